Context: an optimization exercise on an open-source flow, tuned for small area and few clock cycles per item. The choices shown serve that exercise and are no tape-out recipe.
The RTL was checked by simulation tests, not by an equivalence proof against the original design.
Runs are listed by start time; runs that overlapped did not see each other's results, and the first one shown may already differ from the original design.
Not every run is shown, and edits may drop behaviour that the tests do not exercise.

File: design.v
package bfu_pkg;
  localparam int W_DEF    = 32;
  localparam int FRAC_DEF = 16;
  localparam logic [W_DEF-1:0] ONE = W_DEF'(1) << FRAC_DEF;
  typedef struct packed {
    logic [W_DEF-1:0] re;
    logic [W_DEF-1:0] im;
  } cplx_t;
endpackage
module cmult_conj_pipe
#(
  parameter int W    = bfu_pkg::W_DEF,
  parameter int FRAC = bfu_pkg::FRAC_DEF
) (
  input  logic         clk,
  input  logic         rst,
  input  logic         en_i,
  input  logic [W-1:0] x_r_i,
  input  logic [W-1:0] x_i_i,
  input  logic [W-1:0] w_r_i,
  input  logic [W-1:0] w_i_i,
  output logic [W-1:0] y_r_o,
  output logic [W-1:0] y_i_o,
  output logic         ovf_o
);
  logic [2*W-1:0] xr_ext, xi_ext, wr_ext, wi_ext;
  logic [2*W-1:0] pr0_d, pr1_d, pi0_d, pi1_d;
  logic [2*W-1:0] pr0_q, pr1_q, pi0_q, pi1_q;
  logic signed [2*W:0] yr_sum, yi_dif, yr_sh, yi_sh;
  logic                fit_r, fit_i;
  assign xr_ext = {{W{x_r_i[W-1]}}, x_r_i};
  assign xi_ext = {{W{x_i_i[W-1]}}, x_i_i};
  assign wr_ext = {{W{w_r_i[W-1]}}, w_r_i};
  assign wi_ext = {{W{w_i_i[W-1]}}, w_i_i};
  assign pr0_d = xr_ext * wr_ext;
  assign pr1_d = xi_ext * wi_ext;
  assign pi0_d = xi_ext * wr_ext;
  assign pi1_d = xr_ext * wi_ext;
  always_ff @(posedge clk) begin
    if (en_i) begin
      pr0_q <= pr0_d;
      pr1_q <= pr1_d;
      pi0_q <= pi0_d;
      pi1_q <= pi1_d;
    end
  end
  assign yr_sum = {pr0_q[2*W-1], pr0_q} + {pr1_q[2*W-1], pr1_q};
  assign yi_dif = {pi0_q[2*W-1], pi0_q} - {pi1_q[2*W-1], pi1_q};
  assign yr_sh  = yr_sum >>> FRAC;
  assign yi_sh  = yi_dif >>> FRAC;
  assign fit_r = ~|yr_sh[2*W:W-1] | &yr_sh[2*W:W-1];
  assign fit_i = ~|yi_sh[2*W:W-1] | &yi_sh[2*W:W-1];
  assign ovf_o = ~fit_r | ~fit_i;
  always_ff @(posedge clk) begin
    if (rst) begin
      y_r_o <= '0;
      y_i_o <= '0;
    end else if (en_i) begin
      y_r_o <= yr_sh[W-1:0];
      y_i_o <= yi_sh[W-1:0];
    end
  end
endmodule
module ibfu_pipe
#(
  parameter int W     = bfu_pkg::W_DEF,
  parameter int FRAC  = bfu_pkg::FRAC_DEF,
  parameter int SCALE = 1
) (
  input  logic         clk,
  input  logic         rst,
  input  logic         in_valid,
  output logic         in_ready,
  input  logic [W-1:0] a_r_in,
  input  logic [W-1:0] a_i_in,
  input  logic [W-1:0] b_r_in,
  input  logic [W-1:0] b_i_in,
  input  logic [W-1:0] tw_r,
  input  logic [W-1:0] tw_i,
  output logic         out_valid,
  input  logic         out_ready,
  output logic [W-1:0] a_r_out,
  output logic [W-1:0] a_i_out,
  output logic [W-1:0] b_r_out,
  output logic [W-1:0] b_i_out,
  output logic         ovf
);
  logic         adv;
  logic [W:0]   sum_r, sum_i, dif_r, dif_i;
  logic [W-1:0] s_r_d, s_i_d, d_r_d, d_i_d;
  logic         s1_ovf;
  logic [W-1:0] s1_r_q, s1_i_q, d1_r_q, d1_i_q, tw1_r_q, tw1_i_q;
  logic [W-1:0] s2_r_q, s2_i_q;
  logic [W-1:0] a_r_q, a_i_q;
  logic         v1_q, v2_q, v3_q;
  logic         ovf_d, ovf_q;
  logic         cm_ovf;
  assign adv      = ~v3_q | out_ready;
  assign in_ready = adv;
  assign sum_r = {a_r_in[W-1], a_r_in} + {b_r_in[W-1], b_r_in};
  assign sum_i = {a_i_in[W-1], a_i_in} + {b_i_in[W-1], b_i_in};
  assign dif_r = {a_r_in[W-1], a_r_in} - {b_r_in[W-1], b_r_in};
  assign dif_i = {a_i_in[W-1], a_i_in} - {b_i_in[W-1], b_i_in};
  always_comb begin
    s_r_d  = sum_r[W-1:0];
    s_i_d  = sum_i[W-1:0];
    d_r_d  = dif_r[W-1:0];
    d_i_d  = dif_i[W-1:0];
    s1_ovf = 1'b0;
    if (SCALE != 0) begin
      s_r_d = sum_r[W:1];
      s_i_d = sum_i[W:1];
      d_r_d = dif_r[W:1];
      d_i_d = dif_i[W:1];
    end else begin
      s1_ovf = (sum_r[W] ^ sum_r[W-1]) | (sum_i[W] ^ sum_i[W-1]) |
               (dif_r[W] ^ dif_r[W-1]) | (dif_i[W] ^ dif_i[W-1]);
    end
  end
  assign ovf_d = ovf_q | (in_valid & adv & s1_ovf) | (v2_q & adv & cm_ovf);
  always_ff @(posedge clk) begin
    if (adv) begin
      s1_r_q  <= s_r_d;
      s1_i_q  <= s_i_d;
      d1_r_q  <= d_r_d;
      d1_i_q  <= d_i_d;
      tw1_r_q <= tw_r;
      tw1_i_q <= tw_i;
      s2_r_q  <= s1_r_q;
      s2_i_q  <= s1_i_q;
    end
  end
  always_ff @(posedge clk) begin
    if (rst) begin
      v1_q  <= 1'b0;
      v2_q  <= 1'b0;
      v3_q  <= 1'b0;
      a_r_q <= '0;
      a_i_q <= '0;
      ovf_q <= 1'b0;
    end else begin
      if (adv) begin
        v1_q  <= in_valid;
        v2_q  <= v1_q;
        v3_q  <= v2_q;
        a_r_q <= s2_r_q;
        a_i_q <= s2_i_q;
      end
      ovf_q <= ovf_d;
    end
  end
  cmult_conj_pipe #(
    .W    (W),
    .FRAC (FRAC)
  ) u_cmult (
    .clk   (clk),
    .rst   (rst),
    .en_i  (adv),
    .x_r_i (d1_r_q),
    .x_i_i (d1_i_q),
    .w_r_i (tw1_r_q),
    .w_i_i (tw1_i_q),
    .y_r_o (b_r_out),
    .y_i_o (b_i_out),
    .ovf_o (cm_ovf)
  );
  assign out_valid = v3_q;
  assign a_r_out   = a_r_q;
  assign a_i_out   = a_i_q;
  assign ovf       = ovf_q;
endmodule
File: run.sh
#!/bin/bash
# synth_recipe.tcl (not shown) runs the flow's synth.tcl, then flattens the netlist and writes it again
# the make line also repeats each setting of config.mk as NAME=value (left out here)
make -C /OpenROAD-flow-scripts/flow DESIGN_CONFIG=/design/flow/config.mk WORK_HOME=/design/flow/orfs CLKGATE_MAP_FILE= SYNTH_SCRIPT=/design/flow/synth_recipe.tcl finish
File: config.mk
export PLATFORM = sky130hd
export DESIGN_NAME = ibfu_pipe
export DESIGN_NICKNAME = ibfu_pipe
export VERILOG_FILES = /design/flow/design.v
export SDC_FILE = /design/flow/constraint.sdc
export NUM_CORES = 4
export LEC_CHECK = 0
export CAP_MARGIN = 20
export CORE_MARGIN = 2
export CORE_UTILIZATION = 40
export SLEW_MARGIN = 20
File: constraint.sdc
create_clock -name core_clock -period 10.0 [get_ports {clk}]
set_input_delay 2.0000 -clock core_clock [delete_from_list [all_inputs] [get_ports {clk}]]
set_output_delay 2.0000 -clock core_clock [all_outputs]
set_load 0.01 [all_outputs]
==> run summary, run 1 <==
- Post-synth top flop: edfxtp_1
- Mapped Cells: 18100
- Sequential area share after synthesis: 10.3%
- Die Y: 665 um
- Initial Util: 40.2%
- Hold Vio Cnt, Final: 0
- CP Max Fanout: 14
- Drt wl/cell: 20.9 um
- Total track usage: 23.2%
- Post-synth EDFFs: 512
- Cell mode on critical path: fa_1
- Crit path DAT: 10.22 ns
- PnR worst setup slack: 0.357 ns
- Post-synth cell types: 93
- Post-route cell area: 189000 um2
- Most common cell after layout, fill and taps aside: fa_1
- I/O Buffers: 326
- Most frequent cells in the layout: 4331 x fa_1, 4014 x inv_1, 2334 x nand2_1, 2065 x and2_1, 986 x ha_1
- Dpl cell area: 185000 um2
- Cell Count Post-Placement: 23500
- Drt pass-1 iters: 6
- Hold WC Path Type: reg2reg
- Mapped Area: 175000 um2
- CP max stage cell: edfxtp_1
- Starting DRT DRC Count: 7845
- Data required time of the worst path: 10.58 ns
- Final setup violation count: 0
- Final min period: 9.64 ns
- Vias in the first global route: 131000
- Post-synth ARST share: 0%
- Core ar.: 435000 um2
- Status: timing/DRC/antenna clean
- CP Class: reg2reg
- Initial antenna violation count: 10
- GPL Wtd Cong: 0.893
- Layout area overhead: 8.04%
- Die area: 442000 um2
- Routed Antenna Nets: 0
- CP endpoint kind: register
- Clock skew: 0.165 ns
- DR vias/cell: 5.07
- Share of layout cells above drive strength 1: 3.42%
- Num ports: 327
- Row cnt: 242
- CP max stage delay: 0.75 ns
- TNS Setup: 0 ns
- Tcrit/Tclk final: 96.4%
- DPL Wire Length: 400 mm
- First-pass GRT wire length: 788 mm
- H-tree Lvls: 3
- Final cell count without fillers: 23700
- Hold-fix buffers at CTS: 0
- Top cells by area, synth: fa_1 50%, edfxtp_1 8.8%, inv_1 8.6%
- Congestion Overflow GR: 0
- RSZ-0062 raised after global routing: no
- Max Cap Violations: 0
- Worst slack at placement: 0.451 ns
- CP Launch Type: register
- Register bit count reported by yosys: 644
- Die W: 665 um
- Hold Path Depth: 0
- Worst-path clk slew: 0.06 ns
- Synthesized area per cell: 9.68 um2
- Area leader, netlist: fa_1
- Fmax: 0.104 GHz
- Clk sink count: 644
- Residual DRC: 0
- Vias: 120000
- Skew-Pair Late Insertion Delay: 0.95 ns
- Seq. cell area: 18000 um2
- Bufs on Longest Clock Path: 4
- Post-synth top area share: 49.6%
- Reg2Reg Setup Slack: 0.36 ns
- DRT Wirelength: 495 mm
- Multi-input gate area: 138000 um2
- Synth Warn #: 2
- Inserted Clock Buffers: 97
- Root Driver: clkbuf_16
- Filler Cell Count: 42000
- CTS tree: done
- Final Net Count: 23400
- Slew HR: 24.4%
- Largest net degree at the start of global routing: 136
- Worst-Margin Slew: 1.12 ns
- R2r worst-path depth: 28
- Max Slew Vio Count: 0
==> cell families after synthesis <==
logic type | count (synthesis) | synth area share [%]
xor gates and xnor gates | 483 | 2.42
and+or+nand+nor | 5195 | 14.7
AOI/OAI and AO/OA | 1386 | 5.09
DFF | 644 | 10.3
buffers and inverters | 5024 | 10.8
muxes | 5 | 0.0293
adders and majority gates | 5318 | 56.7
==> repair_timing <==
item                       CTS  global route
setup endpoints to repair    0            16
setup buffers                0             9
resized for setup            0             4
==> sequential cells by signal (all words and copies together), names as in the netlist <==
register and cells:
v2_q 1, tw1_i_q 32, u_cmult.y_i_o 32, u_cmult.pr1_q 64, a_r_q 32, d1_i_q 32, u_cmult.y_r_o 32, d1_r_q 32
ovf_q 1, u_cmult.pi1_q 64, a_i_q 32, s1_i_q 32, tw1_r_q 32, s2_r_q 32, s2_i_q 32, s1_r_q 32
v3_q 1, v1_q 1, u_cmult.pr0_q 64, u_cmult.pi0_q 64
==> cells in the mapped netlist, types with 9 or more instances <==
cell      count
fa_1       4332
inv_1      4015
nand2_1    2334
and2_1     2065
clkbuf_1    998
ha_1        986
a21oi_1     543
edfxtp_1    512
nor2_1      365
xnor2_1     345
a21o_1      211
o21ai_0     187
xor2_1      138
dfxtp_1     132
o21bai_1     95
nand2b_1     82
nand3_1      72
nor3_1       59
nand4_1      56
o21a_1       46
a211oi_1     42
and3_1       41
a31oi_1      38
nor2b_1      38
o211ai_1     21
a311oi_1     17
o31ai_1      16
or3_1        15
o21ai_1      14
or2_2        14
a21boi_0     12
and4_1       11
a221o_1       9
a221oi_1      9
a31o_2        9
==> final timing paths <==
check                            to  startpoint
setup / recovery  u_cmult.pi1_q[62]  tw1_i_q[0]
hold / removal            s2_r_q[3]   s1_r_q[3]
setup reg to reg  u_cmult.pi1_q[62]  tw1_i_q[0]
hold reg to reg           s2_r_q[3]   s1_r_q[3]
==> final cells by class <==
type / count / area share (%)
Sequential cell: 644 / 9.54
Inverter: 4017 / 7.99
Antenna cell: 10 / 0.0133
Tap cell: 5734 / 3.80
Clock inverter: 52 / 0.310
Timing Repair Buffer: 704 / 3.84
Clock buffer: 124 / 1.45
Multi-Input combinational cell: 12400 / 73.1
==> per-layer routing <==
metal | wire length, um | share of wire (%) | vias to the layer above | global-route usage, %
met5 | 28 | 0.0057 | - | 0
met4 | 28100 | 5.7 | 4 | 10.5
met3 | 25300 | 5.1 | 679 | 2.37
met2 | 241000 | 49 | 3298 | 39.4
met1 | 201000 | 41 | 63300 | 30.1
li1 | - | - | 52700 | -
==> worst max-delay path, delay by kind of cell (launching register included) <==
| family | cells | cell delay (ns) |
|---|---|---|
| xor+xnor | 1 | 0.08 |
| simple gates | 5 | 1.10 |
| buf+inv | 4 | 0.62 |
| fa+ha+maj | 9 | 4.19 |
| compound gates | 9 | 2.51 |
| flops | 1 | 0.75 |
==> through the flow <==
stage	util [%]	hold WS, ns
final	43.4	0.328
after global routing	43.4	0.352
after CTS	43.4	0.317
after detailed placement	42.6	0.405
after global placement	42.6	0.402
after floorplan	-	0.400
Testbench counts, summed over its fixed seeds: cycles 12,024, items 12,000.
Power of run 1 is not shown: default switching activity piles up to over one toggle a cycle in this logic, so the estimate is an artifact.
--- run 2: outline of the changes from run 1 ---
design.v: 171 -> 5798 lines; modules unchanged: 0
  bfa_cell: new, 10 lines
  bpp_cell: new, 11 lines
  bha_cell: new, 9 lines
  bk_add33: new, 127 lines
  bk_add65: new, 253 lines
  cmult_conj_comb: new, 5288 lines, shown in part
  ibfu_pipe: edited, 108 -> 91 lines
  removed: cmult_conj_pipe
==> module bfa_cell as of run 2 <==
module bfa_cell (
  input  logic a,
  input  logic b,
  input  logic c,
  output logic s,
  output logic co
);
  assign s  = a ^ b ^ c;
  assign co = (a & b) | (a & c) | (b & c);
endmodule
==> module bpp_cell as of run 2 <==
module bpp_cell (
  input  logic one_n,
  input  logic two_n,
  input  logic x_n,
  input  logic y_n,
  input  logic neg,
  input  logic inv,
  output logic p
);
  assign p = ~((one_n | x_n) & (two_n | y_n)) ^ neg ^ inv;
endmodule
==> module bha_cell as of run 2 <==
module bha_cell (
  input  logic a,
  input  logic b,
  output logic s,
  output logic co
);
  assign s  = a ^ b;
  assign co = a & b;
endmodule
==> module bk_add33 as of run 2 <==
module bk_add33 (
  input  logic [32:0] a,
  input  logic [32:0] b,
  input  logic ci,
  output logic [32:0] s
);
  wire [32:0] p = a ^ b;
  wire [32:0] g0 = a & b;
  wire gc0 = g0[0] | (p[0] & ci);
  wire G1 = g0[1] | (p[1] & gc0);
  wire G2 = g0[3] | (p[3] & g0[2]);
  wire P2 = p[3] & p[2];
  wire G3 = g0[5] | (p[5] & g0[4]);
  wire P3 = p[5] & p[4];
  wire G4 = g0[7] | (p[7] & g0[6]);
  wire P4 = p[7] & p[6];
  wire G5 = g0[9] | (p[9] & g0[8]);
  wire P5 = p[9] & p[8];
  wire G6 = g0[11] | (p[11] & g0[10]);
  wire P6 = p[11] & p[10];
  wire G7 = g0[13] | (p[13] & g0[12]);
  wire P7 = p[13] & p[12];
  wire G8 = g0[15] | (p[15] & g0[14]);
  wire P8 = p[15] & p[14];
  wire G9 = g0[17] | (p[17] & g0[16]);
  wire P9 = p[17] & p[16];
  wire G10 = g0[19] | (p[19] & g0[18]);
  wire P10 = p[19] & p[18];
  wire G11 = g0[21] | (p[21] & g0[20]);
  wire P11 = p[21] & p[20];
  wire G12 = g0[23] | (p[23] & g0[22]);
  wire P12 = p[23] & p[22];
  wire G13 = g0[25] | (p[25] & g0[24]);
  wire P13 = p[25] & p[24];
  wire G14 = g0[27] | (p[27] & g0[26]);
  wire P14 = p[27] & p[26];
  wire G15 = g0[29] | (p[29] & g0[28]);
  wire P15 = p[29] & p[28];
  wire G16 = g0[31] | (p[31] & g0[30]);
  wire P16 = p[31] & p[30];
  wire G17 = G2 | (P2 & G1);
  wire G18 = G4 | (P4 & G3);
  wire P18 = P4 & P3;
  wire G19 = G6 | (P6 & G5);
  wire P19 = P6 & P5;
  wire G20 = G8 | (P8 & G7);
  wire P20 = P8 & P7;
  wire G21 = G10 | (P10 & G9);
  wire P21 = P10 & P9;
  wire G22 = G12 | (P12 & G11);
  wire P22 = P12 & P11;
  wire G23 = G14 | (P14 & G13);
  wire P23 = P14 & P13;
  wire G24 = G16 | (P16 & G15);
  wire P24 = P16 & P15;
  wire G25 = G18 | (P18 & G17);
  wire G26 = G20 | (P20 & G19);
  wire P26 = P20 & P19;
  wire G27 = G22 | (P22 & G21);
  wire P27 = P22 & P21;
  wire G28 = G24 | (P24 & G23);
  wire P28 = P24 & P23;
  wire G29 = G26 | (P26 & G25);
  wire G30 = G28 | (P28 & G27);
  wire P30 = P28 & P27;
  wire G31 = G30 | (P30 & G29);
  wire G32 = G27 | (P27 & G29);
  wire G33 = G19 | (P19 & G25);
  wire G34 = G21 | (P21 & G29);
  wire G35 = G23 | (P23 & G32);
  wire G36 = G3 | (P3 & G17);
  wire G37 = G5 | (P5 & G25);
  wire G38 = G7 | (P7 & G33);
  wire G39 = G9 | (P9 & G29);
  wire G40 = G11 | (P11 & G34);
  wire G41 = G13 | (P13 & G32);
  wire G42 = G15 | (P15 & G35);
  wire G43 = g0[2] | (p[2] & G1);
  wire G44 = g0[4] | (p[4] & G17);
  wire G45 = g0[6] | (p[6] & G36);
  wire G46 = g0[8] | (p[8] & G25);
  wire G47 = g0[10] | (p[10] & G37);
  wire G48 = g0[12] | (p[12] & G33);
  wire G49 = g0[14] | (p[14] & G38);
  wire G50 = g0[16] | (p[16] & G29);
  wire G51 = g0[18] | (p[18] & G39);
  wire G52 = g0[20] | (p[20] & G34);
  wire G53 = g0[22] | (p[22] & G40);
  wire G54 = g0[24] | (p[24] & G32);
  wire G55 = g0[26] | (p[26] & G41);
  wire G56 = g0[28] | (p[28] & G35);
  wire G57 = g0[30] | (p[30] & G42);
  wire G58 = g0[32] | (p[32] & G31);
  assign s[0] = p[0] ^ ci;
  assign s[1] = p[1] ^ gc0;
  assign s[2] = p[2] ^ G1;
  assign s[3] = p[3] ^ G43;
  assign s[4] = p[4] ^ G17;
  assign s[5] = p[5] ^ G44;
  assign s[6] = p[6] ^ G36;
  assign s[7] = p[7] ^ G45;
  assign s[8] = p[8] ^ G25;
  assign s[9] = p[9] ^ G46;
  assign s[10] = p[10] ^ G37;
  assign s[11] = p[11] ^ G47;
  assign s[12] = p[12] ^ G33;
  assign s[13] = p[13] ^ G48;
  assign s[14] = p[14] ^ G38;
  assign s[15] = p[15] ^ G49;
  assign s[16] = p[16] ^ G29;
  assign s[17] = p[17] ^ G50;
  assign s[18] = p[18] ^ G39;
  assign s[19] = p[19] ^ G51;
  assign s[20] = p[20] ^ G34;
  assign s[21] = p[21] ^ G52;
  assign s[22] = p[22] ^ G40;
  assign s[23] = p[23] ^ G53;
  assign s[24] = p[24] ^ G32;
  assign s[25] = p[25] ^ G54;
  assign s[26] = p[26] ^ G41;
  assign s[27] = p[27] ^ G55;
  assign s[28] = p[28] ^ G35;
  assign s[29] = p[29] ^ G56;
  assign s[30] = p[30] ^ G42;
  assign s[31] = p[31] ^ G57;
  assign s[32] = p[32] ^ G31;
endmodule
==> module bk_add65 as of run 2 <==
module bk_add65 (
  input  logic [64:0] a,
  input  logic [64:0] b,
  input  logic ci,
  output logic [64:0] s
);
  wire [64:0] p = a ^ b;
  wire [64:0] g0 = a & b;
  wire gc0 = g0[0] | (p[0] & ci);
  wire G1 = g0[1] | (p[1] & gc0);
  wire G2 = g0[3] | (p[3] & g0[2]);
  wire P2 = p[3] & p[2];
  wire G3 = g0[5] | (p[5] & g0[4]);
  wire P3 = p[5] & p[4];
  wire G4 = g0[7] | (p[7] & g0[6]);
  wire P4 = p[7] & p[6];
  wire G5 = g0[9] | (p[9] & g0[8]);
  wire P5 = p[9] & p[8];
  wire G6 = g0[11] | (p[11] & g0[10]);
  wire P6 = p[11] & p[10];
  wire G7 = g0[13] | (p[13] & g0[12]);
  wire P7 = p[13] & p[12];
  wire G8 = g0[15] | (p[15] & g0[14]);
  wire P8 = p[15] & p[14];
  wire G9 = g0[17] | (p[17] & g0[16]);
  wire P9 = p[17] & p[16];
  wire G10 = g0[19] | (p[19] & g0[18]);
  wire P10 = p[19] & p[18];
  wire G11 = g0[21] | (p[21] & g0[20]);
  wire P11 = p[21] & p[20];
  wire G12 = g0[23] | (p[23] & g0[22]);
  wire P12 = p[23] & p[22];
  wire G13 = g0[25] | (p[25] & g0[24]);
  wire P13 = p[25] & p[24];
  wire G14 = g0[27] | (p[27] & g0[26]);
  wire P14 = p[27] & p[26];
  wire G15 = g0[29] | (p[29] & g0[28]);
  wire P15 = p[29] & p[28];
  wire G16 = g0[31] | (p[31] & g0[30]);
  wire P16 = p[31] & p[30];
  wire G17 = g0[33] | (p[33] & g0[32]);
  wire P17 = p[33] & p[32];
  wire G18 = g0[35] | (p[35] & g0[34]);
  wire P18 = p[35] & p[34];
  wire G19 = g0[37] | (p[37] & g0[36]);
  wire P19 = p[37] & p[36];
  wire G20 = g0[39] | (p[39] & g0[38]);
  wire P20 = p[39] & p[38];
  wire G21 = g0[41] | (p[41] & g0[40]);
  wire P21 = p[41] & p[40];
  wire G22 = g0[43] | (p[43] & g0[42]);
  wire P22 = p[43] & p[42];
  wire G23 = g0[45] | (p[45] & g0[44]);
  wire P23 = p[45] & p[44];
  wire G24 = g0[47] | (p[47] & g0[46]);
  wire P24 = p[47] & p[46];
  wire G25 = g0[49] | (p[49] & g0[48]);
  wire P25 = p[49] & p[48];
  wire G26 = g0[51] | (p[51] & g0[50]);
  wire P26 = p[51] & p[50];
  wire G27 = g0[53] | (p[53] & g0[52]);
  wire P27 = p[53] & p[52];
  wire G28 = g0[55] | (p[55] & g0[54]);
  wire P28 = p[55] & p[54];
  wire G29 = g0[57] | (p[57] & g0[56]);
  wire P29 = p[57] & p[56];
  wire G30 = g0[59] | (p[59] & g0[58]);
  wire P30 = p[59] & p[58];
  wire G31 = g0[61] | (p[61] & g0[60]);
  wire P31 = p[61] & p[60];
  wire G32 = g0[63] | (p[63] & g0[62]);
  wire P32 = p[63] & p[62];
  wire G33 = G2 | (P2 & G1);
  wire G34 = G4 | (P4 & G3);
  wire P34 = P4 & P3;
  wire G35 = G6 | (P6 & G5);
  wire P35 = P6 & P5;
  wire G36 = G8 | (P8 & G7);
  wire P36 = P8 & P7;
  wire G37 = G10 | (P10 & G9);
  wire P37 = P10 & P9;
  wire G38 = G12 | (P12 & G11);
  wire P38 = P12 & P11;
  wire G39 = G14 | (P14 & G13);
  wire P39 = P14 & P13;
  wire G40 = G16 | (P16 & G15);
  wire P40 = P16 & P15;
  wire G41 = G18 | (P18 & G17);
  wire P41 = P18 & P17;
  wire G42 = G20 | (P20 & G19);
  wire P42 = P20 & P19;
  wire G43 = G22 | (P22 & G21);
  wire P43 = P22 & P21;
  wire G44 = G24 | (P24 & G23);
  wire P44 = P24 & P23;
  wire G45 = G26 | (P26 & G25);
  wire P45 = P26 & P25;
  wire G46 = G28 | (P28 & G27);
  wire P46 = P28 & P27;
  wire G47 = G30 | (P30 & G29);
  wire P47 = P30 & P29;
  wire G48 = G32 | (P32 & G31);
  wire P48 = P32 & P31;
  wire G49 = G34 | (P34 & G33);
  wire G50 = G36 | (P36 & G35);
  wire P50 = P36 & P35;
  wire G51 = G38 | (P38 & G37);
  wire P51 = P38 & P37;
  wire G52 = G40 | (P40 & G39);
  wire P52 = P40 & P39;
  wire G53 = G42 | (P42 & G41);
  wire P53 = P42 & P41;
  wire G54 = G44 | (P44 & G43);
  wire P54 = P44 & P43;
  wire G55 = G46 | (P46 & G45);
  wire P55 = P46 & P45;
  wire G56 = G48 | (P48 & G47);
  wire P56 = P48 & P47;
  wire G57 = G50 | (P50 & G49);
  wire G58 = G52 | (P52 & G51);
  wire P58 = P52 & P51;
  wire G59 = G54 | (P54 & G53);
  wire P59 = P54 & P53;
  wire G60 = G56 | (P56 & G55);
  wire P60 = P56 & P55;
  wire G61 = G58 | (P58 & G57);
  wire G62 = G60 | (P60 & G59);
  wire P62 = P60 & P59;
  wire G63 = G62 | (P62 & G61);
  wire G64 = G59 | (P59 & G61);
  wire G65 = G51 | (P51 & G57);
  wire G66 = G53 | (P53 & G61);
  wire G67 = G55 | (P55 & G64);
  wire G68 = G35 | (P35 & G49);
  wire G69 = G37 | (P37 & G57);
  wire G70 = G39 | (P39 & G65);
  wire G71 = G41 | (P41 & G61);
  wire G72 = G43 | (P43 & G66);
  wire G73 = G45 | (P45 & G64);
  wire G74 = G47 | (P47 & G67);
  wire G75 = G3 | (P3 & G33);
  wire G76 = G5 | (P5 & G49);
  wire G77 = G7 | (P7 & G68);
  wire G78 = G9 | (P9 & G57);
  wire G79 = G11 | (P11 & G69);
  wire G80 = G13 | (P13 & G65);
  wire G81 = G15 | (P15 & G70);
  wire G82 = G17 | (P17 & G61);
  wire G83 = G19 | (P19 & G71);
  wire G84 = G21 | (P21 & G66);
  wire G85 = G23 | (P23 & G72);
  wire G86 = G25 | (P25 & G64);
  wire G87 = G27 | (P27 & G73);
  wire G88 = G29 | (P29 & G67);
  wire G89 = G31 | (P31 & G74);
  wire G90 = g0[2] | (p[2] & G1);
  wire G91 = g0[4] | (p[4] & G33);
  wire G92 = g0[6] | (p[6] & G75);
  wire G93 = g0[8] | (p[8] & G49);
  wire G94 = g0[10] | (p[10] & G76);
  wire G95 = g0[12] | (p[12] & G68);
  wire G96 = g0[14] | (p[14] & G77);
  wire G97 = g0[16] | (p[16] & G57);
  wire G98 = g0[18] | (p[18] & G78);
  wire G99 = g0[20] | (p[20] & G69);
  wire G100 = g0[22] | (p[22] & G79);
  wire G101 = g0[24] | (p[24] & G65);
  wire G102 = g0[26] | (p[26] & G80);
  wire G103 = g0[28] | (p[28] & G70);
  wire G104 = g0[30] | (p[30] & G81);
  wire G105 = g0[32] | (p[32] & G61);
  wire G106 = g0[34] | (p[34] & G82);
  wire G107 = g0[36] | (p[36] & G71);
  wire G108 = g0[38] | (p[38] & G83);
  wire G109 = g0[40] | (p[40] & G66);
  wire G110 = g0[42] | (p[42] & G84);
  wire G111 = g0[44] | (p[44] & G72);
  wire G112 = g0[46] | (p[46] & G85);
  wire G113 = g0[48] | (p[48] & G64);
  wire G114 = g0[50] | (p[50] & G86);
  wire G115 = g0[52] | (p[52] & G73);
  wire G116 = g0[54] | (p[54] & G87);
  wire G117 = g0[56] | (p[56] & G67);
  wire G118 = g0[58] | (p[58] & G88);
  wire G119 = g0[60] | (p[60] & G74);
  wire G120 = g0[62] | (p[62] & G89);
  wire G121 = g0[64] | (p[64] & G63);
  assign s[0] = p[0] ^ ci;
  assign s[1] = p[1] ^ gc0;
  assign s[2] = p[2] ^ G1;
  assign s[3] = p[3] ^ G90;
  assign s[4] = p[4] ^ G33;
  assign s[5] = p[5] ^ G91;
  assign s[6] = p[6] ^ G75;
  assign s[7] = p[7] ^ G92;
  assign s[8] = p[8] ^ G49;
  assign s[9] = p[9] ^ G93;
  assign s[10] = p[10] ^ G76;
  assign s[11] = p[11] ^ G94;
  assign s[12] = p[12] ^ G68;
  assign s[13] = p[13] ^ G95;
  assign s[14] = p[14] ^ G77;
  assign s[15] = p[15] ^ G96;
  assign s[16] = p[16] ^ G57;
  assign s[17] = p[17] ^ G97;
  assign s[18] = p[18] ^ G78;
  assign s[19] = p[19] ^ G98;
  assign s[20] = p[20] ^ G69;
  assign s[21] = p[21] ^ G99;
  assign s[22] = p[22] ^ G79;
  assign s[23] = p[23] ^ G100;
  assign s[24] = p[24] ^ G65;
  assign s[25] = p[25] ^ G101;
  assign s[26] = p[26] ^ G80;
  assign s[27] = p[27] ^ G102;
  assign s[28] = p[28] ^ G70;
  assign s[29] = p[29] ^ G103;
  assign s[30] = p[30] ^ G81;
  assign s[31] = p[31] ^ G104;
  assign s[32] = p[32] ^ G61;
  assign s[33] = p[33] ^ G105;
  assign s[34] = p[34] ^ G82;
  assign s[35] = p[35] ^ G106;
  assign s[36] = p[36] ^ G71;
  assign s[37] = p[37] ^ G107;
  assign s[38] = p[38] ^ G83;
  assign s[39] = p[39] ^ G108;
  assign s[40] = p[40] ^ G66;
  assign s[41] = p[41] ^ G109;
  assign s[42] = p[42] ^ G84;
  assign s[43] = p[43] ^ G110;
  assign s[44] = p[44] ^ G72;
  assign s[45] = p[45] ^ G111;
  assign s[46] = p[46] ^ G85;
  assign s[47] = p[47] ^ G112;
  assign s[48] = p[48] ^ G64;
  assign s[49] = p[49] ^ G113;
  assign s[50] = p[50] ^ G86;
  assign s[51] = p[51] ^ G114;
  assign s[52] = p[52] ^ G73;
  assign s[53] = p[53] ^ G115;
  assign s[54] = p[54] ^ G87;
  assign s[55] = p[55] ^ G116;
  assign s[56] = p[56] ^ G67;
  assign s[57] = p[57] ^ G117;
  assign s[58] = p[58] ^ G88;
  assign s[59] = p[59] ^ G118;
  assign s[60] = p[60] ^ G74;
  assign s[61] = p[61] ^ G119;
  assign s[62] = p[62] ^ G89;
  assign s[63] = p[63] ^ G120;
  assign s[64] = p[64] ^ G63;
endmodule
==> module cmult_conj_comb as of run 2, first 51 of 5288 lines <==
module cmult_conj_comb (
  input  logic [31:0] x_r_i,
  input  logic [31:0] x_i_i,
  input  logic [31:0] w_r_i,
  input  logic [32:0] sx_i,
  input  logic [32:0] sw_i,
  input  logic [32:0] dw_i,
  output logic [31:0] y_r_o,
  output logic [31:0] y_i_o,
  output logic        ovf_o
);
  logic [15:0] ew_one, ew_two, ew_neg;
  wire  [32:0] ew_y = {w_r_i, 1'b0};
  always_comb begin
    for (int i = 0; i < 16; i++) begin
      ew_neg[i] = ew_y[2*i+2];
      ew_one[i] = ew_y[2*i+1] ^ ew_y[2*i];
      ew_two[i] = (ew_y[2*i+2] ^ ew_y[2*i+1]) & ~(ew_y[2*i+1] ^ ew_y[2*i]);
    end
  end
  wire  [15:0] ew_one_n = ~ew_one;
  wire  [15:0] ew_two_n = ~ew_two;
  logic [15:0] exr_one, exr_two, exr_neg;
  wire  [32:0] exr_y = {x_r_i, 1'b0};
  always_comb begin
    for (int i = 0; i < 16; i++) begin
      exr_neg[i] = exr_y[2*i+2];
      exr_one[i] = exr_y[2*i+1] ^ exr_y[2*i];
      exr_two[i] = (exr_y[2*i+2] ^ exr_y[2*i+1]) & ~(exr_y[2*i+1] ^ exr_y[2*i]);
    end
  end
  wire  [15:0] exr_one_n = ~exr_one;
  wire  [15:0] exr_two_n = ~exr_two;
  logic [15:0] exi_one, exi_two, exi_neg;
  wire  [32:0] exi_y = {x_i_i, 1'b0};
  always_comb begin
    for (int i = 0; i < 16; i++) begin
      exi_neg[i] = exi_y[2*i+2];
      exi_one[i] = exi_y[2*i+1] ^ exi_y[2*i];
      exi_two[i] = (exi_y[2*i+2] ^ exi_y[2*i+1]) & ~(exi_y[2*i+1] ^ exi_y[2*i]);
    end
  end
  wire  [15:0] exi_one_n = ~exi_one;
  wire  [15:0] exi_two_n = ~exi_two;
  wire  [32:0] sx_i_n = ~sx_i;
  wire  [32:0] sw_i_n = ~sw_i;
  wire  [32:0] dw_i_n = ~dw_i;
  wire [33:0] k1_pp1;
  wire [32:0] k1_pp1_xn = sx_i ^ {33{ew_neg[0]}};
  assign k1_pp1[0] = ((ew_one[0] & k1_pp1_xn[0]) | (ew_two[0] & ew_neg[0]));
  assign k1_pp1[1] = ((ew_one[0] & k1_pp1_xn[1]) | (ew_two[0] & k1_pp1_xn[0]));
==> module ibfu_pipe as of run 2 <==
module ibfu_pipe
#(
  parameter int W     = bfu_pkg::W_DEF,
  parameter int FRAC  = bfu_pkg::FRAC_DEF,
  parameter int SCALE = 1
) (
  input  logic         clk,
  input  logic         rst,
  input  logic         in_valid,
  output logic         in_ready,
  input  logic [W-1:0] a_r_in,
  input  logic [W-1:0] a_i_in,
  input  logic [W-1:0] b_r_in,
  input  logic [W-1:0] b_i_in,
  input  logic [W-1:0] tw_r,
  input  logic [W-1:0] tw_i,
  output logic         out_valid,
  input  logic         out_ready,
  output logic [W-1:0] a_r_out,
  output logic [W-1:0] a_i_out,
  output logic [W-1:0] b_r_out,
  output logic [W-1:0] b_i_out,
  output logic         ovf
);
  logic         adv1, adv2;
  logic [W:0]   sum_r, sum_i, dif_r, dif_i, sd, sw, dw;
  logic [W-1:0] y_r, y_i;
  logic         cm_ovf;
  logic         v1_q, v2_q, ovf_q;
  logic [W-1:0] a1_r_q, a1_i_q, d_r_q, d_i_q, w_r_q;
  logic [W:0]   sd_q, sw_q, dw_q;
  logic [W-1:0] a2_r_q, a2_i_q, b_r_q, b_i_q;
  assign adv2     = ~v2_q | out_ready;
  assign adv1     = ~v1_q | adv2;
  assign in_ready = adv1;
  bk_add33 u_sum_r (.a({a_r_in[W-1], a_r_in}), .b({b_r_in[W-1], b_r_in}),    .ci(1'b0), .s(sum_r));
  bk_add33 u_sum_i (.a({a_i_in[W-1], a_i_in}), .b({b_i_in[W-1], b_i_in}),    .ci(1'b0), .s(sum_i));
  bk_add33 u_dif_r (.a({a_r_in[W-1], a_r_in}), .b(~{b_r_in[W-1], b_r_in}),   .ci(1'b1), .s(dif_r));
  bk_add33 u_dif_i (.a({a_i_in[W-1], a_i_in}), .b(~{b_i_in[W-1], b_i_in}),   .ci(1'b1), .s(dif_i));
  bk_add33 u_sd    (.a({dif_r[W], dif_r[W:1]}), .b({dif_i[W], dif_i[W:1]}), .ci(1'b0), .s(sd));
  bk_add33 u_sw    (.a({tw_r[W-1], tw_r}),     .b({tw_i[W-1], tw_i}),       .ci(1'b0), .s(sw));
  bk_add33 u_dw    (.a({tw_r[W-1], tw_r}),     .b(~{tw_i[W-1], tw_i}),      .ci(1'b1), .s(dw));
  always_ff @(posedge clk) begin
    if (adv1) begin
      a1_r_q <= sum_r[W:1];
      a1_i_q <= sum_i[W:1];
      d_r_q  <= dif_r[W:1];
      d_i_q  <= dif_i[W:1];
      w_r_q  <= tw_r;
      sd_q   <= sd;
      sw_q   <= sw;
      dw_q   <= dw;
    end
  end
  cmult_conj_comb u_cmult (
    .x_r_i (d_r_q),
    .x_i_i (d_i_q),
    .w_r_i (w_r_q),
    .sx_i  (sd_q),
    .sw_i  (sw_q),
    .dw_i  (dw_q),
    .y_r_o (y_r),
    .y_i_o (y_i),
    .ovf_o (cm_ovf)
  );
  always_ff @(posedge clk) begin
    if (adv2) begin
      a2_r_q <= a1_r_q;
      a2_i_q <= a1_i_q;
      b_r_q  <= y_r;
      b_i_q  <= y_i;
    end
  end
  always_ff @(posedge clk) begin
    if (rst) begin
      v1_q  <= 1'b0;
      v2_q  <= 1'b0;
      ovf_q <= 1'b0;
    end else begin
      if (adv1) v1_q <= in_valid;
      if (adv2) v2_q <= v1_q;
      if (adv2 & v1_q & cm_ovf) ovf_q <= 1'b1;
    end
  end
  assign out_valid = v2_q;
  assign a_r_out   = a2_r_q;
  assign a_i_out   = a2_i_q;
  assign b_r_out   = b_r_q;
  assign b_i_out   = b_i_q;
  assign ovf       = ovf_q;
endmodule
--- a/config.mk
+++ b/config.mk
@@ -7,2 +7,3 @@
 export LEC_CHECK = 0
+export ABC_AREA = 1
 export CAP_MARGIN = 20
@@ -11 +12,2 @@
 export SLEW_MARGIN = 20
+export SYNTH_HIERARCHICAL = 1
==> run 2 against run 1 <==
  * Still clean on timing, DRC and antenna
  * Synthesized cell count is 52% lower
  * Fmax increased by 4.2%
  * Worst setup slack better by 0.39 ns
  * Routed wire length down 31%
  * Non-clock buffer count down 48
  * Register-to-register slack gained 0.39 ns
  * Sequential share of layout area grew 2.3 points
  * Critical path type unchanged
  * Critical endpoint is now ovf_q
==> run summary, run 2 <==
- Worst-Margin Slew: 1.27 ns
- Bufs on Longest Clock Path: 3
- Starting DRT DRC Count: 7575
- Hold WC Path Type: reg2reg
- Data required time of the worst path: 10.60 ns
- Mapped Area: 91000 um2
- Core ar.: 227000 um2
- Drt wl/cell: 29.1 um
- Largest net degree at the start of global routing: 127
- Status: timing/DRC/antenna clean
- Max Slew Vio Count: 0
- Initial antenna violation count: 18
- Routed Antenna Nets: 0
- DRT Wirelength: 341 mm
- Tcrit/Tclk final: 92.5%
- Layout area overhead: 8.67%
- Skew-Pair Late Insertion Delay: 0.77 ns
- Fmax: 0.108 GHz
- Residual DRC: 0
- Mapped Cells: 8622
- DPL Wire Length: 285 mm
- Post-CTS Resized: 0
- Crit path DAT: 9.85 ns
- Final setup violation count: 0
- Post-CTS Setup Inserts: 0
- Share of layout cells above drive strength 1: 7.14%
- Initial Util: 40.1%
- Vias: 70600
- TNS Setup: 0 ns
- Congestion Overflow GR: 0
- Total track usage: 29.2%
- Final Net Count: 11100
- Cell mode on critical path: nand2_1
- First-pass GRT wire length: 494 mm
- Root Driver: clkbuf_16
- Slew HR: 15.3%
- CP Class: reg2reg
- CP max stage delay: 0.98 ns
- Vias in the first global route: 74300
- Clk sink count: 390
- CP Launch Type: register
- Worst-path clk slew: 0.06 ns
- GPL Wtd Cong: 1.02
- DR vias/cell: 6.02
- Clock skew: 0.0678 ns
- Hold Vio Cnt, Final: 0
- Max Cap Violations: 0
- Biggest regs: dw_q x33, sd_q x33, sw_q x33
- Die Y: 481 um
- I/O Buffers: 326
- Most common cell after layout, fill and taps aside: fa_1
- RSZ-0062 raised after global routing: no
- CP max stage cell: o22ai_1
- Die area: 231000 um2
- CTS tree: done
- Final min period: 9.25 ns
- H-tree Lvls: 2
- Most frequent cells in the layout: 1727 x fa_1, 1546 x o22ai_1, 1185 x xor2_1, 670 x inv_1, 594 x xnor2_1
- Inserted Clock Buffers: 55
- Drt pass-1 iters: 8
- CP Max Fanout: 35
- Synthesized area per cell: 10.6 um2
- Synth Warn #: 8
- Die W: 481 um
- CP endpoint kind: register
- Num ports: 327
- Hold-fix buffers at CTS: 0
- Row cnt: 175
[run 2: per-stage QoR]
| stage | hold slack (ns) | cell area (um2) | cells | setup WS [ns] | utilization (%) |
|---|---|---|---|---|---|
| finish | 0.409 | 98900 | 11700 | 0.748 | 43.6 |
| global route | 0.409 | 98900 | 11700 | 0.449 | 43.6 |
| CTS | 0.411 | 98800 | 11700 | 1.05 | 43.6 |
| detailed placement | 0.405 | 97000 | 11600 | 1.10 | 42.7 |
| global placement | 0.402 | 97000 | 11600 | 0.995 | 42.7 |
| floorplan | 0.400 | 91000 | 8628 | 2.53 | - |
[run 2: final timing paths]
kind	from	to	slack (ns)	cells after the start
setup reg to reg	w_r_q[25]	ovf_q	0.75	34
hold reg to reg	a1_r_q[2]	a2_r_q[2]	0.41	0
hold / removal	a1_r_q[2]	a2_r_q[2]	0.41	0
setup / recovery	w_r_q[25]	ovf_q	0.75	34
[run 2: worst max-delay path: cells and delay by family, from the launching register on]
| family | cells | cell delay (ns) |
|---|---|---|
| flops | 1 | 0.40 |
| compound gates | 6 | 1.90 |
| fa+ha+maj | 9 | 4.19 |
| simple gates | 14 | 1.19 |
| xor+xnor | 2 | 0.60 |
| buf+inv | 3 | 0.75 |
[run 2: cell type report]
class | count | area [um2]
flip-flops and latches | 390 | 11700
inverters | 680 | 2550
clock buffers | 61 | 1400
fillers | 21600 | 128000
well taps | 3009 | 3760
multi-input cells | 6879 | 73200
diodes | 4 | 10.0
repair buffers | 656 | 5790
clock inverters | 42 | 445
[run 2: metal layers]
metal / GRT usage (%) / wire length, um / up-vias
met1: 36.5 / 129000 / 35800
li1: - / - / 29500
met5: 0 / 200 / -
met2: 43.0 / 145000 / 4332
met3: 8.64 / 36900 / 930
met4: 21.0 / 30600 / 14
Testbench counts for the RTL of run 2, summed over its fixed seeds: cycles 12,016, items 12,000.
Power of run 2 is left out for the same reason.
==> inputs of run 3 (changes only) <==
--- a/config.mk
+++ b/config.mk
@@ -8,6 +8,7 @@
 export ABC_AREA = 1
-export CAP_MARGIN = 20
+export CAP_MARGIN = 5
 export CORE_MARGIN = 2
 export CORE_UTILIZATION = 40
-export SLEW_MARGIN = 20
+export CTS_BUF_LIST = sky130_fd_sc_hd__clkbuf_8
+export SLEW_MARGIN = 5
 export SYNTH_HIERARCHICAL = 1
==> run 3 against run 2 <==
  * Still clean on timing, DRC and antenna
  * Final cell count grew 0.49%
  * Flip-flop and latch count stayed put
  * Global-route usage rose by 0.12 points
  * Critical path type unchanged
  * Largest cell class unchanged
  * Highest routed layer unchanged
==> run summary, run 3 <==
- Slew HR: 14.8%
- Cell mode on critical path: nand2_1
- Worst-Margin Slew: 1.28 ns
- Final Net Count: 11100
- Core ar.: 227000 um2
- Vias in the first global route: 74600
- CP max stage cell: o22ai_1
- Final min period: 9.08 ns
- CP Class: reg2reg
- Hold Vio Cnt, Final: 0
- Filler Cell Count: 21700
- Final setup violation count: 0
- Initial Util: 40.1%
- I/O Buffers: 326
- Die Y: 481 um
- DPL Wire Length: 285 mm
- Post-CTS Setup Inserts: 0
- Vias: 70700
- Residual DRC: 0
- Mapped Area: 91000 um2
- Synthesized area per cell: 10.6 um2
- Status: timing/DRC/antenna clean
- Congestion Overflow GR: 0
- Routed Antenna Nets: 0
- TNS Setup: 0 ns
- First-pass GRT wire length: 495 mm
- Initial antenna violation count: 22
- Reg2Reg Launch Point: w_r_q[25]
- CTS tree: done
- Total track usage: 29.3%
- Hold path startpoint: a1_i_q[2]
- Fmax: 0.110 GHz
- Die area: 231000 um2
- Num ports: 327
- Starting DRT DRC Count: 7562
- Row cnt: 175
- Skew-Pair Late Insertion Delay: 0.88 ns
- Tcrit/Tclk final: 90.8%
- Max Slew Vio Count: 0
- CP Launch Type: register
- Hold-fix buffers at CTS: 0
- GPL Wtd Cong: 1.02
- Hold WC Path Type: reg2reg
- Mapped Cells: 8622
- Clk sink count: 390
- Hold EP: a2_i_q[2]
- Clock skew: 0.0613 ns
- Data required time of the worst path: 10.73 ns
- Biggest regs: dw_q x33, sd_q x33, sw_q x33
- RR Endpoint: ovf_q
- R2r worst-path depth: 36
- Post-CTS Resized: 0
- Crit path DAT: 9.81 ns
- Synth Warn #: 8
- Drt pass-1 iters: 8
- DRT Wirelength: 342 mm
- CP max stage delay: 0.87 ns
- Root Driver: clkbuf_8
- Inserted Clock Buffers: 87
- Worst-path clk slew: 0.06 ns
- Reg2Reg Setup Slack: 0.92 ns
- Bufs on Longest Clock Path: 3
- Most common cell after layout, fill and taps aside: fa_1
- Die W: 481 um
- CP Max Fanout: 35
- DR vias/cell: 6.01
- CP endpoint kind: register
- H-tree Lvls: 3
- Largest net degree at the start of global routing: 127
- Max Cap Violations: 0
- Share of layout cells above drive strength 1: 7.33%
- Layout area overhead: 8.55%
- Drt wl/cell: 29.0 um
- RSZ-0062 raised after global routing: no
- Most frequent cells in the layout: 1727 x fa_1, 1546 x o22ai_1, 1185 x xor2_1, 691 x inv_1, 594 x xnor2_1
- Hold Path Depth: 0
==> run 3: changes by cell type in the layout (fill, tap and decap cells not counted), moves of 5 or more <==
cell | before | now
inv_6 | 6 | 0
clkinv_1 | 3 | 19
inv_1 | 670 | 691
clkbuf_8 | 0 | 89
clkbuf_1 | 6 | 0
clkbuf_16 | 55 | 0
diode_2 | 4 | 9
==> run 3: per-layer routing <==
| metal | routed length [um] | vias to the layer above | global-route usage (%) |
|---|---|---|---|
| met4 | 30400 | 14 | 21.3 |
| met3 | 37600 | 943 | 8.97 |
| met2 | 145000 | 4388 | 43.1 |
| li1 | - | 29600 | - |
| met5 | 90 | - | 0 |
| met1 | 129000 | 35800 | 36.4 |
==> run 3: critical path, delay by kind of cell (launching register included) <==
family          cells  cell delay (ns)
compound gates      5             1.59
fa+ha+maj           9             4.20
flops               1             0.40
simple gates       16             1.30
buf+inv             4             0.78
xor+xnor            2             0.57
==> run 3: layout make-up <==
cell class,count,area (um2),share of cell area (%)
Tap cell,3009,3760,3.81
Inverter,680,2550,2.58
Sequential cell,390,11700,11.8
Clock inverter,70,561,0.568
Antenna cell,9,22.5,0.0228
Multi-Input combinational cell,6879,73200,74.1
Clock buffer,89,1220,1.24
Timing Repair Buffer,653,5730,5.80
==> run 3: worst max path at each step <==
stage | startpoint | endpoint | slack (ns) | cells past startpoint
CTS | w_r_q[25] | ovf_q | 1.03 | 34
floorplan | out_ready | in_ready | 2.53 | 2
finish | w_r_q[25] | ovf_q | 0.92 | 36
global placement | w_r_q[25] | ovf_q | 1.0 | 36
detailed placement | w_r_q[25] | ovf_q | 1.10 | 34
global route | w_r_q[25] | ovf_q | 0.45 | 33
==> run 3: metrics by stage <==
step | setup WS [ns] | cell area, um2 | hold WS (ns) | instances | utilization [%]
floorplan | 2.53 | 91000 | 0.400 | 8628 | -
global placement | 0.995 | 97000 | 0.402 | 11600 | 42.7
detailed placement | 1.10 | 97000 | 0.405 | 11600 | 42.7
CTS | 1.03 | 98700 | 0.397 | 11800 | 43.5
global route | 0.451 | 98700 | 0.409 | 11800 | 43.5
finish | 0.920 | 98800 | 0.402 | 11800 | 43.5
Power of run 3 is left out for the same reason.
==> inputs of run 4 (changes only) <==
--- a/design.v
+++ b/design.v
@@ -39,2 +39,65 @@
 endmodule
+module cs_add33 (
+  input  logic [32:0] a,
+  input  logic [32:0] b,
+  input  logic ci,
+  output logic [32:0] s
+);
+  wire [16:0] c;
+  wire [32:16] s0, s1;
+  wire [33:16] c0, c1;
+  assign c[0] = ci;
+  bfa_cell u_l0 (.a(a[0]), .b(b[0]), .c(c[0]), .s(s[0]), .co(c[1]));
+  bfa_cell u_l1 (.a(a[1]), .b(b[1]), .c(c[1]), .s(s[1]), .co(c[2]));
+  bfa_cell u_l2 (.a(a[2]), .b(b[2]), .c(c[2]), .s(s[2]), .co(c[3]));
+  bfa_cell u_l3 (.a(a[3]), .b(b[3]), .c(c[3]), .s(s[3]), .co(c[4]));
+  bfa_cell u_l4 (.a(a[4]), .b(b[4]), .c(c[4]), .s(s[4]), .co(c[5]));
+  bfa_cell u_l5 (.a(a[5]), .b(b[5]), .c(c[5]), .s(s[5]), .co(c[6]));
+  bfa_cell u_l6 (.a(a[6]), .b(b[6]), .c(c[6]), .s(s[6]), .co(c[7]));
+  bfa_cell u_l7 (.a(a[7]), .b(b[7]), .c(c[7]), .s(s[7]), .co(c[8]));
+  bfa_cell u_l8 (.a(a[8]), .b(b[8]), .c(c[8]), .s(s[8]), .co(c[9]));
+  bfa_cell u_l9 (.a(a[9]), .b(b[9]), .c(c[9]), .s(s[9]), .co(c[10]));
+  bfa_cell u_l10 (.a(a[10]), .b(b[10]), .c(c[10]), .s(s[10]), .co(c[11]));
+  bfa_cell u_l11 (.a(a[11]), .b(b[11]), .c(c[11]), .s(s[11]), .co(c[12]));
+  bfa_cell u_l12 (.a(a[12]), .b(b[12]), .c(c[12]), .s(s[12]), .co(c[13]));
+  bfa_cell u_l13 (.a(a[13]), .b(b[13]), .c(c[13]), .s(s[13]), .co(c[14]));
+  bfa_cell u_l14 (.a(a[14]), .b(b[14]), .c(c[14]), .s(s[14]), .co(c[15]));
+  bfa_cell u_l15 (.a(a[15]), .b(b[15]), .c(c[15]), .s(s[15]), .co(c[16]));
+  bha_cell u_h0_16 (.a(a[16]), .b(b[16]), .s(s0[16]), .co(c0[17]));
+  assign s1[16] = ~(a[16] ^ b[16]);
+  assign c1[17] = a[16] | b[16];
+  bfa_cell u_h0_17 (.a(a[17]), .b(b[17]), .c(c0[17]), .s(s0[17]), .co(c0[18]));
+  bfa_cell u_h1_17 (.a(a[17]), .b(b[17]), .c(c1[17]), .s(s1[17]), .co(c1[18]));
+  bfa_cell u_h0_18 (.a(a[18]), .b(b[18]), .c(c0[18]), .s(s0[18]), .co(c0[19]));
+  bfa_cell u_h1_18 (.a(a[18]), .b(b[18]), .c(c1[18]), .s(s1[18]), .co(c1[19]));
+  bfa_cell u_h0_19 (.a(a[19]), .b(b[19]), .c(c0[19]), .s(s0[19]), .co(c0[20]));
+  bfa_cell u_h1_19 (.a(a[19]), .b(b[19]), .c(c1[19]), .s(s1[19]), .co(c1[20]));
+  bfa_cell u_h0_20 (.a(a[20]), .b(b[20]), .c(c0[20]), .s(s0[20]), .co(c0[21]));
+  bfa_cell u_h1_20 (.a(a[20]), .b(b[20]), .c(c1[20]), .s(s1[20]), .co(c1[21]));
+  bfa_cell u_h0_21 (.a(a[21]), .b(b[21]), .c(c0[21]), .s(s0[21]), .co(c0[22]));
+  bfa_cell u_h1_21 (.a(a[21]), .b(b[21]), .c(c1[21]), .s(s1[21]), .co(c1[22]));
+  bfa_cell u_h0_22 (.a(a[22]), .b(b[22]), .c(c0[22]), .s(s0[22]), .co(c0[23]));
+  bfa_cell u_h1_22 (.a(a[22]), .b(b[22]), .c(c1[22]), .s(s1[22]), .co(c1[23]));
+  bfa_cell u_h0_23 (.a(a[23]), .b(b[23]), .c(c0[23]), .s(s0[23]), .co(c0[24]));
+  bfa_cell u_h1_23 (.a(a[23]), .b(b[23]), .c(c1[23]), .s(s1[23]), .co(c1[24]));
+  bfa_cell u_h0_24 (.a(a[24]), .b(b[24]), .c(c0[24]), .s(s0[24]), .co(c0[25]));
+  bfa_cell u_h1_24 (.a(a[24]), .b(b[24]), .c(c1[24]), .s(s1[24]), .co(c1[25]));
+  bfa_cell u_h0_25 (.a(a[25]), .b(b[25]), .c(c0[25]), .s(s0[25]), .co(c0[26]));
+  bfa_cell u_h1_25 (.a(a[25]), .b(b[25]), .c(c1[25]), .s(s1[25]), .co(c1[26]));
+  bfa_cell u_h0_26 (.a(a[26]), .b(b[26]), .c(c0[26]), .s(s0[26]), .co(c0[27]));
+  bfa_cell u_h1_26 (.a(a[26]), .b(b[26]), .c(c1[26]), .s(s1[26]), .co(c1[27]));
+  bfa_cell u_h0_27 (.a(a[27]), .b(b[27]), .c(c0[27]), .s(s0[27]), .co(c0[28]));
+  bfa_cell u_h1_27 (.a(a[27]), .b(b[27]), .c(c1[27]), .s(s1[27]), .co(c1[28]));
+  bfa_cell u_h0_28 (.a(a[28]), .b(b[28]), .c(c0[28]), .s(s0[28]), .co(c0[29]));
+  bfa_cell u_h1_28 (.a(a[28]), .b(b[28]), .c(c1[28]), .s(s1[28]), .co(c1[29]));
+  bfa_cell u_h0_29 (.a(a[29]), .b(b[29]), .c(c0[29]), .s(s0[29]), .co(c0[30]));
+  bfa_cell u_h1_29 (.a(a[29]), .b(b[29]), .c(c1[29]), .s(s1[29]), .co(c1[30]));
+  bfa_cell u_h0_30 (.a(a[30]), .b(b[30]), .c(c0[30]), .s(s0[30]), .co(c0[31]));
+  bfa_cell u_h1_30 (.a(a[30]), .b(b[30]), .c(c1[30]), .s(s1[30]), .co(c1[31]));
+  bfa_cell u_h0_31 (.a(a[31]), .b(b[31]), .c(c0[31]), .s(s0[31]), .co(c0[32]));
+  bfa_cell u_h1_31 (.a(a[31]), .b(b[31]), .c(c1[31]), .s(s1[31]), .co(c1[32]));
+  bfa_cell u_h0_32 (.a(a[32]), .b(b[32]), .c(c0[32]), .s(s0[32]), .co(c0[33]));
+  bfa_cell u_h1_32 (.a(a[32]), .b(b[32]), .c(c1[32]), .s(s1[32]), .co(c1[33]));
+  assign s[32:16] = c[16] ? s1 : s0;
+endmodule
 module bk_add33 (
@@ -5742,4 +5805,4 @@
   assign in_ready = adv1;
-  bk_add33 u_sum_r (.a({a_r_in[W-1], a_r_in}), .b({b_r_in[W-1], b_r_in}),    .ci(1'b0), .s(sum_r));
-  bk_add33 u_sum_i (.a({a_i_in[W-1], a_i_in}), .b({b_i_in[W-1], b_i_in}),    .ci(1'b0), .s(sum_i));
+  cs_add33 u_sum_r (.a({a_r_in[W-1], a_r_in}), .b({b_r_in[W-1], b_r_in}),    .ci(1'b0), .s(sum_r));
+  cs_add33 u_sum_i (.a({a_i_in[W-1], a_i_in}), .b({b_i_in[W-1], b_i_in}),    .ci(1'b0), .s(sum_i));
   bk_add33 u_dif_r (.a({a_r_in[W-1], a_r_in}), .b(~{b_r_in[W-1], b_r_in}),   .ci(1'b1), .s(dif_r));
@@ -5747,4 +5810,4 @@
   bk_add33 u_sd    (.a({dif_r[W], dif_r[W:1]}), .b({dif_i[W], dif_i[W:1]}), .ci(1'b0), .s(sd));
-  bk_add33 u_sw    (.a({tw_r[W-1], tw_r}),     .b({tw_i[W-1], tw_i}),       .ci(1'b0), .s(sw));
-  bk_add33 u_dw    (.a({tw_r[W-1], tw_r}),     .b(~{tw_i[W-1], tw_i}),      .ci(1'b1), .s(dw));
+  cs_add33 u_sw    (.a({tw_r[W-1], tw_r}),     .b({tw_i[W-1], tw_i}),       .ci(1'b0), .s(sw));
+  cs_add33 u_dw    (.a({tw_r[W-1], tw_r}),     .b(~{tw_i[W-1], tw_i}),      .ci(1'b1), .s(dw));
   always_ff @(posedge clk) begin
--- a/config.mk
+++ b/config.mk
@@ -8,7 +8,6 @@
 export ABC_AREA = 1
-export CAP_MARGIN = 5
+export CAP_MARGIN = 20
 export CORE_MARGIN = 2
 export CORE_UTILIZATION = 40
-export CTS_BUF_LIST = sky130_fd_sc_hd__clkbuf_8
-export SLEW_MARGIN = 5
+export SLEW_MARGIN = 20
 export SYNTH_HIERARCHICAL = 1
==> run 4 against run 3 <==
  * Fmax shrank 2.4%
  * Via count shrank 2.8%
  * Sequential share of layout area grew 0.093 points
  * Register-to-register slack lost 0.23 ns
  * Count of clock-buffer cells in the layout shrank 32
  * Global-route usage grew 0.16 points
  * Critical path type unchanged
  * Critical endpoint unchanged
  * Highest routed layer unchanged
==> run summary, run 4 <==
- Status: timing/DRC/antenna clean
- Reg2Reg Setup Slack: 0.69 ns
- Fmax: 0.107 GHz
- Mapped Area: 90200 um2
- Hold path startpoint: a1_i_q[15]
- I/O Buffers: 326
- Clock skew: 0.0620 ns
- Hold Vio Cnt, Final: 0
- CP Class: reg2reg
- Mapped Cells: 8308
- Bufs on Longest Clock Path: 3
- Residual DRC: 0
- Congestion Overflow GR: 0
- Cell mode on critical path: nand2_1
- Buf+Inv Stages, Crit Path: 4
- Root Driver: clkbuf_16
- Hold-fix buffers at CTS: 0
- Post-route cell area: 98000 um2
- GPL Wtd Cong: 1.01
- Seq. cell area: 11700 um2
- Initial antenna violation count: 10
- Final Net Count: 10800
- Die area: 229000 um2
- Row cnt: 174
- CP Max Fanout: 22
- Drt wl/cell: 29.9 um
- Worst-Margin Slew: 1.28 ns
- Final min period: 9.31 ns
- Layout area overhead: 8.66%
- Routed Antenna Nets: 0
- DRT Wirelength: 340 mm
- Worst-path clk slew: 0.06 ns
- Data required time of the worst path: 10.62 ns
- Initial Util: 40.2%
- Worst slack at placement: 0.184 ns
- Largest net degree at the start of global routing: 72
- Vias: 68800
- Most common cell after layout, fill and taps aside: fa_1
- Vias in the first global route: 72900
- Tcrit/Tclk final: 93.1%
- PnR worst setup slack: 0.694 ns
- Most frequent cells in the layout: 1851 x fa_1, 1546 x o22ai_1, 1145 x xor2_1, 580 x nand2_1, 571 x xnor2_1
- Die W: 479 um
- CP max stage delay: 0.74 ns
- CP endpoint kind: register
- Post-CTS Resized: 0
- Hold Path Depth: 0
- Num ports: 327
- First-pass GRT wire length: 494 mm
- Biggest regs: dw_q x33, sd_q x33, sw_q x33
- H-tree Lvls: 2
- Skew-Pair Late Insertion Delay: 0.74 ns
- Crit path DAT: 9.92 ns
- Hold WC Path Type: reg2reg
- Share of layout cells above drive strength 1: 7.09%
- Dpl cell area: 96100 um2
- Max Cap Violations: 0
- DR vias/cell: 6.04
- DPL Wire Length: 284 mm
- Synth Warn #: 8
- RR Endpoint: ovf_q
- Hold EP: a2_i_q[15]
- Inserted Clock Buffers: 54
- Drt pass-1 iters: 6
- Clk sink count: 390
- Post-CTS Setup Inserts: 0
- Multi-input gate area: 72800 um2
- Core ar.: 224000 um2
- CP max stage cell: edfxtp_1
- WHS: 0.419 ns
- CP Launch Type: register
- Die Y: 479 um
- Slew HR: 13.7%
- Synthesized area per cell: 10.9 um2
- R2r worst-path depth: 37
- TNS Setup: 0 ns
- Starting DRT DRC Count: 7467
- Final setup violation count: 0
- Worst path top cell family by delay: adder cells
- CTS tree: done
- Total track usage: 29.5%
- Max Slew Vio Count: 0
- Reg2Reg Launch Point: w_r_q[23]
- RSZ-0062 raised after global routing: no
- Filler Cell Count: 21200
## run 4: worst max-delay path by stage
stage          startpoint       end  slack [ns]  depth (start not counted)
5_1_grt          w_r_q[3]     ovf_q        0.31                         36
6_report        w_r_q[23]     ovf_q        0.69                         37
2_1_floorplan     tw_i[0]  dw_q[20]        1.24                         21
3_5_place_dp      tw_r[0]  sw_q[20]        0.18                         21
3_3_place_gp      tw_r[0]  sw_q[32]        0.30                         21
4_1_cts          w_r_q[1]     ovf_q        0.85                         36
## run 4: cell type report
type / instances / share of cell area [%]
antenna: 4 / 0.0102
clock buffer: 57 / 1.39
clock inverter: 45 / 0.483
inverter: 522 / 2.03
multi-input combinational: 6711 / 74.3
sequential: 390 / 11.9
tap: 2992 / 3.82
timing repair buffer: 670 / 6.00
## run 4: per-layer routing
metal  track usage [%]  share of wire, %  vias up
li1                  -                 -    28400
met1              37.9                38    35500
met2              44.8                44     4129
met3              7.27               9.8      730
met4              18.0               7.7        8
met5                 0             0.013        -
## run 4: per-stage QoR
| step | utilization [%] | instances |
|---|---|---|
| CTS | 43.7 | 11400 |
| global placement | 42.8 | 11300 |
| finish | 43.7 | 11400 |
| detailed placement | 42.8 | 11300 |
| global route | 43.7 | 11400 |
| floorplan | - | 8314 |
Testbench counts for the RTL of run 4, summed over its fixed seeds: cycles 12,016, items 12,000.
Power of run 4 is left out for the same reason.
## Run 5: large edit since run 4, in outline
design.v: 5861 -> 5855 lines; modules unchanged: 6
  bk_add64: new, 251 lines
  cmult_conj_comb: edited, 5288 -> 5284 lines, shown in part
  removed: bk_add65
==> module bk_add64 as of run 5 <==
module bk_add64 (
  input  logic [63:0] a,
  input  logic [63:0] b,
  input  logic ci,
  output logic [63:0] s
);
  wire [63:0] p = a ^ b;
  wire [63:0] g0 = a & b;
  wire gc0 = g0[0] | (p[0] & ci);
  wire G1 = g0[1] | (p[1] & gc0);
  wire G2 = g0[3] | (p[3] & g0[2]);
  wire P2 = p[3] & p[2];
  wire G3 = g0[5] | (p[5] & g0[4]);
  wire P3 = p[5] & p[4];
  wire G4 = g0[7] | (p[7] & g0[6]);
  wire P4 = p[7] & p[6];
  wire G5 = g0[9] | (p[9] & g0[8]);
  wire P5 = p[9] & p[8];
  wire G6 = g0[11] | (p[11] & g0[10]);
  wire P6 = p[11] & p[10];
  wire G7 = g0[13] | (p[13] & g0[12]);
  wire P7 = p[13] & p[12];
  wire G8 = g0[15] | (p[15] & g0[14]);
  wire P8 = p[15] & p[14];
  wire G9 = g0[17] | (p[17] & g0[16]);
  wire P9 = p[17] & p[16];
  wire G10 = g0[19] | (p[19] & g0[18]);
  wire P10 = p[19] & p[18];
  wire G11 = g0[21] | (p[21] & g0[20]);
  wire P11 = p[21] & p[20];
  wire G12 = g0[23] | (p[23] & g0[22]);
  wire P12 = p[23] & p[22];
  wire G13 = g0[25] | (p[25] & g0[24]);
  wire P13 = p[25] & p[24];
  wire G14 = g0[27] | (p[27] & g0[26]);
  wire P14 = p[27] & p[26];
  wire G15 = g0[29] | (p[29] & g0[28]);
  wire P15 = p[29] & p[28];
  wire G16 = g0[31] | (p[31] & g0[30]);
  wire P16 = p[31] & p[30];
  wire G17 = g0[33] | (p[33] & g0[32]);
  wire P17 = p[33] & p[32];
  wire G18 = g0[35] | (p[35] & g0[34]);
  wire P18 = p[35] & p[34];
  wire G19 = g0[37] | (p[37] & g0[36]);
  wire P19 = p[37] & p[36];
  wire G20 = g0[39] | (p[39] & g0[38]);
  wire P20 = p[39] & p[38];
  wire G21 = g0[41] | (p[41] & g0[40]);
  wire P21 = p[41] & p[40];
  wire G22 = g0[43] | (p[43] & g0[42]);
  wire P22 = p[43] & p[42];
  wire G23 = g0[45] | (p[45] & g0[44]);
  wire P23 = p[45] & p[44];
  wire G24 = g0[47] | (p[47] & g0[46]);
  wire P24 = p[47] & p[46];
  wire G25 = g0[49] | (p[49] & g0[48]);
  wire P25 = p[49] & p[48];
  wire G26 = g0[51] | (p[51] & g0[50]);
  wire P26 = p[51] & p[50];
  wire G27 = g0[53] | (p[53] & g0[52]);
  wire P27 = p[53] & p[52];
  wire G28 = g0[55] | (p[55] & g0[54]);
  wire P28 = p[55] & p[54];
  wire G29 = g0[57] | (p[57] & g0[56]);
  wire P29 = p[57] & p[56];
  wire G30 = g0[59] | (p[59] & g0[58]);
  wire P30 = p[59] & p[58];
  wire G31 = g0[61] | (p[61] & g0[60]);
  wire P31 = p[61] & p[60];
  wire G32 = g0[63] | (p[63] & g0[62]);
  wire P32 = p[63] & p[62];
  wire G33 = G2 | (P2 & G1);
  wire G34 = G4 | (P4 & G3);
  wire P34 = P4 & P3;
  wire G35 = G6 | (P6 & G5);
  wire P35 = P6 & P5;
  wire G36 = G8 | (P8 & G7);
  wire P36 = P8 & P7;
  wire G37 = G10 | (P10 & G9);
  wire P37 = P10 & P9;
  wire G38 = G12 | (P12 & G11);
  wire P38 = P12 & P11;
  wire G39 = G14 | (P14 & G13);
  wire P39 = P14 & P13;
  wire G40 = G16 | (P16 & G15);
  wire P40 = P16 & P15;
  wire G41 = G18 | (P18 & G17);
  wire P41 = P18 & P17;
  wire G42 = G20 | (P20 & G19);
  wire P42 = P20 & P19;
  wire G43 = G22 | (P22 & G21);
  wire P43 = P22 & P21;
  wire G44 = G24 | (P24 & G23);
  wire P44 = P24 & P23;
  wire G45 = G26 | (P26 & G25);
  wire P45 = P26 & P25;
  wire G46 = G28 | (P28 & G27);
  wire P46 = P28 & P27;
  wire G47 = G30 | (P30 & G29);
  wire P47 = P30 & P29;
  wire G48 = G32 | (P32 & G31);
  wire P48 = P32 & P31;
  wire G49 = G34 | (P34 & G33);
  wire G50 = G36 | (P36 & G35);
  wire P50 = P36 & P35;
  wire G51 = G38 | (P38 & G37);
  wire P51 = P38 & P37;
  wire G52 = G40 | (P40 & G39);
  wire P52 = P40 & P39;
  wire G53 = G42 | (P42 & G41);
  wire P53 = P42 & P41;
  wire G54 = G44 | (P44 & G43);
  wire P54 = P44 & P43;
  wire G55 = G46 | (P46 & G45);
  wire P55 = P46 & P45;
  wire G56 = G48 | (P48 & G47);
  wire P56 = P48 & P47;
  wire G57 = G50 | (P50 & G49);
  wire G58 = G52 | (P52 & G51);
  wire P58 = P52 & P51;
  wire G59 = G54 | (P54 & G53);
  wire P59 = P54 & P53;
  wire G60 = G56 | (P56 & G55);
  wire P60 = P56 & P55;
  wire G61 = G58 | (P58 & G57);
  wire G62 = G60 | (P60 & G59);
  wire P62 = P60 & P59;
  wire G63 = G62 | (P62 & G61);
  wire G64 = G59 | (P59 & G61);
  wire G65 = G51 | (P51 & G57);
  wire G66 = G53 | (P53 & G61);
  wire G67 = G55 | (P55 & G64);
  wire G68 = G35 | (P35 & G49);
  wire G69 = G37 | (P37 & G57);
  wire G70 = G39 | (P39 & G65);
  wire G71 = G41 | (P41 & G61);
  wire G72 = G43 | (P43 & G66);
  wire G73 = G45 | (P45 & G64);
  wire G74 = G47 | (P47 & G67);
  wire G75 = G3 | (P3 & G33);
  wire G76 = G5 | (P5 & G49);
  wire G77 = G7 | (P7 & G68);
  wire G78 = G9 | (P9 & G57);
  wire G79 = G11 | (P11 & G69);
  wire G80 = G13 | (P13 & G65);
  wire G81 = G15 | (P15 & G70);
  wire G82 = G17 | (P17 & G61);
  wire G83 = G19 | (P19 & G71);
  wire G84 = G21 | (P21 & G66);
  wire G85 = G23 | (P23 & G72);
  wire G86 = G25 | (P25 & G64);
  wire G87 = G27 | (P27 & G73);
  wire G88 = G29 | (P29 & G67);
  wire G89 = G31 | (P31 & G74);
  wire G90 = g0[2] | (p[2] & G1);
  wire G91 = g0[4] | (p[4] & G33);
  wire G92 = g0[6] | (p[6] & G75);
  wire G93 = g0[8] | (p[8] & G49);
  wire G94 = g0[10] | (p[10] & G76);
  wire G95 = g0[12] | (p[12] & G68);
  wire G96 = g0[14] | (p[14] & G77);
  wire G97 = g0[16] | (p[16] & G57);
  wire G98 = g0[18] | (p[18] & G78);
  wire G99 = g0[20] | (p[20] & G69);
  wire G100 = g0[22] | (p[22] & G79);
  wire G101 = g0[24] | (p[24] & G65);
  wire G102 = g0[26] | (p[26] & G80);
  wire G103 = g0[28] | (p[28] & G70);
  wire G104 = g0[30] | (p[30] & G81);
  wire G105 = g0[32] | (p[32] & G61);
  wire G106 = g0[34] | (p[34] & G82);
  wire G107 = g0[36] | (p[36] & G71);
  wire G108 = g0[38] | (p[38] & G83);
  wire G109 = g0[40] | (p[40] & G66);
  wire G110 = g0[42] | (p[42] & G84);
  wire G111 = g0[44] | (p[44] & G72);
  wire G112 = g0[46] | (p[46] & G85);
  wire G113 = g0[48] | (p[48] & G64);
  wire G114 = g0[50] | (p[50] & G86);
  wire G115 = g0[52] | (p[52] & G73);
  wire G116 = g0[54] | (p[54] & G87);
  wire G117 = g0[56] | (p[56] & G67);
  wire G118 = g0[58] | (p[58] & G88);
  wire G119 = g0[60] | (p[60] & G74);
  wire G120 = g0[62] | (p[62] & G89);
  assign s[0] = p[0] ^ ci;
  assign s[1] = p[1] ^ gc0;
  assign s[2] = p[2] ^ G1;
  assign s[3] = p[3] ^ G90;
  assign s[4] = p[4] ^ G33;
  assign s[5] = p[5] ^ G91;
  assign s[6] = p[6] ^ G75;
  assign s[7] = p[7] ^ G92;
  assign s[8] = p[8] ^ G49;
  assign s[9] = p[9] ^ G93;
  assign s[10] = p[10] ^ G76;
  assign s[11] = p[11] ^ G94;
  assign s[12] = p[12] ^ G68;
  assign s[13] = p[13] ^ G95;
  assign s[14] = p[14] ^ G77;
  assign s[15] = p[15] ^ G96;
  assign s[16] = p[16] ^ G57;
  assign s[17] = p[17] ^ G97;
  assign s[18] = p[18] ^ G78;
  assign s[19] = p[19] ^ G98;
  assign s[20] = p[20] ^ G69;
  assign s[21] = p[21] ^ G99;
  assign s[22] = p[22] ^ G79;
  assign s[23] = p[23] ^ G100;
  assign s[24] = p[24] ^ G65;
  assign s[25] = p[25] ^ G101;
  assign s[26] = p[26] ^ G80;
  assign s[27] = p[27] ^ G102;
  assign s[28] = p[28] ^ G70;
  assign s[29] = p[29] ^ G103;
  assign s[30] = p[30] ^ G81;
  assign s[31] = p[31] ^ G104;
  assign s[32] = p[32] ^ G61;
  assign s[33] = p[33] ^ G105;
  assign s[34] = p[34] ^ G82;
  assign s[35] = p[35] ^ G106;
  assign s[36] = p[36] ^ G71;
  assign s[37] = p[37] ^ G107;
  assign s[38] = p[38] ^ G83;
  assign s[39] = p[39] ^ G108;
  assign s[40] = p[40] ^ G66;
  assign s[41] = p[41] ^ G109;
  assign s[42] = p[42] ^ G84;
  assign s[43] = p[43] ^ G110;
  assign s[44] = p[44] ^ G72;
  assign s[45] = p[45] ^ G111;
  assign s[46] = p[46] ^ G85;
  assign s[47] = p[47] ^ G112;
  assign s[48] = p[48] ^ G64;
  assign s[49] = p[49] ^ G113;
  assign s[50] = p[50] ^ G86;
  assign s[51] = p[51] ^ G114;
  assign s[52] = p[52] ^ G73;
  assign s[53] = p[53] ^ G115;
  assign s[54] = p[54] ^ G87;
  assign s[55] = p[55] ^ G116;
  assign s[56] = p[56] ^ G67;
  assign s[57] = p[57] ^ G117;
  assign s[58] = p[58] ^ G88;
  assign s[59] = p[59] ^ G118;
  assign s[60] = p[60] ^ G74;
  assign s[61] = p[61] ^ G119;
  assign s[62] = p[62] ^ G89;
  assign s[63] = p[63] ^ G120;
endmodule
==> module cmult_conj_comb, changes in run 5, first 7 of 3086 lines <==
@@ -3427,1483 +3427,1483 @@
   bfa_cell u_rem_s2265 (.a(re_c2010), .b(rem_s2137), .c(rem_c2136), .s(rem_s2265), .co(rem_c2266));
-  wire rem_s2267, rem_c2268;
-  bha_cell u_rem_s2267 (.a(re_pp992[33]), .b(rem_c2138), .s(rem_s2267), .co(rem_c2268));
-  wire [64:0] re_sa = {rem_s2267, rem_s2265, rem_c2262, rem_s2261, rem_c2258, rem_c2256, rem_s2255, rem_c2252, rem_c2250, rem_c2248, rem_c2246, rem_s2245, rem_c2242, rem_c2240, rem_c2238, rem_c2236, rem_c2234, rem_c2232, rem_c2230, rem_c2228, rem_c2226, rem_c2224, rem_c2222, rem_c2220, rem_c2218, rem_c2216, rem_c2214, rem_c2212, rem_c2210, rem_c2208, rem_c2206, rem_c2204, rem_c2202, rem_c2200, rem_c2198, rem_c2196, rem_c2194, rem_c2192, rem_c2190, rem_c2188, rem_c2186, rem_c2184, rem_c2182, rem_c2180, rem_c2178, rem_c2176, rem_c2174, rem_c2172, rem_c2170, rem_c2168, rem_c2166, rem_c2164, rem_c2162, rem_c2160, rem_c2158, rem_c2156, rem_c2154, rem_c2152, rem_c2150, rem_c2148, rem_c2146, rem_c2144, rem_c2142, rem_c2140, rem_s2013};
-  wire [64:0] re_ca = {rem_c2266, rem_c2264, rem_s2263, rem_c2260, rem_s2259, rem_s2257, rem_c2254, rem_s2253, rem_s2251, rem_s2249, rem_s2247, rem_c2244, rem_s2243, rem_s2241, rem_s2239, rem_s2237, rem_s2235, rem_s2233, rem_s2231, rem_s2229, rem_s2227, rem_s2225, rem_s2223, rem_s2221, rem_s2219, rem_s2217, rem_s2215, rem_s2213, rem_s2211, rem_s2209, rem_s2207, rem_s2205, rem_s2203, rem_s2201, rem_s2199, rem_s2197, rem_s2195, rem_s2193, rem_s2191, rem_s2189, rem_s2187, rem_s2185, rem_s2183, rem_s2181, rem_s2179, rem_s2177, rem_s2175, rem_s2173, rem_s2171, rem_s2169, rem_s2167, rem_s2165, rem_s2163, rem_s2161, rem_s2159, rem_s2157, rem_s2155, rem_s2153, rem_s2151, rem_s2149, rem_s2147, rem_s2145, rem_s2143, rem_s2141, rem_s2139};
-  wire [64:0] re_p;
--- a/config.mk
+++ b/config.mk
@@ -8,6 +8,8 @@
 export ABC_AREA = 1
-export CAP_MARGIN = 20
+export CAP_MARGIN = 5
 export CORE_MARGIN = 2
-export CORE_UTILIZATION = 40
-export SLEW_MARGIN = 20
+export CORE_UTILIZATION = 65
+export CTS_BUF_LIST = sky130_fd_sc_hd__clkbuf_8
+export PLACE_DENSITY = 0.75
+export SLEW_MARGIN = 5
 export SYNTH_HIERARCHICAL = 1
==> run 5 against run 4 <==
  * Largest cell class unchanged
  * Synthesized cell count decreased by 0.48%
  * Clock skew grew 0.034 ns
  * Sequential share of layout area up 0.22 points
  * Hold slack got worse by 0.041 ns
  * Flip-flop and latch count did not move
  * Die area down 38%
  * Global-route usage rose by 18 points
  * Fmax is 1.1% lower
==> run summary, run 5 <==
- Vias: 70300
- Share of layout cells above drive strength 1: 7.65%
- Final setup violation count: 0
- Num ports: 327
- Largest net degree at the start of global routing: 68
- Synthesized area per cell: 10.9 um2
- Synth Warn #: 8
- Crit path DAT: 10.10 ns
- TNS Setup: 0 ns
- DR vias/cell: 6.90
- Root Driver: clkbuf_8
- Biggest regs: dw_q x33, sd_q x33, sw_q x33
- DPL Wire Length: 272 mm
- Drt wl/cell: 32.3 um
- Max Cap Violations: 0
- Final Net Count: 10800
- Total track usage: 47.1%
- CTS tree: done
- Mapped Area: 90000 um2
- Final core utilization: 70.0%
- H-tree Lvls: 3
- Die Y: 376 um
- Tcrit/Tclk final: 94.0%
- Post-CTS Resized: 0
- Clock skew: 0.0962 ns
- Fmax: 0.106 GHz
- RSZ-0062 raised after global routing: no
- Bufs on Longest Clock Path: 3
- Cell mode on critical path: nand2_1
- Layout area overhead: 6.83%
- DRT Wirelength: 329 mm
- CP endpoint kind: register
- Vias in the first global route: 74200
- CP Class: reg2reg
- CP max stage delay: 0.77 ns
- Drt pass-1 iters: 6
- Core ar.: 137000 um2
- Status: timing/DRC/antenna clean
- Most frequent cells in the layout: 1851 x fa_1, 1548 x o22ai_1, 1138 x xor2_1, 574 x xnor2_1, 555 x nand2_1
- Hold WC Path Type: reg2reg
- GPL Wtd Cong: 1.06
- Initial antenna violation count: 14
- Max Slew Vio Count: 0
- Row cnt: 136
- Routed Antenna Nets: 0
- Inserted Clock Buffers: 82
- Die area: 142000 um2
- Die W: 376 um
- Most common cell after layout, fill and taps aside: fa_1
- Residual DRC: 0
- Mapped Cells: 8268
- Starting DRT DRC Count: 9292
- Final min period: 9.40 ns
- I/O Buffers: 326
- CP Max Fanout: 12
- Hold Vio Cnt, Final: 0
- Skew-Pair Late Insertion Delay: 0.83 ns
- Data required time of the worst path: 10.70 ns
- CP max stage cell: xnor2_2
- Hold-fix buffers at CTS: 0
- Worst-Margin Slew: 1.29 ns
- CP Launch Type: register
- Congestion Overflow GR: 0
- Slew HR: 13.7%
- Initial Util: 65.5%
- Worst-path clk slew: 0.06 ns
- First-pass GRT wire length: 481 mm
- Post-CTS Setup Inserts: 0
- Clk sink count: 390
## run 5: final timing paths
check | from | endpoint | slack, ns | cells after the start
setup / recovery | d_i_q[25] | ovf_q | 0.60 | 35
hold / removal | a1_i_q[8] | a2_i_q[8] | 0.38 | 0
setup reg to reg | d_i_q[25] | ovf_q | 0.60 | 35
hold reg to reg | a1_i_q[8] | a2_i_q[8] | 0.38 | 0
## run 5: layout make-up
class	instances	area, um2
Inverter	516	1970
Timing Repair Buffer	671	5890
Multi-Input combinational cell	6677	72800
Fill cell	10400	41300
Clock inverter	53	473
Antenna cell	4	10.0
Sequential cell	390	11700
Tap cell	1794	2240
Clock buffer	84	1160
## run 5: through the flow
step,hold WS [ns],cells,setup slack (ns),instance area (um2)
after floorplan,0.400,8274,1.24,90100
after global placement,0.400,10000,0.303,94500
after detailed placement,0.405,10000,0.0959,94500
after CTS,0.384,10200,0.776,96200
after global routing,0.388,10200,0.294,96200
final,0.378,10200,0.595,96200
## run 5: metal layers
layer,share of wire [%],vias up,global-route usage [%]
li1,-,28400,-
met1,35,35200,58.6
met2,41,5407,67.1
met3,13,1257,15.2
met4,11,10,39.1
met5,0.020,-,0.103
## run 5: worst max-delay path, delay by kind of cell (launching register included)
kind	cells	cell delay, ns
buffers and inverters	2	0.17
flip-flops	1	0.44
AND/OR/NAND/NOR	17	2.41
adder cells (fa/ha/maj)	9	4.31
XOR/XNOR	2	0.98
AO/OA/AOI/OAI	5	0.98
Testbench counts for the RTL of run 5, summed over its fixed seeds: cycles 12,016, items 12,000.
Power of run 5 is left out for the same reason.
==> inputs of run 6 (changes only) <==
==> flow/run.sh (new file) <==
#!/bin/bash
# The standard layout flow, with the port buffers made from the smallest
# buffer cell (sky130_fd_sc_hd__buf_1) instead of the one buffer_ports picks.
set -e
export BUFFER_PORTS_ARGS="-buffer_cell sky130_fd_sc_hd__buf_1"
cp standard.sh standard_sh.log
bash standard.sh > standard_flow.log 2>&1
==> standard.sh (new file) <==
#!/bin/bash
# synth_recipe.tcl (not shown) runs the flow's synth.tcl, then flattens the netlist and writes it again
# the make line also repeats each setting of config.mk as NAME=value (left out here)
make -C /OpenROAD-flow-scripts/flow DESIGN_CONFIG=/design/flow/config.mk WORK_HOME=/design/flow/orfs CLKGATE_MAP_FILE= SYNTH_SCRIPT=/design/flow/synth_recipe.tcl "${@:-finish}"
removed: run.sh
==> run 6 against run 5 <==
  * Global-route usage down 1.8 points
  * Final area down 2.3%
  * Count of clock-buffer cells in the layout increased by 3
  * Critical path depth increased by 2
  * Worst setup slack worse by 0.27 ns
  * Core utilization decreased by 1.6 points
  * Still clean on timing, DRC and antenna
  * Die area unchanged
  * Synthesized cell count unchanged
  * Via count decreased by 0.20%
==> run summary, run 6 <==
- DPL Wire Length: 261 mm
- Total track usage: 45.3%
- Layout area overhead: 4.36%
- Clock skew: 0.109 ns
- Clk sink count: 390
- CTS tree: done
- DR vias/cell: 6.89
- Residual DRC: 0
- Final setup violation count: 0
- Fmax: 0.103 GHz
- TNS Setup: 0 ns
- Inserted Clock Buffers: 80
- CP max stage delay: 0.77 ns
- CP Max Fanout: 16
- Bufs on Longest Clock Path: 3
- Data required time of the worst path: 10.67 ns
- RSZ-0062 raised after global routing: no
- Drt pass-1 iters: 9
- Starting DRT DRC Count: 9292
- Largest net degree at the start of global routing: 73
- Mapped Area: 90000 um2
- Core ar.: 137000 um2
- CP endpoint kind: register
- I/O Buffers: 326
- Tcrit/Tclk final: 96.7%
- Die W: 376 um
- Routed Antenna Nets: 0
- Hold Vio Cnt, Final: 0
- DRT Wirelength: 316 mm
- Mapped Cells: 8268
- CP Launch Type: register
- Final min period: 9.67 ns
- Max Cap Violations: 0
- Initial Util: 65.5%
- Biggest regs: dw_q x33, sd_q x33, sw_q x33
- Synthesized area per cell: 10.9 um2
- Worst-path clk slew: 0.06 ns
- Root Driver: clkbuf_8
- H-tree Lvls: 3
- Share of layout cells above drive strength 1: 7.37%
- Hold WC Path Type: reg2reg
- Skew-Pair Late Insertion Delay: 0.84 ns
- Max Slew Vio Count: 0
- Row cnt: 136
- Die area: 142000 um2
- Drt wl/cell: 31.1 um
- GPL Wtd Cong: 1.10
- Status: timing/DRC/antenna clean
- CP Class: reg2reg
- Vias in the first global route: 73200
- Num ports: 327
- Cell mode on critical path: nand2_1
- Most common cell after layout, fill and taps aside: fa_1
- CP max stage cell: edfxtp_1
- Congestion Overflow GR: 0
- Final Net Count: 10800
- Initial antenna violation count: 17
- Die Y: 376 um
- Vias: 70100
- Post-CTS Setup Inserts: 0
- Worst-Margin Slew: 1.28 ns
- Slew HR: 14.7%
- First-pass GRT wire length: 466 mm
- Most frequent cells in the layout: 1851 x fa_1, 1548 x o22ai_1, 1138 x xor2_1, 574 x xnor2_1, 555 x nand2_1
- Synth Warn #: 8
- Crit path DAT: 10.34 ns
==> run 6: worst paths after layout <==
check | slack [ns] | end | startpoint | depth (start not counted)
max | 0.33 | ovf_q | w_r_q[18] | 37
min | 0.41 | a2_r_q[9] | a1_r_q[9] | 0
max reg2reg | 0.33 | ovf_q | w_r_q[18] | 37
min reg2reg | 0.41 | a2_r_q[9] | a1_r_q[9] | 0
==> run 6: metal layers <==
| metal | routed length [um] | global-route usage, % | vias up |
|---|---|---|---|
| li1 | - | - | 28300 |
| met1 | 109000 | 56.7 | 35000 |
| met2 | 131000 | 64.2 | 5530 |
| met3 | 42700 | 14.8 | 1281 |
| met4 | 33300 | 36.9 | 6 |
| met5 | 47 | 0 | - |
==> run 6: through the flow <==
stage | cells | hold slack, ns | util, % | worst slack [ns] | instance area (um2)
finish | 10200 | 0.412 | 68.3 | 0.328 | 94000
global route | 10200 | 0.410 | 68.3 | 0.0307 | 93900
CTS | 10200 | 0.412 | 68.3 | 0.705 | 93900
detailed placement | 10000 | 0.405 | 67.1 | 0.341 | 92300
global placement | 10000 | 0.400 | 67.1 | 0.423 | 92300
floorplan | 8274 | 0.400 | - | 1.24 | 90100
==> run 6: final cells by class <==
cell class	count	area, um2
multi-input combinational	6677	72800
fill	10500	43500
sequential	390	11700
timing repair buffer	644	3610
tap	1794	2240
inverter	516	1970
clock buffer	87	1200
clock inverter	55	475
antenna	7	17.5
==> run 6: worst max-delay path, delay by kind of cell (launching register included) <==
family,cells,cell delay (ns)
XOR/XNOR,1,0.15
AO/OA/AOI/OAI,5,0.72
flip-flops,1,0.77
AND/OR/NAND/NOR,18,3.08
adder cells (fa/ha/maj),9,4.25
buffers and inverters,4,0.53
==> run 6: timing repair <==
action | 4_1_cts | 5_1_grt
hold buffers | 0 | 0
setup endpoints to repair | 0 | 1
gates resized for setup | 0 | 1
Power of run 6 is left out for the same reason.
==> inputs of run 7 (changes only) <==
--- a/design.v
+++ b/design.v
@@ -229,253 +229,2 @@
 endmodule
-module bk_add64 (
-  input  logic [63:0] a,
-  input  logic [63:0] b,
-  input  logic ci,
-  output logic [63:0] s
-);
-  wire [63:0] p = a ^ b;
-  wire [63:0] g0 = a & b;
-  wire gc0 = g0[0] | (p[0] & ci);
-  wire G1 = g0[1] | (p[1] & gc0);
-  wire G2 = g0[3] | (p[3] & g0[2]);
-  wire P2 = p[3] & p[2];
-  wire G3 = g0[5] | (p[5] & g0[4]);
-  wire P3 = p[5] & p[4];
-  wire G4 = g0[7] | (p[7] & g0[6]);
-  wire P4 = p[7] & p[6];
-  wire G5 = g0[9] | (p[9] & g0[8]);
-  wire P5 = p[9] & p[8];
-  wire G6 = g0[11] | (p[11] & g0[10]);
-  wire P6 = p[11] & p[10];
-  wire G7 = g0[13] | (p[13] & g0[12]);
-  wire P7 = p[13] & p[12];
-  wire G8 = g0[15] | (p[15] & g0[14]);
-  wire P8 = p[15] & p[14];
-  wire G9 = g0[17] | (p[17] & g0[16]);
-  wire P9 = p[17] & p[16];
-  wire G10 = g0[19] | (p[19] & g0[18]);
-  wire P10 = p[19] & p[18];
-  wire G11 = g0[21] | (p[21] & g0[20]);
-  wire P11 = p[21] & p[20];
-  wire G12 = g0[23] | (p[23] & g0[22]);
-  wire P12 = p[23] & p[22];
-  wire G13 = g0[25] | (p[25] & g0[24]);
-  wire P13 = p[25] & p[24];
-  wire G14 = g0[27] | (p[27] & g0[26]);
-  wire P14 = p[27] & p[26];
-  wire G15 = g0[29] | (p[29] & g0[28]);
-  wire P15 = p[29] & p[28];
-  wire G16 = g0[31] | (p[31] & g0[30]);
-  wire P16 = p[31] & p[30];
-  wire G17 = g0[33] | (p[33] & g0[32]);
-  wire P17 = p[33] & p[32];
-  wire G18 = g0[35] | (p[35] & g0[34]);
-  wire P18 = p[35] & p[34];
-  wire G19 = g0[37] | (p[37] & g0[36]);
-  wire P19 = p[37] & p[36];
-  wire G20 = g0[39] | (p[39] & g0[38]);
-  wire P20 = p[39] & p[38];
-  wire G21 = g0[41] | (p[41] & g0[40]);
-  wire P21 = p[41] & p[40];
-  wire G22 = g0[43] | (p[43] & g0[42]);
-  wire P22 = p[43] & p[42];
-  wire G23 = g0[45] | (p[45] & g0[44]);
-  wire P23 = p[45] & p[44];
-  wire G24 = g0[47] | (p[47] & g0[46]);
-  wire P24 = p[47] & p[46];
-  wire G25 = g0[49] | (p[49] & g0[48]);
-  wire P25 = p[49] & p[48];
-  wire G26 = g0[51] | (p[51] & g0[50]);
-  wire P26 = p[51] & p[50];
-  wire G27 = g0[53] | (p[53] & g0[52]);
-  wire P27 = p[53] & p[52];
-  wire G28 = g0[55] | (p[55] & g0[54]);
-  wire P28 = p[55] & p[54];
-  wire G29 = g0[57] | (p[57] & g0[56]);
-  wire P29 = p[57] & p[56];
-  wire G30 = g0[59] | (p[59] & g0[58]);
-  wire P30 = p[59] & p[58];
-  wire G31 = g0[61] | (p[61] & g0[60]);
-  wire P31 = p[61] & p[60];
-  wire G32 = g0[63] | (p[63] & g0[62]);
-  wire P32 = p[63] & p[62];
-  wire G33 = G2 | (P2 & G1);
-  wire G34 = G4 | (P4 & G3);
-  wire P34 = P4 & P3;
-  wire G35 = G6 | (P6 & G5);
-  wire P35 = P6 & P5;
-  wire G36 = G8 | (P8 & G7);
-  wire P36 = P8 & P7;
-  wire G37 = G10 | (P10 & G9);
-  wire P37 = P10 & P9;
-  wire G38 = G12 | (P12 & G11);
-  wire P38 = P12 & P11;
-  wire G39 = G14 | (P14 & G13);
-  wire P39 = P14 & P13;
-  wire G40 = G16 | (P16 & G15);
-  wire P40 = P16 & P15;
-  wire G41 = G18 | (P18 & G17);
-  wire P41 = P18 & P17;
-  wire G42 = G20 | (P20 & G19);
-  wire P42 = P20 & P19;
-  wire G43 = G22 | (P22 & G21);
-  wire P43 = P22 & P21;
-  wire G44 = G24 | (P24 & G23);
-  wire P44 = P24 & P23;
-  wire G45 = G26 | (P26 & G25);
-  wire P45 = P26 & P25;
-  wire G46 = G28 | (P28 & G27);
-  wire P46 = P28 & P27;
-  wire G47 = G30 | (P30 & G29);
-  wire P47 = P30 & P29;
-  wire G48 = G32 | (P32 & G31);
-  wire P48 = P32 & P31;
-  wire G49 = G34 | (P34 & G33);
-  wire G50 = G36 | (P36 & G35);
-  wire P50 = P36 & P35;
-  wire G51 = G38 | (P38 & G37);
-  wire P51 = P38 & P37;
-  wire G52 = G40 | (P40 & G39);
-  wire P52 = P40 & P39;
-  wire G53 = G42 | (P42 & G41);
-  wire P53 = P42 & P41;
-  wire G54 = G44 | (P44 & G43);
-  wire P54 = P44 & P43;
-  wire G55 = G46 | (P46 & G45);
-  wire P55 = P46 & P45;
-  wire G56 = G48 | (P48 & G47);
-  wire P56 = P48 & P47;
-  wire G57 = G50 | (P50 & G49);
-  wire G58 = G52 | (P52 & G51);
-  wire P58 = P52 & P51;
-  wire G59 = G54 | (P54 & G53);
-  wire P59 = P54 & P53;
-  wire G60 = G56 | (P56 & G55);
-  wire P60 = P56 & P55;
-  wire G61 = G58 | (P58 & G57);
-  wire G62 = G60 | (P60 & G59);
-  wire P62 = P60 & P59;
-  wire G63 = G62 | (P62 & G61);
-  wire G64 = G59 | (P59 & G61);
-  wire G65 = G51 | (P51 & G57);
-  wire G66 = G53 | (P53 & G61);
-  wire G67 = G55 | (P55 & G64);
-  wire G68 = G35 | (P35 & G49);
-  wire G69 = G37 | (P37 & G57);
-  wire G70 = G39 | (P39 & G65);
-  wire G71 = G41 | (P41 & G61);
-  wire G72 = G43 | (P43 & G66);
-  wire G73 = G45 | (P45 & G64);
-  wire G74 = G47 | (P47 & G67);
-  wire G75 = G3 | (P3 & G33);
-  wire G76 = G5 | (P5 & G49);
-  wire G77 = G7 | (P7 & G68);
-  wire G78 = G9 | (P9 & G57);
-  wire G79 = G11 | (P11 & G69);
-  wire G80 = G13 | (P13 & G65);
-  wire G81 = G15 | (P15 & G70);
-  wire G82 = G17 | (P17 & G61);
-  wire G83 = G19 | (P19 & G71);
-  wire G84 = G21 | (P21 & G66);
-  wire G85 = G23 | (P23 & G72);
-  wire G86 = G25 | (P25 & G64);
-  wire G87 = G27 | (P27 & G73);
-  wire G88 = G29 | (P29 & G67);
-  wire G89 = G31 | (P31 & G74);
-  wire G90 = g0[2] | (p[2] & G1);
-  wire G91 = g0[4] | (p[4] & G33);
-  wire G92 = g0[6] | (p[6] & G75);
-  wire G93 = g0[8] | (p[8] & G49);
-  wire G94 = g0[10] | (p[10] & G76);
-  wire G95 = g0[12] | (p[12] & G68);
-  wire G96 = g0[14] | (p[14] & G77);
-  wire G97 = g0[16] | (p[16] & G57);
-  wire G98 = g0[18] | (p[18] & G78);
-  wire G99 = g0[20] | (p[20] & G69);
-  wire G100 = g0[22] | (p[22] & G79);
-  wire G101 = g0[24] | (p[24] & G65);
-  wire G102 = g0[26] | (p[26] & G80);
-  wire G103 = g0[28] | (p[28] & G70);
-  wire G104 = g0[30] | (p[30] & G81);
-  wire G105 = g0[32] | (p[32] & G61);
-  wire G106 = g0[34] | (p[34] & G82);
-  wire G107 = g0[36] | (p[36] & G71);
-  wire G108 = g0[38] | (p[38] & G83);
-  wire G109 = g0[40] | (p[40] & G66);
-  wire G110 = g0[42] | (p[42] & G84);
-  wire G111 = g0[44] | (p[44] & G72);
-  wire G112 = g0[46] | (p[46] & G85);
-  wire G113 = g0[48] | (p[48] & G64);
-  wire G114 = g0[50] | (p[50] & G86);
-  wire G115 = g0[52] | (p[52] & G73);
-  wire G116 = g0[54] | (p[54] & G87);
-  wire G117 = g0[56] | (p[56] & G67);
-  wire G118 = g0[58] | (p[58] & G88);
-  wire G119 = g0[60] | (p[60] & G74);
-  wire G120 = g0[62] | (p[62] & G89);
-  assign s[0] = p[0] ^ ci;
-  assign s[1] = p[1] ^ gc0;
-  assign s[2] = p[2] ^ G1;
-  assign s[3] = p[3] ^ G90;
-  assign s[4] = p[4] ^ G33;
-  assign s[5] = p[5] ^ G91;
-  assign s[6] = p[6] ^ G75;
-  assign s[7] = p[7] ^ G92;
-  assign s[8] = p[8] ^ G49;
-  assign s[9] = p[9] ^ G93;
-  assign s[10] = p[10] ^ G76;
-  assign s[11] = p[11] ^ G94;
-  assign s[12] = p[12] ^ G68;
-  assign s[13] = p[13] ^ G95;
-  assign s[14] = p[14] ^ G77;
-  assign s[15] = p[15] ^ G96;
-  assign s[16] = p[16] ^ G57;
-  assign s[17] = p[17] ^ G97;
-  assign s[18] = p[18] ^ G78;
-  assign s[19] = p[19] ^ G98;
-  assign s[20] = p[20] ^ G69;
-  assign s[21] = p[21] ^ G99;
-  assign s[22] = p[22] ^ G79;
-  assign s[23] = p[23] ^ G100;
-  assign s[24] = p[24] ^ G65;
-  assign s[25] = p[25] ^ G101;
-  assign s[26] = p[26] ^ G80;
-  assign s[27] = p[27] ^ G102;
-  assign s[28] = p[28] ^ G70;
-  assign s[29] = p[29] ^ G103;
-  assign s[30] = p[30] ^ G81;
-  assign s[31] = p[31] ^ G104;
-  assign s[32] = p[32] ^ G61;
-  assign s[33] = p[33] ^ G105;
-  assign s[34] = p[34] ^ G82;
-  assign s[35] = p[35] ^ G106;
-  assign s[36] = p[36] ^ G71;
-  assign s[37] = p[37] ^ G107;
-  assign s[38] = p[38] ^ G83;
-  assign s[39] = p[39] ^ G108;
-  assign s[40] = p[40] ^ G66;
-  assign s[41] = p[41] ^ G109;
-  assign s[42] = p[42] ^ G84;
-  assign s[43] = p[43] ^ G110;
-  assign s[44] = p[44] ^ G72;
-  assign s[45] = p[45] ^ G111;
-  assign s[46] = p[46] ^ G85;
-  assign s[47] = p[47] ^ G112;
-  assign s[48] = p[48] ^ G64;
-  assign s[49] = p[49] ^ G113;
-  assign s[50] = p[50] ^ G86;
-  assign s[51] = p[51] ^ G114;
-  assign s[52] = p[52] ^ G73;
-  assign s[53] = p[53] ^ G115;
-  assign s[54] = p[54] ^ G87;
-  assign s[55] = p[55] ^ G116;
-  assign s[56] = p[56] ^ G67;
-  assign s[57] = p[57] ^ G117;
-  assign s[58] = p[58] ^ G88;
-  assign s[59] = p[59] ^ G118;
-  assign s[60] = p[60] ^ G74;
-  assign s[61] = p[61] ^ G119;
-  assign s[62] = p[62] ^ G89;
-  assign s[63] = p[63] ^ G120;
-endmodule
 module cmult_conj_comb (
@@ -489,3 +238,6 @@
   output logic [31:0] y_i_o,
-  output logic        ovf_o
+  output logic        re_run0_o,
+  output logic        re_run1_o,
+  output logic        im_run0_o,
+  output logic        im_run1_o
 );
@@ -3909,4 +3661,190 @@
   wire [63:0] re_ca = {rem_c2264, rem_s2263, rem_c2260, rem_s2259, rem_s2257, rem_c2254, rem_s2253, rem_s2251, rem_s2249, rem_s2247, rem_c2244, rem_s2243, rem_s2241, rem_s2239, rem_s2237, rem_s2235, rem_s2233, rem_s2231, rem_s2229, rem_s2227, rem_s2225, rem_s2223, rem_s2221, rem_s2219, rem_s2217, rem_s2215, rem_s2213, rem_s2211, rem_s2209, rem_s2207, rem_s2205, rem_s2203, rem_s2201, rem_s2199, rem_s2197, rem_s2195, rem_s2193, rem_s2191, rem_s2189, rem_s2187, rem_s2185, rem_s2183, rem_s2181, rem_s2179, rem_s2177, rem_s2175, rem_s2173, rem_s2171, rem_s2169, rem_s2167, rem_s2165, rem_s2163, rem_s2161, rem_s2159, rem_s2157, rem_s2155, rem_s2153, rem_s2151, rem_s2149, rem_s2147, rem_s2145, rem_s2143, rem_s2141, rem_s2139};
-  wire [63:0] re_p;
-  bk_add64 u_re_add (.a(re_sa), .b(re_ca), .ci(1'b0), .s(re_p));
+  wire [31:0] re_y;
+  wire [47:0] re_cpa_s;
+  wire [47:0] re_cpa_p = re_sa[47:0] ^ re_ca[47:0];
+  wire [47:0] re_cpa_g0 = re_sa[47:0] & re_ca[47:0];
+  wire re_cpa_gc0 = re_cpa_g0[0] | (re_cpa_p[0] & 1'b0);
+  wire re_cpa_G1 = re_cpa_g0[1] | (re_cpa_p[1] & re_cpa_gc0);
+  wire re_cpa_G2 = re_cpa_g0[3] | (re_cpa_p[3] & re_cpa_g0[2]);
+  wire re_cpa_P2 = re_cpa_p[3] & re_cpa_p[2];
+  wire re_cpa_G3 = re_cpa_g0[5] | (re_cpa_p[5] & re_cpa_g0[4]);
+  wire re_cpa_P3 = re_cpa_p[5] & re_cpa_p[4];
+  wire re_cpa_G4 = re_cpa_g0[7] | (re_cpa_p[7] & re_cpa_g0[6]);
+  wire re_cpa_P4 = re_cpa_p[7] & re_cpa_p[6];
+  wire re_cpa_G5 = re_cpa_g0[9] | (re_cpa_p[9] & re_cpa_g0[8]);
+  wire re_cpa_P5 = re_cpa_p[9] & re_cpa_p[8];
+  wire re_cpa_G6 = re_cpa_g0[11] | (re_cpa_p[11] & re_cpa_g0[10]);
+  wire re_cpa_P6 = re_cpa_p[11] & re_cpa_p[10];
+  wire re_cpa_G7 = re_cpa_g0[13] | (re_cpa_p[13] & re_cpa_g0[12]);
+  wire re_cpa_P7 = re_cpa_p[13] & re_cpa_p[12];
+  wire re_cpa_G8 = re_cpa_g0[15] | (re_cpa_p[15] & re_cpa_g0[14]);
+  wire re_cpa_P8 = re_cpa_p[15] & re_cpa_p[14];
+  wire re_cpa_G9 = re_cpa_g0[17] | (re_cpa_p[17] & re_cpa_g0[16]);
+  wire re_cpa_P9 = re_cpa_p[17] & re_cpa_p[16];
+  wire re_cpa_G10 = re_cpa_g0[19] | (re_cpa_p[19] & re_cpa_g0[18]);
+  wire re_cpa_P10 = re_cpa_p[19] & re_cpa_p[18];
+  wire re_cpa_G11 = re_cpa_g0[21] | (re_cpa_p[21] & re_cpa_g0[20]);
+  wire re_cpa_P11 = re_cpa_p[21] & re_cpa_p[20];
+  wire re_cpa_G12 = re_cpa_g0[23] | (re_cpa_p[23] & re_cpa_g0[22]);
+  wire re_cpa_P12 = re_cpa_p[23] & re_cpa_p[22];
+  wire re_cpa_G13 = re_cpa_g0[25] | (re_cpa_p[25] & re_cpa_g0[24]);
+  wire re_cpa_P13 = re_cpa_p[25] & re_cpa_p[24];
+  wire re_cpa_G14 = re_cpa_g0[27] | (re_cpa_p[27] & re_cpa_g0[26]);
+  wire re_cpa_P14 = re_cpa_p[27] & re_cpa_p[26];
+  wire re_cpa_G15 = re_cpa_g0[29] | (re_cpa_p[29] & re_cpa_g0[28]);
+  wire re_cpa_P15 = re_cpa_p[29] & re_cpa_p[28];
+  wire re_cpa_G16 = re_cpa_g0[31] | (re_cpa_p[31] & re_cpa_g0[30]);
+  wire re_cpa_P16 = re_cpa_p[31] & re_cpa_p[30];
+  wire re_cpa_G17 = re_cpa_g0[33] | (re_cpa_p[33] & re_cpa_g0[32]);
+  wire re_cpa_P17 = re_cpa_p[33] & re_cpa_p[32];
+  wire re_cpa_G18 = re_cpa_g0[35] | (re_cpa_p[35] & re_cpa_g0[34]);
+  wire re_cpa_P18 = re_cpa_p[35] & re_cpa_p[34];
+  wire re_cpa_G19 = re_cpa_g0[37] | (re_cpa_p[37] & re_cpa_g0[36]);
+  wire re_cpa_P19 = re_cpa_p[37] & re_cpa_p[36];
+  wire re_cpa_G20 = re_cpa_g0[39] | (re_cpa_p[39] & re_cpa_g0[38]);
+  wire re_cpa_P20 = re_cpa_p[39] & re_cpa_p[38];
+  wire re_cpa_G21 = re_cpa_g0[41] | (re_cpa_p[41] & re_cpa_g0[40]);
+  wire re_cpa_P21 = re_cpa_p[41] & re_cpa_p[40];
+  wire re_cpa_G22 = re_cpa_g0[43] | (re_cpa_p[43] & re_cpa_g0[42]);
+  wire re_cpa_P22 = re_cpa_p[43] & re_cpa_p[42];
+  wire re_cpa_G23 = re_cpa_g0[45] | (re_cpa_p[45] & re_cpa_g0[44]);
+  wire re_cpa_P23 = re_cpa_p[45] & re_cpa_p[44];
+  wire re_cpa_G24 = re_cpa_g0[47] | (re_cpa_p[47] & re_cpa_g0[46]);
+  wire re_cpa_P24 = re_cpa_p[47] & re_cpa_p[46];
+  wire re_cpa_G25 = re_cpa_G2 | (re_cpa_P2 & re_cpa_G1);
+  wire re_cpa_G26 = re_cpa_G4 | (re_cpa_P4 & re_cpa_G3);
+  wire re_cpa_P26 = re_cpa_P4 & re_cpa_P3;
+  wire re_cpa_G27 = re_cpa_G6 | (re_cpa_P6 & re_cpa_G5);
+  wire re_cpa_P27 = re_cpa_P6 & re_cpa_P5;
+  wire re_cpa_G28 = re_cpa_G8 | (re_cpa_P8 & re_cpa_G7);
+  wire re_cpa_P28 = re_cpa_P8 & re_cpa_P7;
+  wire re_cpa_G29 = re_cpa_G10 | (re_cpa_P10 & re_cpa_G9);
+  wire re_cpa_P29 = re_cpa_P10 & re_cpa_P9;
+  wire re_cpa_G30 = re_cpa_G12 | (re_cpa_P12 & re_cpa_G11);
+  wire re_cpa_P30 = re_cpa_P12 & re_cpa_P11;
+  wire re_cpa_G31 = re_cpa_G14 | (re_cpa_P14 & re_cpa_G13);
+  wire re_cpa_P31 = re_cpa_P14 & re_cpa_P13;
+  wire re_cpa_G32 = re_cpa_G16 | (re_cpa_P16 & re_cpa_G15);
+  wire re_cpa_P32 = re_cpa_P16 & re_cpa_P15;
+  wire re_cpa_G33 = re_cpa_G18 | (re_cpa_P18 & re_cpa_G17);
+  wire re_cpa_P33 = re_cpa_P18 & re_cpa_P17;
+  wire re_cpa_G34 = re_cpa_G20 | (re_cpa_P20 & re_cpa_G19);
+  wire re_cpa_P34 = re_cpa_P20 & re_cpa_P19;
+  wire re_cpa_G35 = re_cpa_G22 | (re_cpa_P22 & re_cpa_G21);
+  wire re_cpa_P35 = re_cpa_P22 & re_cpa_P21;
+  wire re_cpa_G36 = re_cpa_G24 | (re_cpa_P24 & re_cpa_G23);
+  wire re_cpa_P36 = re_cpa_P24 & re_cpa_P23;
+  wire re_cpa_G37 = re_cpa_G26 | (re_cpa_P26 & re_cpa_G25);
+  wire re_cpa_G38 = re_cpa_G28 | (re_cpa_P28 & re_cpa_G27);
+  wire re_cpa_P38 = re_cpa_P28 & re_cpa_P27;
+  wire re_cpa_G39 = re_cpa_G30 | (re_cpa_P30 & re_cpa_G29);
+  wire re_cpa_P39 = re_cpa_P30 & re_cpa_P29;
+  wire re_cpa_G40 = re_cpa_G32 | (re_cpa_P32 & re_cpa_G31);
+  wire re_cpa_P40 = re_cpa_P32 & re_cpa_P31;
+  wire re_cpa_G41 = re_cpa_G34 | (re_cpa_P34 & re_cpa_G33);
+  wire re_cpa_P41 = re_cpa_P34 & re_cpa_P33;
+  wire re_cpa_G42 = re_cpa_G36 | (re_cpa_P36 & re_cpa_G35);
+  wire re_cpa_P42 = re_cpa_P36 & re_cpa_P35;
+  wire re_cpa_G43 = re_cpa_G38 | (re_cpa_P38 & re_cpa_G37);
+  wire re_cpa_G44 = re_cpa_G40 | (re_cpa_P40 & re_cpa_G39);
+  wire re_cpa_P44 = re_cpa_P40 & re_cpa_P39;
+  wire re_cpa_G45 = re_cpa_G42 | (re_cpa_P42 & re_cpa_G41);
+  wire re_cpa_P45 = re_cpa_P42 & re_cpa_P41;
+  wire re_cpa_G46 = re_cpa_G44 | (re_cpa_P44 & re_cpa_G43);
+  wire re_cpa_G47 = re_cpa_G45 | (re_cpa_P45 & re_cpa_G46);
+  wire re_cpa_G48 = re_cpa_G39 | (re_cpa_P39 & re_cpa_G43);
+  wire re_cpa_G49 = re_cpa_G41 | (re_cpa_P41 & re_cpa_G46);
+  wire re_cpa_G50 = re_cpa_G27 | (re_cpa_P27 & re_cpa_G37);
+  wire re_cpa_G51 = re_cpa_G29 | (re_cpa_P29 & re_cpa_G43);
+  wire re_cpa_G52 = re_cpa_G31 | (re_cpa_P31 & re_cpa_G48);
+  wire re_cpa_G53 = re_cpa_G33 | (re_cpa_P33 & re_cpa_G46);
+  wire re_cpa_G54 = re_cpa_G35 | (re_cpa_P35 & re_cpa_G49);
+  wire re_cpa_G55 = re_cpa_G3 | (re_cpa_P3 & re_cpa_G25);
+  wire re_cpa_G56 = re_cpa_G5 | (re_cpa_P5 & re_cpa_G37);
+  wire re_cpa_G57 = re_cpa_G7 | (re_cpa_P7 & re_cpa_G50);
+  wire re_cpa_G58 = re_cpa_G9 | (re_cpa_P9 & re_cpa_G43);
+  wire re_cpa_G59 = re_cpa_G11 | (re_cpa_P11 & re_cpa_G51);
+  wire re_cpa_G60 = re_cpa_G13 | (re_cpa_P13 & re_cpa_G48);
+  wire re_cpa_G61 = re_cpa_G15 | (re_cpa_P15 & re_cpa_G52);
+  wire re_cpa_G62 = re_cpa_G17 | (re_cpa_P17 & re_cpa_G46);
+  wire re_cpa_G63 = re_cpa_G19 | (re_cpa_P19 & re_cpa_G53);
+  wire re_cpa_G64 = re_cpa_G21 | (re_cpa_P21 & re_cpa_G49);
+  wire re_cpa_G65 = re_cpa_G23 | (re_cpa_P23 & re_cpa_G54);
+  wire re_cpa_G66 = re_cpa_g0[2] | (re_cpa_p[2] & re_cpa_G1);
+  wire re_cpa_G67 = re_cpa_g0[4] | (re_cpa_p[4] & re_cpa_G25);
+  wire re_cpa_G68 = re_cpa_g0[6] | (re_cpa_p[6] & re_cpa_G55);
+  wire re_cpa_G69 = re_cpa_g0[8] | (re_cpa_p[8] & re_cpa_G37);
+  wire re_cpa_G70 = re_cpa_g0[10] | (re_cpa_p[10] & re_cpa_G56);
+  wire re_cpa_G71 = re_cpa_g0[12] | (re_cpa_p[12] & re_cpa_G50);
+  wire re_cpa_G72 = re_cpa_g0[14] | (re_cpa_p[14] & re_cpa_G57);
+  wire re_cpa_G73 = re_cpa_g0[16] | (re_cpa_p[16] & re_cpa_G43);
+  wire re_cpa_G74 = re_cpa_g0[18] | (re_cpa_p[18] & re_cpa_G58);
+  wire re_cpa_G75 = re_cpa_g0[20] | (re_cpa_p[20] & re_cpa_G51);
+  wire re_cpa_G76 = re_cpa_g0[22] | (re_cpa_p[22] & re_cpa_G59);
+  wire re_cpa_G77 = re_cpa_g0[24] | (re_cpa_p[24] & re_cpa_G48);
+  wire re_cpa_G78 = re_cpa_g0[26] | (re_cpa_p[26] & re_cpa_G60);
+  wire re_cpa_G79 = re_cpa_g0[28] | (re_cpa_p[28] & re_cpa_G52);
+  wire re_cpa_G80 = re_cpa_g0[30] | (re_cpa_p[30] & re_cpa_G61);
+  wire re_cpa_G81 = re_cpa_g0[32] | (re_cpa_p[32] & re_cpa_G46);
+  wire re_cpa_G82 = re_cpa_g0[34] | (re_cpa_p[34] & re_cpa_G62);
+  wire re_cpa_G83 = re_cpa_g0[36] | (re_cpa_p[36] & re_cpa_G53);
+  wire re_cpa_G84 = re_cpa_g0[38] | (re_cpa_p[38] & re_cpa_G63);
+  wire re_cpa_G85 = re_cpa_g0[40] | (re_cpa_p[40] & re_cpa_G49);
+  wire re_cpa_G86 = re_cpa_g0[42] | (re_cpa_p[42] & re_cpa_G64);
+  wire re_cpa_G87 = re_cpa_g0[44] | (re_cpa_p[44] & re_cpa_G54);
+  wire re_cpa_G88 = re_cpa_g0[46] | (re_cpa_p[46] & re_cpa_G65);
+  assign re_cpa_s[0] = re_cpa_p[0] ^ 1'b0;
+  assign re_cpa_s[1] = re_cpa_p[1] ^ re_cpa_gc0;
+  assign re_cpa_s[2] = re_cpa_p[2] ^ re_cpa_G1;
+  assign re_cpa_s[3] = re_cpa_p[3] ^ re_cpa_G66;
+  assign re_cpa_s[4] = re_cpa_p[4] ^ re_cpa_G25;
+  assign re_cpa_s[5] = re_cpa_p[5] ^ re_cpa_G67;
+  assign re_cpa_s[6] = re_cpa_p[6] ^ re_cpa_G55;
+  assign re_cpa_s[7] = re_cpa_p[7] ^ re_cpa_G68;
+  assign re_cpa_s[8] = re_cpa_p[8] ^ re_cpa_G37;
+  assign re_cpa_s[9] = re_cpa_p[9] ^ re_cpa_G69;
+  assign re_cpa_s[10] = re_cpa_p[10] ^ re_cpa_G56;
+  assign re_cpa_s[11] = re_cpa_p[11] ^ re_cpa_G70;
+  assign re_cpa_s[12] = re_cpa_p[12] ^ re_cpa_G50;
+  assign re_cpa_s[13] = re_cpa_p[13] ^ re_cpa_G71;
+  assign re_cpa_s[14] = re_cpa_p[14] ^ re_cpa_G57;
+  assign re_cpa_s[15] = re_cpa_p[15] ^ re_cpa_G72;
+  assign re_cpa_s[16] = re_cpa_p[16] ^ re_cpa_G43;
+  assign re_cpa_s[17] = re_cpa_p[17] ^ re_cpa_G73;
+  assign re_cpa_s[18] = re_cpa_p[18] ^ re_cpa_G58;
+  assign re_cpa_s[19] = re_cpa_p[19] ^ re_cpa_G74;
+  assign re_cpa_s[20] = re_cpa_p[20] ^ re_cpa_G51;
+  assign re_cpa_s[21] = re_cpa_p[21] ^ re_cpa_G75;
+  assign re_cpa_s[22] = re_cpa_p[22] ^ re_cpa_G59;
+  assign re_cpa_s[23] = re_cpa_p[23] ^ re_cpa_G76;
+  assign re_cpa_s[24] = re_cpa_p[24] ^ re_cpa_G48;
+  assign re_cpa_s[25] = re_cpa_p[25] ^ re_cpa_G77;
+  assign re_cpa_s[26] = re_cpa_p[26] ^ re_cpa_G60;
+  assign re_cpa_s[27] = re_cpa_p[27] ^ re_cpa_G78;
+  assign re_cpa_s[28] = re_cpa_p[28] ^ re_cpa_G52;
+  assign re_cpa_s[29] = re_cpa_p[29] ^ re_cpa_G79;
+  assign re_cpa_s[30] = re_cpa_p[30] ^ re_cpa_G61;
+  assign re_cpa_s[31] = re_cpa_p[31] ^ re_cpa_G80;
+  assign re_cpa_s[32] = re_cpa_p[32] ^ re_cpa_G46;
+  assign re_cpa_s[33] = re_cpa_p[33] ^ re_cpa_G81;
+  assign re_cpa_s[34] = re_cpa_p[34] ^ re_cpa_G62;
+  assign re_cpa_s[35] = re_cpa_p[35] ^ re_cpa_G82;
+  assign re_cpa_s[36] = re_cpa_p[36] ^ re_cpa_G53;
+  assign re_cpa_s[37] = re_cpa_p[37] ^ re_cpa_G83;
+  assign re_cpa_s[38] = re_cpa_p[38] ^ re_cpa_G63;
+  assign re_cpa_s[39] = re_cpa_p[39] ^ re_cpa_G84;
+  assign re_cpa_s[40] = re_cpa_p[40] ^ re_cpa_G49;
+  assign re_cpa_s[41] = re_cpa_p[41] ^ re_cpa_G85;
+  assign re_cpa_s[42] = re_cpa_p[42] ^ re_cpa_G64;
+  assign re_cpa_s[43] = re_cpa_p[43] ^ re_cpa_G86;
+  assign re_cpa_s[44] = re_cpa_p[44] ^ re_cpa_G54;
+  assign re_cpa_s[45] = re_cpa_p[45] ^ re_cpa_G87;
+  assign re_cpa_s[46] = re_cpa_p[46] ^ re_cpa_G65;
+  assign re_cpa_s[47] = re_cpa_p[47] ^ re_cpa_G88;
+  wire [63:47] re_cpa_hp = re_sa[63:47] ^ re_ca[63:47];
+  wire [62:47] re_cpa_ht = re_sa[62:47] | re_ca[62:47];
+  wire [62:47] re_cpa_hg = re_sa[62:47] & re_ca[62:47];
+  assign re_run0_o = &(re_cpa_hp[63:48] ~^ re_cpa_ht);
+  assign re_run1_o = &(re_cpa_hp[63:48] ^ re_cpa_hg);
+  assign re_y = re_cpa_s[47:16];
   wire [33:0] im_pp2267;
@@ -5757,8 +5695,192 @@
   wire [63:0] im_ca = {imm_c3554, imm_s3553, imm_c3550, imm_s3549, imm_s3547, imm_c3544, imm_s3543, imm_s3541, imm_s3539, imm_s3537, imm_c3534, imm_s3533, imm_s3531, imm_s3529, imm_s3527, imm_s3525, imm_s3523, imm_s3521, imm_s3519, imm_s3517, imm_s3515, imm_s3513, imm_s3511, imm_s3509, imm_s3507, imm_s3505, imm_s3503, imm_s3501, imm_s3499, imm_s3497, imm_s3495, imm_s3493, imm_s3491, imm_s3489, imm_s3487, imm_s3485, imm_s3483, imm_s3481, imm_s3479, imm_s3477, imm_s3475, imm_s3473, imm_s3471, imm_s3469, imm_s3467, imm_s3465, imm_s3463, imm_s3461, imm_s3459, imm_s3457, imm_s3455, imm_s3453, imm_s3451, imm_s3449, imm_s3447, imm_s3445, imm_s3443, imm_s3441, imm_s3439, imm_s3437, imm_s3435, imm_s3433, imm_s3431, imm_s3429};
-  wire [63:0] im_p;
-  bk_add64 u_im_add (.a(im_sa), .b(im_ca), .ci(1'b0), .s(im_p));
-  assign y_r_o = re_p[47:16];
-  assign y_i_o = im_p[47:16];
-  assign ovf_o = ~(&re_p[63:47] | ~|re_p[63:47]) |
-                 ~(&im_p[63:47] | ~|im_p[63:47]);
+  wire [31:0] im_y;
+  wire [47:0] im_cpa_s;
+  wire [47:0] im_cpa_p = im_sa[47:0] ^ im_ca[47:0];
+  wire [47:0] im_cpa_g0 = im_sa[47:0] & im_ca[47:0];
+  wire im_cpa_gc0 = im_cpa_g0[0] | (im_cpa_p[0] & 1'b0);
+  wire im_cpa_G1 = im_cpa_g0[1] | (im_cpa_p[1] & im_cpa_gc0);
+  wire im_cpa_G2 = im_cpa_g0[3] | (im_cpa_p[3] & im_cpa_g0[2]);
+  wire im_cpa_P2 = im_cpa_p[3] & im_cpa_p[2];
+  wire im_cpa_G3 = im_cpa_g0[5] | (im_cpa_p[5] & im_cpa_g0[4]);
+  wire im_cpa_P3 = im_cpa_p[5] & im_cpa_p[4];
+  wire im_cpa_G4 = im_cpa_g0[7] | (im_cpa_p[7] & im_cpa_g0[6]);
+  wire im_cpa_P4 = im_cpa_p[7] & im_cpa_p[6];
+  wire im_cpa_G5 = im_cpa_g0[9] | (im_cpa_p[9] & im_cpa_g0[8]);
+  wire im_cpa_P5 = im_cpa_p[9] & im_cpa_p[8];
+  wire im_cpa_G6 = im_cpa_g0[11] | (im_cpa_p[11] & im_cpa_g0[10]);
+  wire im_cpa_P6 = im_cpa_p[11] & im_cpa_p[10];
+  wire im_cpa_G7 = im_cpa_g0[13] | (im_cpa_p[13] & im_cpa_g0[12]);
+  wire im_cpa_P7 = im_cpa_p[13] & im_cpa_p[12];
+  wire im_cpa_G8 = im_cpa_g0[15] | (im_cpa_p[15] & im_cpa_g0[14]);
+  wire im_cpa_P8 = im_cpa_p[15] & im_cpa_p[14];
+  wire im_cpa_G9 = im_cpa_g0[17] | (im_cpa_p[17] & im_cpa_g0[16]);
+  wire im_cpa_P9 = im_cpa_p[17] & im_cpa_p[16];
+  wire im_cpa_G10 = im_cpa_g0[19] | (im_cpa_p[19] & im_cpa_g0[18]);
+  wire im_cpa_P10 = im_cpa_p[19] & im_cpa_p[18];
+  wire im_cpa_G11 = im_cpa_g0[21] | (im_cpa_p[21] & im_cpa_g0[20]);
+  wire im_cpa_P11 = im_cpa_p[21] & im_cpa_p[20];
+  wire im_cpa_G12 = im_cpa_g0[23] | (im_cpa_p[23] & im_cpa_g0[22]);
+  wire im_cpa_P12 = im_cpa_p[23] & im_cpa_p[22];
+  wire im_cpa_G13 = im_cpa_g0[25] | (im_cpa_p[25] & im_cpa_g0[24]);
+  wire im_cpa_P13 = im_cpa_p[25] & im_cpa_p[24];
+  wire im_cpa_G14 = im_cpa_g0[27] | (im_cpa_p[27] & im_cpa_g0[26]);
+  wire im_cpa_P14 = im_cpa_p[27] & im_cpa_p[26];
+  wire im_cpa_G15 = im_cpa_g0[29] | (im_cpa_p[29] & im_cpa_g0[28]);
+  wire im_cpa_P15 = im_cpa_p[29] & im_cpa_p[28];
+  wire im_cpa_G16 = im_cpa_g0[31] | (im_cpa_p[31] & im_cpa_g0[30]);
+  wire im_cpa_P16 = im_cpa_p[31] & im_cpa_p[30];
+  wire im_cpa_G17 = im_cpa_g0[33] | (im_cpa_p[33] & im_cpa_g0[32]);
+  wire im_cpa_P17 = im_cpa_p[33] & im_cpa_p[32];
+  wire im_cpa_G18 = im_cpa_g0[35] | (im_cpa_p[35] & im_cpa_g0[34]);
+  wire im_cpa_P18 = im_cpa_p[35] & im_cpa_p[34];
+  wire im_cpa_G19 = im_cpa_g0[37] | (im_cpa_p[37] & im_cpa_g0[36]);
+  wire im_cpa_P19 = im_cpa_p[37] & im_cpa_p[36];
+  wire im_cpa_G20 = im_cpa_g0[39] | (im_cpa_p[39] & im_cpa_g0[38]);
+  wire im_cpa_P20 = im_cpa_p[39] & im_cpa_p[38];
+  wire im_cpa_G21 = im_cpa_g0[41] | (im_cpa_p[41] & im_cpa_g0[40]);
+  wire im_cpa_P21 = im_cpa_p[41] & im_cpa_p[40];
+  wire im_cpa_G22 = im_cpa_g0[43] | (im_cpa_p[43] & im_cpa_g0[42]);
+  wire im_cpa_P22 = im_cpa_p[43] & im_cpa_p[42];
+  wire im_cpa_G23 = im_cpa_g0[45] | (im_cpa_p[45] & im_cpa_g0[44]);
+  wire im_cpa_P23 = im_cpa_p[45] & im_cpa_p[44];
+  wire im_cpa_G24 = im_cpa_g0[47] | (im_cpa_p[47] & im_cpa_g0[46]);
+  wire im_cpa_P24 = im_cpa_p[47] & im_cpa_p[46];
+  wire im_cpa_G25 = im_cpa_G2 | (im_cpa_P2 & im_cpa_G1);
+  wire im_cpa_G26 = im_cpa_G4 | (im_cpa_P4 & im_cpa_G3);
+  wire im_cpa_P26 = im_cpa_P4 & im_cpa_P3;
+  wire im_cpa_G27 = im_cpa_G6 | (im_cpa_P6 & im_cpa_G5);
+  wire im_cpa_P27 = im_cpa_P6 & im_cpa_P5;
+  wire im_cpa_G28 = im_cpa_G8 | (im_cpa_P8 & im_cpa_G7);
+  wire im_cpa_P28 = im_cpa_P8 & im_cpa_P7;
+  wire im_cpa_G29 = im_cpa_G10 | (im_cpa_P10 & im_cpa_G9);
+  wire im_cpa_P29 = im_cpa_P10 & im_cpa_P9;
+  wire im_cpa_G30 = im_cpa_G12 | (im_cpa_P12 & im_cpa_G11);
+  wire im_cpa_P30 = im_cpa_P12 & im_cpa_P11;
+  wire im_cpa_G31 = im_cpa_G14 | (im_cpa_P14 & im_cpa_G13);
+  wire im_cpa_P31 = im_cpa_P14 & im_cpa_P13;
+  wire im_cpa_G32 = im_cpa_G16 | (im_cpa_P16 & im_cpa_G15);
+  wire im_cpa_P32 = im_cpa_P16 & im_cpa_P15;
+  wire im_cpa_G33 = im_cpa_G18 | (im_cpa_P18 & im_cpa_G17);
+  wire im_cpa_P33 = im_cpa_P18 & im_cpa_P17;
+  wire im_cpa_G34 = im_cpa_G20 | (im_cpa_P20 & im_cpa_G19);
+  wire im_cpa_P34 = im_cpa_P20 & im_cpa_P19;
+  wire im_cpa_G35 = im_cpa_G22 | (im_cpa_P22 & im_cpa_G21);
+  wire im_cpa_P35 = im_cpa_P22 & im_cpa_P21;
+  wire im_cpa_G36 = im_cpa_G24 | (im_cpa_P24 & im_cpa_G23);
+  wire im_cpa_P36 = im_cpa_P24 & im_cpa_P23;
+  wire im_cpa_G37 = im_cpa_G26 | (im_cpa_P26 & im_cpa_G25);
+  wire im_cpa_G38 = im_cpa_G28 | (im_cpa_P28 & im_cpa_G27);
+  wire im_cpa_P38 = im_cpa_P28 & im_cpa_P27;
+  wire im_cpa_G39 = im_cpa_G30 | (im_cpa_P30 & im_cpa_G29);
+  wire im_cpa_P39 = im_cpa_P30 & im_cpa_P29;
+  wire im_cpa_G40 = im_cpa_G32 | (im_cpa_P32 & im_cpa_G31);
+  wire im_cpa_P40 = im_cpa_P32 & im_cpa_P31;
+  wire im_cpa_G41 = im_cpa_G34 | (im_cpa_P34 & im_cpa_G33);
+  wire im_cpa_P41 = im_cpa_P34 & im_cpa_P33;
+  wire im_cpa_G42 = im_cpa_G36 | (im_cpa_P36 & im_cpa_G35);
+  wire im_cpa_P42 = im_cpa_P36 & im_cpa_P35;
+  wire im_cpa_G43 = im_cpa_G38 | (im_cpa_P38 & im_cpa_G37);
+  wire im_cpa_G44 = im_cpa_G40 | (im_cpa_P40 & im_cpa_G39);
+  wire im_cpa_P44 = im_cpa_P40 & im_cpa_P39;
+  wire im_cpa_G45 = im_cpa_G42 | (im_cpa_P42 & im_cpa_G41);
+  wire im_cpa_P45 = im_cpa_P42 & im_cpa_P41;
+  wire im_cpa_G46 = im_cpa_G44 | (im_cpa_P44 & im_cpa_G43);
+  wire im_cpa_G47 = im_cpa_G45 | (im_cpa_P45 & im_cpa_G46);
+  wire im_cpa_G48 = im_cpa_G39 | (im_cpa_P39 & im_cpa_G43);
+  wire im_cpa_G49 = im_cpa_G41 | (im_cpa_P41 & im_cpa_G46);
+  wire im_cpa_G50 = im_cpa_G27 | (im_cpa_P27 & im_cpa_G37);
+  wire im_cpa_G51 = im_cpa_G29 | (im_cpa_P29 & im_cpa_G43);
+  wire im_cpa_G52 = im_cpa_G31 | (im_cpa_P31 & im_cpa_G48);
+  wire im_cpa_G53 = im_cpa_G33 | (im_cpa_P33 & im_cpa_G46);
+  wire im_cpa_G54 = im_cpa_G35 | (im_cpa_P35 & im_cpa_G49);
+  wire im_cpa_G55 = im_cpa_G3 | (im_cpa_P3 & im_cpa_G25);
+  wire im_cpa_G56 = im_cpa_G5 | (im_cpa_P5 & im_cpa_G37);
+  wire im_cpa_G57 = im_cpa_G7 | (im_cpa_P7 & im_cpa_G50);
+  wire im_cpa_G58 = im_cpa_G9 | (im_cpa_P9 & im_cpa_G43);
+  wire im_cpa_G59 = im_cpa_G11 | (im_cpa_P11 & im_cpa_G51);
+  wire im_cpa_G60 = im_cpa_G13 | (im_cpa_P13 & im_cpa_G48);
+  wire im_cpa_G61 = im_cpa_G15 | (im_cpa_P15 & im_cpa_G52);
+  wire im_cpa_G62 = im_cpa_G17 | (im_cpa_P17 & im_cpa_G46);
+  wire im_cpa_G63 = im_cpa_G19 | (im_cpa_P19 & im_cpa_G53);
+  wire im_cpa_G64 = im_cpa_G21 | (im_cpa_P21 & im_cpa_G49);
+  wire im_cpa_G65 = im_cpa_G23 | (im_cpa_P23 & im_cpa_G54);
+  wire im_cpa_G66 = im_cpa_g0[2] | (im_cpa_p[2] & im_cpa_G1);
+  wire im_cpa_G67 = im_cpa_g0[4] | (im_cpa_p[4] & im_cpa_G25);
+  wire im_cpa_G68 = im_cpa_g0[6] | (im_cpa_p[6] & im_cpa_G55);
+  wire im_cpa_G69 = im_cpa_g0[8] | (im_cpa_p[8] & im_cpa_G37);
+  wire im_cpa_G70 = im_cpa_g0[10] | (im_cpa_p[10] & im_cpa_G56);
+  wire im_cpa_G71 = im_cpa_g0[12] | (im_cpa_p[12] & im_cpa_G50);
+  wire im_cpa_G72 = im_cpa_g0[14] | (im_cpa_p[14] & im_cpa_G57);
+  wire im_cpa_G73 = im_cpa_g0[16] | (im_cpa_p[16] & im_cpa_G43);
+  wire im_cpa_G74 = im_cpa_g0[18] | (im_cpa_p[18] & im_cpa_G58);
+  wire im_cpa_G75 = im_cpa_g0[20] | (im_cpa_p[20] & im_cpa_G51);
+  wire im_cpa_G76 = im_cpa_g0[22] | (im_cpa_p[22] & im_cpa_G59);
+  wire im_cpa_G77 = im_cpa_g0[24] | (im_cpa_p[24] & im_cpa_G48);
+  wire im_cpa_G78 = im_cpa_g0[26] | (im_cpa_p[26] & im_cpa_G60);
+  wire im_cpa_G79 = im_cpa_g0[28] | (im_cpa_p[28] & im_cpa_G52);
+  wire im_cpa_G80 = im_cpa_g0[30] | (im_cpa_p[30] & im_cpa_G61);
+  wire im_cpa_G81 = im_cpa_g0[32] | (im_cpa_p[32] & im_cpa_G46);
+  wire im_cpa_G82 = im_cpa_g0[34] | (im_cpa_p[34] & im_cpa_G62);
+  wire im_cpa_G83 = im_cpa_g0[36] | (im_cpa_p[36] & im_cpa_G53);
+  wire im_cpa_G84 = im_cpa_g0[38] | (im_cpa_p[38] & im_cpa_G63);
+  wire im_cpa_G85 = im_cpa_g0[40] | (im_cpa_p[40] & im_cpa_G49);
+  wire im_cpa_G86 = im_cpa_g0[42] | (im_cpa_p[42] & im_cpa_G64);
+  wire im_cpa_G87 = im_cpa_g0[44] | (im_cpa_p[44] & im_cpa_G54);
+  wire im_cpa_G88 = im_cpa_g0[46] | (im_cpa_p[46] & im_cpa_G65);
+  assign im_cpa_s[0] = im_cpa_p[0] ^ 1'b0;
+  assign im_cpa_s[1] = im_cpa_p[1] ^ im_cpa_gc0;
+  assign im_cpa_s[2] = im_cpa_p[2] ^ im_cpa_G1;
+  assign im_cpa_s[3] = im_cpa_p[3] ^ im_cpa_G66;
+  assign im_cpa_s[4] = im_cpa_p[4] ^ im_cpa_G25;
+  assign im_cpa_s[5] = im_cpa_p[5] ^ im_cpa_G67;
+  assign im_cpa_s[6] = im_cpa_p[6] ^ im_cpa_G55;
+  assign im_cpa_s[7] = im_cpa_p[7] ^ im_cpa_G68;
+  assign im_cpa_s[8] = im_cpa_p[8] ^ im_cpa_G37;
+  assign im_cpa_s[9] = im_cpa_p[9] ^ im_cpa_G69;
+  assign im_cpa_s[10] = im_cpa_p[10] ^ im_cpa_G56;
+  assign im_cpa_s[11] = im_cpa_p[11] ^ im_cpa_G70;
+  assign im_cpa_s[12] = im_cpa_p[12] ^ im_cpa_G50;
+  assign im_cpa_s[13] = im_cpa_p[13] ^ im_cpa_G71;
+  assign im_cpa_s[14] = im_cpa_p[14] ^ im_cpa_G57;
+  assign im_cpa_s[15] = im_cpa_p[15] ^ im_cpa_G72;
+  assign im_cpa_s[16] = im_cpa_p[16] ^ im_cpa_G43;
+  assign im_cpa_s[17] = im_cpa_p[17] ^ im_cpa_G73;
+  assign im_cpa_s[18] = im_cpa_p[18] ^ im_cpa_G58;
+  assign im_cpa_s[19] = im_cpa_p[19] ^ im_cpa_G74;
+  assign im_cpa_s[20] = im_cpa_p[20] ^ im_cpa_G51;
+  assign im_cpa_s[21] = im_cpa_p[21] ^ im_cpa_G75;
+  assign im_cpa_s[22] = im_cpa_p[22] ^ im_cpa_G59;
+  assign im_cpa_s[23] = im_cpa_p[23] ^ im_cpa_G76;
+  assign im_cpa_s[24] = im_cpa_p[24] ^ im_cpa_G48;
+  assign im_cpa_s[25] = im_cpa_p[25] ^ im_cpa_G77;
+  assign im_cpa_s[26] = im_cpa_p[26] ^ im_cpa_G60;
+  assign im_cpa_s[27] = im_cpa_p[27] ^ im_cpa_G78;
+  assign im_cpa_s[28] = im_cpa_p[28] ^ im_cpa_G52;
+  assign im_cpa_s[29] = im_cpa_p[29] ^ im_cpa_G79;
+  assign im_cpa_s[30] = im_cpa_p[30] ^ im_cpa_G61;
+  assign im_cpa_s[31] = im_cpa_p[31] ^ im_cpa_G80;
+  assign im_cpa_s[32] = im_cpa_p[32] ^ im_cpa_G46;
+  assign im_cpa_s[33] = im_cpa_p[33] ^ im_cpa_G81;
+  assign im_cpa_s[34] = im_cpa_p[34] ^ im_cpa_G62;
+  assign im_cpa_s[35] = im_cpa_p[35] ^ im_cpa_G82;
+  assign im_cpa_s[36] = im_cpa_p[36] ^ im_cpa_G53;
+  assign im_cpa_s[37] = im_cpa_p[37] ^ im_cpa_G83;
+  assign im_cpa_s[38] = im_cpa_p[38] ^ im_cpa_G63;
+  assign im_cpa_s[39] = im_cpa_p[39] ^ im_cpa_G84;
+  assign im_cpa_s[40] = im_cpa_p[40] ^ im_cpa_G49;
+  assign im_cpa_s[41] = im_cpa_p[41] ^ im_cpa_G85;
+  assign im_cpa_s[42] = im_cpa_p[42] ^ im_cpa_G64;
+  assign im_cpa_s[43] = im_cpa_p[43] ^ im_cpa_G86;
+  assign im_cpa_s[44] = im_cpa_p[44] ^ im_cpa_G54;
+  assign im_cpa_s[45] = im_cpa_p[45] ^ im_cpa_G87;
+  assign im_cpa_s[46] = im_cpa_p[46] ^ im_cpa_G65;
+  assign im_cpa_s[47] = im_cpa_p[47] ^ im_cpa_G88;
+  wire [63:47] im_cpa_hp = im_sa[63:47] ^ im_ca[63:47];
+  wire [62:47] im_cpa_ht = im_sa[62:47] | im_ca[62:47];
+  wire [62:47] im_cpa_hg = im_sa[62:47] & im_ca[62:47];
+  assign im_run0_o = &(im_cpa_hp[63:48] ~^ im_cpa_ht);
+  assign im_run1_o = &(im_cpa_hp[63:48] ^ im_cpa_hg);
+  assign im_y = im_cpa_s[47:16];
+  assign y_r_o = re_y;
+  assign y_i_o = im_y;
 endmodule
@@ -5791,3 +5913,5 @@
   logic [W-1:0] y_r, y_i;
-  logic         cm_ovf;
+  logic         re_run0, re_run1, im_run0, im_run1;
+  logic [3:0]   run_q;
+  logic         ovf_now;
   logic         v1_q, v2_q, ovf_q;
@@ -5827,3 +5951,6 @@
     .y_i_o (y_i),
-    .ovf_o (cm_ovf)
+    .re_run0_o (re_run0),
+    .re_run1_o (re_run1),
+    .im_run0_o (im_run0),
+    .im_run1_o (im_run1)
   );
@@ -5835,4 +5962,10 @@
       b_i_q  <= y_i;
+      run_q[0] <= re_run0;
+      run_q[1] <= re_run1;
+      run_q[2] <= im_run0;
+      run_q[3] <= im_run1;
     end
   end
+  assign ovf_now = ~(b_r_q[W-1] ? run_q[1] : run_q[0]) |
+                   ~(b_i_q[W-1] ? run_q[3] : run_q[2]);
   always_ff @(posedge clk) begin
@@ -5845,3 +5978,3 @@
       if (adv2) v2_q <= v1_q;
-      if (adv2 & v1_q & cm_ovf) ovf_q <= 1'b1;
+      if (v2_q & ovf_now) ovf_q <= 1'b1;
     end
@@ -5853,3 +5986,3 @@
   assign b_i_out   = b_i_q;
-  assign ovf       = ovf_q;
+  assign ovf       = ovf_q | (v2_q & ovf_now);
 endmodule
==> run 7 against run 6 <==
  * Hold slack got worse by 0.0086 ns
  * Still clean
  * Routed wire length increased by 0.66%
  * Sequential share of layout area increased by 0.16 points
==> run summary, run 7 <==
- Congestion Overflow GR: 0
- Die W: 376 um
- Post-CTS Resized: 0
- Row cnt: 136
- Mapped Area: 90100 um2
- Num ports: 327
- Synthesized area per cell: 10.8 um2
- Worst-Margin Slew: 1.30 ns
- Tcrit/Tclk final: 90.7%
- Initial antenna violation count: 33
- Inserted Clock Buffers: 80
- CP Cell Sequence: buf_1 > fa_1 > fa_1 > fa_1 > fa_1 > fa_1 > fa_1 > fa_1 > fa_1 > fa_1 > fa_1 > fa_1 > fa_1 > fa_1 > fa_1 > fa_1 > fa_1 > inv_8 > nand2_1 > nand2_1
- Share of layout cells above drive strength 1: 6.56%
- RSZ-0062 raised after global routing: no
- CTS tree: done
- Worst-path clk slew: 0.07 ns
- Starting DRT DRC Count: 9190
- Biggest regs: dw_q x33, sd_q x33, sw_q x33
- CP Max Fanout: 18
- CP max stage cell: fa_1
- Drt wl/cell: 31.2 um
- Mapped Cells: 8339
- Met3 Use GR: 15.6%
- Crit path DAT: 9.69 ns
- CP max stage delay: 0.76 ns
- Synth Warn #: 8
- Final cell count without fillers: 10200
- Clock skew: 0.0745 ns
- Most common cell after layout, fill and taps aside: fa_1
- DR vias/cell: 6.87
- Data required time of the worst path: 10.62 ns
- Met2 usage: 64.8%
- Die area: 142000 um2
- Slew HR: 13.2%
- Root Driver: clkbuf_8
- Core ar.: 137000 um2
- Hold-fix buffers at CTS: 0
- Residual DRC: 0
- I/O Buffers: 326
- First-pass GRT wire length: 470 mm
- Clk sink count: 394
- Routed Antenna Nets: 0
- Cell Count Post-Placement: 10000
- Final setup violation count: 0
- Vias in the first global route: 74300
- Vias: 70000
- CP endpoint kind: register
- CP Launch Type: input pin
- Die Y: 376 um
- Bufs on Longest Clock Path: 3
- Post-CTS Setup Inserts: 0
- Hold Vio Cnt, Final: 0
- Cell mode on critical path: fa_1
- GR Util met1: 56.4%
- Hold WC Path Type: reg2reg
- DPL Wire Length: 259 mm
- H-tree Lvls: 3
- Drt pass-1 iters: 10
- Total track usage: 45.7%
- Largest net degree at the start of global routing: 62
- Max Cap Violations: 0
- Fmax: 0.110 GHz
- DRT Wirelength: 319 mm
- Status: timing/DRC/antenna clean
- GPL Wtd Cong: 1.09
- Max Slew Vio Count: 0
- Layout area overhead: 3.95%
- Initial Util: 65.6%
- Skew-Pair Late Insertion Delay: 0.83 ns
- Final min period: 9.07 ns
- Final Net Count: 10800
- TNS Setup: 0 ns
- CP Class: in2reg
- GRT busiest layer: met2
- Most frequent cells in the layout: 1831 x fa_1, 1556 x o22ai_1, 1172 x xor2_1, 580 x inv_1, 558 x xnor2_1
## run 7: critical path, delay by kind of cell
kind / cells / cell delay [ns]
adder cells (fa/ha/maj): 16 / 7.09
AND/OR/NAND/NOR: 2 / 0.15
buffers and inverters: 2 / 0.42
## run 7: cell type report
class / instances / area [um2]
clock buffers: 81 / 1110
diodes: 16 / 40.0
repair buffers: 605 / 3320
clock inverters: 63 / 447
flip-flops and latches: 394 / 11800
inverters: 591 / 2250
fillers: 10800 / 43800
multi-input cells: 6651 / 72500
well taps: 1794 / 2240
## run 7: path summary, 6_finish.rpt
path / depth (start not counted) / end / slack (ns) / from
max: 20 / sw_q[16] / 0.93 / tw_r[0]
min: 0 / a2_i_q[18] / 0.40 / a1_i_q[18]
max reg2reg: 23 / b_i_q[23] / 1.09 / d_r_q[15]
min reg2reg: 0 / a2_i_q[18] / 0.40 / a1_i_q[18]
## run 7: stage by stage
step / instance area [um2] / util (%) / hold WS [ns] / setup slack (ns)
final: 93700 / 68.2 / 0.403 / 0.934
after detailed placement: 92100 / 67.0 / 0.405 / 0.181
after global routing: 93700 / 68.1 / 0.418 / 0.636
after global placement: 92100 / 67.0 / 0.401 / 0.327
after CTS: 93700 / 68.1 / 0.402 / 1.02
after floorplan: 90200 / - / 0.400 / 1.24
## run 7: per-layer routing
metal  vias to the layer above  part of all wire (%)
li1                      28300                     -
met1                     34900                    35
met2                      5373                    41
met3                      1337                    13
met4                        28                    11
met5                         -                 0.083
Testbench counts for the RTL of run 7, summed over its fixed seeds: cycles 12,016, items 12,000.
Power of run 7 is left out for the same reason.
==> inputs of run 8 (changes only) <==
==> flow/run.sh (replaced) <==
#!/bin/bash
# The standard layout flow, with the port buffers made from the smallest
# buffer cell (sky130_fd_sc_hd__buf_1) instead of the one buffer_ports picks,
# and ORFS's power recovery (downsizing gates off the critical paths) after
# global routing.
set -e
export BUFFER_PORTS_ARGS="-buffer_cell sky130_fd_sc_hd__buf_1"
export RECOVER_POWER=100
cp standard.sh standard_sh.log
bash standard.sh > standard_flow.log 2>&1
==> run 8 against run 7 <==
  * The layout now fails its checks (max-capacitance violations, max-slew violations)
  * Sequential share of layout area about the same
  * Non-clock buffer count unchanged
  * Synthesized cell count unchanged
  * Core utilization decreased by 0.16 points
  * Register-to-register slack worse by 0.24 ns
  * Critical path depth up 1
  * Area after synthesis is the same
  * Final cell count about the same
  * Fmax down 4.2%
  * Routed wire length hardly changed
  * Hold slack worse by 0.0024 ns
==> run summary, run 8 <==
- Status: failed layout checks
- Violated checks: max-capacitance violations, max-slew violations
- Mapped Area: 90100 um2
- DPL Wire Length: 259 mm
- Drt wl/cell: 31.3 um
- Most frequent cells in the layout: 1831 x fa_1, 1556 x o22ai_1, 1172 x xor2_1, 584 x inv_1, 558 x xnor2_1
- Core ar.: 137000 um2
- Skew-Pair Late Insertion Delay: 0.83 ns
- Routed Antenna Nets: 0
- Post-CTS Setup Inserts: 0
- Largest net degree at the start of global routing: 62
- Tcrit/Tclk final: 94.6%
- Inserted Clock Buffers: 80
- Num ports: 327
- RR Endpoint: b_i_q[23]
- Root Driver: clkbuf_8
- Layout area overhead: 3.71%
- Mapped Cells: 8339
- CTS tree: done
- CP Class: in2reg
- Max Cap Violations: 7
- Reg2Reg Launch Point: d_r_q[1]
- Bufs on Longest Clock Path: 3
- Hold path startpoint: a1_i_q[18]
- Congestion Overflow GR: 0
- Multi-input gate area: 72400 um2
- Worst-Margin Slew: 4.36 ns
- Hold WC Path Type: reg2reg
- Biggest regs: dw_q x33, sd_q x33, sw_q x33
- Total track usage: 45.7%
- Residual DRC: 0
- H-tree Lvls: 3
- Synthesized area per cell: 10.8 um2
- GPL Wtd Cong: 1.09
- Vias: 70100
- Crit path DAT: 10.09 ns
- Die Y: 376 um
- Seq. cell area: 11800 um2
- DRT Wirelength: 319 mm
- Clk sink count: 394
- Most common cell after layout, fill and taps aside: fa_1
- Hold Vio Cnt, Final: 0
- Die W: 376 um
- Filler Cell Count: 10800
- R2r worst-path depth: 28
- CP endpoint kind: register
- Max Slew Vio Count: 346
- CP Max Fanout: 18
- Share of layout cells above drive strength 1: 5.94%
- Fmax: 0.106 GHz
- Vias in the first global route: 74300
- Post-CTS Resized: 0
- Initial antenna violation count: 31
- Slew HR: -191%
- DR vias/cell: 6.87
- Row cnt: 136
- Dpl cell area: 92100 um2
- Die area: 142000 um2
- Drt pass-1 iters: 8
- Initial Util: 65.6%
- Synth Warn #: 8
- Reg2Reg Setup Slack: 0.85 ns
- I/O Buffers: 326
- Worst-path clk slew: 0.07 ns
- TNS Setup: 0 ns
- Final core utilization: 68.0%
- CP Launch Type: input pin
- Data required time of the worst path: 10.63 ns
- Hold-fix buffers at CTS: 0
- Post-route cell area: 93500 um2
- Hold EP: a2_i_q[18]
- Hold Path Depth: 0
- Starting DRT DRC Count: 9454
- Final Net Count: 10800
- Clock skew: 0.0680 ns
- RSZ-0062 raised after global routing: no
- First-pass GRT wire length: 470 mm
- Final min period: 9.46 ns
- Final setup violation count: 0
## run 8: changes by cell type in the layout (fill, tap and decap cells not counted), moves of 17 or more
| cell | change |
|---|---|
| nand2_2 | -17 |
| buf_4 | -23 |
| nand2_1 | +18 |
| buf_1 | -30 |
| clkbuf_1 | +53 |
## run 8: worst max-delay path by stage
stage / startpoint / endpoint / cells after the start
floorplan: tw_i[0] / dw_q[20] / 21
global placement: tw_r[0] / sw_q[26] / 20
detailed placement: tw_r[0] / sw_q[27] / 20
CTS: tw_r[0] / sw_q[16] / 20
global route: d_r_q[1] / b_i_q[23] / 29
finish: tw_i[0] / dw_q[17] / 21
## run 8: worst max-delay path, stage by stage
cell and delay [ns]:
buf_1 0.13, inv_1 0.08, fa_1 0.41, fa_1 0.42
fa_1 0.42, fa_1 0.59, fa_1 0.47, fa_1 0.40
fa_1 0.39, fa_1 0.40, fa_1 0.40, fa_1 0.50
fa_1 0.42, fa_1 0.39, fa_1 0.39, fa_1 0.39
fa_1 0.39, fa_1 0.69, clkinvlp_2 0.61, nand2_1 0.11
nand2_1 0.09
## run 8: per-layer routing
layer	track usage, %	share of wire [%]	vias to the layer above	wire [um]
met1	56.4	35	35100	110000
li1	-	-	28300	-
met3	15.6	13	1309	42000
met5	0.549	0.071	-	225
met4	37.9	11	22	34000
met2	64.8	41	5361	132000
## run 8: final cells by class
type / instances / share of cell area, %
Timing Repair Buffer: 605 / 3.46
Multi-Input combinational cell: 6651 / 77.4
Antenna cell: 17 / 0.0455
Clock buffer: 81 / 1.19
Clock inverter: 63 / 0.478
Tap cell: 1794 / 2.40
Inverter: 591 / 2.38
Sequential cell: 394 / 12.6
## run 8: stage by stage
step                hold WS [ns]  cells  setup slack (ns)
detailed placement         0.405  10000             0.181
global route               0.418  10200             0.323
global placement           0.401  10000             0.327
finish                     0.401  10200             0.541
floorplan                  0.400   8344              1.24
CTS                        0.402  10200              1.02
Power of run 8 is left out for the same reason.
==> inputs of run 9 (changes only) <==
==> flow/run.sh (replaced) <==
#!/bin/bash
# The standard layout flow, with the port buffers made from the smallest
# buffer cell (sky130_fd_sc_hd__buf_1) instead of the one buffer_ports picks.
set -e
export BUFFER_PORTS_ARGS="-buffer_cell sky130_fd_sc_hd__buf_1"
cp standard.sh standard_sh.log
bash standard.sh > standard_flow.log 2>&1
--- a/config.mk
+++ b/config.mk
@@ -12,2 +12,3 @@
 export CTS_BUF_LIST = sky130_fd_sc_hd__clkbuf_8
+export CTS_CLUSTER_SIZE = 20
 export PLACE_DENSITY = 0.75
==> run 9 against run 8 <==
  * Now clean on timing, DRC and antenna
  * Sequential share of layout area hardly changed
  * Flip-flop and latch count stayed put
  * Critical path type unchanged
  * Register-to-register slack better by 0.24 ns
==> run summary, run 9 <==
- Final Net Count: 10800
- Filler Cell Count: 10800
- R2r worst-path depth: 23
- Post-CTS Setup Inserts: 0
- CP max stage cell: fa_1
- Worst-path clk slew: 0.07 ns
- Mapped Cells: 8339
- Post-CTS Resized: 0
- H-tree Lvls: 3
- Slew HR: 13.2%
- Most frequent cells in the layout: 1831 x fa_1, 1556 x o22ai_1, 1172 x xor2_1, 580 x inv_1, 558 x xnor2_1
- Fmax: 0.110 GHz
- Inserted Clock Buffers: 80
- Largest net degree at the start of global routing: 62
- CTS tree: done
- Initial antenna violation count: 33
- Most common cell after layout, fill and taps aside: fa_1
- Cell mode on critical path: fa_1
- Worst-Margin Slew: 1.30 ns
- DRT Wirelength: 319 mm
- Max Slew Vio Count: 0
- TNS Setup: 0 ns
- Hold Vio Cnt, Final: 0
- Die W: 376 um
- Initial Util: 65.6%
- Row cnt: 136
- Total track usage: 45.7%
- Residual DRC: 0
- Routed Antenna Nets: 0
- Clk sink count: 394
- Hold WC Path Type: reg2reg
- Hold EP: a2_i_q[18]
- Max Cap Violations: 0
- Synthesized area per cell: 10.8 um2
- Drt pass-1 iters: 10
- Mapped Area: 90100 um2
- Tcrit/Tclk final: 90.7%
- GPL Wtd Cong: 1.09
- I/O Buffers: 326
- First-pass GRT wire length: 470 mm
- CP endpoint kind: register
- CP Launch Type: input pin
- DPL Wire Length: 259 mm
- CP Max Fanout: 18
- Crit path DAT: 9.69 ns
- DR vias/cell: 6.87
- Congestion Overflow GR: 0
- Final setup violation count: 0
- Status: timing/DRC/antenna clean
- RR Endpoint: b_i_q[23]
- Reg2Reg Setup Slack: 1.09 ns
- Num ports: 327
- Starting DRT DRC Count: 9190
- Skew-Pair Late Insertion Delay: 0.83 ns
- Biggest regs: dw_q x33, sd_q x33, sw_q x33
- Reg2Reg Launch Point: d_r_q[15]
- Data required time of the worst path: 10.62 ns
- Die Y: 376 um
- CP Cell Sequence: buf_1 > fa_1 > fa_1 > fa_1 > fa_1 > fa_1 > fa_1 > fa_1 > fa_1 > fa_1 > fa_1 > fa_1 > fa_1 > fa_1 > fa_1 > fa_1 > fa_1 > inv_8 > nand2_1 > nand2_1
- RSZ-0062 raised after global routing: no
- Drt wl/cell: 31.2 um
- Vias: 70000
- Root Driver: clkbuf_8
- CP Class: in2reg
- Vias in the first global route: 74300
- Hold path startpoint: a1_i_q[18]
- Hold Path Depth: 0
- Core ar.: 137000 um2
- Final min period: 9.07 ns
- Layout area overhead: 3.95%
- Share of layout cells above drive strength 1: 6.56%
- Clock skew: 0.0745 ns
- Bufs on Longest Clock Path: 3
- Hold-fix buffers at CTS: 0
- Synth Warn #: 8
- Die area: 142000 um2
- CP max stage delay: 0.76 ns
run 9: worst max-delay path by stage:
stage,depth (start not counted),from,to
after floorplan,21,tw_i[0],dw_q[20]
after global placement,20,tw_r[0],sw_q[26]
after detailed placement,20,tw_r[0],sw_q[27]
after CTS,20,tw_r[0],sw_q[16]
after global routing,29,d_r_q[1],b_i_q[23]
final,20,tw_r[0],sw_q[16]
run 9: critical path: cells and delay by family:
kind	cells	cell delay, ns
fa+ha+maj	16	7.09
buf+inv	2	0.42
simple gates	2	0.15
run 9: layout make-up:
type	instances	area [um2]	area share [%]
multi-input combinational	6651	72500	77.4
sequential	394	11800	12.6
timing repair buffer	605	3320	3.54
inverter	591	2250	2.40
tap	1794	2240	2.40
clock buffer	81	1110	1.19
clock inverter	63	447	0.477
antenna	16	40.0	0.0427
run 9: per-layer routing:
metal	up-vias	wire (um)	GRT usage, %
li1	28300	-	-
met1	34900	110000	56.4
met2	5373	132000	64.8
met3	1337	42600	15.6
met4	28	33800	37.9
met5	-	264	0.549
run 9: per-stage QoR:
stage	instance area, um2	utilization [%]	instances	hold slack [ns]	setup WS [ns]
after floorplan	90200	-	8344	0.400	1.24
after global placement	92100	67.0	10000	0.401	0.327
after detailed placement	92100	67.0	10000	0.405	0.181
after CTS	93700	68.1	10200	0.402	1.02
after global routing	93700	68.1	10200	0.418	0.636
final	93700	68.2	10200	0.403	0.934
Power of run 9 is left out for the same reason.
==> inputs of run 10 (changes only) <==
--- a/config.mk
+++ b/config.mk
@@ -12,3 +12,4 @@
 export CTS_BUF_LIST = sky130_fd_sc_hd__clkbuf_8
-export CTS_CLUSTER_SIZE = 20
+export CTS_CLUSTER_DIAMETER = 100
+export CTS_CLUSTER_SIZE = 15
 export PLACE_DENSITY = 0.75
==> run 10 against run 9 <==
  * Critical path type unchanged
  * Hold slack better by 0.0067 ns
  * Count of clock-buffer cells in the layout is 40 lower
  * Final area is 0.81% lower
  * Area after synthesis stayed put
  * Flip-flop and latch count stayed put
  * Register-to-register slack worse by 0.02 ns
  * Fmax is 0.34% lower
  * Final cell count is 0.76% lower
  * Via count is 0.75% lower
==> run summary, run 10 <==
- Row cnt: 136
- Clk sink count: 394
- Worst-path clk slew: 0.11 ns
- Core ar.: 137000 um2
- Fmax: 0.110 GHz
- Mapped Cells: 8339
- First-pass GRT wire length: 468 mm
- Congestion Overflow GR: 0
- Tcrit/Tclk final: 91.0%
- Starting DRT DRC Count: 8944
- Post-CTS Setup Inserts: 0
- Worst-Margin Slew: 1.34 ns
- Crit path DAT: 9.70 ns
- CP Class: in2reg
- CP Cell Sequence: buf_1 > fa_1 > fa_1 > fa_1 > fa_1 > fa_1 > fa_1 > fa_1 > fa_1 > fa_1 > fa_1 > fa_1 > fa_1 > fa_1 > fa_1 > fa_1 > fa_1 > inv_8 > nand2_1 > nand2_1
- Routed Antenna Nets: 0
- CP max stage cell: fa_1
- Initial Util: 65.6%
- Vias: 69500
- Post-CTS Resized: 0
- Mapped Area: 90100 um2
- Clock skew: 0.0782 ns
- CP endpoint kind: register
- Most common cell after layout, fill and taps aside: fa_1
- Slew HR: 10.5%
- DRT Wirelength: 317 mm
- Share of layout cells above drive strength 1: 5.99%
- RSZ-0062 raised after global routing: no
- Hold WC Path Type: reg2reg
- Drt wl/cell: 31.3 um
- CP Max Fanout: 18
- Filler Cell Count: 10800
- Synthesized area per cell: 10.8 um2
- Worst path top cell family by delay: adder cells
- Final min period: 9.10 ns
- Buf+Inv Stages, Crit Path: 2
- Hold-fix buffers at CTS: 0
- Reg2Reg Setup Slack: 1.07 ns
- Hold Vio Cnt, Final: 0
- Residual DRC: 0
- H-tree Lvls: 2
- Skew-Pair Late Insertion Delay: 0.78 ns
- Layout area overhead: 3.11%
- Die W: 376 um
- Final setup violation count: 0
- Biggest regs: dw_q x33, sd_q x33, sw_q x33
- TNS Setup: 0 ns
- I/O Buffers: 326
- Synth Warn #: 8
- Data required time of the worst path: 10.60 ns
- Max Cap Violations: 0
- DR vias/cell: 6.87
- DPL Wire Length: 259 mm
- Die Y: 376 um
- Vias in the first global route: 73700
- Num ports: 327
- Drt pass-1 iters: 8
- Inserted Clock Buffers: 41
- Cell mode on critical path: fa_1
- Max Slew Vio Count: 0
- CTS tree: done
- Final Net Count: 10700
- CP max stage delay: 0.76 ns
- Bufs on Longest Clock Path: 3
- Die area: 142000 um2
- Most frequent cells in the layout: 1831 x fa_1, 1556 x o22ai_1, 1172 x xor2_1, 573 x inv_1, 558 x xnor2_1
- Total track usage: 45.4%
- Root Driver: clkbuf_8
- CP Launch Type: input pin
- Initial antenna violation count: 34
- Status: timing/DRC/antenna clean
- GPL Wtd Cong: 1.09
- Largest net degree at the start of global routing: 62
run 10: changes by cell type in the layout (fill, tap and decap cells not counted), sizes merged:
cell / change
clkbuf: -40
clkinv: -31
inv: -11
diode: +4
clkinvlp: +3
bufinv: -2
run 10: worst paths after layout:
check | start | end | depth (start not counted)
worst max-delay path | tw_r[0] | sw_q[17] | 20
worst min-delay path | a1_i_q[14] | a2_i_q[14] | 0
worst max register to register | d_r_q[15] | b_i_q[23] | 23
worst min register to register | a1_i_q[14] | a2_i_q[14] | 0
run 10: per-layer routing:
metal,track usage (%),share of wire (%)
met2,64.2,41
met3,16.1,13
met4,37.9,11
met5,0.274,0.076
met1,55.7,34
run 10: cell type report:
cell class | instances | area [um2] | area share, %
inverter | 591 | 2250 | 2.42
clock buffer | 41 | 564 | 0.607
multi-input combinational | 6651 | 72500 | 78.0
clock inverter | 22 | 229 | 0.246
tap | 1794 | 2240 | 2.42
antenna | 20 | 50.0 | 0.0538
timing repair buffer | 605 | 3320 | 3.57
sequential | 394 | 11800 | 12.7
run 10: per-stage QoR:
stage	hold WS [ns]	utilization (%)	setup slack, ns	std cells	cell area [um2]
floorplan	0.400	-	1.24	8344	90200
global placement	0.401	67.0	0.327	10000	92100
detailed placement	0.405	67.0	0.181	10000	92100
CTS	0.415	67.6	0.997	10100	92900
global route	0.418	67.6	0.634	10100	92900
finish	0.410	67.6	0.903	10100	92900
run 10: worst register-to-register path, cell delays in order (launching register included):
cell and delay [ns]:
edfxtp_1 0.36, buf_4 0.52, nand2_1 0.44, inv_1 0.12, or2_1 0.10, buf_4 0.37
nand2_2 0.52, o22ai_1 0.34, fa_1 0.50, fa_1 0.53, fa_1 0.44, fa_1 0.42
fa_1 0.51, fa_1 0.42, fa_1 0.52, fa_1 0.42, ha_1 0.35, a21oi_1 0.22
o21ai_0 0.14, o21bai_2 0.24, nand3_1 0.08, nand2_1 0.06, fa_1 0.37, xor2_1 0.61
Power of run 10 is left out for the same reason.
==> inputs of run 11 (changes only) <==
--- a/config.mk
+++ b/config.mk
@@ -11,5 +11,5 @@
 export CORE_UTILIZATION = 65
-export CTS_BUF_LIST = sky130_fd_sc_hd__clkbuf_8
+export CTS_BUF_LIST = sky130_fd_sc_hd__clkbuf_16
 export CTS_CLUSTER_DIAMETER = 100
-export CTS_CLUSTER_SIZE = 15
+export CTS_CLUSTER_SIZE = 22
 export PLACE_DENSITY = 0.75
==> run 11 against run 10 <==
  * Die area unchanged
  * Worst setup slack got worse by 0.14 ns
  * Non-clock buffer count unchanged
  * Via count increased by 0.35%
  * Flip-flop and latch count unchanged
  * Critical endpoint is now sw_q[16]
==> run summary, run 11 <==
- Hold-fix buffers at CTS: 0
- Worst slack at placement: 0.181 ns
- CTS tree: done
- Largest net degree at the start of global routing: 62
- Starting DRT DRC Count: 9026
- Bufs on Longest Clock Path: 3
- Final setup violation count: 0
- CP endpoint kind: register
- DR vias/cell: 6.90
- RSZ-0062 raised after global routing: no
- Most common cell after layout, fill and taps aside: fa_1
- Drt pass-1 iters: 9
- Hold Vio Cnt, Final: 0
- Cell count along the critical path: 20
- Worst-path clk slew: 0.09 ns
- Die W: 376 um
- Crit path DAT: 9.75 ns
- Data required time of the worst path: 10.51 ns
- Fmax: 0.108 GHz
- Hold EP: a2_i_q[18]
- CP Class: in2reg
- GPL Wtd Cong: 1.09
- Reg2Reg Launch Point: d_r_q[15]
- Post-CTS Setup Inserts: 0
- Cell mode on critical path: fa_1
- Die area: 142000 um2
- Residual DRC: 0
- Routed Antenna Nets: 0
- Worst-Margin Slew: 1.29 ns
- Tcrit/Tclk final: 92.4%
- Share of layout cells above drive strength 1: 5.96%
- Final Net Count: 10700
- CP Launch Type: input pin
- Clk sink count: 394
- Max Cap Violations: 0
- Mapped Cells: 8339
- CP max stage cell: fa_1
- Hold Path Depth: 0
- Layout area overhead: 3.57%
- RR Endpoint: b_i_q[23]
- DPL Wire Length: 259 mm
- Row cnt: 136
- Setup crit start: tw_r[0]
- Final min period: 9.24 ns
- H-tree Lvls: 2
- Hold WC Path Type: reg2reg
- Synthesized area per cell: 10.8 um2
- Most frequent cells in the layout: 1831 x fa_1, 1556 x o22ai_1, 1172 x xor2_1, 571 x inv_1, 558 x xnor2_1
- Reg2Reg Setup Slack: 1.04 ns
- Vias in the first global route: 73700
- Post-CTS Resized: 0
- Root Driver: clkbuf_16
- PnR worst setup slack: 0.758 ns
- CP Max Fanout: 18
- Congestion Overflow GR: 0
- Initial antenna violation count: 38
- Hold path startpoint: a1_i_q[18]
- Skew-Pair Late Insertion Delay: 0.64 ns
- Initial Util: 65.6%
- Num ports: 327
- Inserted Clock Buffers: 36
- Die Y: 376 um
- CP Cell Sequence: buf_1 > fa_1 > fa_1 > fa_1 > fa_1 > fa_1 > fa_1 > fa_1 > fa_1 > fa_1 > fa_1 > fa_1 > fa_1 > fa_1 > fa_1 > fa_1 > fa_1 > inv_8 > nand2_1 > nand2_1
- Core ar.: 137000 um2
- R2r worst-path depth: 23
- Clock skew: 0.0322 ns
- Drt wl/cell: 31.4 um
- Total track usage: 45.4%
- TNS Setup: 0 ns
- DRT Wirelength: 317 mm
- Buf+Inv Stages, Crit Path: 2
- Worst path top cell family by delay: adder cells
- Slew HR: 13.2%
- Biggest regs: dw_q x33, sd_q x33, sw_q x33
- Vias: 69700
- Max Slew Vio Count: 0
- CP max stage delay: 0.76 ns
- I/O Buffers: 326
- First-pass GRT wire length: 468 mm
- Synth Warn #: 8
- Status: timing/DRC/antenna clean
- Mapped Area: 90100 um2
[run 11: per-layer routing]
metal	routed length (um)	GRT usage, %
met5	334	0.789
met4	34100	37.8
met3	42200	15.3
met2	131000	64.4
met1	109000	56.2
[run 11: worst max path at each step]
stage,slack [ns],to
after global placement,0.33,sw_q[26]
after global routing,0.60,sw_q[27]
final,0.76,sw_q[16]
after detailed placement,0.18,sw_q[27]
after floorplan,1.24,dw_q[20]
after CTS,0.87,sw_q[16]
[run 11: cell type report]
cell class	instances	area, um2
antenna	18	45.0
clock buffer	37	926
clock inverter	21	289
fill	10800	44100
inverter	591	2250
multi-input combinational	6651	72500
sequential	394	11800
tap	1794	2240
timing repair buffer	605	3320
[run 11: metrics by stage]
| stage | instances | hold WS (ns) | area, um2 | utilization, % |
|---|---|---|---|---|
| after floorplan | 8344 | 0.400 | 90200 | - |
| after global placement | 10000 | 0.401 | 92100 | 67.0 |
| after detailed placement | 10000 | 0.405 | 92100 | 67.0 |
| final | 10100 | 0.425 | 93400 | 67.9 |
| after CTS | 10100 | 0.424 | 93300 | 67.9 |
| after global routing | 10100 | 0.434 | 93300 | 67.9 |
[run 11: worst register-to-register path, stage by stage, from the launching register on]
cell	delay (ns)
edfxtp_1	0.36
buf_4	0.51
nand2_1	0.45
inv_1	0.13
or2_1	0.10
buf_4	0.37
nand2_2	0.50
o22ai_1	0.36
fa_1	0.50
fa_1	0.53
fa_1	0.44
fa_1	0.42
fa_1	0.51
fa_1	0.42
fa_1	0.53
fa_1	0.42
ha_1	0.35
a21oi_1	0.22
o21ai_0	0.15
o21bai_2	0.24
nand3_1	0.07
nand2_1	0.07
fa_1	0.37
xor2_1	0.62
Power of run 11 is left out for the same reason.
==> inputs of run 12 (changes only) <==
--- a/config.mk
+++ b/config.mk
@@ -11,5 +11,6 @@
 export CORE_UTILIZATION = 65
-export CTS_BUF_LIST = sky130_fd_sc_hd__clkbuf_16
+export CTS_BUF_LIST = sky130_fd_sc_hd__clkbuf_8
 export CTS_CLUSTER_DIAMETER = 100
-export CTS_CLUSTER_SIZE = 22
+export CTS_CLUSTER_SIZE = 15
+export GPL_TIMING_DRIVEN = 0
 export PLACE_DENSITY = 0.75
==> run 12 against run 11 <==
  * Routed wire length rose by 1.9%
  * Still clean on timing, DRC and antenna
  * Area after synthesis did not move
  * Final cell count grew 4.3%
  * Non-clock buffer count grew 436
==> run summary, run 12 <==
- Initial Util: 65.6%
- Max Cap Violations: 0
- CP Launch Type: register
- Most common cell after layout, fill and taps aside: fa_1
- Worst-path clk slew: 0.10 ns
- Bufs on Longest Clock Path: 3
- CP endpoint kind: register
- Largest net degree at the start of global routing: 57
- Die Y: 376 um
- Layout area overhead: 4.97%
- DR vias/cell: 6.73
- GPL Wtd Cong: 1.09
- Mapped Area: 90100 um2
- I/O Buffers: 326
- RSZ-0062 raised after global routing: no
- Crit path DAT: 10.04 ns
- Seq. cell area: 11800 um2
- Reg2Reg Setup Slack: 0.41 ns
- DRT Wirelength: 323 mm
- Status: timing/DRC/antenna clean
- Drt wl/cell: 30.7 um
- Most frequent cells in the layout: 1831 x fa_1, 1556 x o22ai_1, 1172 x xor2_1, 571 x inv_1, 557 x xnor2_1
- Mapped Cells: 8339
- Share of layout cells above drive strength 1: 9.34%
- Hold-fix buffers at CTS: 0
- Fmax: 0.104 GHz
- Tcrit/Tclk final: 95.9%
- Max Slew Vio Count: 0
- DPL Wire Length: 277 mm
- Slew HR: 16.7%
- Routed Antenna Nets: 0
- Routed wl met3: 41.9 mm
- Worst-Margin Slew: 1.25 ns
- Worst slack at placement: 0.197 ns
- Post-CTS Setup Inserts: 0
- Num ports: 327
- Post-CTS Resized: 0
- H-tree Lvls: 2
- Row cnt: 136
- Vias: 70900
- Hold WC Path Type: reg2reg
- Core ar.: 137000 um2
- Vias in the first global route: 73500
- Synthesized area per cell: 10.8 um2
- Drt pass-1 iters: 9
- Clock skew: 0.0566 ns
- Max layer used: met5
- Synth Warn #: 8
- Skew-Pair Late Insertion Delay: 0.77 ns
- PnR worst setup slack: 0.410 ns
- Filler Cell Count: 10700
- Congestion Overflow GR: 0
- Residual DRC: 0
- Multi-input gate area: 72500 um2
- Final min period: 9.59 ns
- DRT met1 WL: 116 mm
- First-pass GRT wire length: 470 mm
- Die W: 376 um
- Inserted Clock Buffers: 39
- CTS tree: done
- Biggest regs: dw_q x33, sd_q x33, sw_q x33
- Total track usage: 46.0%
- Hold Vio Cnt, Final: 0
- CP Class: reg2reg
- Initial antenna violation count: 14
- Root Driver: clkbuf_8
- Final Net Count: 11200
- CP Max Fanout: 10
- Clk sink count: 394
- Die area: 142000 um2
- Data required time of the worst path: 10.45 ns
- TNS Setup: 0 ns
- Starting DRT DRC Count: 9717
- Final setup violation count: 0
- Met2 routed WL: 135 mm
==> run 12: per-layer routing <==
| metal | vias to the layer above | track usage, % |
|---|---|---|
| met5 | - | 0 |
| met4 | 6 | 33.6 |
| met3 | 1042 | 14.9 |
| met2 | 5174 | 66.1 |
| met1 | 35600 | 58.7 |
| li1 | 29100 | - |
==> run 12: through the flow <==
step                hold WS, ns  cell area [um2]  instances  utilization (%)
floorplan                 0.400            90200       8344                -
global placement          0.401            93600      10500             68.1
detailed placement        0.405            93800      10500             68.2
CTS                       0.423            94600      10500             68.8
global route              0.414            94600      10500             68.8
finish                    0.421            94600      10500             68.8
==> run 12: worst paths after layout <==
check                     to       start  cells after the start
setup / recovery   b_r_q[23]    d_i_q[9]                     27
hold / removal    a2_r_q[24]  a1_r_q[24]                      0
setup reg to reg   b_r_q[23]    d_i_q[9]                     27
hold reg to reg   a2_r_q[24]  a1_r_q[24]                      0
==> run 12: worst max-delay path: stages, from the launching register on <==
cell,delay [ns]
edfxtp_1,0.55
buf_4,0.32
nor2_1,0.09
nor2_1,0.15
clkinv_1,0.45
o21ai_2,0.46
buf_2,0.39
o22ai_1,0.14
fa_1,0.59
fa_1,0.44
fa_1,0.49
fa_1,0.40
fa_1,0.55
fa_1,0.45
fa_1,0.46
fa_1,0.62
ha_1,0.31
a21o_1,0.20
nor2_1,0.26
nand2_1,0.11
a21oi_1,0.13
nand2_1,0.32
nand2_1,0.15
nand3_1,0.13
nand3_1,0.10
nand2_1,0.07
fa_1,0.38
xor2_1,0.56
==> run 12: cell type report <==
class / instances / area share, %
multi-input combinational: 6651 / 76.6
sequential: 394 / 12.5
buffer: 708 / 3.86
inverter: 591 / 2.38
tap: 1794 / 2.37
timing repair buffer: 333 / 1.48
clock buffer: 39 / 0.567
clock inverter: 18 / 0.230
antenna: 14 / 0.0370
Power of run 12 is left out for the same reason.
==> inputs of run 13 (changes only) <==
--- a/config.mk
+++ b/config.mk
@@ -8,3 +8,3 @@
 export ABC_AREA = 1
-export CAP_MARGIN = 5
+export CAP_MARGIN = 10
 export CORE_MARGIN = 2
@@ -14,5 +14,6 @@
 export CTS_CLUSTER_SIZE = 15
+export GPL_ROUTABILITY_DRIVEN = 0
 export GPL_TIMING_DRIVEN = 0
 export PLACE_DENSITY = 0.75
-export SLEW_MARGIN = 5
+export SLEW_MARGIN = 10
 export SYNTH_HIERARCHICAL = 1
==> run 13 against run 12 <==
  * Critical path depth is the same
  * Area after synthesis unchanged
  * Still clean on timing, DRC and antenna
  * Core utilization about the same
  * Fmax grew 2.0%
  * Register-to-register slack improved by 0.19 ns
  * Sequential share of layout area barely moved
  * Critical endpoint is now b_r_q[25]
  * Synthesized cell count stayed put
  * Count of clock-buffer cells in the layout unchanged
==> run summary, run 13 <==
- Worst-path clk slew: 0.11 ns
- Routed Antenna Nets: 0
- Skew-Pair Late Insertion Delay: 0.79 ns
- Initial Util: 65.6%
- Cell mode on critical path: fa_1
- Final setup violation count: 0
- Clock skew: 0.102 ns
- Tcrit/Tclk final: 94.0%
- Final min period: 9.40 ns
- Max Cap Violations: 0
- Status: timing/DRC/antenna clean
- Hold-fix buffers at CTS: 0
- Slew HR: 13.1%
- Share of layout cells above drive strength 1: 9.35%
- Biggest regs: dw_q x33, sd_q x33, sw_q x33
- Crit path DAT: 9.81 ns
- DPL Wire Length: 260 mm
- Hold WC Path Type: reg2reg
- First-pass GRT wire length: 454 mm
- Inserted Clock Buffers: 39
- Row cnt: 136
- CP Class: reg2reg
- Worst-Margin Slew: 1.29 ns
- Residual DRC: 0
- CTS tree: done
- CP max stage cell: xnor2_1
- Congestion Overflow GR: 0
- Initial antenna violation count: 23
- Clk sink count: 394
- Die Y: 376 um
- CP max stage delay: 0.61 ns
- Hold Vio Cnt, Final: 0
- Bufs on Longest Clock Path: 3
- Root Driver: clkbuf_8
- Mapped Cells: 8339
- Final Net Count: 11200
- Drt wl/cell: 29.1 um
- I/O Buffers: 326
- Vias in the first global route: 74000
- Post-CTS Setup Inserts: 0
- Die area: 142000 um2
- CP Launch Type: register
- Mapped Area: 90100 um2
- Starting DRT DRC Count: 11200
- Max Slew Vio Count: 0
- Fmax: 0.106 GHz
- Layout area overhead: 4.97%
- Data required time of the worst path: 10.41 ns
- Synth Warn #: 8
- Vias: 71900
- Most common cell after layout, fill and taps aside: fa_1
- CP Max Fanout: 10
- Post-CTS Resized: 0
- CP endpoint kind: register
- Num ports: 327
- Total track usage: 43.8%
- Die W: 376 um
- Drt pass-1 iters: 7
- H-tree Lvls: 2
- Largest net degree at the start of global routing: 56
- Synthesized area per cell: 10.8 um2
- Final core utilization: 68.8%
- DRT Wirelength: 306 mm
- RSZ-0062 raised after global routing: no
- Most frequent cells in the layout: 1831 x fa_1, 1556 x o22ai_1, 1172 x xor2_1, 570 x inv_1, 558 x xnor2_1
- Core ar.: 137000 um2
- DR vias/cell: 6.83
## run 13: final timing paths
check                           slack, ns  cells past startpoint        end      start
worst max register to register       0.60                     27  b_r_q[25]   d_i_q[9]
worst min register to register       0.36                      0  a2_r_q[9]  a1_r_q[9]
worst min-delay path                 0.36                      0  a2_r_q[9]  a1_r_q[9]
worst max-delay path                 0.60                     27  b_r_q[25]   d_i_q[9]
## run 13: critical path: cells and delay by family, from the launching register on
| family | cells | cell delay (ns) |
|---|---|---|
| buffers and inverters | 4 | 1.14 |
| AO/OA/AOI/OAI | 2 | 0.54 |
| adder cells (fa/ha/maj) | 10 | 4.72 |
| flip-flops | 1 | 0.55 |
| AND/OR/NAND/NOR | 10 | 1.44 |
| XOR/XNOR | 1 | 0.61 |
## run 13: per-stage QoR
| stage | cells | setup WS [ns] | TNS (ns) | hold slack (ns) | cell area, um2 |
|---|---|---|---|---|---|
| finish | 10500 | 0.603 | 0 | 0.360 | 94600 |
| global route | 10500 | 0.560 | 0 | 0.396 | 94600 |
| CTS | 10500 | 0.851 | 0 | 0.400 | 94600 |
| detailed placement | 10500 | 0.0272 | 0 | 0.405 | 93900 |
| global placement | 10500 | -0.842 | -44.15 | 0.400 | 93600 |
| floorplan | 8344 | 1.24 | 0 | 0.400 | 90200 |
## run 13: layer usage
metal	vias to the layer above	routed length [um]	GRT usage [%]
li1	29100	-	-
met1	35400	105000	55.7
met2	6057	125000	61.3
met3	1374	41900	13.2
met4	22	34300	37.2
met5	-	137	0
## run 13: final cells by class
cell class | count | area [um2]
Sequential cell | 394 | 11800
Clock buffer | 39 | 537
Multi-Input combinational cell | 6651 | 72500
Clock inverter | 18 | 211
Timing Repair Buffer | 334 | 1430
Antenna cell | 6 | 15.0
Fill cell | 10300 | 42900
Inverter | 591 | 2250
Tap cell | 1794 | 2240
Buffer | 708 | 3660
Power of run 13 is left out for the same reason.
==> inputs of run 14 (changes only) <==
--- a/config.mk
+++ b/config.mk
@@ -8,5 +8,5 @@
 export ABC_AREA = 1
-export CAP_MARGIN = 10
+export CAP_MARGIN = 5
 export CORE_MARGIN = 2
-export CORE_UTILIZATION = 65
+export CORE_UTILIZATION = 70
 export CTS_BUF_LIST = sky130_fd_sc_hd__clkbuf_8
@@ -14,6 +14,4 @@
 export CTS_CLUSTER_SIZE = 15
-export GPL_ROUTABILITY_DRIVEN = 0
-export GPL_TIMING_DRIVEN = 0
-export PLACE_DENSITY = 0.75
-export SLEW_MARGIN = 10
+export PLACE_DENSITY = 0.8
+export SLEW_MARGIN = 5
 export SYNTH_HIERARCHICAL = 1
==> run 14 against run 13 <==
  * The layout now fails its checks (max-capacitance violations, max-slew violations)
  * Count of clock-buffer cells in the layout decreased by 1
  * Final cell count is 5.3% lower
  * Fmax increased by 4.4%
  * Register-to-register slack improved by 0.63 ns
  * Critical path type is now in2reg
  * Largest cell class unchanged
==> run summary, run 14 <==
- Layout area overhead: 2.78%
- Met2 routed WL: 132 mm
- Inserted Clock Buffers: 38
- Largest net degree at the start of global routing: 100
- GPL Wtd Cong: 1.12
- Post-CTS Setup Inserts: 0
- DPL Wire Length: 258 mm
- Drt pass-1 iters: 8
- Max layer used: met5
- Skew-Pair Late Insertion Delay: 0.75 ns
- Initial Util: 70.6%
- Die W: 363 um
- Starting DRT DRC Count: 9770
- Total track usage: 48.9%
- Reg2Reg Setup Slack: 1.23 ns
- Die area: 132000 um2
- Mapped Area: 90100 um2
- Synth Warn #: 8
- Setup crit start: tw_i[0]
- Bufs on Longest Clock Path: 3
- Clock skew: 0.0662 ns
- Violated checks: max-capacitance violations, max-slew violations
- Hold Vio Cnt, Final: 0
- First-pass GRT wire length: 468 mm
- DRT Wirelength: 318 mm
- Worst-path clk slew: 0.11 ns
- CP endpoint kind: register
- Final Net Count: 10700
- DRT met1 WL: 106 mm
- Crit path DAT: 9.56 ns
- RR Endpoint: b_i_q[27]
- Most frequent cells in the layout: 1831 x fa_1, 1556 x o22ai_1, 1172 x xor2_1, 570 x inv_1, 558 x xnor2_1
- WHS: 0.414 ns
- Root Driver: clkbuf_8
- PnR worst setup slack: 0.997 ns
- Worst slack at placement: 0.318 ns
- CTS tree: done
- Mapped Cells: 8339
- Share of layout cells above drive strength 1: 5.86%
- Post-CTS Resized: 0
- Num ports: 327
- Critical Path Sink: dw_q[18]
- Slew HR: -4.39%
- Hold WC Path Type: reg2reg
- TNS Setup: 0 ns
- Die Y: 363 um
- CP max stage cell: fa_1
- Vias in the first global route: 74300
- Most common cell after layout, fill and taps aside: fa_1
- Biggest regs: dw_q x33, sd_q x33, sw_q x33
- Max Cap Violations: 1
- Status: failed layout checks
- Worst-Margin Slew: 1.55 ns
- R2r worst-path depth: 28
- Cell mode on critical path: fa_1
- CP Class: in2reg
- CP Cell Sequence: buf_1 > inv_1 > fa_1 > fa_1 > fa_1 > fa_1 > fa_1 > fa_1 > fa_1 > fa_1 > fa_1 > fa_1 > fa_1 > fa_1 > fa_1 > fa_1 > fa_1 > fa_1 > inv_8 > nand2_1 > nand2_1
- RSZ-0062 raised after global routing: no
- CP Max Fanout: 18
- Hold-fix buffers at CTS: 0
- Vias: 71000
- Max Slew Vio Count: 7
- CP max stage delay: 0.71 ns
- Filler Cell Count: 9242
- Row cnt: 131
- Routed wl met3: 44.4 mm
- Drt wl/cell: 31.9 um
- CP Launch Type: input pin
- Core ar.: 128000 um2
- DR vias/cell: 7.12
- Synthesized area per cell: 10.8 um2
- Clk sink count: 394
- Tcrit/Tclk final: 90.0%
- Initial antenna violation count: 32
- I/O Buffers: 326
- Final min period: 9.00 ns
- Reg2Reg Launch Point: d_r_q[15]
- Hold Path Depth: 0
- Routed Antenna Nets: 0
- Residual DRC: 0
- Congestion Overflow GR: 0
- H-tree Lvls: 2
- Fmax: 0.111 GHz
- Data required time of the worst path: 10.56 ns
- Final setup violation count: 0
[run 14: area by class of cell]
cell class                 count  area (um2)  area share, %
clock buffer                  38         523          0.565
multi-input combinational   6651       72500           78.3
clock inverter                19         159          0.172
tap                         1662        2080           2.24
sequential                   394       11800           12.7
timing repair buffer         600        3290           3.55
inverter                     591        2250           2.43
antenna                       17        42.5         0.0459
[run 14: per-layer routing]
metal / vias to the layer above / track usage (%)
li1: 28200 / -
met1: 35100 / 59.6
met3: 1579 / 17.0
met4: 22 / 42.1
met2: 6075 / 69.4
met5: - / 0
[run 14: through the flow]
stage	utilization [%]	std cells	cell area [um2]
floorplan	-	8344	90200
global placement	72.0	9897	91900
detailed placement	72.0	9897	91900
CTS	72.5	9954	92600
global route	72.5	9967	92600
finish	72.6	9972	92600
[run 14: worst max-delay path: cells and delay by family]
kind / cells / cell delay, ns
and+or+nand+nor: 2 / 0.15
adders and majority gates: 16 / 6.97
buffers and inverters: 3 / 0.45
[run 14: how the worst min path moves through the flow]
stage / startpoint / endpoint / slack (ns)
2_1_floorplan: a1_i_q[0] / a2_i_q[0] / 0.40
3_3_place_gp: a1_i_q[2] / a2_i_q[2] / 0.40
3_5_place_dp: a1_i_q[22] / a2_i_q[22] / 0.40
4_1_cts: a1_i_q[5] / a2_i_q[5] / 0.41
5_1_grt: a1_i_q[5] / a2_i_q[5] / 0.43
6_report: a1_i_q[5] / a2_i_q[5] / 0.41
Power of run 14 is left out for the same reason.

what the ideal ports hide:
The results above use ideal ports. As a check the final layouts listed here were re-extracted and re-timed, cells and wires unchanged.
Step 1 assumes that a clkbuf_16 drives the clock port and a buf_2 every other input.
Step 2 adds t to the input delays and takes it off the output delays; t is the mean of the earliest and latest rising clock arrival at the registers after step 1. Input paths then give back, and output paths get back, about the clock's delay inside the block.
Three values: ideal ports, drivers, drivers and shift; two values: the first two.
| run | t, ns | slack for setup (ns) | worst setup path at the end |
|---|---|---|---|
| run 1 | 0.980 | 0.357 / 0.357 / 0.357 | register to register |
| run 2 | 0.825 | 0.748 / 0.748 / 0.748 | register to register |
| run 3 | 0.935 | 0.920 / 0.920 / 0.920 | register to register |
| run 4 | 0.803 | 0.694 / 0.694 / 0.160 | input to register |
| run 5 | 0.877 | 0.595 / 0.595 / 0.131 | input to register |
| run 6 | 0.871 | 0.328 / 0.328 / 0.285 | input to register |
| run 7 | 0.873 | 0.934 / 0.996 / 0.122 | input to register |
| run 8 | 0.875 | 0.541 / 0.598 / -0.277 | input to register |
| run 9 | 0.873 | 0.934 / 0.996 / 0.122 | input to register |
| run 10 | 0.826 | 0.903 / 0.968 / 0.142 | input to register |
| run 11 | 0.712 | 0.758 / 0.825 / 0.114 | input to register |
| run 12 | 0.833 | 0.410 / 0.410 / 0.223 | input to register |
| run 13 | 0.833 | 0.603 / 0.603 / -0.003 | input to register |
| run 14 | 0.800 | 0.997 / 1.060 / 0.260 | input to register |
The setup slack of run 8, which loses most, moves by +0.057 ns with the drivers and by -0.818 ns with both steps.
